Context: an optimization exercise on an open-source flow, tuned for small area. The choices shown serve that exercise and are no tape-out recipe. Only simulation tests tie the RTL to the original design; equivalence was not proved. Order is by start time. A run may have started before the one above it ended, and the first run may already hold edits. The series may have gaps, and a smaller design here may also do less where the tests do not look. Power and IR drop assume default switching activity. The flow treats the clock pin as an ideal source, which a real chip does not have.

===== flow/constraint.sdc =====
create_clock -name core_clock -period 4.0 [get_ports {clk}]
set_input_delay 0.8000 -clock core_clock [delete_from_list [all_inputs] [get_ports {clk}]]
set_output_delay 0.8000 -clock core_clock [all_outputs]
set_load 0.01 [all_outputs]

===== flow/run.sh =====
#!/bin/bash
# synth_recipe.tcl (not shown) runs the flow's synth.tcl, then flattens the netlist and writes it again
# the make line also repeats each setting of config.mk as NAME=value (left out here)
make -C /OpenROAD-flow-scripts/flow DESIGN_CONFIG=/design/flow/config.mk WORK_HOME=/design/flow/orfs CLKGATE_MAP_FILE= SYNTH_SCRIPT=/design/flow/synth_recipe.tcl finish

===== flow/config.mk =====
export PLATFORM = sky130hd
export DESIGN_NAME = fc_output_collector
export DESIGN_NICKNAME = fc_output_collector
export VERILOG_FILES = /design/flow/design.v
export SDC_FILE = /design/flow/constraint.sdc
export NUM_CORES = 4
export LEC_CHECK = 0
export CAP_MARGIN = 20
export CORE_MARGIN = 2
export CORE_UTILIZATION = 40
export SLEW_MARGIN = 20

===== flow/design.v =====
package fc_output_collector_pkg;
    localparam int N_HIDDEN   = 128;
    localparam int DATA_W_DEF = 16;
    localparam int CNT_W_DEF  = 8;
endpackage
module fc_output_collector_act_buffer #(
    parameter int DEPTH  = 128,
    parameter int DATA_W = 15
) (
    input  logic              clk,
    input  logic              shift,
    input  logic [DATA_W-1:0] din,
    output logic [DATA_W-1:0] dout
);
    logic [DATA_W-1:0] mem_r [DEPTH];
    always_ff @(posedge clk) begin
        if (shift) begin
            mem_r[0] <= din;
            for (int i = 1; i < DEPTH; i++) begin
                mem_r[i] <= mem_r[i-1];
            end
        end
    end
    assign dout = mem_r[DEPTH-1];
endmodule
module fc_output_collector #(
    parameter int N_NEURONS = fc_output_collector_pkg::N_HIDDEN,
    parameter int DATA_W    = fc_output_collector_pkg::DATA_W_DEF,
    parameter bit RELU_EN   = 1'b1,
    parameter int CNT_W     = fc_output_collector_pkg::CNT_W_DEF
) (
    input  logic                  clk,
    input  logic                  reset,
    input  logic [DATA_W-1:0]     s_data,
    input  logic                  s_valid,
    input  logic                  s_done,
    output logic                  m_start,
    output logic [DATA_W-1:0]     m_data,
    output logic                  m_valid,
    output logic                  frame_done,
    output logic                  busy,
    output logic                  err_short,
    output logic                  err_drop
);
    localparam int IDX_W = (N_NEURONS > 1) ? $clog2(N_NEURONS) : 1;
    localparam int MEM_W = RELU_EN ? DATA_W - 1 : DATA_W;
    logic [IDX_W-1:0]  idx_r;
    logic              last_s;
    logic              we_s;
    logic              complete_s;
    logic              abort_s;
    logic              next_valid_s;
    logic [MEM_W-1:0]  wdata_s;
    logic [MEM_W-1:0]  rdata_s;
    logic              m_start_r;
    logic [MEM_W-1:0]  m_data_r;
    logic              m_valid_r;
    logic              frame_done_r;
    logic              busy_r;
    logic              err_short_r;
    logic              err_drop_r;
    assign last_s       = (idx_r == IDX_W'(N_NEURONS - 1));
    assign we_s         = !busy_r && s_valid;
    assign complete_s   = we_s && last_s;
    assign abort_s      = !busy_r && s_done && !complete_s && (idx_r != '0);
    assign next_valid_s = m_start_r || (m_valid_r && !last_s);
    if (RELU_EN) begin : g_relu
        assign wdata_s = s_data[DATA_W-1] ? '0 : s_data[MEM_W-1:0];
    end else begin : g_norelu
        assign wdata_s = s_data;
    end
    fc_output_collector_act_buffer #(
        .DEPTH  (N_NEURONS),
        .DATA_W (MEM_W)
    ) u_act_buffer (
        .clk   (clk),
        .shift (s_valid || busy_r),
        .din   (wdata_s),
        .dout  (rdata_s)
    );
    always_ff @(posedge clk or negedge reset) begin
        if (!reset) begin
            idx_r        <= '0;
            m_start_r    <= 1'b0;
            m_data_r     <= '0;
            m_valid_r    <= 1'b0;
            frame_done_r <= 1'b0;
            busy_r       <= 1'b0;
            err_short_r  <= 1'b0;
            err_drop_r   <= 1'b0;
        end else begin
            if (abort_s) begin
                idx_r <= '0;
            end else if (we_s || m_valid_r) begin
                idx_r <= idx_r + 1'b1;
            end
            m_start_r    <= complete_s;
            m_valid_r    <= next_valid_s;
            m_data_r     <= next_valid_s ? rdata_s : '0;
            frame_done_r <= m_valid_r && last_s;
            busy_r       <= complete_s || (busy_r && !frame_done_r);
            err_short_r  <= err_short_r || abort_s;
            err_drop_r   <= err_drop_r || (busy_r && s_valid);
        end
    end
    assign m_start    = m_start_r;
    assign m_data     = {{(DATA_W-MEM_W){1'b0}}, m_data_r};
    assign m_valid    = m_valid_r;
    assign frame_done = frame_done_r;
    assign busy       = busy_r;
    assign err_short  = err_short_r;
    assign err_drop   = err_drop_r;
endmodule

==> results of run 1 <==
==> layer usage <==
layer	global-route usage [%]	vias to the layer above
met3	2.65	147
met2	11.6	319
met4	3.95	0
met1	12.7	9934
met5	0	-
li1	-	8800
==> Yosys cell counts <==
cell       number  area, sq um
xor2_1          4         35.0
conb_1          1         3.75
nand4_1         1         6.26
and2_1         15         93.8
a21oi_1         1         5.00
edfxtp_1     1920        57700
o2111ai_1       2         17.5
buf_2           1         5.00
o21a_1          1         7.51
o22ai_1         1         6.26
xnor2_1         1         8.76
nor4_1          1         6.26
inv_1           7         26.3
clkbuf_1        1         3.75
o211ai_2        1         12.5
a21o_1          2         15.0
or3_2           1         7.51
o21ai_0         3         15.0
or4b_4          1         13.8
dfrtp_1        28          701
or2_1           1         6.26
a311oi_1        1         8.76
and3_1          2         12.5
ha_1            2         25.0
nor2b_1        16          100
nor2_1          8         30.0
nand2_1         4         15.0
buf_4           1         7.51
==> cells by family after synthesis <==
family                     Yosys count  synth area share, %
xor gates and xnor gates             5               0.0744
and+or+nand+nor                     50                0.495
buffers and inverters               10               0.0723
other                                1              0.00637
AOI/OAI and AO/OA                   12                0.149
adders and majority gates            2               0.0425
DFF                               1948                 99.2
==> power breakdown <==
| part | switching, mW | internal (mW) | total (mW) |
|---|---|---|---|
| Clock | 7.00 | 9.66 | 16.7 |
| Sequential | 0.119 | 22.6 | 22.7 |
| Combinational | 0.0151 | 0.0230 | 0.0381 |
==> final timing paths <==
kind,from,endpoint,slack (ns)
min in group asynchronous,reset,idx_r[3],0.55
max in group asynchronous,reset,idx_r[2],2.98
worst min register to register,u_act_buffer.mem_r[113][13],u_act_buffer.mem_r[114][13],0.39
worst max register to register,busy_r,u_act_buffer.mem_r[3][11],1.97
worst min-delay path,u_act_buffer.mem_r[113][13],u_act_buffer.mem_r[114][13],0.39
worst max-delay path,m_valid_r,m_valid,1.33
==> layout by cell type, fill, tap and decap left out, types with 2 or more instances in the layout <==
cell type	instances
o21ai_0	3
clkdlybuf4s50_1	39
o2111ai_1	2
clkbuf_1	36
clkinv_8	4
buf_12	23
ha_1	2
and2_1	15
inv_1	6
and3_1	2
clkinv_2	35
xor2_1	4
clkinv_4	2
buf_4	33
inv_6	8
clkinvlp_4	5
a21o_1	2
bufinv_16	17
clkbuf_16	187
nand2_1	3
clkinv_1	42
nor2_1	8
edfxtp_1	1920
nor2b_1	16
dfrtp_1	28
==> flip-flops by register name, summed over array words and instances, names as in the netlist <==
register	flops
u_act_buffer.mem_r	1920
m_data_r	15
idx_r	7
busy_r	1
err_drop_r	1
err_short_r	1
frame_done_r	1
m_start_r	1
m_valid_r	1
==> cell type report <==
| cell class | count | area share (%) |
|---|---|---|
| clock buffers | 223 | 7.06 |
| clock inverters | 112 | 1.50 |
| inverters | 7 | 0.0440 |
| multi-input cells | 70 | 0.686 |
| flip-flops and latches | 1948 | 85.6 |
| well taps | 1917 | 3.52 |
| repair buffers | 97 | 1.63 |
==> through the flow <==
stage	hold slack, ns	setup TNS (ns)	setup WS (ns)
2_1_floorplan	0.400	-9322.44	-4.86
3_3_place_gp	0.400	0	1.03
3_5_place_dp	0.405	0	0.986
4_1_cts	0.387	0	1.26
6_report	0.393	0	1.33
5_1_grt	0.404	0	1.23
==> timing repair <==
item,4_1_cts,5_1_grt
gates resized for setup,0,0
hold buffers,0,1
hold endpoints to repair,0,4
==> results.ini, run 1 <==
[run_status]
status = no timing/DRC/antenna violations

[pwr]
p_leak_nw = 27.1
power_density_mw_per_mm2 = 578
vdd_ir_drop_max_mv = 0.392
power_mw = 39.4

[clock_tree]
cts_tree = done
post_cts_buffers = 0
clk_latency_ns = 0.78
clk_pin_slew_worst_paths_ns = 0.06
cts_buffers = 182
htreeDepth = 4
root_buffer = clkbuf_16
clkSinkCount = 1948
cts.path.max_buffers = 3

[layout]
fillers = 11585
diodes = 0
multi_input_area_sq_um = 468
regArea_sq_mm = 0.0584
finalInstanceArea_sq_mm = 0.0682
area_delta_synth_final_pct = 15.9
final_nets = 2328
final_util_pct = 46.7
layout-drive-gt1-share_pct = 13.0
fin_cells = 4374

[setup_path]
path_class = flip-flop to output port
path_delay_family = buffers and inverters
path_depth = 1
path_cells = clkdlybuf4s50_1
crit_arrival_ns = 1.87
crit_fanout = 9
critical_path_required_ns = 3.20
critPathCaptureType = output port
cp_num_buf_inv = 1
crit_slowest_cell = clkdlybuf4s50_1
cp-start-kind = flip-flop
ff2ff_path_depth = 4
crit_path_max_incr_delay_ns = 0.60

[sta]
finClkSkew_ns = 0.0319
slew_headroom_pct = 54.3
worstMarginPinSlew_ns = 0.686
maxSlewViolCount = 0
finalCritPeriodShare_pct = 66.6
finalSetupViolations = 0
rsz0062_at_grt = false
fmax_mhz = 375
final-hold-violation-count = 0
period_needed_ns = 2.67

[hold_path]
min_path_type = flip-flop to flip-flop
min_path_cells = 0

[yosys]
syn_area_sq_mm = 0.0589
ys_seq_area_share_pct = 99.2
ys.warnings.count = 3
postSynthAreaPerCell_sq_um = 29.0
synthCells = 2028
synth_cell_types = 28
synth_fp_nets = 2050
ys_ff_latch = 1948

[global_route]
grt_max_degree = 134
overflow = 0
grt_pass1_vias = 19314
grt_util_all_layers_pct = 8.57
antenna_found_initial = 0
grt_pass1_wl_microns = 105000

[die]
start_util_pct = 40.3
dieArea_sq_mm = 0.150
die_w_microns = 388
rows = 140
fp.coreArea_sq_mm = 0.146
ios = 42
die_y_microns = 388

[placed_design]
dp.cells = 4038
hpwl_microns = 27900
placed_area_sq_mm = 0.0624
port-buffer-count = 40
place_congestion = 0.694

[detailed_routing]
highest_layer = met4
detail-route-antenna-nets = 0
drt-total-wl_microns = 65500
dr.pass1.iters = 5
wl_met2_microns = 27900
drt_first_iter_violations = 1879
wl_per_cell_microns = 15.0
via_per_inst = 4.39
wl_met1_microns = 32800
drc_errors = 0
dr_wl_met3_microns = 3100
vias = 19200

[flow_run]
maxCapViolCount = 0

==> run 2, diff against run 1 <==
--- a/flow/design.v
+++ b/flow/design.v
@@ -8,20 +8,29 @@
     parameter int DATA_W = 15
 ) (
     input  logic              clk,
+    input  logic              load,
     input  logic              shift,
+    input  logic              shift_n,
+    input  logic              par,
     input  logic [DATA_W-1:0] din,
     output logic [DATA_W-1:0] dout
 );
-    logic [DATA_W-1:0] mem_r [DEPTH];
+    logic [DATA_W-1:0] in_r;
+    logic [DATA_W-1:0] sr_r [1:DEPTH-1];
     always_ff @(posedge clk) begin
-        if (shift) begin
-            mem_r[0] <= din;
-            for (int i = 1; i < DEPTH; i++) begin
-                mem_r[i] <= mem_r[i-1];
-            end
+        if (load) begin
+            in_r <= din;
         end
     end
-    assign dout = mem_r[DEPTH-1];
+    always_ff @(posedge clk) begin
+        sr_r[1] <= ~((({DATA_W{par}} ^ in_r) | {DATA_W{shift_n}}) & (sr_r[1] | {DATA_W{shift}}));
+    end
+    for (genvar i = 2; i < DEPTH; i++) begin : g_stage
+        always_ff @(posedge clk) begin
+            sr_r[i] <= ~((sr_r[i-1] | {DATA_W{shift_n}}) & (sr_r[i] | {DATA_W{shift}}));
+        end
+    end
+    assign dout = sr_r[DEPTH-1] ^ {DATA_W{par}};
 endmodule
 module fc_output_collector #(
     parameter int N_NEURONS = fc_output_collector_pkg::N_HIDDEN,
@@ -52,6 +61,9 @@
     logic              next_valid_s;
     logic [MEM_W-1:0]  wdata_s;
     logic [MEM_W-1:0]  rdata_s;
+    logic              shift_r;
+    logic              shift_n_r;
+    logic              par_r;
     logic              m_start_r;
     logic [MEM_W-1:0]  m_data_r;
     logic              m_valid_r;
@@ -73,11 +85,25 @@
         .DEPTH  (N_NEURONS),
         .DATA_W (MEM_W)
     ) u_act_buffer (
-        .clk   (clk),
-        .shift (s_valid || busy_r),
-        .din   (wdata_s),
-        .dout  (rdata_s)
+        .clk     (clk),
+        .load    (s_valid),
+        .shift   (shift_r),
+        .shift_n (shift_n_r),
+        .par     (par_r),
+        .din     (wdata_s),
+        .dout    (rdata_s)
     );
+    always_ff @(posedge clk or negedge reset) begin
+        if (!reset) begin
+            shift_r   <= 1'b0;
+            shift_n_r <= 1'b1;
+            par_r     <= 1'b0;
+        end else begin
+            shift_r   <= s_valid || busy_r;
+            shift_n_r <= !(s_valid || busy_r);
+            par_r     <= !par_r;
+        end
+    end
     always_ff @(posedge clk or negedge reset) begin
         if (!reset) begin
             idx_r        <= '0;
==> run 2 against run 1 <==
Net effect: final area shrank 9.3%; non-clock buffer count grew 12; via count grew 69%; global-route usage grew 3.4 points; critical path type unchanged; sequential cell count grew 3; wire length grew 27%; hold slack gained 0.015 ns; highest routed layer unchanged.
==> results.ini, run 2 <==
[run_status]
status = no timing/DRC/antenna violations

[yosys]
synth-xor-area-share_pct = 0.536
synth_fp_nets = 4424
ys_seq_area_share_pct = 73.0
synth-simple-area-share_pct = 0.534
postSynthAreaPerCell_sq_um = 12.2
post-synth-top-area-fraction_pct = 70.8
synth_cell_types = 43
synth_mux_area_share_pct = 0.0186
async_flop_share_pct = 1.59
synth_common_cells = dfxtp_1 (1,905), o22ai_1 (1,905), clkbuf_1 (200)
synthFlopType = dfxtp_1
ys.warnings.count = 3
synth_enable_flop_cells = 15
synthCells = 4402
syn_area_sq_mm = 0.0539
yosys.area_share.adder_pct = 0.0464
ys_ff_latch = 1951
synth_compound_gate_area_share_pct = 22.3
synth_top_cell_by_area = dfxtp_1
netlist_top_cells_area = dfxtp_1 (71%), o22ai_1 (22%), buf_2 (1.6%)
synth_comb_area_leader = compound AO/OA/AOI/OAI gates

[clock_tree]
clk_latency_ns = 0.78
clkSinkCount = 1951
clk_pin_slew_worst_paths_ns = 0.06
post_cts_buffers = 0
cts-resized-gates = 0
root_buffer = clkbuf_16
cts.path.max_buffers = 3
cts_hold_buf = 0
htreeDepth = 4
cts_buffers = 182
cts_tree = done

[setup_path]
crit_fanout = 8
cp-start-kind = flip-flop
path_delay_family = buffers and inverters
critPathCaptureType = output port
crit_arrival_ns = 2.03
crit_path_max_incr_delay_ns = 0.75
critical_path_required_ns = 3.20
cp_num_buf_inv = 1
path_cells = clkdlybuf4s50_1
crit_slowest_cell = clkdlybuf4s50_1
path_class = flip-flop to output port

[sta]
finalCritPeriodShare_pct = 70.7
fmax_mhz = 354
slew_headroom_pct = 30.0
maxSlewViolCount = 0
final-hold-violation-count = 0
finClkSkew_ns = 0.0395
hold_slack_ns = 0.408
finalSetupViolations = 0
rsz0062_at_grt = false
finalWorstSetupSlack_ns = 1.17
period_needed_ns = 2.83
worstMarginPinSlew_ns = 1.05
tns_ns = 0

[pwr]
vdd_ir_drop_max_mv = 0.435
power_density_mw_per_mm2 = 714
p_leak_nw = 23.1

[hold_path]
min_path_type = flip-flop to flip-flop

[layout]
final_nets = 4285
fillers = 11928
fin_cells = 6184
top_regs = u_act_buffer.sr_r: 1905 flops, m_data_r: 15 flops, u_act_buffer.in_r: 15 flops
top_register = u_act_buffer.sr_r
layout_common_cells = o22ai_1 (1,905), dfxtp_1 (1,905), clkbuf_16 (184), clkbuf_1 (40), clkdlybuf4s50_1 (40)
layout-drive-gt1-share_pct = 8.56
largest_register_ffs = 1905
final_util_pct = 46.3
area_delta_synth_final_pct = 14.8

[die]
rows = 134
fp.coreArea_sq_mm = 0.134
start_util_pct = 40.3
ios = 42
die_w_microns = 371
dieArea_sq_mm = 0.138
die_y_microns = 371

[global_route]
antenna_found_initial = 1
grt_util_all_layers_pct = 11.9
overflow = 0
grt_max_degree = 232
grt_pass1_vias = 31099
grt_pass1_wl_microns = 146000

[detailed_routing]
drt_first_iter_violations = 1788
drc_errors = 0
drt-total-wl_microns = 83100
wl_per_cell_microns = 13.4
detail-route-antenna-nets = 0
dr.pass1.iters = 5
vias = 32417
via_per_inst = 5.24

[placed_design]
hpwl_microns = 42100
dp.cells = 5847
preCtsSetupSlack_ns = 1.46
port-buffer-count = 40
place_congestion = 0.677

[flow_run]
maxCapViolCount = 0

## run 2: logic make-up after synthesis
| family | Yosys count |
|---|---|
| fa+ha+maj | 2 |
| xor+xnor | 33 |
| other cells | 1 |
| flops | 1951 |
| mux | 1 |
| buf+inv | 441 |
| compound gates | 1920 |
| simple gates | 53 |
## run 2: final cells by class
type	instances	area [sq um]	area share [%]
antenna	1	2.50	0.00404
clock buffer	261	5260	8.51
clock inverter	75	1010	1.63
inverter	9	33.8	0.0546
multi-input combinational	2010	12600	20.4
sequential	1951	39400	63.6
tap	1768	2210	3.58
timing repair buffer	109	1330	2.15
## run 2: path summary, 6_finish.rpt
kind / from / to / slack [ns] / depth (start not counted)
setup / recovery: m_valid_r / m_valid / 1.17 / 1
hold / removal: u_act_buffer.sr_r[103][6] / u_act_buffer.sr_r[104][6] / 0.41 / 1
setup reg to reg: shift_n_r / u_act_buffer.sr_r[77][9] / 1.77 / 3
hold reg to reg: u_act_buffer.sr_r[103][6] / u_act_buffer.sr_r[104][6] / 0.41 / 1
max in group asynchronous: reset / shift_n_r / 2.76 / 2
min in group asynchronous: reset / m_valid_r / 0.48 / 1
## run 2: per-layer routing
metal	share of wire, %	wire, microns	track usage [%]
met5	0	0	0
met1	53	44000	16.5
met2	42	34800	18.3
met4	2.1	1790	4.37
met3	3.1	2540	2.65
## run 2: metrics by stage
stage,area [sq um],power [mW]
floorplan,53900,26.4
global placement,55600,27.0
detailed placement,55600,27.2
CTS,61900,44.8
global route,61900,46.3
finish,61900,44.2
## run 2: where the power goes
part | switching, mW | internal, mW
clock network | 7.20 | 10.2
logic | 1.19 | 1.47
registers | 1.59 | 22.5
total | 9.98 | 34.2
==> run 3, diff against run 2 <==
--- a/flow/config.mk
+++ b/flow/config.mk
@@ -8,4 +8,5 @@
 export CAP_MARGIN = 20
 export CORE_MARGIN = 2
 export CORE_UTILIZATION = 40
+export CTS_BUF_LIST = sky130_fd_sc_hd__clkbuf_4 sky130_fd_sc_hd__clkbuf_8
 export SLEW_MARGIN = 20
==> run 3 against run 2 <==
Net effect: still clean on timing, DRC and antenna; worst setup slack lost 0.15 ns; total power decreased by 1.9%; area after synthesis is the same; clock skew grew 0.020 ns; cell count is 2.8% higher; register-to-register slack worse by 0.02 ns; die area unchanged; critical path depth unchanged; wire length up 1.7%; clock-buffer cell count is 225 higher; utilization barely moved; critical path type unchanged; largest power group unchanged; highest routed layer unchanged.
==> results.ini, run 3 <==
[setup_path]
crit_path_max_incr_delay_ns = 0.75
critical_path_required_ns = 3.20
path_cells = clkdlybuf4s50_1
path_depth = 1
crit_slowest_cell = clkdlybuf4s50_1
path_class = flip-flop to output port
rr_startpoint = shift_n_r
crit_arrival_ns = 2.18
r2r_slack_ns = 1.75
path_delay_family = buffers and inverters
cp-start-kind = flip-flop
crit_fanout = 8
cp_num_buf_inv = 1
critPathCaptureType = output port
reg2reg_to = u_act_buffer.sr_r[45][7]
ff2ff_path_depth = 3

[die]
rows = 134
die_y_microns = 371
die_w_microns = 371
ios = 42
dieArea_sq_mm = 0.138
start_util_pct = 40.3
fp.coreArea_sq_mm = 0.134

[yosys]
synth_common_cells = dfxtp_1 (1,905), o22ai_1 (1,905), clkbuf_1 (200)
ys_seq_area_share_pct = 73.0
synth_cell_types = 43
synth_fp_nets = 4424
async_flop_share_pct = 1.59
syn_area_sq_mm = 0.0539
ys_ff_latch = 1951
ys.warnings.count = 3
synthFlopType = dfxtp_1
synth_top_cell_by_area = dfxtp_1
postSynthAreaPerCell_sq_um = 12.2
post-synth-top-area-fraction_pct = 70.8
netlist_top_cells_area = dfxtp_1 (71%), o22ai_1 (22%), buf_2 (1.6%)
synth_enable_flop_cells = 15
synthCells = 4402

[pwr]
p_leak_nw = 23.3
power_mw = 43.3
power_density_mw_per_mm2 = 701
vdd_ir_drop_max_mv = 0.336

[layout]
layout-drive-gt1-share_pct = 12.9
top_register = u_act_buffer.sr_r
top_regs = u_act_buffer.sr_r: 1905 flops, m_data_r: 15 flops, u_act_buffer.in_r: 15 flops
final_nets = 4414
fillers = 12050
layout_common_cells = o22ai_1 (1,905), dfxtp_1 (1,905), clkbuf_8 (383), clkbuf_4 (103), clkdlybuf4s50_1 (40)
area_delta_synth_final_pct = 14.7
largest_register_ffs = 1905

[global_route]
met3_usage_pct = 3.59
antenna_found_initial = 2
grt_max_degree = 232
grt_pass1_wl_microns = 148000
top_usage_layer = met2
grt.met2_usage_pct = 18.1
overflow = 0
grt_pass1_vias = 32103
grt_util_all_layers_pct = 12.1
met1_usage_pct = 16.5

[clock_tree]
post_cts_buffers = 0
htreeDepth = 5
clkSinkCount = 1951
cts_hold_buf = 0
cts-resized-gates = 0
root_buffer = clkbuf_8
cts.path.max_buffers = 4
clk_latency_ns = 0.94
cts_buffers = 311
clk_pin_slew_worst_paths_ns = 0.06
cts_tree = done

[sta]
slew_headroom_pct = 30.8
final-hold-violation-count = 0
worstMarginPinSlew_ns = 1.04
maxSlewViolCount = 0
tns_ns = 0
finalCritPeriodShare_pct = 74.5
fmax_mhz = 335
rsz0062_at_grt = false
hold_slack_ns = 0.318
finalSetupViolations = 0
finClkSkew_ns = 0.0592
period_needed_ns = 2.98

[detailed_routing]
vias = 33042
drc_errors = 0
detail-route-antenna-nets = 0
drt-total-wl_microns = 84500
drt_first_iter_violations = 1735
wl_per_cell_microns = 13.3
dr.pass1.iters = 5
via_per_inst = 5.20

[run_status]
status = no timing/DRC/antenna violations

[hold_path]
min_path_type = input port to asynchronous set/reset pin

[placed_design]
port-buffer-count = 40
place_congestion = 0.677
hpwl_microns = 42100

[flow_run]
maxCapViolCount = 0

## run 3: cell types whose count changed in the layout (fill, tap and decap cells not counted), sizes merged
cell,delta
clkinvlp,-5
inv,-4
diode,+1
bufinv,-14
clkbuf,+225
clkinv,-27
## run 3: worst max path at each step
stage	startpoint	endpoint
5_1_grt	m_valid_r	m_valid
3_3_place_gp	s_done	idx_r[1]
2_1_floorplan	s_valid	idx_r[3]
4_1_cts	m_valid_r	m_valid
6_report	m_valid_r	m_valid
3_5_place_dp	s_done	idx_r[1]
## run 3: area by class of cell
cell class                      count  area (sq um)  share of cell area, %
Antenna cell                        2          5.00                0.00810
Multi-Input combinational cell   2010         12600                   20.5
Timing Repair Buffer              109          1330                   2.15
Tap cell                         1768          2210                   3.58
Clock inverter                     25           166                  0.269
Sequential cell                  1951         39400                   63.7
Clock buffer                      486          6040                   9.78
Inverter                            9          33.8                 0.0547
## run 3: layer usage
metal	share of wire, %	vias up
li1	-	17191
met1	52	15283
met2	42	396
met3	4.3	172
met4	2.1	0
met5	0	-
## run 3: cell families after synthesis
group	Yosys count	share of synthesized area (%)
multiplexers	1	0.0186
buffers and inverters	441	3.49
adder cells (fa/ha/maj)	2	0.0464
AO/OA/AOI/OAI	1920	22.3
other	1	0.00696
AND/OR/NAND/NOR	53	0.534
flip-flops	1951	73.0
XOR/XNOR	33	0.536
## run 3: through the flow
stage / instances / instance area (sq um) / utilization [%] / setup slack [ns]
after detailed placement: 5847 / 55600 / 41.6 / 1.46
after global placement: 5847 / 55600 / 41.6 / 1.49
final: 6360 / 61800 / 46.3 / 1.02
after floorplan: 4402 / 53900 / - / 2.29
after global routing: 6360 / 61800 / 46.3 / 0.858
after CTS: 6358 / 61800 / 46.3 / 0.818
## run 3: power by group
group	internal [mW]	switching (mW)
sequential	22.5	1.59
clock	9.58	6.97
combinational	1.47	1.19
==> run 4, diff against run 3 <==
--- a/flow/config.mk
+++ b/flow/config.mk
@@ -8,5 +8,7 @@
 export CAP_MARGIN = 20
 export CORE_MARGIN = 2
 export CORE_UTILIZATION = 40
-export CTS_BUF_LIST = sky130_fd_sc_hd__clkbuf_4 sky130_fd_sc_hd__clkbuf_8
+export CTS_BUF_LIST = sky130_fd_sc_hd__clkbuf_16
+export CTS_CLUSTER_DIAMETER = 80
+export CTS_CLUSTER_SIZE = 30
 export SLEW_MARGIN = 20
==> run 4 against run 3 <==
Net effect: clock skew is 0.0096 ns lower; cell count is 6.4% lower; non-clock buffer count stayed put; first-iteration DRC count is 5.2% higher.
==> results.ini, run 4 <==
[die]
ios = 42
fp.coreArea_sq_mm = 0.134
dieArea_sq_mm = 0.138
die_y_microns = 371
rows = 134
start_util_pct = 40.3
die_w_microns = 371

[yosys]
postSynthAreaPerCell_sq_um = 12.2
synth_top_cell_by_area = dfxtp_1
synth_mux_area_share_pct = 0.0186
synth_comb_area_leader = compound AO/OA/AOI/OAI gates
ys_ff_latch = 1951
synth_fp_nets = 4424
synth-xor-area-share_pct = 0.536
synthCells = 4402
synth-simple-area-share_pct = 0.534
synthFlopType = dfxtp_1
yosys.area_share.adder_pct = 0.0464
post-synth-top-area-fraction_pct = 70.8
async_flop_share_pct = 1.59
netlist_top_cells_area = dfxtp_1 (71%), o22ai_1 (22%), buf_2 (1.6%)
ys.warnings.count = 3
ys_seq_area_share_pct = 73.0
synth_enable_flop_cells = 15
synth_compound_gate_area_share_pct = 22.3
synth_common_cells = dfxtp_1 (1,905), o22ai_1 (1,905), clkbuf_1 (200)
syn_area_sq_mm = 0.0539
synth_cell_types = 43

[setup_path]
path_delay_family = buffers and inverters
cp-start-kind = flip-flop
path_cells = clkdlybuf4s50_1
crit_path_max_incr_delay_ns = 0.77
critical_path_required_ns = 3.20
crit_fanout = 8
crit_slowest_cell = clkdlybuf4s50_1
path_class = flip-flop to output port
cp_num_buf_inv = 1
crit_arrival_ns = 2.01
critPathCaptureType = output port

[placed_design]
place_congestion = 0.677
port-buffer-count = 40
dp.cells = 5847
hpwl_microns = 42100
placed_area_sq_mm = 0.0556

[sta]
worstMarginPinSlew_ns = 1.03
finalCritPeriodShare_pct = 70.3
period_needed_ns = 2.81
slew_headroom_pct = 31.2
maxSlewViolCount = 0
final-hold-violation-count = 0
tns_ns = 0
fmax_mhz = 356
finalSetupViolations = 0
rsz0062_at_grt = false
finClkSkew_ns = 0.0496

[detailed_routing]
via_per_inst = 5.30
vias = 31540
wl_per_cell_microns = 13.5
drt_first_iter_violations = 1826
detail-route-antenna-nets = 0
drt-total-wl_microns = 80300
drc_errors = 0
dr.pass1.iters = 5

[flow_run]
maxCapViolCount = 0

[run_status]
status = no timing/DRC/antenna violations

[clock_tree]
root_buffer = clkbuf_16
clk_pin_slew_worst_paths_ns = 0.12
cts_tree = done
cts_hold_buf = 0
htreeDepth = 3
cts.path.max_buffers = 3
clkSinkCount = 1951
cts-resized-gates = 0
clk_latency_ns = 0.71
cts_buffers = 77
post_cts_buffers = 0

[hold_path]
min_path_type = flip-flop to flip-flop

[global_route]
grt_max_degree = 232
grt_util_all_layers_pct = 11.4
overflow = 0
grt_pass1_vias = 29915
grt_pass1_wl_microns = 140000
antenna_found_initial = 0

[pwr]
power_mw = 36.0
p_leak_nw = 21.1
vdd_ir_drop_max_mv = 0.413
power_density_mw_per_mm2 = 623

[layout]
largest_register_ffs = 1905
top_regs = u_act_buffer.sr_r: 1905 flops, m_data_r: 15 flops, u_act_buffer.in_r: 15 flops
area_delta_synth_final_pct = 7.23
layout-drive-gt1-share_pct = 4.14
fin_cells = 5951
layout_common_cells = o22ai_1 (1,905), dfxtp_1 (1,905), clkbuf_16 (78), clkdlybuf4s50_1 (40), buf_4 (36)
diodes = 0
final_nets = 4180
top_register = u_act_buffer.sr_r
finalInstanceArea_sq_mm = 0.0578

## run 4: cell counts after synthesis
Identical to the previous run, type by type.
## run 4: cell type report
cell class | count | area (sq um)
Tap cell | 1768 | 2210
Timing Repair Buffer | 109 | 1330
Sequential cell | 1951 | 39400
Inverter | 9 | 33.8
Multi-Input combinational cell | 2010 | 12600
Clock buffer | 78 | 1950
Fill cell | 12309 | 75800
Clock inverter | 26 | 239
## run 4: power breakdown
group / leakage [nW] / switching, mW / total (mW) / internal [mW]
Combinational: 3.37 / 1.18 / 2.66 / 1.47
Clock: 1.11 / 5.63 / 9.28 / 3.65
Sequential: 16.6 / 1.59 / 24.1 / 22.5
Total: 21.1 / 8.40 / 36.0 / 27.6
## run 4: final timing paths
kind                            slack, ns                      start                          to  cells after the start
worst max-delay path                 1.19                  m_valid_r                     m_valid                      1
worst min-delay path                 0.42  u_act_buffer.sr_r[124][3]   u_act_buffer.sr_r[125][3]                      1
worst max register to register       1.76                  shift_n_r  u_act_buffer.sr_r[123][12]                      3
worst min register to register       0.42  u_act_buffer.sr_r[124][3]   u_act_buffer.sr_r[125][3]                      1
max in group asynchronous            2.71                      reset                   shift_n_r                      2
min in group asynchronous            0.53                      reset                   m_valid_r                      1
## run 4: cell families (layout without fill, tap and decap cells)
family	Yosys count	after routing
other	1	1
AO/OA/AOI/OAI	1920	1920
adder cells (fa/ha/maj)	2	2
multiplexers	1	1
XOR/XNOR	33	33
flip-flops	1951	1951
AND/OR/NAND/NOR	53	53
buffers and inverters	441	222
## run 4: metrics by stage
step	worst slack (ns)	util (%)	hold WS, ns
4_1_cts	1.07	43.2	0.422
2_1_floorplan	2.29	-	0.422
5_1_grt	1.09	43.2	0.440
6_report	1.19	43.2	0.422
3_3_place_gp	1.49	41.6	0.430
3_5_place_dp	1.46	41.6	0.431
## run 4: routing by layer
| metal | vias up | routed length [microns] | global-route usage, % |
|---|---|---|---|
| li1 | 16585 | - | - |
| met1 | 14678 | 43100 | 16.0 |
| met2 | 187 | 33600 | 18.1 |
| met3 | 90 | 2110 | 1.92 |
| met4 | 0 | 1460 | 3.27 |
| met5 | - | 0 | 0 |
==> run 5, diff against run 4 <==
--- a/flow/config.mk
+++ b/flow/config.mk
@@ -7,8 +7,8 @@
 export LEC_CHECK = 0
 export CAP_MARGIN = 20
 export CORE_MARGIN = 2
-export CORE_UTILIZATION = 40
-export CTS_BUF_LIST = sky130_fd_sc_hd__clkbuf_16
-export CTS_CLUSTER_DIAMETER = 80
-export CTS_CLUSTER_SIZE = 30
+export CORE_UTILIZATION = 65
+export CTS_BUF_LIST = sky130_fd_sc_hd__clkbuf_8
+export CTS_CLUSTER_DIAMETER = 50
+export CTS_CLUSTER_SIZE = 22
 export SLEW_MARGIN = 20
==> run 5 against run 4 <==
Net effect: still clean on timing, DRC and antenna; worst setup slack improved by 0.10 ns; sequential power about the same; global-route usage increased by 7.9 points; critical path depth unchanged; utilization up 27 points; sequential cell count unchanged; via count up 3.2%; critical endpoint unchanged; largest cell class unchanged.
==> results.ini, run 5 <==
[run_status]
status = no timing/DRC/antenna violations

[yosys]
synthCells = 4402
synth_compound_gate_area_share_pct = 22.3
synth_mux_area_share_pct = 0.0186
ys.warnings.count = 3
synth_common_cells = dfxtp_1 (1,905), o22ai_1 (1,905), clkbuf_1 (200)
async_flop_share_pct = 1.59
synth_comb_area_leader = compound AO/OA/AOI/OAI gates
synth_top_cell_by_area = dfxtp_1
synth-simple-area-share_pct = 0.534
synth_fp_nets = 4424
netlist_top_cells_area = dfxtp_1 (71%), o22ai_1 (22%), buf_2 (1.6%)
synth-xor-area-share_pct = 0.536
post-synth-top-area-fraction_pct = 70.8
synthFlopType = dfxtp_1
ys_seq_area_share_pct = 73.0
yosys.area_share.adder_pct = 0.0464
postSynthAreaPerCell_sq_um = 12.2
synth_cell_types = 43
synth_enable_flop_cells = 15
syn_area_sq_mm = 0.0539
ys_ff_latch = 1951

[placed_design]
port-buffer-count = 40
place_congestion = 0.736
preCtsSetupSlack_ns = 1.42
hpwl_microns = 45800
dp.cells = 5146

[setup_path]
cp_num_buf_inv = 1
crit_path_max_incr_delay_ns = 0.62
path_delay_family = buffers and inverters
path_class = flip-flop to output port
crit_slowest_cell = clkdlybuf4s50_1
crit_arrival_ns = 1.91
path_cells = clkdlybuf4s50_1
critPathCaptureType = output port
cp-start-kind = flip-flop
crit_fanout = 8
critical_path_required_ns = 3.20

[die]
start_util_pct = 65.6
ios = 42
dieArea_sq_mm = 0.0852
rows = 105
fp.coreArea_sq_mm = 0.0821
die_w_microns = 292
die_y_microns = 292

[layout]
layout_common_cells = o22ai_1 (1,905), dfxtp_1 (1,905), clkbuf_8 (147), buf_4 (41), clkdlybuf4s50_1 (40)
top_register = u_act_buffer.sr_r
area_delta_synth_final_pct = 7.25
layout-drive-gt1-share_pct = 7.47
top_regs = u_act_buffer.sr_r: 1905 flops, m_data_r: 15 flops, u_act_buffer.in_r: 15 flops
fillers = 5833
final_nets = 4242
largest_register_ffs = 1905
final_util_pct = 70.4
fin_cells = 5407

[clock_tree]
cts_tree = done
cts-resized-gates = 0
cts.path.max_buffers = 3
post_cts_buffers = 0
htreeDepth = 4
clk_latency_ns = 0.81
root_buffer = clkbuf_8
clkSinkCount = 1951
cts_hold_buf = 0
clk_pin_slew_worst_paths_ns = 0.09
cts_buffers = 142

[sta]
rsz0062_at_grt = false
final-hold-violation-count = 0
slew_headroom_pct = 34.4
fmax_mhz = 369
finalWorstSetupSlack_ns = 1.29
period_needed_ns = 2.71
finalCritPeriodShare_pct = 67.7
maxSlewViolCount = 0
finalSetupViolations = 0
tns_ns = 0
finClkSkew_ns = 0.0443
worstMarginPinSlew_ns = 0.984

[global_route]
grt_max_degree = 229
grt_pass1_wl_microns = 146000
grt_pass1_vias = 31888
grt_util_all_layers_pct = 19.3
overflow = 0
antenna_found_initial = 1

[detailed_routing]
vias = 32548
wl_per_cell_microns = 15.5
drt_first_iter_violations = 1751
detail-route-antenna-nets = 0
via_per_inst = 6.02
drt-total-wl_microns = 83700
dr.pass1.iters = 5
drc_errors = 0

[pwr]
power_mw = 37.8
vdd_ir_drop_max_mv = 0.532
p_leak_nw = 21.6
power_density_mw_per_mm2 = 654

[flow_run]
maxCapViolCount = 0

[hold_path]
min_path_type = input port to asynchronous set/reset pin

[run 5: cell count changes in the layout (fill, tap and decap cells not counted), sizes merged]
cell / delta
buf: -3
clkinv: +25
diode: +1
bufinv: +13
clkbuf: +69
clkinvlp: +18
inv: +31
[run 5: power breakdown]
group	switching [mW]	total [mW]	internal, mW
clock network	6.36	10.9	4.58
logic	1.23	2.69	1.46
registers	1.66	24.2	22.5
[run 5: final cells by class]
cell class / count / area, sq um / area share [%]
Antenna cell: 1 / 2.50 / 0.00433
Multi-Input combinational cell: 2010 / 12600 / 21.9
Tap cell: 1070 / 1340 / 2.32
Inverter: 9 / 33.8 / 0.0584
Clock inverter: 113 / 1170 / 2.03
Sequential cell: 1951 / 39400 / 68.1
Timing Repair Buffer: 106 / 1210 / 2.09
Clock buffer: 147 / 2020 / 3.50
[run 5: kinds of logic after synthesis]
group / count (synthesis)
AO/OA/AOI/OAI: 1920
XOR/XNOR: 33
adder cells (fa/ha/maj): 2
buffers and inverters: 441
flip-flops: 1951
multiplexers: 1
other: 1
AND/OR/NAND/NOR: 53
[run 5: worst paths after layout]
check / from / end / depth (start not counted) / slack (ns)
worst max-delay path: m_valid_r / m_valid / 1 / 1.29
worst min-delay path: reset / m_data_r[2] / 2 / 0.42
worst max register to register: shift_n_r / u_act_buffer.sr_r[67][4] / 2 / 1.79
worst min register to register: u_act_buffer.sr_r[4][4] / u_act_buffer.sr_r[5][4] / 1 / 0.42
max in group asynchronous: reset / shift_n_r / 2 / 3.26
min in group core_clock: u_act_buffer.sr_r[4][4] / u_act_buffer.sr_r[5][4] / 1 / 0.42
[run 5: worst register-to-register path, delay by kind of cell (launching register included)]
family | cells | cell delay [ns]
DFF | 1 | 1.11
buffers and inverters | 1 | 0.74
AOI/OAI and AO/OA | 1 | 0.22
[run 5: metrics by stage]
stage	instance area (sq um)	hold slack [ns]
floorplan	53900	0.422
global placement	54600	0.432
detailed placement	54600	0.431
CTS	57800	0.350
global route	57800	0.384
finish	57800	0.417
[run 5: metal layers]
layer,part of all wire [%],vias up,GRT usage [%]
met5,0,-,0
met4,1.8,0,5.73
met3,2.7,128,3.36
met2,44,313,31.0
met1,52,15358,27.1
li1,-,16749,-
==> run 6, diff against run 5 <==
==> flow/config.mk (replaced) <==
export PLATFORM = sky130hd
export DESIGN_NAME = fc_output_collector
export DESIGN_NICKNAME = fc_output_collector
export VERILOG_FILES = /design/flow/design.v
export SDC_FILE = /design/flow/constraint.sdc
export NUM_CORES = 4
export LEC_CHECK = 0
export CAP_MARGIN = 0
export CORE_MARGIN = 2
export CORE_UTILIZATION = 40
export CTS_BUF_LIST = sky130_fd_sc_hd__clkbuf_16
export CTS_CLUSTER_DIAMETER = 80
export CTS_CLUSTER_SIZE = 30
export SLEW_MARGIN = 0
==> run 6 against run 5 <==
Net effect: register-to-register slack lost 0.03 ns; fmax fell by 3.6%; combinational power is essentially flat; largest cell class unchanged.
==> results.ini, run 6 <==
[layout]
area_delta_synth_final_pct = 7.23
top_register = u_act_buffer.sr_r
largest_register_ffs = 1905
fillers = 12309
layout-drive-gt1-share_pct = 4.14
finalInstanceArea_sq_mm = 0.0578
final_nets = 4180
top_regs = u_act_buffer.sr_r: 1905 flops, m_data_r: 15 flops, u_act_buffer.in_r: 15 flops
diodes = 0
layout_common_cells = o22ai_1 (1,905), dfxtp_1 (1,905), clkbuf_16 (78), clkdlybuf4s50_1 (40), buf_4 (36)

[setup_path]
crit_arrival_ns = 2.01
cp_num_buf_inv = 1
crit_path_max_incr_delay_ns = 0.77
cp-start-kind = flip-flop
path_class = flip-flop to output port
path_cells = clkdlybuf4s50_1
critical_path_required_ns = 3.20
crit_fanout = 8
critPathCaptureType = output port
crit_slowest_cell = clkdlybuf4s50_1
path_delay_family = buffers and inverters

[flow_run]
maxCapViolCount = 0

[detailed_routing]
vias = 31540
drt-total-wl_microns = 80300
drc_errors = 0
via_per_inst = 5.30
wl_per_cell_microns = 13.5
dr.pass1.iters = 5
drt_first_iter_violations = 1826
detail-route-antenna-nets = 0

[sta]
finClkSkew_ns = 0.0496
period_needed_ns = 2.81
final-hold-violation-count = 0
slew_headroom_pct = 31.2
fmax_mhz = 356
rsz0062_at_grt = false
worstMarginPinSlew_ns = 1.03
maxSlewViolCount = 0
tns_ns = 0
finalSetupViolations = 0
finalCritPeriodShare_pct = 70.3

[clock_tree]
post_cts_buffers = 0
clk_pin_slew_worst_paths_ns = 0.12
cts.path.max_buffers = 3
clk_latency_ns = 0.71
clkSinkCount = 1951
cts_hold_buf = 0
root_buffer = clkbuf_16
cts_buffers = 77
cts_tree = done
htreeDepth = 3
cts-resized-gates = 0

[placed_design]
hpwl_microns = 42100
place_congestion = 0.677
port-buffer-count = 40
placed_area_sq_mm = 0.0556

[yosys]
synth_top_cell_by_area = dfxtp_1
syn_area_sq_mm = 0.0539
synth_common_cells = dfxtp_1 (1,905), o22ai_1 (1,905), clkbuf_1 (200)
synth_enable_flop_cells = 15
ys.warnings.count = 3
synth_fp_nets = 4424
synth_cell_types = 43
ys_seq_area_share_pct = 73.0
synthFlopType = dfxtp_1
async_flop_share_pct = 1.59
postSynthAreaPerCell_sq_um = 12.2
post-synth-top-area-fraction_pct = 70.8
synthCells = 4402
netlist_top_cells_area = dfxtp_1 (71%), o22ai_1 (22%), buf_2 (1.6%)
ys_ff_latch = 1951

[global_route]
overflow = 0
grt.met2_usage_pct = 18.1
grt_max_degree = 232
grt_pass1_vias = 29915
grt_pass1_wl_microns = 140000
met1_usage_pct = 16.0
antenna_found_initial = 0
met3_usage_pct = 1.92
top_usage_layer = met2
grt_util_all_layers_pct = 11.4

[die]
die_y_microns = 371
dieArea_sq_mm = 0.138
rows = 134
start_util_pct = 40.3
ios = 42
die_w_microns = 371
fp.coreArea_sq_mm = 0.134

[pwr]
internal_power_mw = 27.6
swShare_pct = 23.3
pwr-share-clk_pct = 25.8
vdd_ir_drop_max_mv = 0.413
seq_power_share_pct = 66.9
power_density_mw_per_mm2 = 623
p_leak_nw = 21.1
p_switching_mw = 8.40
combPwrFrac_pct = 7.4

[run_status]
status = no timing/DRC/antenna violations

[hold_path]
min_path_type = flip-flop to flip-flop

[run 6: cell counts after synthesis]
Identical to the previous run, type by type.
[run 6: worst paths after layout]
| kind | start | slack [ns] | to | cells after the start |
|---|---|---|---|---|
| worst min-delay path | u_act_buffer.sr_r[124][3] | 0.42 | u_act_buffer.sr_r[125][3] | 1 |
| max in group asynchronous | reset | 2.71 | shift_n_r | 2 |
| worst max-delay path | m_valid_r | 1.19 | m_valid | 1 |
| worst max register to register | shift_n_r | 1.76 | u_act_buffer.sr_r[123][12] | 3 |
| worst min register to register | u_act_buffer.sr_r[124][3] | 0.42 | u_act_buffer.sr_r[125][3] | 1 |
| min in group asynchronous | reset | 0.53 | m_valid_r | 1 |
[run 6: kinds of logic (layout without fill, tap and decap cells)]
| family | Yosys count | after routing | share of synthesized area (%) |
|---|---|---|---|
| xor gates and xnor gates | 33 | 33 | 0.536 |
| muxes | 1 | 1 | 0.0186 |
| and+or+nand+nor | 53 | 53 | 0.534 |
| other | 1 | 1 | 0.00696 |
| adders and majority gates | 2 | 2 | 0.0464 |
| buffers and inverters | 441 | 222 | 3.49 |
| DFF | 1951 | 1951 | 73.0 |
| AOI/OAI and AO/OA | 1920 | 1920 | 22.3 |
[run 6: cell type report]
| type | count | area (sq um) | share of cell area (%) |
|---|---|---|---|
| inverter | 9 | 33.8 | 0.0585 |
| sequential | 1951 | 39400 | 68.1 |
| clock inverter | 26 | 239 | 0.414 |
| tap | 1768 | 2210 | 3.83 |
| timing repair buffer | 109 | 1330 | 2.30 |
| multi-input combinational | 2010 | 12600 | 21.9 |
| clock buffer | 78 | 1950 | 3.38 |
[run 6: through the flow]
stage / total power, mW / utilization, % / worst slack [ns] / hold slack (ns) / cells
3_3_place_gp: 27.0 / 41.6 / 1.49 / 0.430 / 5847
5_1_grt: 37.9 / 43.2 / 1.09 / 0.440 / 5951
2_1_floorplan: 26.4 / - / 2.29 / 0.422 / 4402
4_1_cts: 36.5 / 43.2 / 1.07 / 0.422 / 5951
6_report: 36.0 / 43.2 / 1.19 / 0.422 / 5951
3_5_place_dp: 27.2 / 41.6 / 1.46 / 0.431 / 5847
[run 6: per-layer routing]
layer / wire (microns) / vias up
li1: - / 16585
met1: 43100 / 14678
met2: 33600 / 187
met3: 2110 / 90
met4: 1460 / 0
met5: 0 / -
[run 6: power groups by stage]
stage | registers (mW) | logic (mW) | clock network [mW]
final | 24.1 | 2.66 | 9.28
after global routing | 24.5 | 3.02 | 10.4
after CTS | 24.1 | 2.69 | 9.77
after detailed placement | 24.5 | 2.68 | 0
after global placement | 24.5 | 2.55 | 0
after floorplan | 24.1 | 2.30 | 0
==> run 7, diff against run 6 <==
==> flow/config.mk (replaced) <==
export PLATFORM = sky130hd
export DESIGN_NAME = fc_output_collector
export DESIGN_NICKNAME = fc_output_collector
export VERILOG_FILES = /design/flow/design.v
export SDC_FILE = /design/flow/constraint.sdc
export NUM_CORES = 4
export LEC_CHECK = 0
export CAP_MARGIN = 20
export CORE_MARGIN = 2
export CORE_UTILIZATION = 40
export CTS_BUF_LIST = sky130_fd_sc_hd__clkbuf_16
export CTS_CLUSTER_DIAMETER = 60
export CTS_CLUSTER_SIZE = 36
export SLEW_MARGIN = 20
==> run 7 against run 6 <==
Net effect: worst setup slack got worse by 0.031 ns; via count increased by 1.1%; global-route usage increased by 0.14 points; critical path depth unchanged; utilization increased by 1.3 points; non-clock buffer count unchanged; clock power increased by 38%; highest routed layer unchanged; synthesized cell count unchanged; sequential share of layout area decreased by 2.0 points; wire length increased by 0.99%; fmax decreased by 1.1%; sequential power about the same.
==> results.ini, run 7 <==
[setup_path]
cp-start-kind = flip-flop
path_class = flip-flop to output port
path_delay_family = buffers and inverters
path_cells = clkdlybuf4s50_1
crit_slowest_cell = clkdlybuf4s50_1
crit_fanout = 8
cp_num_buf_inv = 1
critical_path_required_ns = 3.20
critPathCaptureType = output port
crit_path_max_incr_delay_ns = 0.78
crit_arrival_ns = 2.04

[detailed_routing]
vias = 31902
via_per_inst = 5.27
detail-route-antenna-nets = 0
dr.pass1.iters = 5
wl_per_cell_microns = 13.4
drt-total-wl_microns = 81100
drc_errors = 0
drt_first_iter_violations = 1862

[yosys]
post-synth-top-area-fraction_pct = 70.8
ys_seq_area_share_pct = 73.0
synth_top_cell_by_area = dfxtp_1
synthCells = 4402
ys_ff_latch = 1951
postSynthAreaPerCell_sq_um = 12.2
ys.warnings.count = 3
synth_common_cells = dfxtp_1 (1,905), o22ai_1 (1,905), clkbuf_1 (200)
async_flop_share_pct = 1.59
synth_enable_flop_cells = 15
synth_fp_nets = 4424
synthFlopType = dfxtp_1
netlist_top_cells_area = dfxtp_1 (71%), o22ai_1 (22%), buf_2 (1.6%)
syn_area_sq_mm = 0.0539
synth_cell_types = 43

[sta]
worstMarginPinSlew_ns = 1.04
finalCritPeriodShare_pct = 71.0
period_needed_ns = 2.84
final-hold-violation-count = 0
finClkSkew_ns = 0.0460
tns_ns = 0
rsz0062_at_grt = false
fmax_mhz = 352
slew_headroom_pct = 31.0
finalSetupViolations = 0
finalWorstSetupSlack_ns = 1.16
hold_slack_ns = 0.408
maxSlewViolCount = 0

[pwr]
vdd_ir_drop_max_mv = 0.416
p_leak_nw = 21.9
power_density_mw_per_mm2 = 664

[layout]
final_util_pct = 44.5
layout_common_cells = o22ai_1 (1,905), dfxtp_1 (1,905), clkbuf_16 (108), clkdlybuf4s50_1 (40), buf_4 (36)
largest_register_ffs = 1905
top_regs = u_act_buffer.sr_r: 1905 flops, m_data_r: 15 flops, u_act_buffer.in_r: 15 flops
final_nets = 4211
area_delta_synth_final_pct = 10.4
top_register = u_act_buffer.sr_r
layout-drive-gt1-share_pct = 6.43

[clock_tree]
htreeDepth = 3
clk_pin_slew_worst_paths_ns = 0.09
cts_tree = done
root_buffer = clkbuf_16
cts_hold_buf = 0
post_cts_buffers = 0
clk_latency_ns = 0.73
cts_buffers = 108
clkSinkCount = 1951
cts.path.max_buffers = 3
cts-resized-gates = 0

[hold_path]
min_path_type = flip-flop to flip-flop

[placed_design]
preCtsSetupSlack_ns = 1.46
place_congestion = 0.677
hpwl_microns = 42100
port-buffer-count = 40

[die]
dieArea_sq_mm = 0.138
start_util_pct = 40.3
die_y_microns = 371
die_w_microns = 371
rows = 134
fp.coreArea_sq_mm = 0.134
ios = 42

[global_route]
grt_util_all_layers_pct = 11.6
antenna_found_initial = 0
overflow = 0
grt_pass1_vias = 30271
grt_max_degree = 232
grt_pass1_wl_microns = 142000

[run_status]
status = no timing/DRC/antenna violations

[flow_run]
maxCapViolCount = 0

==> run 7: layout make-up <==
class | count | area (sq um)
Clock buffer | 108 | 2700
Multi-Input combinational cell | 2010 | 12600
Inverter | 9 | 33.8
Fill cell | 12167 | 74100
Sequential cell | 1951 | 39400
Tap cell | 1768 | 2210
Clock inverter | 93 | 1210
Timing Repair Buffer | 109 | 1330
Antenna cell | 1 | 2.50
==> run 7: metrics by stage <==
step                instance area (sq um)  instances  power (mW)
floorplan                           53900       4402        26.4
global placement                    55600       5847        27.0
detailed placement                  55600       5847        27.2
CTS                                 59500       6048        40.0
global route                        59500       6048        41.5
finish                              59500       6049        39.5
==> run 7: per-layer routing <==
metal	wire length (microns)	global-route usage (%)	part of all wire, %	up-vias
met2	33800	18.0	42	205
met3	2290	2.04	2.8	107
met1	43400	16.2	53	14876
met4	1590	3.70	2.0	0
met5	0	0	0	-
li1	-	-	-	16714
==> run 7: kinds of logic (layout without fill, tap and decap cells) <==
family | after synthesis | after routing | share of synthesized area, %
AND/OR/NAND/NOR | 53 | 53 | 0.534
other | 1 | 2 | 0.00696
flip-flops | 1951 | 1951 | 73.0
adder cells (fa/ha/maj) | 2 | 2 | 0.0464
buffers and inverters | 441 | 319 | 3.49
XOR/XNOR | 33 | 33 | 0.536
multiplexers | 1 | 1 | 0.0186
AO/OA/AOI/OAI | 1920 | 1920 | 22.3
==> run 7: worst paths after layout <==
kind | from | to | slack [ns] | depth (start not counted)
min in group asynchronous | reset | m_valid_r | 0.51 | 1
worst max register to register | shift_n_r | u_act_buffer.sr_r[104][10] | 1.77 | 3
max in group asynchronous | reset | shift_n_r | 2.72 | 2
worst max-delay path | m_valid_r | m_valid | 1.16 | 1
worst min-delay path | u_act_buffer.sr_r[16][8] | u_act_buffer.sr_r[17][8] | 0.41 | 1
worst min register to register | u_act_buffer.sr_r[16][8] | u_act_buffer.sr_r[17][8] | 0.41 | 1
==> run 7: power breakdown <==
group | total (mW) | internal [mW] | switching [mW]
registers | 24.1 | 22.5 | 1.59
clock network | 12.8 | 6.02 | 6.74
logic | 2.66 | 1.47 | 1.19
==> run 8, diff against run 7 <==
--- a/flow/design.v
+++ b/flow/design.v
@@ -8,7 +8,6 @@
     parameter int DATA_W = 15
 ) (
     input  logic              clk,
-    input  logic              load,
     input  logic              shift,
     input  logic              shift_n,
     input  logic              par,
@@ -18,9 +17,7 @@
     logic [DATA_W-1:0] in_r;
     logic [DATA_W-1:0] sr_r [1:DEPTH-1];
     always_ff @(posedge clk) begin
-        if (load) begin
-            in_r <= din;
-        end
+        in_r <= din;
     end
     always_ff @(posedge clk) begin
         sr_r[1] <= ~((({DATA_W{par}} ^ in_r) | {DATA_W{shift_n}}) & (sr_r[1] | {DATA_W{shift}}));
@@ -86,7 +83,6 @@
         .DATA_W (MEM_W)
     ) u_act_buffer (
         .clk     (clk),
-        .load    (s_valid),
         .shift   (shift_r),
         .shift_n (shift_n_r),
         .par     (par_r),
==> flow/config.mk (replaced) <==
export PLATFORM = sky130hd
export DESIGN_NAME = fc_output_collector
export DESIGN_NICKNAME = fc_output_collector
export VERILOG_FILES = /design/flow/design.v
export SDC_FILE = /design/flow/constraint.sdc
export NUM_CORES = 4
export LEC_CHECK = 0
export CAP_MARGIN = 0
export CORE_MARGIN = 2
export CORE_UTILIZATION = 40
export CTS_BUF_LIST = sky130_fd_sc_hd__clkbuf_16
export CTS_CLUSTER_DIAMETER = 80
export CTS_CLUSTER_SIZE = 30
export GPL_TIMING_DRIVEN = 0
export SLEW_MARGIN = 0
==> run 8 against run 7 <==
Net effect: still clean; global-route usage rose by 2.8 points; hold slack got worse by 0.27 ns; sequential share of layout area up 0.96 points; worst setup slack better by 0.20 ns; sequential power about the same; area after synthesis shrank 0.28%; sequential cell count is the same; critical endpoint is now busy.
==> results.ini, run 8 <==
[clock_tree]
htreeDepth = 3
post_cts_buffers = 0
clk_pin_slew_worst_paths_ns = 0.11
clk_latency_ns = 0.69
clkSinkCount = 1951
root_buffer = clkbuf_16
cts_tree = done
cts_buffers = 76
cts.path.max_buffers = 3
cts_hold_buf = 0
cts-resized-gates = 0

[global_route]
grt_util_all_layers_pct = 14.4
antenna_found_initial = 0
grt_pass1_wl_microns = 171000
grt_pass1_vias = 33438
grt_max_degree = 32
overflow = 0

[yosys]
async_flop_share_pct = 1.59
ys_ff_latch = 1951
ys.warnings.count = 3
syn_area_sq_mm = 0.0537
postSynthAreaPerCell_sq_um = 12.2
synth_top_cell_by_area = dfxtp_1
synth_common_cells = dfxtp_1 (1,920), o22ai_1 (1,905), clkbuf_1 (202)
synth_cell_types = 42
ys_seq_area_share_pct = 73.0
synthCells = 4402
synth_enable_flop_cells = 0
synthFlopType = dfxtp_1
synth_fp_nets = 4424
netlist_top_cells_area = dfxtp_1 (72%), o22ai_1 (22%), buf_2 (1.6%)
yosysMostFrequentCell = dfxtp_1
post-synth-top-area-fraction_pct = 71.5

[layout]
layout_common_cells = dfxtp_1 (1,920), o22ai_1 (1,905), clkbuf_1 (202), buf_2 (175), clkbuf_16 (79)
top_register = u_act_buffer.sr_r
area_delta_synth_final_pct = 8.70
top_regs = u_act_buffer.sr_r: 1905 flops, m_data_r: 15 flops, u_act_buffer.in_r: 15 flops
fin_cells = 6297
largest_register_ffs = 1905
diodes = 0
final_common_cell = dfxtp_1
final_nets = 4542
layout-drive-gt1-share_pct = 6.03

[sta]
finalCritPeriodShare_pct = 65.9
finClkSkew_ns = 0.0292
final-hold-violation-count = 0
slew_headroom_pct = 51.7
worstMarginPinSlew_ns = 0.725
finalSetupViolations = 0
fmax_mhz = 379
rsz0062_at_grt = false
tns_ns = 0
maxSlewViolCount = 0
period_needed_ns = 2.64
finalWorstSetupSlack_ns = 1.36

[pwr]
power_density_mw_per_mm2 = 621
pwr-share-clk_pct = 25.5
p_leak_nw = 21.5
power_mw = 36.3
internal_power_mw = 27.6
swShare_pct = 24.0
p_switching_mw = 8.69
vdd_ir_drop_max_mv = 0.327
combPwrFrac_pct = 7.7
seq_power_share_pct = 66.9

[setup_path]
crit_slowest_cell = clkdlybuf4s50_1
crit_path_start = busy_r
path_delay_family = buffers and inverters
crit_arrival_ns = 1.84
critPathCaptureType = output port
rr_startpoint = shift_n_r
crit_fanout = 8
critical_path_required_ns = 3.20
path_cells = clkdlybuf4s50_1
path_class = flip-flop to output port
cp_num_buf_inv = 1
cp-start-kind = flip-flop
crit_path_max_incr_delay_ns = 0.60

[detailed_routing]
dr.pass1.iters = 5
wl_per_cell_microns = 15.9
drt-total-wl_microns = 100000
via_per_inst = 5.31
drt_first_iter_violations = 1632
vias = 33422
detail-route-antenna-nets = 0
drc_errors = 0

[flow_run]
maxCapViolCount = 0

[placed_design]
preCtsSetupSlack_ns = 1.56
hpwl_microns = 67500
port-buffer-count = 40
place_congestion = 0.736
dp.cells = 6210

[die]
start_util_pct = 40.3
die_w_microns = 371
die_y_microns = 371
ios = 42
rows = 134
dieArea_sq_mm = 0.137
fp.coreArea_sq_mm = 0.133

[run_status]
status = no timing/DRC/antenna violations

[hold_path]
min_path_type = input port to asynchronous set/reset pin

==> run 8: area by class of cell <==
cell class	instances	area (sq um)
Fill cell	12411	75000
Sequential cell	1951	39200
Multi-Input combinational cell	2010	12600
Tap cell	1768	2210
Clock buffer	79	1980
Buffer	432	1850
Timing Repair Buffer	40	395
Clock inverter	8	91.3
Inverter	9	33.8
==> run 8: cell families after synthesis <==
family                   count (synthesis)  share of synthesized area [%]
AND/OR/NAND/NOR                         53                          0.535
XOR/XNOR                                33                          0.538
buffers and inverters                  441                           3.50
flip-flops                            1951                           73.0
multiplexers                             1                         0.0186
other                                    1                        0.00698
AO/OA/AOI/OAI                         1920                           22.4
adder cells (fa/ha/maj)                  2                         0.0466
==> run 8: layer usage <==
layer | track usage, % | vias to the layer above | share of wire (%)
li1 | - | 17248 | -
met1 | 21.5 | 15821 | 53
met2 | 22.0 | 243 | 43
met3 | 2.27 | 110 | 2.4
met4 | 2.81 | 0 | 1.6
met5 | 0 | - | 0
==> run 8: power groups by stage <==
stage,logic [mW],registers (mW),clock network [mW]
floorplan,2.30,24.0,0
global placement,2.65,24.7,0
detailed placement,2.79,24.6,0
CTS,2.80,24.2,9.55
global route,3.16,24.6,10.2
finish,2.78,24.2,9.24
==> run 8: through the flow <==
step,instance area (sq um),utilization (%),hold slack (ns)
2_1_floorplan,53700,-,0.422
3_3_place_gp,56400,42.2,0.431
3_5_place_dp,56400,42.2,0.432
4_1_cts,58400,43.8,0.436
5_1_grt,58400,43.8,0.135
6_report,58400,43.8,0.134
==> run 8: final timing paths <==
check                      slack [ns]  cells after the start                        to
hold / removal                   0.13                      1               m_data_r[7]
setup reg to reg                 1.76                      5  u_act_buffer.sr_r[68][2]
min in group core_clock          0.43                      1  u_act_buffer.sr_r[37][7]
setup / recovery                 1.36                      1                      busy
hold reg to reg                  0.43                      1  u_act_buffer.sr_r[37][7]
max in group asynchronous        3.42                      1                  idx_r[0]
==> run 9, diff against run 8 <==
--- a/flow/config.mk
+++ b/flow/config.mk
@@ -5,11 +5,10 @@
 export SDC_FILE = /design/flow/constraint.sdc
 export NUM_CORES = 4
 export LEC_CHECK = 0
-export CAP_MARGIN = 0
+export CAP_MARGIN = 20
 export CORE_MARGIN = 2
 export CORE_UTILIZATION = 40
 export CTS_BUF_LIST = sky130_fd_sc_hd__clkbuf_16
 export CTS_CLUSTER_DIAMETER = 80
 export CTS_CLUSTER_SIZE = 30
-export GPL_TIMING_DRIVEN = 0
-export SLEW_MARGIN = 0
+export SLEW_MARGIN = 20
==> run 9 against run 8 <==
Net effect: still clean on timing, DRC and antenna; worst setup slack better by 0.047 ns; hold slack better by 0.29 ns; register-to-register slack better by 0.02 ns; critical path depth stayed put; global-route usage is 3.4 points lower; utilization is 0.91 points lower; cell count is 6.1% lower; sequential share of layout area is 1.4 points higher; final area is 2.1% lower; clock power is 2.2% lower; sequential power hardly changed; total power is 1.6% lower; largest power group unchanged.
==> results.ini, run 9 <==
[setup_path]
cp-start-kind = flip-flop
path_class = flip-flop to output port
crit_slowest_cell = clkdlybuf4s50_1
cp_num_buf_inv = 1
crit_path_start = busy_r
critical_path_required_ns = 3.20
reg2reg_to = u_act_buffer.sr_r[83][11]
crit_path_max_incr_delay_ns = 0.60
rr_startpoint = shift_n_r
critPathCaptureType = output port
crit_fanout = 8
crit_arrival_ns = 1.79
path_cells = clkdlybuf4s50_1
path_delay_family = buffers and inverters
r2r_slack_ns = 1.78
ff2ff_path_depth = 2
path_depth = 1
cp-endpoint = busy

[die]
dieArea_sq_mm = 0.137
die_y_microns = 371
die_w_microns = 371
fp.coreArea_sq_mm = 0.133
rows = 134
start_util_pct = 40.3
ios = 42

[layout]
top_regs = u_act_buffer.sr_r: 1905 flops, m_data_r: 15 flops, u_act_buffer.in_r: 15 flops
largest_register_ffs = 1905
fin_cells = 5910
final_common_cell = dfxtp_1
layout-drive-gt1-share_pct = 3.38
area_delta_synth_final_pct = 6.43
diodes = 0
fillers = 12464
top_register = u_act_buffer.sr_r
finalInstanceArea_sq_mm = 0.0572
layout_common_cells = dfxtp_1 (1,920), o22ai_1 (1,905), clkbuf_16 (79), clkdlybuf4s50_1 (40), dfrtp_1 (28)
final_nets = 4151
final_util_pct = 42.9

[clock_tree]
cts_buffers = 76
post_cts_buffers = 0
root_buffer = clkbuf_16
cts.path.max_buffers = 3
htreeDepth = 3
cts-resized-gates = 0
cts_tree = done
clkSinkCount = 1951
clk_pin_slew_worst_paths_ns = 0.11
clk_latency_ns = 0.67
cts_hold_buf = 0

[placed_design]
place_congestion = 0.697
placed_area_sq_mm = 0.0551
port-buffer-count = 40
preCtsSetupSlack_ns = 1.66
hpwl_microns = 39300
dp.cells = 5819

[detailed_routing]
dr.pass1.iters = 5
drc_errors = 0
wl_per_cell_microns = 13.1
detail-route-antenna-nets = 0
vias = 31555
drt_first_iter_violations = 1729
via_per_inst = 5.34
drt-total-wl_microns = 77600

[yosys]
yosysMostFrequentCell = dfxtp_1
ys_seq_area_share_pct = 73.0
postSynthAreaPerCell_sq_um = 12.2
synthCells = 4402
synth_mux_area_share_pct = 0.0186
netlist_top_cells_area = dfxtp_1 (72%), o22ai_1 (22%), buf_2 (1.6%)
post-synth-top-area-fraction_pct = 71.5
syn_area_sq_mm = 0.0537
synth_common_cells = dfxtp_1 (1,920), o22ai_1 (1,905), clkbuf_1 (202)
synth_compound_gate_area_share_pct = 22.4
synth-simple-area-share_pct = 0.535
synthFlopType = dfxtp_1
synth_comb_area_leader = compound AO/OA/AOI/OAI gates
async_flop_share_pct = 1.59
synth_enable_flop_cells = 0
ys_ff_latch = 1951
synth-xor-area-share_pct = 0.538
ys.warnings.count = 3
synth_cell_types = 42
synth_top_cell_by_area = dfxtp_1
synth_fp_nets = 4424
yosys.area_share.adder_pct = 0.0466

[sta]
maxSlewViolCount = 0
finClkSkew_ns = 0.0377
rsz0062_at_grt = false
finalCritPeriodShare_pct = 64.8
slew_headroom_pct = 34.1
worstMarginPinSlew_ns = 0.988
final-hold-violation-count = 0
tns_ns = 0
hold_slack_ns = 0.429
fmax_mhz = 386
finalWorstSetupSlack_ns = 1.41
period_needed_ns = 2.59
finalSetupViolations = 0

[global_route]
grt_pass1_vias = 29948
antenna_found_initial = 0
grt_max_degree = 199
overflow = 0
grt_util_all_layers_pct = 11.0
grt_pass1_wl_microns = 137000

[pwr]
power_density_mw_per_mm2 = 623
vdd_ir_drop_max_mv = 0.444
power_mw = 35.7
p_leak_nw = 20.8

[flow_run]
maxCapViolCount = 0

[run_status]
status = no timing/DRC/antenna violations

[hold_path]
min_path_type = flip-flop to flip-flop

-- run 9: cell counts after synthesis --
Identical to the previous run, type by type.
-- run 9: layer usage --
metal  wire [microns]  GRT usage, %  vias up
li1                 -             -    16423
met1            41300          15.0    14896
met2            33200          18.0      136
met3             1590          1.76      100
met4             1620          2.94        0
met5                0             0        -
-- run 9: cell type report --
class	instances	area, sq um	share of cell area (%)
multi-input combinational	2010	12600	22.1
clock buffer	79	1980	3.46
timing repair buffer	81	1010	1.76
sequential	1951	39200	68.6
tap	1768	2210	3.87
clock inverter	12	97.6	0.171
inverter	9	33.8	0.0591
-- run 9: cell families (layout without fill, tap and decap cells) --
logic type,Yosys count,in the layout
AO/OA/AOI/OAI,1920,1920
other,1,1
buffers and inverters,441,181
XOR/XNOR,33,33
AND/OR/NAND/NOR,53,53
adder cells (fa/ha/maj),2,2
flip-flops,1951,1951
multiplexers,1,1
-- run 9: worst min path at each step --
| stage | start | endpoint | slack [ns] | cells past startpoint |
|---|---|---|---|---|
| 6_report | u_act_buffer.sr_r[76][0] | u_act_buffer.sr_r[77][0] | 0.43 | 1 |
| 3_5_place_dp | u_act_buffer.sr_r[65][2] | u_act_buffer.sr_r[66][2] | 0.43 | 1 |
| 5_1_grt | u_act_buffer.sr_r[58][11] | u_act_buffer.sr_r[59][11] | 0.45 | 1 |
| 2_1_floorplan | u_act_buffer.sr_r[1][0] | u_act_buffer.sr_r[1][0] | 0.42 | 1 |
| 4_1_cts | u_act_buffer.sr_r[54][2] | u_act_buffer.sr_r[55][2] | 0.43 | 1 |
| 3_3_place_gp | u_act_buffer.sr_r[6][12] | u_act_buffer.sr_r[7][12] | 0.43 | 1 |
-- run 9: report_power, final --
group	leakage [nW]	total (mW)	switching (mW)	internal, mW
sequential	16.6	24.0	1.57	22.5
combinational	3.20	2.60	1.16	1.44
clock	1.04	9.04	5.42	3.62
total	20.8	35.7	8.15	27.5
==> run 10, diff against run 9 <==
==> flow/flow/run.sh (new file) <==
#!/bin/bash
# Layout flow: the standard ORFS flow (standard.sh) with two changes:
# port buffers use the smallest buffer cell, and clock tree synthesis uses
# larger sink clusters of clkbuf_16 and inserts no dummy loads.
set -euo pipefail
CTS="-sink_clustering_enable -repair_clock_nets -sink_clustering_size 30 -sink_clustering_max_diameter 80 -buf_list sky130_fd_sc_hd__clkbuf_16 -dont_use_dummy_load"
bash standard.sh \
  "BUFFER_PORTS_ARGS=-buffer_cell sky130_fd_sc_hd__buf_1" \
  "CTS_ARGS=$CTS" \
  finish > orfs_make.log 2>&1
==> flow/standard.sh (new file) <==
#!/bin/bash
# synth_recipe.tcl (not shown) runs the flow's synth.tcl, then flattens the netlist and writes it again
# the make line also repeats each setting of config.mk as NAME=value (left out here)
make -C /OpenROAD-flow-scripts/flow DESIGN_CONFIG=/design/flow/config.mk WORK_HOME=/design/flow/orfs CLKGATE_MAP_FILE= SYNTH_SCRIPT=/design/flow/synth_recipe.tcl "${@:-finish}"
removed: flow/run.sh
==> run 10 against run 9 <==
Net effect: sequential cell count stayed put; fmax up 19%; sequential power hardly changed; final area is essentially flat; largest power group unchanged.
==> results.ini, run 10 <==
[clock_tree]
cts_buffers = 76
post_cts_buffers = 0
htreeDepth = 3
cts_tree = done
clk_latency_ns = 0.67
cts-resized-gates = 0
cts.path.max_buffers = 3
clkSinkCount = 1951
cts_hold_buf = 0
root_buffer = clkbuf_16
clk_pin_slew_worst_paths_ns = 0.11

[placed_design]
placed_area_sq_mm = 0.0553
place_congestion = 0.692
port-buffer-count = 40
hpwl_microns = 41600
dp.cells = 5855

[sta]
rsz0062_at_grt = false
final-hold-violation-count = 0
tns_ns = 0
worstMarginPinSlew_ns = 0.994
fmax_mhz = 458
finalCritPeriodShare_pct = 54.6
maxSlewViolCount = 0
finalSetupViolations = 0
slew_headroom_pct = 33.7
period_needed_ns = 2.18
hold_slack_ns = 0.129
finClkSkew_ns = 0.0841

[hold_path]
min_path_type = input port to asynchronous set/reset pin

[detailed_routing]
detail-route-antenna-nets = 0
wl_per_cell_microns = 13.3
dr_wl_met3_microns = 1620
drc_errors = 0
wl_met2_microns = 33400
dr.pass1.iters = 5
vias = 31700
drt_first_iter_violations = 1690
highest_layer = met4
via_per_inst = 5.34
wl_met1_microns = 42000
drt-total-wl_microns = 78800

[yosys]
yosysMostFrequentCell = dfxtp_1
ys_ff_latch = 1951
postSynthAreaPerCell_sq_um = 12.2
synth_common_cells = dfxtp_1 (1,920), o22ai_1 (1,905), clkbuf_1 (202)
synth_cell_types = 42
async_flop_share_pct = 1.59
ys_seq_area_share_pct = 73.0
post-synth-top-area-fraction_pct = 71.5
synthCells = 4402
synth_enable_flop_cells = 0
ys.warnings.count = 3
syn_area_sq_mm = 0.0537
netlist_top_cells_area = dfxtp_1 (72%), o22ai_1 (22%), buf_2 (1.6%)
synth_fp_nets = 4424
synthFlopType = dfxtp_1
synth_top_cell_by_area = dfxtp_1

[setup_path]
path_cells = buf_1
ff2ff_path_depth = 2
r2r_slack_ns = 1.86
crit_slowest_cell = dfrtp_1
path_class = flip-flop to output port
rr_startpoint = shift_n_r
cp-start-kind = flip-flop
critPathCaptureType = output port
path_depth = 1
crit_arrival_ns = 1.38
crit_path_start = busy_r
path_delay_family = flip-flops
cp_num_buf_inv = 1
reg2reg_to = u_act_buffer.sr_r[58][1]
critical_path_required_ns = 3.20
crit_fanout = 8
crit_path_max_incr_delay_ns = 0.54
cp-endpoint = busy

[layout]
top_register = u_act_buffer.sr_r
finalInstanceArea_sq_mm = 0.0572
final_util_pct = 42.9
final_nets = 4187
layout-drive-gt1-share_pct = 3.99
fin_cells = 5931
layout_common_cells = dfxtp_1 (1,920), o22ai_1 (1,905), clkbuf_16 (76), buf_4 (41), buf_1 (40)
top_regs = u_act_buffer.sr_r: 1905 flops, m_data_r: 15 flops, u_act_buffer.in_r: 15 flops
final_common_cell = dfxtp_1
area_delta_synth_final_pct = 6.43
diodes = 0
largest_register_ffs = 1905

[pwr]
p_leak_nw = 20.9
power_density_mw_per_mm2 = 619
vdd_ir_drop_max_mv = 0.371

[die]
start_util_pct = 40.3
die_y_microns = 371
fp.coreArea_sq_mm = 0.133
die_w_microns = 371
rows = 134
dieArea_sq_mm = 0.137
ios = 42

[run_status]
status = no timing/DRC/antenna violations

[global_route]
grt_max_degree = 177
overflow = 0
antenna_found_initial = 0
grt_util_all_layers_pct = 11.1
grt_pass1_vias = 29674
grt_pass1_wl_microns = 138000

[flow_run]
maxCapViolCount = 0

[run 10: cell counts after synthesis]
Identical to the previous run, type by type.
[run 10: metrics by stage]
step / setup slack, ns / total power, mW
2_1_floorplan: 2.29 / 26.3
3_3_place_gp: 1.92 / 27.0
3_5_place_dp: 1.90 / 27.1
4_1_cts: 1.76 / 35.9
5_1_grt: 1.73 / 37.2
6_report: 1.82 / 35.4
[run 10: power breakdown]
| group | switching, mW | leakage [nW] | total [mW] | internal [mW] |
|---|---|---|---|---|
| registers | 1.59 | 16.6 | 24.0 | 22.4 |
| clock network | 5.31 | 0.937 | 8.74 | 3.44 |
| logic | 1.17 | 3.32 | 2.63 | 1.46 |
[run 10: metal layers]
metal	track usage, %	vias to the layer above
li1	-	16484
met1	15.4	14970
met2	17.8	141
met3	1.77	105
met4	3.15	0
met5	0	-
[run 10: cell type report]
| type | count | area, sq um |
|---|---|---|
| Clock buffer | 76 | 1900 |
| Fill cell | 12481 | 76300 |
| Inverter | 9 | 33.8 |
| Multi-Input combinational cell | 2010 | 12600 |
| Sequential cell | 1951 | 39200 |
| Tap cell | 1768 | 2210 |
| Timing Repair Buffer | 117 | 1180 |
[run 10: how the worst min path moves through the flow]
stage	start	endpoint	slack [ns]	cells past startpoint
floorplan	u_act_buffer.sr_r[1][0]	u_act_buffer.sr_r[1][0]	0.42	1
global placement	u_act_buffer.sr_r[116][4]	u_act_buffer.sr_r[117][4]	0.43	1
detailed placement	u_act_buffer.sr_r[124][14]	u_act_buffer.sr_r[125][14]	0.43	1
CTS	reset	m_data_r[6]	0.1	1
global route	reset	m_data_r[4]	0.14	1
finish	reset	m_data_r[4]	0.13	1
[run 10: kinds of logic (layout without fill, tap and decap cells)]
group	Yosys count	after routing	share of synthesized area [%]
xor+xnor	33	33	0.538
fa+ha+maj	2	2	0.0466
other cells	1	1	0.00698
compound gates	1920	1920	22.4
flops	1951	1951	73.0
buf+inv	441	202	3.50
simple gates	53	53	0.535
mux	1	1	0.0186
==> run 11, diff against run 10 <==
==> flow/flow/run.sh (replaced) <==
#!/bin/bash
# Layout flow: the standard ORFS flow (standard.sh) with two changes:
# port buffers use the smallest buffer cell, and clock tree synthesis uses
# larger sink clusters of clkbuf_16 and inserts no dummy loads.
set -euo pipefail
CTS="-sink_clustering_enable -repair_clock_nets -sink_clustering_size 36 -sink_clustering_max_diameter 80 -buf_list sky130_fd_sc_hd__clkbuf_16 -dont_use_dummy_load"
bash standard.sh \
  "BUFFER_PORTS_ARGS=-buffer_cell sky130_fd_sc_hd__buf_1" \
  "CTS_ARGS=$CTS" \
  finish > orfs_make.log 2>&1
==> run 11 against run 10 <==
Net effect: still clean on timing, DRC and antenna; sequential share of layout area is 0.30 points higher; synthesized cell count stayed put; critical path depth stayed put; sequential cell count stayed put; sequential power hardly changed; fmax is 0.87% higher; utilization is 0.19 points lower; clock skew is 0.012 ns lower; critical path type unchanged; largest cell class unchanged.
==> results.ini, run 11 <==
[global_route]
grt_pass1_wl_microns = 137000
antenna_found_initial = 0
overflow = 0
grt_pass1_vias = 29564
grt_max_degree = 177
grt_util_all_layers_pct = 11.0

[layout]
top_regs = u_act_buffer.sr_r: 1905 flops, m_data_r: 15 flops, u_act_buffer.in_r: 15 flops
layout-drive-gt1-share_pct = 3.76
area_delta_synth_final_pct = 5.96
top_register = u_act_buffer.sr_r
final_common_cell = dfxtp_1
final_util_pct = 42.7
final_nets = 4177
finalInstanceArea_sq_mm = 0.0569
fin_cells = 5921
largest_register_ffs = 1905
layout_common_cells = dfxtp_1 (1,920), o22ai_1 (1,905), clkbuf_16 (66), buf_4 (41), buf_1 (40)
diodes = 0

[detailed_routing]
drc_errors = 0
via_per_inst = 5.35
dr.pass1.iters = 6
vias = 31663
drt_first_iter_violations = 1771
detail-route-antenna-nets = 0
drt-total-wl_microns = 78300
wl_per_cell_microns = 13.2

[placed_design]
place_congestion = 0.692
dp.cells = 5855
hpwl_microns = 41600
port-buffer-count = 40
placed_area_sq_mm = 0.0553
preCtsSetupSlack_ns = 1.90

[setup_path]
critical_path_required_ns = 3.20
path_class = flip-flop to output port
cp_num_buf_inv = 1
cp-start-kind = flip-flop
path_cells = buf_1
crit_fanout = 8
crit_path_max_incr_delay_ns = 0.54
crit_arrival_ns = 1.36
path_delay_family = flip-flops
critPathCaptureType = output port
crit_slowest_cell = dfrtp_1

[pwr]
pwr-share-clk_pct = 23.6
combPwrFrac_pct = 7.5
seq_power_share_pct = 68.9
internal_power_mw = 26.9
p_leak_nw = 20.7
power_mw = 34.9
swShare_pct = 22.8
vdd_ir_drop_max_mv = 0.389
p_switching_mw = 7.97
power_density_mw_per_mm2 = 613

[clock_tree]
cts.path.max_buffers = 3
clk_pin_slew_worst_paths_ns = 0.12
clkSinkCount = 1951
post_cts_buffers = 0
htreeDepth = 3
cts-resized-gates = 0
cts_tree = done
cts_hold_buf = 0
clk_latency_ns = 0.66
cts_buffers = 66
root_buffer = clkbuf_16

[yosys]
synth_top_cell_by_area = dfxtp_1
synthCells = 4402
syn_area_sq_mm = 0.0537
synth_enable_flop_cells = 0
ys_ff_latch = 1951
synth_common_cells = dfxtp_1 (1,920), o22ai_1 (1,905), clkbuf_1 (202)
yosysMostFrequentCell = dfxtp_1
post-synth-top-area-fraction_pct = 71.5
synth_cell_types = 42
netlist_top_cells_area = dfxtp_1 (72%), o22ai_1 (22%), buf_2 (1.6%)
ys_seq_area_share_pct = 73.0
ys.warnings.count = 3
postSynthAreaPerCell_sq_um = 12.2
synthFlopType = dfxtp_1
synth_fp_nets = 4424
async_flop_share_pct = 1.59

[sta]
worstMarginPinSlew_ns = 0.986
rsz0062_at_grt = false
slew_headroom_pct = 34.3
finClkSkew_ns = 0.0716
finalWorstSetupSlack_ns = 1.84
fmax_mhz = 462
finalSetupViolations = 0
period_needed_ns = 2.16
final-hold-violation-count = 0
hold_slack_ns = 0.133
maxSlewViolCount = 0
tns_ns = 0
finalCritPeriodShare_pct = 54.1

[die]
rows = 134
fp.coreArea_sq_mm = 0.133
die_w_microns = 371
dieArea_sq_mm = 0.137
die_y_microns = 371
ios = 42
start_util_pct = 40.3

[flow_run]
maxCapViolCount = 0

[run_status]
status = no timing/DRC/antenna violations

[hold_path]
min_path_type = input port to asynchronous set/reset pin

-- run 11: cell count changes in the layout (fill, tap and decap cells not counted), sizes merged --
cell / before / now
clkbuf: 76 / 66
-- run 11: kinds of logic (layout without fill, tap and decap cells) --
kind of cell	after synthesis	count (layout)	synth area share, %
flops	1951	1951	73.0
compound gates	1920	1920	22.4
buf+inv	441	192	3.50
simple gates	53	53	0.535
xor+xnor	33	33	0.538
fa+ha+maj	2	2	0.0466
other cells	1	1	0.00698
mux	1	1	0.0186
-- run 11: path summary, 6_finish.rpt --
| kind | from | end | slack, ns | cells past startpoint |
|---|---|---|---|---|
| max | busy_r | busy | 1.84 | 1 |
| min | reset | m_data_r[4] | 0.13 | 1 |
| max reg2reg | shift_n_r | u_act_buffer.sr_r[25][12] | 1.88 | 3 |
| min reg2reg | u_act_buffer.sr_r[41][4] | u_act_buffer.sr_r[42][4] | 0.37 | 1 |
| max in group asynchronous | reset | shift_n_r | 3.10 | 2 |
| min in group core_clock | s_data[7] | u_act_buffer.in_r[7] | 0.34 | 2 |
-- run 11: area by class of cell --
cell class                 count  area, sq um
clock buffer                  66         1650
multi-input combinational   2010        12600
sequential                  1951        39200
timing repair buffer         117         1180
tap                         1768         2210
fill                       12502        76500
inverter                       9         33.8
-- run 11: power by group through the flow --
stage / combinational [mW] / clock [mW] / sequential (mW)
4_1_cts: 2.67 / 8.66 / 24.0
5_1_grt: 2.99 / 9.24 / 24.4
3_5_place_dp: 2.66 / 0 / 24.4
3_3_place_gp: 2.52 / 0 / 24.4
6_report: 2.63 / 8.23 / 24.0
2_1_floorplan: 2.30 / 0 / 24.0
-- run 11: per-layer routing --
| layer | vias up | global-route usage, % | part of all wire, % |
|---|---|---|---|
| li1 | 16461 | - | - |
| met1 | 14979 | 15.4 | 53 |
| met2 | 139 | 17.8 | 43 |
| met3 | 84 | 1.76 | 2.1 |
| met4 | 0 | 2.80 | 2.0 |
| met5 | - | 0 | 0 |
==> run 12, diff against run 11 <==
==> flow/flow/run.sh (replaced) <==
#!/bin/bash
# Layout flow: the standard ORFS flow (standard.sh) with two changes:
# port buffers use the smallest buffer cell, and clock tree synthesis uses
# larger sink clusters of clkbuf_16 and inserts no dummy loads.
set -euo pipefail
CTS="-sink_clustering_enable -repair_clock_nets -sink_clustering_size 33 -sink_clustering_max_diameter 80 -buf_list sky130_fd_sc_hd__clkbuf_16 -dont_use_dummy_load"
bash standard.sh \
  "BUFFER_PORTS_ARGS=-buffer_cell sky130_fd_sc_hd__buf_1" \
  "CTS_ARGS=$CTS" \
  finish > orfs_make.log 2>&1
--- a/flow/config.mk
+++ b/flow/config.mk
@@ -7,7 +7,7 @@
 export LEC_CHECK = 0
 export CAP_MARGIN = 20
 export CORE_MARGIN = 2
-export CORE_UTILIZATION = 40
+export CORE_UTILIZATION = 60
 export CTS_BUF_LIST = sky130_fd_sc_hd__clkbuf_16
 export CTS_CLUSTER_DIAMETER = 80
 export CTS_CLUSTER_SIZE = 30
==> run 12 against run 11 <==
Net effect: hold slack better by 0.088 ns; combinational power barely moved; clock skew is 0.039 ns lower; non-clock buffer count shrank 16; total power rose by 0.46%; area after synthesis stayed put; first-iteration DRC count is 10% higher; global-route usage up 5.7 points; largest cell class unchanged; critical path type unchanged; wire length rose by 0.96%; clock-buffer cell count is 3 higher; largest power group unchanged; die area is 33% lower; worst setup slack better by 0.0043 ns.
==> results.ini, run 12 <==
[run_status]
status = no timing/DRC/antenna violations

[die]
dieArea_sq_mm = 0.0920
start_util_pct = 60.7
fp.coreArea_sq_mm = 0.0885
die_y_microns = 303
ios = 42
die_w_microns = 303
rows = 109

[sta]
worstMarginPinSlew_ns = 0.876
tns_ns = 0
final-hold-violation-count = 0
finalCritPeriodShare_pct = 54.0
finalSetupViolations = 0
finClkSkew_ns = 0.0327
period_needed_ns = 2.16
maxSlewViolCount = 0
rsz0062_at_grt = false
slew_headroom_pct = 41.6
fmax_mhz = 463

[placed_design]
place_congestion = 0.706
dp.cells = 5236
hpwl_microns = 41800
port-buffer-count = 40

[detailed_routing]
detail-route-antenna-nets = 0
vias = 31303
wl_per_cell_microns = 14.9
drt-total-wl_microns = 79100
drc_errors = 0
dr.pass1.iters = 4
via_per_inst = 5.90
drt_first_iter_violations = 1956

[pwr]
combPwrFrac_pct = 7.5
seq_power_share_pct = 68.6
swShare_pct = 22.9
p_leak_nw = 20.7
power_density_mw_per_mm2 = 625
internal_power_mw = 27.0
p_switching_mw = 8.02
vdd_ir_drop_max_mv = 0.402
power_mw = 35.1
pwr-share-clk_pct = 23.9

[layout]
diodes = 0
layout_common_cells = dfxtp_1 (1,920), o22ai_1 (1,905), clkbuf_16 (69), buf_1 (39), buf_12 (33)
final_common_cell = dfxtp_1
largest_register_ffs = 1905
fillers = 7072
final_nets = 4164
area_delta_synth_final_pct = 4.40
top_register = u_act_buffer.sr_r
fin_cells = 5305
layout-drive-gt1-share_pct = 3.48
top_regs = u_act_buffer.sr_r: 1905 flops, m_data_r: 15 flops, u_act_buffer.in_r: 15 flops

[yosys]
synthCells = 4402
ys_seq_area_share_pct = 73.0
synthFlopType = dfxtp_1
netlist_top_cells_area = dfxtp_1 (72%), o22ai_1 (22%), buf_2 (1.6%)
ys_ff_latch = 1951
ys.warnings.count = 3
synth_cell_types = 42
synth_common_cells = dfxtp_1 (1,920), o22ai_1 (1,905), clkbuf_1 (202)
synth_fp_nets = 4424
syn_area_sq_mm = 0.0537
yosysMostFrequentCell = dfxtp_1
synth_enable_flop_cells = 0
async_flop_share_pct = 1.59
postSynthAreaPerCell_sq_um = 12.2
post-synth-top-area-fraction_pct = 71.5
synth_top_cell_by_area = dfxtp_1

[clock_tree]
post_cts_buffers = 0
cts_tree = done
htreeDepth = 3
clk_pin_slew_worst_paths_ns = 0.11
cts_buffers = 69
cts-resized-gates = 0
clkSinkCount = 1951
cts.path.max_buffers = 3
root_buffer = clkbuf_16
clk_latency_ns = 0.64
cts_hold_buf = 0

[global_route]
grt_util_all_layers_pct = 16.7
grt_pass1_vias = 29041
antenna_found_initial = 0
overflow = 0
grt_max_degree = 178
grt_pass1_wl_microns = 136000

[setup_path]
path_depth = 1
path_cells = buf_1
critical_path_required_ns = 3.20
crit_fanout = 8
critPathCaptureType = output port
cp_num_buf_inv = 1
ff2ff_path_depth = 3
path_delay_family = flip-flops
crit_arrival_ns = 1.36
r2r_slack_ns = 1.85
crit_path_max_incr_delay_ns = 0.53
crit_slowest_cell = dfrtp_1
path_class = flip-flop to output port
cp-start-kind = flip-flop

[flow_run]
maxCapViolCount = 0

[hold_path]
min_path_type = input port to asynchronous set/reset pin

==> run 12: cell types whose count changed in the layout (fill, tap and decap cells not counted), sizes merged <==
| cell | delta |
|---|---|
| buf | -17 |
| clkbuf | +4 |
==> run 12: cells by family (layout without fill, tap and decap cells) <==
group / Yosys count / in the layout / synth area share, %
mux: 1 / 1 / 0.0186
buf+inv: 441 / 179 / 3.50
other cells: 1 / 1 / 0.00698
fa+ha+maj: 2 / 2 / 0.0466
compound gates: 1920 / 1920 / 22.4
xor+xnor: 33 / 33 / 0.538
simple gates: 53 / 53 / 0.535
flops: 1951 / 1951 / 73.0
==> run 12: metal layers <==
layer / up-vias / routed length (microns) / global-route usage, % / part of all wire, %
li1: 16475 / - / - / -
met1: 14619 / 42800 / 24.3 / 54
met2: 127 / 33300 / 26.4 / 42
met5: - / 0 / 0 / 0
met3: 82 / 1480 / 2.45 / 1.9
met4: 0 / 1520 / 3.86 / 1.9
==> run 12: area by class of cell <==
class	instances	area, sq um	area share [%]
repair buffers	101	1020	1.82
multi-input cells	2010	12600	22.5
well taps	1165	1460	2.60
clock buffers	69	1730	3.08
flip-flops and latches	1951	39200	69.9
inverters	9	33.8	0.0602
==> run 12: worst paths after layout <==
check,from,to
setup / recovery,busy_r,busy
hold reg to reg,u_act_buffer.sr_r[99][3],u_act_buffer.sr_r[100][3]
min in group core_clock,s_data[2],u_act_buffer.in_r[2]
setup reg to reg,shift_n_r,u_act_buffer.sr_r[29][0]
max in group asynchronous,reset,shift_r
hold / removal,reset,m_data_r[3]
==> run 12: power by group through the flow <==
stage	clock network, mW	logic (mW)	registers (mW)
3_5_place_dp	0	2.65	24.5
3_3_place_gp	0	2.52	24.5
6_report	8.39	2.62	24.1
5_1_grt	9.40	2.97	24.4
4_1_cts	8.79	2.65	24.1
2_1_floorplan	0	2.30	24.0
==> run 12: per-stage QoR <==
step	setup slack [ns]	instance area [sq um]	utilization [%]	hold slack (ns)
finish	1.84	56100	63.4	0.221
global route	1.72	56100	63.4	0.250
CTS	1.78	56100	63.4	0.199
detailed placement	1.85	54400	61.4	0.431
global placement	1.88	54400	61.4	0.427
floorplan	2.29	53700	-	0.422
==> run 13, diff against run 12 <==
--- a/flow/config.mk
+++ b/flow/config.mk
@@ -7,7 +7,7 @@
 export LEC_CHECK = 0
 export CAP_MARGIN = 20
 export CORE_MARGIN = 2
-export CORE_UTILIZATION = 60
+export CORE_UTILIZATION = 70
 export CTS_BUF_LIST = sky130_fd_sc_hd__clkbuf_16
 export CTS_CLUSTER_DIAMETER = 80
 export CTS_CLUSTER_SIZE = 30
==> run 13 against run 12 <==
Net effect: still clean; critical endpoint is now u_act_buffer.sr_r[45][5]; register-to-register slack lost 0.02 ns; worst setup slack lost 0.0066 ns; highest routed layer unchanged; non-clock buffer count shrank 4; critical path type is now flip-flop to flip-flop; largest cell class unchanged; critical path depth grew 1; die area shrank 14%.
==> results.ini, run 13 <==
[layout]
final_common_cell = dfxtp_1
final_nets = 4160
fillers = 5109
top_register = u_act_buffer.sr_r
top_regs = u_act_buffer.sr_r: 1905 flops, m_data_r: 15 flops, u_act_buffer.in_r: 15 flops
multi_input_area_sq_mm = 0.0126
regArea_sq_mm = 0.0392
diodes = 0
area_delta_synth_final_pct = 4.01
layout-drive-gt1-share_pct = 3.36
largest_register_ffs = 1905
layout_common_cells = dfxtp_1 (1,920), o22ai_1 (1,905), clkbuf_16 (69), buf_1 (39), buf_12 (32)

[placed_design]
port-buffer-count = 40
place_congestion = 0.728
hpwl_microns = 46400

[clock_tree]
htreeDepth = 3
clk_pin_slew_worst_paths_ns = 0.11
cts-resized-gates = 0
cts_hold_buf = 0
clkSinkCount = 1951
root_buffer = clkbuf_16
post_cts_buffers = 0
clk_latency_ns = 0.64
cts.path.max_buffers = 3
cts_buffers = 69
cts_tree = done

[sta]
finalCritPeriodShare_pct = 54.2
period_needed_ns = 2.17
worstMarginPinSlew_ns = 0.928
rsz0062_at_grt = false
slew_headroom_pct = 38.1
finClkSkew_ns = 0.0660
maxSlewViolCount = 0
fmax_mhz = 462
final-hold-violation-count = 0
finalSetupViolations = 0
hold_slack_ns = 0.256
tns_ns = 0

[yosys]
ys_seq_area_share_pct = 73.0
yosysMostFrequentCell = dfxtp_1
synth_top_cell_by_area = dfxtp_1
synth_fp_nets = 4424
netlist_top_cells_area = dfxtp_1 (72%), o22ai_1 (22%), buf_2 (1.6%)
post-synth-top-area-fraction_pct = 71.5
synthCells = 4402
ys_ff_latch = 1951
synthFlopType = dfxtp_1
postSynthAreaPerCell_sq_um = 12.2
async_flop_share_pct = 1.59
ys.warnings.count = 3
syn_area_sq_mm = 0.0537
synth_common_cells = dfxtp_1 (1,920), o22ai_1 (1,905), clkbuf_1 (202)
synth_enable_flop_cells = 0
synth_cell_types = 42

[setup_path]
ff2ff_path_depth = 2
cp-start-kind = flip-flop
path_class = flip-flop to flip-flop
critical_path_required_ns = 4.48
crit_fanout = 76
critPathCaptureType = flip-flop
crit_arrival_ns = 2.65

[die]
rows = 101
die_w_microns = 281
ios = 42
start_util_pct = 70.8
die_y_microns = 281
fp.coreArea_sq_mm = 0.0759
dieArea_sq_mm = 0.0790

[global_route]
grt_pass1_vias = 30589
overflow = 0
antenna_found_initial = 0
grt_max_degree = 194
grt_util_all_layers_pct = 20.3
grt_pass1_wl_microns = 141000

[hold_path]
min_path_type = input port to asynchronous set/reset pin

[detailed_routing]
drt-total-wl_microns = 82800
drt_first_iter_violations = 1779
drc_errors = 0
via_per_inst = 6.19
wl_per_cell_microns = 16.0
detail-route-antenna-nets = 0
dr.pass1.iters = 5
vias = 31990

[pwr]
vdd_ir_drop_max_mv = 0.469
p_leak_nw = 20.7
power_density_mw_per_mm2 = 629

[flow_run]
maxCapViolCount = 0

[run_status]
status = no timing/DRC/antenna violations

-- run 13: cell count changes in the layout (fill, tap and decap cells not counted) --
cell	delta
buf_4	-3
buf_12	-1
dfrtp_1	+1
dfrtp_2	-1
-- run 13: per-layer routing --
metal  vias to the layer above  wire length (microns)  track usage [%]
met2                       210                  38200             34.7
met1                     15282                  41300             27.6
met4                         0                   1740             5.38
met5                         -                      0                0
met3                       109                   1560             2.31
li1                      16389                      -                -
-- run 13: report_power, final --
group | internal (mW) | switching, mW
registers | 22.5 | 1.69
logic | 1.45 | 1.23
clock network | 3.14 | 5.18
-- run 13: worst max-delay path, stage by stage (launching register included) --
cell and delay [ns]:
dfstp_4 1.07, buf_4 0.67, o22ai_1 0.21
-- run 13: logic make-up after synthesis --
logic type | Yosys count | synth area share, %
AOI/OAI and AO/OA | 1920 | 22.4
adders and majority gates | 2 | 0.0466
xor gates and xnor gates | 33 | 0.538
and+or+nand+nor | 53 | 0.535
muxes | 1 | 0.0186
DFF | 1951 | 73.0
buffers and inverters | 441 | 3.50
other | 1 | 0.00698
-- run 13: path summary, 6_finish.rpt --
path | from | end | slack (ns)
max in group asynchronous | reset | shift_r | 3.10
min in group core_clock | s_data[6] | u_act_buffer.in_r[6] | 0.36
max reg2reg | shift_n_r | u_act_buffer.sr_r[45][5] | 1.83
min | reset | m_data_r[1] | 0.26
max | shift_n_r | u_act_buffer.sr_r[45][5] | 1.83
min reg2reg | u_act_buffer.sr_r[114][3] | u_act_buffer.sr_r[115][3] | 0.38
-- run 13: area by class of cell --
cell class / instances / share of cell area (%)
flip-flops and latches: 1951 / 70.2
clock buffers: 69 / 3.09
well taps: 1030 / 2.31
inverters: 9 / 0.0604
multi-input cells: 2010 / 22.6
repair buffers: 97 / 1.75
-- run 13: through the flow --
stage               power, mW  std cells  setup slack [ns]  utilization, %  cell area, sq um
global route             36.7       5166              1.69            73.6             55900
detailed placement       27.2       5097              1.85            71.3             54200
finish                   35.1       5166              1.83            73.6             55900
floorplan                26.3       4402              2.29               -             53700
global placement         26.9       5097              1.94            71.3             54200
CTS                      35.4       5166              1.83            73.6             55900
==> run 14, diff against run 13 <==
==> flow/flow/run.sh (replaced) <==
#!/bin/bash
# Layout flow: the standard ORFS flow (standard.sh) with two changes:
# port buffers use the smallest buffer cell, and clock tree synthesis uses
# larger sink clusters of clkbuf_16 and inserts no dummy loads.
set -euo pipefail
CTS="-sink_clustering_enable -repair_clock_nets -sink_clustering_size 40 -sink_clustering_max_diameter 50 -buf_list sky130_fd_sc_hd__clkbuf_16 -dont_use_dummy_load"
bash standard.sh \
  "BUFFER_PORTS_ARGS=-buffer_cell sky130_fd_sc_hd__buf_1" \
  "CTS_ARGS=$CTS" \
  finish > orfs_make.log 2>&1
==> run 14 against run 13 <==
Net effect: global-route usage rose by 0.85 points; still clean on timing, DRC and antenna; largest power group unchanged; area after synthesis did not move; via count rose by 1.7%.
==> results.ini, run 14 <==
[run_status]
status = no timing/DRC/antenna violations

[layout]
final_common_cell = dfxtp_1
finalInstanceArea_sq_mm = 0.0576
top_regs = u_act_buffer.sr_r: 1905 flops, m_data_r: 15 flops, u_act_buffer.in_r: 15 flops
final_util_pct = 75.9
final_nets = 4229
diodes = 0
layout_common_cells = dfxtp_1 (1,920), o22ai_1 (1,905), clkbuf_16 (138), buf_1 (39), buf_12 (32)
layout-drive-gt1-share_pct = 4.95
fin_cells = 5235
area_delta_synth_final_pct = 7.22
largest_register_ffs = 1905
top_register = u_act_buffer.sr_r

[pwr]
vdd_ir_drop_max_mv = 0.453
seq_power_share_pct = 62.4
power_density_mw_per_mm2 = 673
p_switching_mw = 8.75
swShare_pct = 22.6
pwr-share-clk_pct = 30.7
internal_power_mw = 30.0
p_leak_nw = 21.5
combPwrFrac_pct = 6.9

[yosys]
yosys.area_share.adder_pct = 0.0466
synth_comb_area_leader = compound AO/OA/AOI/OAI gates
synth_top_cell_by_area = dfxtp_1
synth-xor-area-share_pct = 0.538
syn_area_sq_mm = 0.0537
ys_ff_latch = 1951
synth_mux_area_share_pct = 0.0186
netlist_top_cells_area = dfxtp_1 (72%), o22ai_1 (22%), buf_2 (1.6%)
async_flop_share_pct = 1.59
ys.warnings.count = 3
synth_common_cells = dfxtp_1 (1,920), o22ai_1 (1,905), clkbuf_1 (202)
synthFlopType = dfxtp_1
yosysMostFrequentCell = dfxtp_1
synth-simple-area-share_pct = 0.535
synth_enable_flop_cells = 0
synth_cell_types = 42
synth_compound_gate_area_share_pct = 22.4
synthCells = 4402
ys_seq_area_share_pct = 73.0
synth_fp_nets = 4424
post-synth-top-area-fraction_pct = 71.5
postSynthAreaPerCell_sq_um = 12.2

[placed_design]
placed_area_sq_mm = 0.0542
place_congestion = 0.728
preCtsSetupSlack_ns = 1.85
dp.cells = 5097
hpwl_microns = 46400
port-buffer-count = 40

[clock_tree]
clkSinkCount = 1951
cts_buffers = 138
cts.path.max_buffers = 3
root_buffer = clkbuf_16
cts_tree = done
cts_hold_buf = 0
post_cts_buffers = 0
htreeDepth = 4
cts-resized-gates = 0
clk_latency_ns = 0.71
clk_pin_slew_worst_paths_ns = 0.07

[sta]
rsz0062_at_grt = false
worstMarginPinSlew_ns = 0.952
period_needed_ns = 2.16
finalSetupViolations = 0
finClkSkew_ns = 0.0466
fmax_mhz = 463
maxSlewViolCount = 0
finalCritPeriodShare_pct = 53.9
tns_ns = 0
finalWorstSetupSlack_ns = 1.84
slew_headroom_pct = 36.6
final-hold-violation-count = 0

[detailed_routing]
drt-total-wl_microns = 85300
drc_errors = 0
wl_per_cell_microns = 16.3
detail-route-antenna-nets = 0
via_per_inst = 6.22
vias = 32540
dr.pass1.iters = 5
drt_first_iter_violations = 1816

[flow_run]
maxCapViolCount = 0

[setup_path]
path_class = flip-flop to flip-flop
path_cells = buf_4 -> o22ai_1
ff2ff_path_depth = 2
critical_path_required_ns = 4.52
rr_startpoint = shift_n_r
reg2reg_to = u_act_buffer.sr_r[64][6]
crit_path_max_incr_delay_ns = 1.05
critPathCaptureType = flip-flop
crit_arrival_ns = 2.67
crit_slowest_cell = dfstp_4
cp-endpoint = u_act_buffer.sr_r[64][6]
crit_path_start = shift_n_r
crit_fanout = 76
cp-start-kind = flip-flop
r2r_slack_ns = 1.84

[global_route]
overflow = 0
antenna_found_initial = 0
grt_pass1_wl_microns = 145000
grt_util_all_layers_pct = 21.2
grt_pass1_vias = 30941
grt_max_degree = 194

[die]
fp.coreArea_sq_mm = 0.0759
start_util_pct = 70.8
die_y_microns = 281
die_w_microns = 281
ios = 42
rows = 101
dieArea_sq_mm = 0.0790

[hold_path]
min_path_type = input port to asynchronous set/reset pin

[run 14: worst min-delay path by stage]
stage,from,endpoint,slack (ns)
6_report,reset,m_data_r[8],0.19
5_1_grt,reset,m_data_r[8],0.22
4_1_cts,reset,m_data_r[4],0.17
3_5_place_dp,u_act_buffer.sr_r[63][0],u_act_buffer.sr_r[64][0],0.43
3_3_place_gp,frame_done_r,busy_r,0.43
2_1_floorplan,u_act_buffer.sr_r[1][0],u_act_buffer.sr_r[1][0],0.42
[run 14: power by group through the flow]
stage | Clock, mW | Sequential, mW | Combinational, mW
final | 11.9 | 24.2 | 2.68
after detailed placement | 0 | 24.5 | 2.69
after floorplan | 0 | 24.0 | 2.30
after CTS | 12.2 | 24.2 | 2.70
after global routing | 12.9 | 24.5 | 3.02
after global placement | 0 | 24.4 | 2.47
[run 14: metrics by stage]
step | hold WS [ns] | power [mW]
after floorplan | 0.422 | 26.3
after global placement | 0.430 | 26.9
after detailed placement | 0.432 | 27.2
after CTS | 0.170 | 39.1
after global routing | 0.223 | 40.5
final | 0.188 | 38.8
[run 14: layout make-up]
class                           count  area, sq um
Timing Repair Buffer               97          980
Fill cell                        4881        18300
Clock buffer                      138         3450
Tap cell                         1030         1290
Multi-Input combinational cell   2010        12600
Sequential cell                  1951        39200
Inverter                            9         33.8
[run 14: metal layers]
metal  global-route usage, %  part of all wire, %  vias up
met5                       0                    0        -
met2                    33.7                   46      315
li1                        -                    -    16546
met3                    3.17                  2.4      147
met1                    29.8                   50    15532
met4                    7.01                  2.1        0
[run 14: worst max-delay path: cells and delay by family, from the launching register on]
family | cells | cell delay [ns]
flops | 1 | 1.05
compound gates | 1 | 0.21
buf+inv | 1 | 0.68
[run 14: cells by family (layout without fill, tap and decap cells)]
kind of cell / count (synthesis) / after routing
compound gates: 1920 / 1920
xor+xnor: 33 / 33
fa+ha+maj: 2 / 2
buf+inv: 441 / 244
flops: 1951 / 1951
mux: 1 / 1
other cells: 1 / 1
simple gates: 53 / 53
==> run 15, diff against run 14 <==
==> flow/flow/run.sh (replaced) <==
#!/bin/bash
# Layout flow: the standard ORFS flow (standard.sh) with two changes:
# port buffers use the smallest buffer cell, and clock tree synthesis uses
# larger sink clusters of clkbuf_16 and inserts no dummy loads.
set -euo pipefail
CTS="-sink_clustering_enable -repair_clock_nets -sink_clustering_size 36 -sink_clustering_max_diameter 60 -buf_list sky130_fd_sc_hd__clkbuf_16 -dont_use_dummy_load"
bash standard.sh \
  "BUFFER_PORTS_ARGS=-buffer_cell sky130_fd_sc_hd__buf_1" \
  "CTS_ARGS=$CTS" \
  finish > orfs_make.log 2>&1
==> run 15 against run 14 <==
Net effect: sequential power about the same; non-clock buffer count unchanged; hold slack improved by 0.044 ns; area after synthesis unchanged; critical endpoint is now u_act_buffer.sr_r[56][5]; utilization decreased by 1.7 points; register-to-register slack got worse by 0.06 ns; highest routed layer unchanged; still clean on timing, DRC and antenna; sequential cell count unchanged; sequential share of layout area increased by 1.6 points; synthesized cell count unchanged; cell count decreased by 0.99%.
==> results.ini, run 15 <==
[sta]
finalSetupViolations = 0
fmax_mhz = 451
slew_headroom_pct = 37.9
worstMarginPinSlew_ns = 0.932
tns_ns = 0
hold_slack_ns = 0.232
maxSlewViolCount = 0
period_needed_ns = 2.22
finalCritPeriodShare_pct = 55.4
finalWorstSetupSlack_ns = 1.78
final-hold-violation-count = 0
rsz0062_at_grt = false
finClkSkew_ns = 0.0600

[layout]
diodes = 0
multi_input_area_sq_mm = 0.0126
area_delta_synth_final_pct = 4.80
final_common_cell = dfxtp_1
regArea_sq_mm = 0.0392
layout-drive-gt1-share_pct = 3.76
top_register = u_act_buffer.sr_r
largest_register_ffs = 1905
finalInstanceArea_sq_mm = 0.0563
layout_common_cells = dfxtp_1 (1,920), o22ai_1 (1,905), clkbuf_16 (86), buf_1 (39), buf_12 (32)
fillers = 5031
top_regs = u_act_buffer.sr_r: 1905 flops, m_data_r: 15 flops, u_act_buffer.in_r: 15 flops
final_nets = 4177
final_util_pct = 74.2

[clock_tree]
clk_pin_slew_worst_paths_ns = 0.12
cts_buffers = 86
clk_latency_ns = 0.67
htreeDepth = 3
cts-resized-gates = 0
clkSinkCount = 1951
post_cts_buffers = 0
cts_tree = done
cts_hold_buf = 0
cts.path.max_buffers = 3
root_buffer = clkbuf_16

[yosys]
postSynthAreaPerCell_sq_um = 12.2
ys.warnings.count = 3
synthFlopType = dfxtp_1
synth_cell_types = 42
ys_ff_latch = 1951
synth_common_cells = dfxtp_1 (1,920), o22ai_1 (1,905), clkbuf_1 (202)
yosysMostFrequentCell = dfxtp_1
synth_fp_nets = 4424
synth_top_cell_by_area = dfxtp_1
synth_enable_flop_cells = 0
async_flop_share_pct = 1.59
ys_seq_area_share_pct = 73.0
syn_area_sq_mm = 0.0537
post-synth-top-area-fraction_pct = 71.5
synthCells = 4402
netlist_top_cells_area = dfxtp_1 (72%), o22ai_1 (22%), buf_2 (1.6%)

[die]
die_w_microns = 281
dieArea_sq_mm = 0.0790
rows = 101
start_util_pct = 70.8
fp.coreArea_sq_mm = 0.0759
ios = 42
die_y_microns = 281

[placed_design]
place_congestion = 0.728
preCtsSetupSlack_ns = 1.85
port-buffer-count = 40
placed_area_sq_mm = 0.0542
hpwl_microns = 46400

[run_status]
status = no timing/DRC/antenna violations

[global_route]
overflow = 0
grt_max_degree = 194
grt_pass1_wl_microns = 143000
grt_pass1_vias = 30614
antenna_found_initial = 0
grt_util_all_layers_pct = 20.6

[hold_path]
min_path_type = input port to asynchronous set/reset pin

[setup_path]
crit_slowest_cell = dfstp_4
cp_num_buf_inv = 1
crit_arrival_ns = 2.68
cp-start-kind = flip-flop
path_cells = buf_4 -> o22ai_1
crit_fanout = 76
critical_path_required_ns = 4.46
path_class = flip-flop to flip-flop
path_delay_family = flip-flops
crit_path_max_incr_delay_ns = 1.07
critPathCaptureType = flip-flop

[pwr]
vdd_ir_drop_max_mv = 0.432
p_leak_nw = 20.9
power_density_mw_per_mm2 = 639

[detailed_routing]
detail-route-antenna-nets = 0
drc_errors = 0
via_per_inst = 6.22
drt_first_iter_violations = 1803
dr.pass1.iters = 6
drt-total-wl_microns = 83400
vias = 32217
wl_per_cell_microns = 16.1

[flow_run]
maxCapViolCount = 0

[run 15: cell types whose count changed in the layout (fill, tap and decap cells not counted), sizes merged]
cell    delta
clkbuf    -52
[run 15: stage by stage]
stage	total power, mW	cells
after floorplan	26.3	4402
final	36.0	5183
after global placement	26.9	5097
after CTS	36.3	5183
after detailed placement	27.2	5097
after global routing	37.7	5183
[run 15: per-layer routing]
metal | up-vias | wire length (microns) | global-route usage [%]
li1 | 16451 | - | -
met1 | 15402 | 41400 | 28.8
met2 | 262 | 38700 | 34.1
met3 | 102 | 2030 | 2.73
met4 | 0 | 1320 | 5.00
met5 | - | 0 | 0
[run 15: final cells by class]
type,count,share of cell area (%)
flip-flops and latches,1951,69.6
repair buffers,97,1.74
well taps,1030,2.29
multi-input cells,2010,22.5
clock buffers,86,3.82
inverters,9,0.0600
[run 15: worst paths after layout]
kind / from / end / slack [ns] / depth (start not counted)
max: shift_n_r / u_act_buffer.sr_r[56][5] / 1.78 / 2
min: reset / m_data_r[2] / 0.23 / 1
max reg2reg: shift_n_r / u_act_buffer.sr_r[56][5] / 1.78 / 2
min reg2reg: u_act_buffer.sr_r[12][14] / u_act_buffer.sr_r[13][14] / 0.38 / 1
max in group asynchronous: reset / shift_r / 3.13 / 1
min in group core_clock: s_data[6] / u_act_buffer.in_r[6] / 0.36 / 2
[run 15: logic make-up (layout without fill, tap and decap cells)]
group | Yosys count | after routing | share of synthesized area, %
and+or+nand+nor | 53 | 53 | 0.535
adders and majority gates | 2 | 2 | 0.0466
muxes | 1 | 1 | 0.0186
xor gates and xnor gates | 33 | 33 | 0.538
DFF | 1951 | 1951 | 73.0
other | 1 | 1 | 0.00698
buffers and inverters | 441 | 192 | 3.50
AOI/OAI and AO/OA | 1920 | 1920 | 22.4
[run 15: power by group]
group	internal, mW	total (mW)	switching (mW)
Combinational	1.45	2.67	1.23
Clock	3.86	9.19	5.34
Sequential	22.5	24.1	1.69
[run 15: worst reg2reg max path: stages, from the launching register on]
cell and delay [ns]:
dfstp_4 1.07, buf_4 0.71, o22ai_1 0.24
==> run 16, diff against run 15 <==
==> flow/flow/run.sh (replaced) <==
#!/bin/bash
# Layout flow: the standard ORFS flow (standard.sh) with two changes:
# port buffers use the smallest buffer cell, and clock tree synthesis uses
# larger sink clusters of clkbuf_16 and inserts no dummy loads.
set -euo pipefail
CTS="-sink_clustering_enable -repair_clock_nets -sink_clustering_size 36 -sink_clustering_max_diameter 120 -buf_list sky130_fd_sc_hd__clkbuf_16 -dont_use_dummy_load"
bash standard.sh \
  "BUFFER_PORTS_ARGS=-buffer_cell sky130_fd_sc_hd__buf_1" \
  "CTS_ARGS=$CTS" \
  finish > orfs_make.log 2>&1
==> run 16 against run 15 <==
Net effect: still clean; worst setup slack better by 0.037 ns; register-to-register slack improved by 0.05 ns; clock skew increased by 0.014 ns; wire length fell by 1.4%; critical path depth is 1 lower; fmax rose by 1.7%; global-route usage shrank 0.41 points; total power down 3.9%; final area shrank 1.2%; cell count down 0.50%; die area stayed put; utilization fell by 0.86 points.
==> results.ini, run 16 <==
[setup_path]
path_class = flip-flop to output port
path_delay_family = flip-flops
critical_path_required_ns = 3.20
cp_num_buf_inv = 1
critPathCaptureType = output port
path_cells = buf_1
crit_arrival_ns = 1.38
crit_slowest_cell = dfrtp_1
crit_path_max_incr_delay_ns = 0.52
cp-start-kind = flip-flop
crit_fanout = 8

[clock_tree]
cts_hold_buf = 0
root_buffer = clkbuf_16
cts_buffers = 60
clkSinkCount = 1951
cts_tree = done
cts.path.max_buffers = 3
cts-resized-gates = 0
clk_pin_slew_worst_paths_ns = 0.12
htreeDepth = 2
clk_latency_ns = 0.68
post_cts_buffers = 0

[detailed_routing]
drc_errors = 0
detail-route-antenna-nets = 0
drt_first_iter_violations = 1800
drt-total-wl_microns = 82300
dr.pass1.iters = 5
via_per_inst = 6.20
wl_per_cell_microns = 16.0
vias = 31969

[global_route]
met1_usage_pct = 27.6
grt_pass1_wl_microns = 141000
antenna_found_initial = 0
grt_util_all_layers_pct = 20.2
top_usage_layer = met2
grt.met2_usage_pct = 34.8
grt_max_degree = 194
grt_pass1_vias = 30689
overflow = 0
met3_usage_pct = 2.14

[sta]
rsz0062_at_grt = false
finalSetupViolations = 0
finClkSkew_ns = 0.0744
slew_headroom_pct = 36.8
fmax_mhz = 459
finalWorstSetupSlack_ns = 1.82
hold_slack_ns = 0.210
period_needed_ns = 2.18
maxSlewViolCount = 0
worstMarginPinSlew_ns = 0.948
tns_ns = 0
finalCritPeriodShare_pct = 54.5
final-hold-violation-count = 0

[yosys]
async_flop_share_pct = 1.59
synth-xor-area-share_pct = 0.538
post-synth-top-area-fraction_pct = 71.5
synth-simple-area-share_pct = 0.535
ys_ff_latch = 1951
ys.warnings.count = 3
synthCells = 4402
synth_enable_flop_cells = 0
synth_fp_nets = 4424
synth_compound_gate_area_share_pct = 22.4
synth_common_cells = dfxtp_1 (1,920), o22ai_1 (1,905), clkbuf_1 (202)
synth_comb_area_leader = compound AO/OA/AOI/OAI gates
yosys.area_share.adder_pct = 0.0466
postSynthAreaPerCell_sq_um = 12.2
synth_cell_types = 42
ys_seq_area_share_pct = 73.0
yosysMostFrequentCell = dfxtp_1
netlist_top_cells_area = dfxtp_1 (72%), o22ai_1 (22%), buf_2 (1.6%)
synth_top_cell_by_area = dfxtp_1
synthFlopType = dfxtp_1
syn_area_sq_mm = 0.0537
synth_mux_area_share_pct = 0.0186

[layout]
top_register = u_act_buffer.sr_r
area_delta_synth_final_pct = 3.59
top_regs = u_act_buffer.sr_r: 1905 flops, m_data_r: 15 flops, u_act_buffer.in_r: 15 flops
fillers = 5130
finalInstanceArea_sq_mm = 0.0557
multi_input_area_sq_mm = 0.0126
regArea_sq_mm = 0.0392
final_common_cell = dfxtp_1
final_util_pct = 73.3
final_nets = 4151
largest_register_ffs = 1905
diodes = 0
layout-drive-gt1-share_pct = 3.15
fin_cells = 5157
layout_common_cells = dfxtp_1 (1,920), o22ai_1 (1,905), clkbuf_16 (60), buf_1 (39), buf_12 (32)

[die]
dieArea_sq_mm = 0.0790
start_util_pct = 70.8
die_w_microns = 281
ios = 42
rows = 101
die_y_microns = 281
fp.coreArea_sq_mm = 0.0759

[pwr]
vdd_ir_drop_max_mv = 0.491
p_leak_nw = 20.6
power_density_mw_per_mm2 = 622
power_mw = 34.6

[hold_path]
min_path_type = input port to asynchronous set/reset pin

[placed_design]
hpwl_microns = 46400
dp.cells = 5097
preCtsSetupSlack_ns = 1.85
placed_area_sq_mm = 0.0542
place_congestion = 0.728
port-buffer-count = 40

[flow_run]
maxCapViolCount = 0

[run_status]
status = no timing/DRC/antenna violations

-- run 16: cell counts after synthesis --
Identical to the previous run, type by type.
-- run 16: final timing paths --
path	from	to	slack (ns)	cells past startpoint
min reg2reg	u_act_buffer.sr_r[124][2]	u_act_buffer.sr_r[125][2]	0.36	1
min in group core_clock	s_data[6]	u_act_buffer.in_r[6]	0.32	2
max in group asynchronous	reset	shift_r	3.16	1
min	reset	m_data_r[14]	0.21	1
max reg2reg	shift_n_r	u_act_buffer.sr_r[50][5]	1.83	2
max	busy_r	busy	1.82	1
-- run 16: cell families (layout without fill, tap and decap cells) --
| kind of cell | after synthesis | in the layout |
|---|---|---|
| and+or+nand+nor | 53 | 53 |
| adders and majority gates | 2 | 2 |
| AOI/OAI and AO/OA | 1920 | 1920 |
| other | 1 | 1 |
| muxes | 1 | 1 |
| buffers and inverters | 441 | 166 |
| xor gates and xnor gates | 33 | 33 |
| DFF | 1951 | 1951 |
-- run 16: metal layers --
layer  part of all wire, %  routed length [microns]
met4                   1.8                     1480
met2                    46                    38100
met3                   1.9                     1540
met1                    50                    41100
met5                     0                        0
-- run 16: layout make-up --
class | instances | share of cell area [%]
sequential | 1951 | 70.4
multi-input combinational | 2010 | 22.7
clock buffer | 60 | 2.70
tap | 1030 | 2.31
timing repair buffer | 97 | 1.76
inverter | 9 | 0.0607
-- run 16: worst reg2reg max path: stages (launching register included) --
cell and delay, ns:
dfstp_4 1.07, buf_4 0.70, o22ai_1 0.24
-- run 16: where the power goes --
part           switching (mW)  internal (mW)  total (mW)
Combinational            1.22           1.45        2.67
Sequential               1.69           22.5        24.1
Clock                    5.09           2.72        7.81
Total                    7.99           26.6        34.6
==> run 17, diff against run 16 <==
==> flow/flow/run.sh (replaced) <==
#!/bin/bash
# Layout flow: the standard ORFS flow (standard.sh) with two changes:
# port buffers use the smallest buffer cell, and clock tree synthesis uses
# larger sink clusters of clkbuf_16 and inserts no dummy loads.
set -euo pipefail
CTS="-sink_clustering_enable -repair_clock_nets -sink_clustering_size 36 -sink_clustering_max_diameter 80 -buf_list sky130_fd_sc_hd__clkbuf_16 -dont_use_dummy_load"
bash standard.sh \
  "BUFFER_PORTS_ARGS=-buffer_cell sky130_fd_sc_hd__buf_1" \
  "CTS_ARGS=$CTS" \
  finish > orfs_make.log 2>&1
--- a/flow/config.mk
+++ b/flow/config.mk
@@ -7,7 +7,7 @@
 export LEC_CHECK = 0
 export CAP_MARGIN = 20
 export CORE_MARGIN = 2
-export CORE_UTILIZATION = 70
+export CORE_UTILIZATION = 60
 export CTS_BUF_LIST = sky130_fd_sc_hd__clkbuf_16
 export CTS_CLUSTER_DIAMETER = 80
 export CTS_CLUSTER_SIZE = 30
==> run 17 against run 16 <==
Net effect: still clean on timing, DRC and antenna; global-route usage fell by 3.6 points; sequential power hardly changed; fmax decreased by 1.1%; register-to-register slack improved by 0.03 ns; non-clock buffer count is 4 higher; critical path depth did not move; synthesized cell count is the same; final area up 0.38%; via count is 2.1% lower; total power down 0.20%; area after synthesis unchanged.
==> results.ini, run 17 <==
[run_status]
status = no timing/DRC/antenna violations

[layout]
top_regs = u_act_buffer.sr_r: 1905 flops, m_data_r: 15 flops, u_act_buffer.in_r: 15 flops
top_register = u_act_buffer.sr_r
area_delta_synth_final_pct = 3.99
regArea_sq_mm = 0.0392
fillers = 7123
final_util_pct = 63.1
layout-drive-gt1-share_pct = 3.27
final_common_cell = dfxtp_1
multi_input_area_sq_mm = 0.0126
layout_common_cells = dfxtp_1 (1,920), o22ai_1 (1,905), clkbuf_16 (60), buf_1 (39), buf_12 (33)
diodes = 0
final_nets = 4155
fin_cells = 5296
finalInstanceArea_sq_mm = 0.0559
largest_register_ffs = 1905

[clock_tree]
root_buffer = clkbuf_16
cts_tree = done
cts-resized-gates = 0
htreeDepth = 2
post_cts_buffers = 0
clk_pin_slew_worst_paths_ns = 0.12
cts.path.max_buffers = 3
clk_latency_ns = 0.69
cts_hold_buf = 0
cts_buffers = 60
clkSinkCount = 1951

[yosys]
ys.warnings.count = 3
async_flop_share_pct = 1.59
synth_common_cells = dfxtp_1 (1,920), o22ai_1 (1,905), clkbuf_1 (202)
synth_cell_types = 42
postSynthAreaPerCell_sq_um = 12.2
synthCells = 4402
synth_enable_flop_cells = 0
synthFlopType = dfxtp_1
netlist_top_cells_area = dfxtp_1 (72%), o22ai_1 (22%), buf_2 (1.6%)
synth_top_cell_by_area = dfxtp_1
synth_fp_nets = 4424
post-synth-top-area-fraction_pct = 71.5
syn_area_sq_mm = 0.0537
yosysMostFrequentCell = dfxtp_1
ys_ff_latch = 1951
ys_seq_area_share_pct = 73.0

[sta]
rsz0062_at_grt = false
slew_headroom_pct = 40.8
period_needed_ns = 2.20
fmax_mhz = 454
tns_ns = 0
finClkSkew_ns = 0.0231
finalSetupViolations = 0
finalCritPeriodShare_pct = 55.1
maxSlewViolCount = 0
final-hold-violation-count = 0
worstMarginPinSlew_ns = 0.889

[setup_path]
cp-start-kind = flip-flop
reg2reg_to = u_act_buffer.sr_r[21][9]
crit_arrival_ns = 1.40
path_cells = buf_1
rr_startpoint = shift_n_r
crit_slowest_cell = dfrtp_1
crit_path_max_incr_delay_ns = 0.53
path_delay_family = flip-flops
cp_num_buf_inv = 1
critPathCaptureType = output port
critical_path_required_ns = 3.20
ff2ff_path_depth = 3
r2r_slack_ns = 1.86
crit_fanout = 8
path_class = flip-flop to output port

[die]
fp.coreArea_sq_mm = 0.0885
ios = 42
die_w_microns = 303
dieArea_sq_mm = 0.0920
rows = 109
die_y_microns = 303
start_util_pct = 60.7

[detailed_routing]
drt_first_iter_violations = 1955
dr.pass1.iters = 5
drt-total-wl_microns = 78800
drc_errors = 0
via_per_inst = 5.91
vias = 31288
wl_per_cell_microns = 14.9
detail-route-antenna-nets = 0

[global_route]
grt_max_degree = 178
overflow = 0
antenna_found_initial = 0
grt_pass1_wl_microns = 136000
grt_util_all_layers_pct = 16.6
grt_pass1_vias = 29137

[flow_run]
maxCapViolCount = 0

[pwr]
vdd_ir_drop_max_mv = 0.457
power_density_mw_per_mm2 = 618
p_leak_nw = 20.6
power_mw = 34.5

[placed_design]
place_congestion = 0.706
placed_area_sq_mm = 0.0544
dp.cells = 5236
port-buffer-count = 40
hpwl_microns = 41800

[hold_path]
min_path_type = input port to asynchronous set/reset pin

## run 17: cell counts after synthesis
No cell type changed its count.
## run 17: layout make-up
class | instances | area share [%]
clock buffers | 60 | 2.69
inverters | 9 | 0.0604
multi-input cells | 2010 | 22.6
flip-flops and latches | 1951 | 70.2
well taps | 1165 | 2.61
repair buffers | 101 | 1.83
## run 17: per-stage QoR
step,hold slack [ns],worst slack (ns)
floorplan,0.422,2.29
global placement,0.427,1.88
detailed placement,0.431,1.85
CTS,0.161,1.73
global route,0.215,1.72
finish,0.198,1.80
## run 17: power breakdown
group	switching, mW	internal (mW)
combinational	1.17	1.45
clock	5.15	2.72
sequential	1.61	22.5
total	7.93	26.6
## run 17: layer usage
| layer | vias up | wire [microns] | GRT usage [%] |
|---|---|---|---|
| met1 | 14658 | 42700 | 24.0 |
| li1 | 16427 | - | - |
| met5 | - | 0 | 0 |
| met4 | 0 | 1290 | 3.71 |
| met2 | 129 | 33300 | 26.8 |
| met3 | 74 | 1540 | 2.09 |
## run 17: worst max path at each step
stage	to	start	slack (ns)	cells after the start
2_1_floorplan	idx_r[3]	s_valid	2.29	4
3_3_place_gp	u_act_buffer.sr_r[28][9]	shift_n_r	1.88	3
3_5_place_dp	u_act_buffer.sr_r[21][9]	shift_n_r	1.85	3
4_1_cts	busy	busy_r	1.73	1
5_1_grt	busy	busy_r	1.72	1
6_report	busy	busy_r	1.80	1
## run 17: cells by family after synthesis
group | after synthesis | synth area share (%)
flops | 1951 | 73.0
buf+inv | 441 | 3.50
mux | 1 | 0.0186
simple gates | 53 | 0.535
other cells | 1 | 0.00698
fa+ha+maj | 2 | 0.0466
compound gates | 1920 | 22.4
xor+xnor | 33 | 0.538
==> run 18, diff against run 17 <==
==> flow/flow/run.sh (replaced) <==
#!/bin/bash
# Layout flow: the standard ORFS flow (standard.sh) with these changes:
# port buffers use the smallest buffer cell; clock tree synthesis uses
# larger sink clusters of clkbuf_16 and inserts no dummy loads; global
# placement is not timing driven, and synthesis buffers are removed before it
# so that the resize step buffers the design.
set -euo pipefail
HERE=$(pwd)
CTS="-sink_clustering_enable -repair_clock_nets -sink_clustering_size 36 -sink_clustering_max_diameter 80 -buf_list sky130_fd_sc_hd__clkbuf_16 -dont_use_dummy_load"
bash standard.sh \
  "BUFFER_PORTS_ARGS=-buffer_cell sky130_fd_sc_hd__buf_1" \
  "CTS_ARGS=$CTS" \
  "GPL_TIMING_DRIVEN=0" \
  "PRE_GLOBAL_PLACE_TCL=$HERE/flow/pre_gpl.tcl" \
  finish > orfs_make.log 2>&1
==> flow/flow/pre_gpl.tcl (new file) <==
remove_buffers
==> flow/config.mk (replaced) <==
export PLATFORM = sky130hd
export DESIGN_NAME = fc_output_collector
export DESIGN_NICKNAME = fc_output_collector
export VERILOG_FILES = /design/flow/design.v
export SDC_FILE = /design/flow/constraint.sdc
export NUM_CORES = 4
export LEC_CHECK = 0
export CAP_MARGIN = 0
export CORE_MARGIN = 2
export CORE_UTILIZATION = 60
export SLEW_MARGIN = 0
==> run 18 against run 17 <==
Net effect: utilization up 0.89 points; critical path depth up 10; area after synthesis unchanged; clock-buffer cell count up 1; final area up 1.4%; clock skew up 0.040 ns; synthesized cell count unchanged; via count up 0.93%; critical endpoint is now u_act_buffer.sr_r[11][5]; largest power group unchanged; still clean on timing, DRC and antenna.
==> results.ini, run 18 <==
[global_route]
grt_util_all_layers_pct = 16.6
antenna_found_initial = 0
grt_pass1_vias = 29520
overflow = 0
grt_pass1_wl_microns = 137000
grt_max_degree = 116

[sta]
rsz0062_at_grt = false
maxSlewViolCount = 0
finalCritPeriodShare_pct = 92.0
slew_headroom_pct = 47.2
worstMarginPinSlew_ns = 0.792
finClkSkew_ns = 0.0632
final-hold-violation-count = 0
fmax_mhz = 272
finalSetupViolations = 0
period_needed_ns = 3.68

[yosys]
postSynthAreaPerCell_sq_um = 12.2
synth_common_cells = dfxtp_1 (1,920), o22ai_1 (1,905), clkbuf_1 (202)
ys_ff_latch = 1951
synth_fp_nets = 4424
synth_cell_types = 42
async_flop_share_pct = 1.59
yosysMostFrequentCell = dfxtp_1
synthFlopType = dfxtp_1
syn_area_sq_mm = 0.0537
ys.warnings.count = 3
synth_enable_flop_cells = 0
netlist_top_cells_area = dfxtp_1 (72%), o22ai_1 (22%), buf_2 (1.6%)
synthCells = 4402
ys_seq_area_share_pct = 73.0
synth_top_cell_by_area = dfxtp_1
post-synth-top-area-fraction_pct = 71.5

[layout]
final_common_cell = dfxtp_1
top_register = u_act_buffer.sr_r
fin_cells = 5297
largest_register_ffs = 1905
layout_common_cells = dfxtp_1 (1,920), o22ai_1 (1,905), clkbuf_16 (65), buf_16 (41), buf_1 (39)
final_nets = 4156
layout-drive-gt1-share_pct = 3.29
diodes = 0
area_delta_synth_final_pct = 5.45
top_regs = u_act_buffer.sr_r: 1905 flops, m_data_r: 15 flops, u_act_buffer.in_r: 15 flops
final_util_pct = 64.0
fillers = 6922

[setup_path]
r2r_slack_ns = 0.32
crit_arrival_ns = 4.25
critPathCaptureType = flip-flop
rr_startpoint = shift_n_r
critical_path_required_ns = 4.57
ff2ff_path_depth = 11
reg2reg_to = u_act_buffer.sr_r[11][5]
crit_fanout = 49
cp-start-kind = flip-flop
path_class = flip-flop to flip-flop

[detailed_routing]
dr.pass1.iters = 5
drt-total-wl_microns = 80100
vias = 31580
detail-route-antenna-nets = 0
wl_per_cell_microns = 15.1
via_per_inst = 5.96
drt_first_iter_violations = 1818
drc_errors = 0

[die]
start_util_pct = 60.7
dieArea_sq_mm = 0.0920
die_w_microns = 303
rows = 109
die_y_microns = 303
ios = 42
fp.coreArea_sq_mm = 0.0885

[clock_tree]
clkSinkCount = 1951
cts_hold_buf = 0
clk_latency_ns = 0.69
cts_buffers = 61
cts.path.max_buffers = 3
root_buffer = clkbuf_16
cts-resized-gates = 0
clk_pin_slew_worst_paths_ns = 0.12
htreeDepth = 2
cts_tree = done

[pwr]
power_density_mw_per_mm2 = 612
vdd_ir_drop_max_mv = 0.414
p_leak_nw = 20.9

[placed_design]
place_congestion = 0.668
port-buffer-count = 40
hpwl_microns = 41500
dp.cells = 5219

[hold_path]
min_path_type = input port to asynchronous set/reset pin

[run_status]
status = no timing/DRC/antenna violations

[flow_run]
maxCapViolCount = 0

[run 18: worst max path at each step]
stage	start	endpoint	slack [ns]	cells after the start
6_report	shift_n_r	u_act_buffer.sr_r[11][5]	0.32	11
5_1_grt	shift_r	u_act_buffer.sr_r[34][2]	0.07	9
4_1_cts	shift_r	u_act_buffer.sr_r[32][3]	0.01	9
3_5_place_dp	shift_n_r	u_act_buffer.sr_r[32][3]	-1.0	11
3_3_place_gp	shift_r	u_act_buffer.sr_r[1][3]	-40.45	1
2_1_floorplan	s_valid	idx_r[3]	2.29	4
[run 18: final cells by class]
| type | instances | area [sq um] | share of cell area [%] |
|---|---|---|---|
| well taps | 1165 | 1460 | 2.57 |
| clock buffers | 61 | 1530 | 2.69 |
| inverters | 9 | 33.8 | 0.0596 |
| multi-input cells | 2010 | 12600 | 22.3 |
| flip-flops and latches | 1951 | 39200 | 69.2 |
| repair buffers | 101 | 1780 | 3.15 |
[run 18: kinds of logic (layout without fill, tap and decap cells)]
kind of cell / after synthesis / after routing / share of synthesized area, %
simple gates: 53 / 53 / 0.535
flops: 1951 / 1951 / 73.0
compound gates: 1920 / 1920 / 22.4
buf+inv: 441 / 171 / 3.50
fa+ha+maj: 2 / 2 / 0.0466
other cells: 1 / 1 / 0.00698
xor+xnor: 33 / 33 / 0.538
mux: 1 / 1 / 0.0186
[run 18: through the flow]
stage	power [mW]	area (sq um)	setup TNS [ns]	worst slack (ns)	hold slack, ns
CTS	35.1	56500	0	0.0125	0.111
global route	36.4	56700	0	0.0686	0.174
floorplan	26.3	53700	0	2.29	0.422
global placement	28.5	53500	-	-40.45	0.427
detailed placement	27.1	54700	-399.13	-0.998	0.431
finish	34.7	56700	0	0.320	0.143
[run 18: what timing repair did]
action	4_1_cts	5_1_grt
pin swaps	0	0
gates cloned	8	4
setup endpoints to repair	621	116
setup buffers	3	2
[run 18: report_power, final]
| group | total, mW | internal, mW | leakage, nW | switching [mW] |
|---|---|---|---|---|
| Combinational | 2.75 | 1.53 | 3.59 | 1.22 |
| Clock | 7.91 | 2.76 | 0.752 | 5.15 |
| Sequential | 24.0 | 22.4 | 16.6 | 1.57 |
| Total | 34.7 | 26.7 | 20.9 | 7.94 |
[run 18: critical path: stages (launching register included)]
cell and delay [ns]:
dfstp_4 0.82, buf_16 0.24, buf_16 0.24, buf_16 0.25
buf_16 0.24, buf_16 0.25, buf_16 0.24, buf_16 0.23
buf_16 0.25, buf_16 0.24, bufbuf_16 0.39, o22ai_1 0.11
[run 18: per-layer routing]
metal  wire length, microns  vias to the layer above  global-route usage [%]
met3                   1670                       73                    2.13
met1                  43400                    14930                    24.0
met5                      0                        -                       0
li1                       -                    16425                       -
met2                  33900                      152                    26.9
met4                   1070                        0                    3.36
==> run 19, diff against run 18 <==
--- a/flow/config.mk
+++ b/flow/config.mk
@@ -5,7 +5,7 @@
 export SDC_FILE = /design/flow/constraint.sdc
 export NUM_CORES = 4
 export LEC_CHECK = 0
-export CAP_MARGIN = 0
+export CAP_MARGIN = 20
 export CORE_MARGIN = 2
 export CORE_UTILIZATION = 60
-export SLEW_MARGIN = 0
+export SLEW_MARGIN = 20
==> run 19 against run 18 <==
Net effect: global-route usage shrank 0.35 points; first-iteration DRC count shrank 5.9%; clock skew grew 0.0044 ns; critical path type unchanged; critical endpoint is now u_act_buffer.sr_r[47][1].
==> results.ini, run 19 <==
[clock_tree]
clkSinkCount = 1951
clk_pin_slew_worst_paths_ns = 0.12
cts.path.max_buffers = 3
root_buffer = clkbuf_16
cts_hold_buf = 0
cts_buffers = 61
clk_latency_ns = 0.69
htreeDepth = 2
cts_tree = done

[layout]
multi_input_area_sq_mm = 0.0126
top_register = u_act_buffer.sr_r
fillers = 6946
fin_cells = 5292
top_regs = u_act_buffer.sr_r: 1905 flops, m_data_r: 15 flops, u_act_buffer.in_r: 15 flops
largest_register_ffs = 1905
final_common_cell = dfxtp_1
diodes = 0
layout_common_cells = dfxtp_1 (1,920), o22ai_1 (1,905), clkbuf_16 (63), buf_16 (46), buf_1 (39)
final_nets = 4151
layout-drive-gt1-share_pct = 3.17
area_delta_synth_final_pct = 5.15
regArea_sq_mm = 0.0392

[sta]
rsz0062_at_grt = false
final-hold-violation-count = 0
tns_ns = 0
slew_headroom_pct = 47.7
maxSlewViolCount = 0
worstMarginPinSlew_ns = 0.784
finClkSkew_ns = 0.0676
finalWorstSetupSlack_ns = 0.307
finalCritPeriodShare_pct = 92.3
fmax_mhz = 271
period_needed_ns = 3.69
finalSetupViolations = 0

[hold_path]
min_path_type = input port to asynchronous set/reset pin

[setup_path]
critical_path_required_ns = 4.56
critPathCaptureType = flip-flop
r2r_slack_ns = 0.31
crit_arrival_ns = 4.26
path_class = flip-flop to flip-flop
crit_fanout = 76
cp-start-kind = flip-flop

[yosys]
ys_seq_area_share_pct = 73.0
netlist_top_cells_area = dfxtp_1 (72%), o22ai_1 (22%), buf_2 (1.6%)
async_flop_share_pct = 1.59
post-synth-top-area-fraction_pct = 71.5
ys.warnings.count = 3
synth_cell_types = 42
synth_top_cell_by_area = dfxtp_1
synth_enable_flop_cells = 0
synth_common_cells = dfxtp_1 (1,920), o22ai_1 (1,905), clkbuf_1 (202)
synth_fp_nets = 4424
syn_area_sq_mm = 0.0537
synthFlopType = dfxtp_1
postSynthAreaPerCell_sq_um = 12.2
ys_ff_latch = 1951
synthCells = 4402
yosysMostFrequentCell = dfxtp_1

[pwr]
p_switching_mw = 7.91
seq_power_share_pct = 69.4
swShare_pct = 22.8
vdd_ir_drop_max_mv = 0.461
p_leak_nw = 20.8
combPwrFrac_pct = 7.8
pwr-share-clk_pct = 22.8
internal_power_mw = 26.7
power_mw = 34.6
power_density_mw_per_mm2 = 613

[placed_design]
hpwl_microns = 42500
port-buffer-count = 40
preCtsSetupSlack_ns = -0.174
dp.cells = 5227
place_congestion = 0.668

[die]
ios = 42
rows = 109
die_w_microns = 303
fp.coreArea_sq_mm = 0.0885
die_y_microns = 303
dieArea_sq_mm = 0.0920
start_util_pct = 60.7

[global_route]
grt_pass1_wl_microns = 135000
grt_pass1_vias = 29497
grt_util_all_layers_pct = 16.2
overflow = 0
antenna_found_initial = 0
grt_max_degree = 95

[detailed_routing]
vias = 31497
drt-total-wl_microns = 77400
drc_errors = 0
wl_per_cell_microns = 14.6
drt_first_iter_violations = 1711
dr.pass1.iters = 5
via_per_inst = 5.95
detail-route-antenna-nets = 0

[flow_run]
maxCapViolCount = 0

[run_status]
status = no timing/DRC/antenna violations

==> run 19: cell counts after synthesis <==
Identical to the previous run, type by type.
==> run 19: worst paths after layout <==
path	end	cells after the start	from
min	par_r	1	reset
max reg2reg	u_act_buffer.sr_r[47][1]	9	shift_r
min in group core_clock	u_act_buffer.in_r[1]	2	s_data[1]
min reg2reg	u_act_buffer.sr_r[123][3]	1	u_act_buffer.sr_r[122][3]
max in group asynchronous	shift_r	1	reset
max	u_act_buffer.sr_r[47][1]	9	shift_r
==> run 19: power groups by stage <==
stage                     registers (mW)  logic [mW]  clock network (mW)
after floorplan                     24.0        2.30                   0
after global placement              25.2        3.22                   0
after detailed placement            24.4        2.71                   0
after CTS                           24.0        2.72                8.31
after global routing                24.4        3.06                8.90
final                               24.0        2.70                7.90
==> run 19: what timing repair did <==
action,CTS,global route
setup buffers,1,1
endpoints found under the hold margin,0,0
resized for setup,0,0
endpoints found under the setup margin,156,156
gates cloned,0,2
==> run 19: metal layers <==
metal | up-vias | GRT usage [%] | share of wire, %
met5 | - | 0 | 0
met4 | 0 | 3.48 | 1.5
met3 | 69 | 2.13 | 2.2
met2 | 125 | 26.3 | 42
met1 | 14853 | 23.5 | 54
li1 | 16450 | - | -
==> run 19: cell type report <==
cell class                 instances  area share, %
inverter                           9         0.0598
timing repair buffer              96           2.87
sequential                      1951           69.4
tap                             1165           2.58
clock buffer                      61           2.70
multi-input combinational       2010           22.4
==> run 19: kinds of logic (layout without fill, tap and decap cells) <==
family | Yosys count | after routing | synth area share (%)
other cells | 1 | 1 | 0.00698
xor+xnor | 33 | 33 | 0.538
buf+inv | 441 | 166 | 3.50
simple gates | 53 | 53 | 0.535
compound gates | 1920 | 1920 | 22.4
mux | 1 | 1 | 0.0186
fa+ha+maj | 2 | 2 | 0.0466
flops | 1951 | 1951 | 73.0
==> run 19: critical path, stage by stage, from the launching register on <==
cell and delay [ns]:
dfrtp_4 0.92, buf_16 0.32, buf_16 0.27, buf_16 0.28
buf_16 0.31, buf_12 0.29, buf_16 0.28, buf_16 0.30
buf_16 0.29, o22ai_1 0.12
==> run 19: metrics by stage <==
step | cell area (sq um) | hold WS [ns] | util, %
2_1_floorplan | 53700 | 0.422 | -
3_3_place_gp | 53500 | 0.427 | 60.5
3_5_place_dp | 54900 | 0.432 | 62.0
4_1_cts | 56400 | 0.112 | 63.8
5_1_grt | 56500 | 0.170 | 63.8
6_report | 56500 | 0.146 | 63.8
==> run 20, diff against run 19 <==
==> flow/flow/run.sh (replaced) <==
#!/bin/bash
# Layout flow: the standard ORFS flow (standard.sh) with these changes:
# - port buffers use the smallest buffer cell;
# - after global placement, flow/fanout_tree.tcl rebuilds the buffer trees of
#   the two shift-register control nets as one level of clustered buf_4s;
# - clock tree synthesis uses larger sink clusters of clkbuf_16 and inserts
#   no dummy loads.
# make's output goes to orfs_make.log; each ORFS step logs under orfs/logs.
set -euo pipefail
HERE=$(pwd)
CTS="-sink_clustering_enable -repair_clock_nets -sink_clustering_size 36 -sink_clustering_max_diameter 80 -buf_list sky130_fd_sc_hd__clkbuf_16 -dont_use_dummy_load"
bash standard.sh \
  "BUFFER_PORTS_ARGS=-buffer_cell sky130_fd_sc_hd__buf_1" \
  "POST_GLOBAL_PLACE_TCL=$HERE/flow/fanout_tree.tcl" \
  "CTS_ARGS=$CTS" \
  finish > orfs_make.log 2>&1
==> flow/flow/fanout_tree.tcl (new file) <==
# Rebuild the buffer trees of the shift-register control nets (the nets driven
# by the shift_r and shift_n_r flip-flops): the loads are split by recursive
# bisection into clusters of at most ft_max pins, each driven by one
# buf_4 placed at its centre, and the leaf buffers are driven by one buf_12
# at their centre.
proc ft_is_buf {master} {
  return [regexp {__(buf|clkbuf)_[0-9]+$} $master]
}

proc ft_split {pts k} {
  # pts: list of {x y pinname}; splits them into k clusters of near-equal
  # size by recursive bisection across the longer side.
  if {$k <= 1} { return [list $pts] }
  set xs [lsort -real [lmap p $pts {lindex $p 0}]]
  set ys [lsort -real [lmap p $pts {lindex $p 1}]]
  set dx [expr {[lindex $xs end] - [lindex $xs 0]}]
  set dy [expr {[lindex $ys end] - [lindex $ys 0]}]
  set i [expr {$dx >= $dy ? 0 : 1}]
  set s [lsort -real -index $i $pts]
  set k1 [expr {$k / 2}]
  set h [expr {[llength $s] * $k1 / $k}]
  return [concat [ft_split [lrange $s 0 [expr {$h - 1}]] $k1] \
            [ft_split [lrange $s $h end] [expr {$k - $k1}]]]
}

proc ft_centre {pts} {
  set sx 0.0; set sy 0.0
  foreach p $pts { set sx [expr {$sx + [lindex $p 0]}]; set sy [expr {$sy + [lindex $p 1]}] }
  set n [llength $pts]
  return [list [expr {$sx / $n}] [expr {$sy / $n}]]
}

proc ft_rebuild {pattern max leaf root} {
  set block [ord::get_db_block]
  set dbu [$block getDbUnitsPerMicron]
  set drv ""
  foreach inst [$block getInsts] {
    if {[string match $pattern [$inst getName]]} { set drv $inst; break }
  }
  if {$drv eq ""} { puts "fanout_tree: no instance matches $pattern"; return }
  set q [$drv findITerm Q]
  # Walk the buffer tree below the flip-flop.
  set bufs {}
  set todo [list [$q getNet]]
  set nloads 0
  while {[llength $todo]} {
    set net [lindex $todo 0]; set todo [lrange $todo 1 end]
    foreach it [$net getITerms] {
      if {[$it isOutputSignal]} { continue }
      set inst [$it getInst]
      if {[ft_is_buf [[$inst getMaster] getName]]} {
        lappend bufs [$inst getName]
        lappend todo [[$inst findITerm X] getNet]
      } else {
        incr nloads
      }
    }
  }
  puts "fanout_tree: [$drv getName]: [llength $bufs] buffers, $nloads loads"
  # Remove the old tree: bypass each buffer, leaves first.
  foreach name [lreverse $bufs] {
    set b [$block findInst $name]
    set in [[[$b findITerm A] getNet] getName]
    set out [[[$b findITerm X] getNet] getName]
    set loads {}
    foreach it [[[$b findITerm X] getNet] getITerms] {
      if {[$it getInst] eq $b} { continue }
      lappend loads "[[$it getInst] getName]/[[$it getMTerm] getName]"
    }
    foreach l $loads {
      disconnect_pin $out [get_pins $l]
      connect_pin $in [get_pins $l]
    }
    delete_instance [get_cells $name]
    delete_net [get_nets $out]
  }
  estimate_parasitics -placement
  set net [$q getNet]
  set pts {}
  foreach it [$net getITerms] {
    if {[$it isOutputSignal]} { continue }
    set inst [$it getInst]
    set b [$inst getBBox]
    lappend pts [list [expr {([$b xMin] + [$b xMax]) / 2.0 / $dbu}] [expr {([$b yMin] + [$b yMax]) / 2.0 / $dbu}] "[$inst getName]/[[$it getMTerm] getName]"]
  }
  set clusters [ft_split $pts [expr {([llength $pts] + $max - 1) / $max}]]
  set leafins {}
  set i 0
  foreach c $clusters {
    set pins [get_pins [lmap p $c {lindex $p 2}]]
    set xy [ft_centre $c]
    set b [insert_buffer -buffer_cell $leaf -net [get_nets [$net getName]] -load_pins $pins -location $xy]
    lappend leafins [list {*}$xy "[get_full_name $b]/A"]
    incr i
  }
  set xy [ft_centre $leafins]
  insert_buffer -buffer_cell $root -net [get_nets [[$q getNet] getName]] -load_pins [get_pins [lmap p $leafins {lindex $p 2}]] -location $xy
  puts "fanout_tree: [$drv getName]: $i leaf buffers"
}

if {![info exists ft_max]} { set ft_max 100 }
foreach pat {shift_r$* shift_n_r$*} {
  ft_rebuild $pat $ft_max sky130_fd_sc_hd__buf_4 sky130_fd_sc_hd__buf_12
}
removed: flow/flow/pre_gpl.tcl
==> run 20 against run 19 <==
Net effect: critical path depth fell by 8; register-to-register slack gained 1.5 ns; largest power group unchanged; area after synthesis stayed put; first-iteration DRC count up 31%; clock-buffer cell count did not move.
==> results.ini, run 20 <==
[yosys]
synth_fp_nets = 4424
ys.warnings.count = 3
async_flop_share_pct = 1.59
synth_common_cells = dfxtp_1 (1,920), o22ai_1 (1,905), clkbuf_1 (202)
postSynthAreaPerCell_sq_um = 12.2
synth_cell_types = 42
syn_area_sq_mm = 0.0537
yosysMostFrequentCell = dfxtp_1
netlist_top_cells_area = dfxtp_1 (72%), o22ai_1 (22%), buf_2 (1.6%)
synth_top_cell_by_area = dfxtp_1
ys_ff_latch = 1951
synthCells = 4402
post-synth-top-area-fraction_pct = 71.5
ys_seq_area_share_pct = 73.0
synthFlopType = dfxtp_1
synth_enable_flop_cells = 0

[sta]
finClkSkew_ns = 0.0514
worstMarginPinSlew_ns = 0.907
tns_ns = 0
period_needed_ns = 2.19
rsz0062_at_grt = false
slew_headroom_pct = 39.5
final-hold-violation-count = 0
maxSlewViolCount = 0
finalSetupViolations = 0
fmax_mhz = 456
hold_slack_ns = 0.153
finalCritPeriodShare_pct = 54.8

[global_route]
grt_util_all_layers_pct = 16.7
grt_pass1_wl_microns = 136000
grt_pass1_vias = 28664
antenna_found_initial = 0
grt_max_degree = 97
overflow = 0

[setup_path]
crit_slowest_cell = dfrtp_1
cp_num_buf_inv = 1
cp-start-kind = flip-flop
crit_arrival_ns = 1.39
rr_startpoint = shift_n_r
path_class = flip-flop to output port
path_cells = buf_1
path_depth = 1
critical_path_required_ns = 3.20
ff2ff_path_depth = 3
crit_fanout = 8
critPathCaptureType = output port
path_delay_family = flip-flops
crit_path_max_incr_delay_ns = 0.52
reg2reg_to = u_act_buffer.sr_r[102][3]
r2r_slack_ns = 1.82

[die]
fp.coreArea_sq_mm = 0.0885
ios = 42
dieArea_sq_mm = 0.0920
rows = 109
die_y_microns = 303
start_util_pct = 60.7
die_w_microns = 303

[pwr]
power_mw = 34.6
vdd_ir_drop_max_mv = 0.498
p_leak_nw = 20.4
power_density_mw_per_mm2 = 624

[clock_tree]
cts_hold_buf = 0
clk_pin_slew_worst_paths_ns = 0.12
clkSinkCount = 1951
cts.path.max_buffers = 3
cts_buffers = 61
cts_tree = done
cts-resized-gates = 0
clk_latency_ns = 0.70
root_buffer = clkbuf_16
htreeDepth = 2
post_cts_buffers = 0

[run_status]
status = no timing/DRC/antenna violations

[detailed_routing]
detail-route-antenna-nets = 0
vias = 31152
wl_per_cell_microns = 15.1
via_per_inst = 5.90
dr.pass1.iters = 4
drc_errors = 0
drt_first_iter_violations = 2237
drt-total-wl_microns = 79800

[layout]
multi_input_area_sq_mm = 0.0126
final_nets = 4137
top_register = u_act_buffer.sr_r
regArea_sq_mm = 0.0392
layout_common_cells = dfxtp_1 (1,920), o22ai_1 (1,905), clkbuf_16 (61), buf_4 (40), buf_1 (39)
fillers = 7168
largest_register_ffs = 1905
diodes = 0
final_util_pct = 62.6
top_regs = u_act_buffer.sr_r: 1905 flops, m_data_r: 15 flops, u_act_buffer.in_r: 15 flops
layout-drive-gt1-share_pct = 2.84
area_delta_synth_final_pct = 3.05
final_common_cell = dfxtp_1

[flow_run]
maxCapViolCount = 0

[placed_design]
hpwl_microns = 39800
port-buffer-count = 40

[hold_path]
min_path_type = input port to asynchronous set/reset pin

run 20: per-stage QoR:
stage                     cell area [sq um]  cells  setup WS (ns)
after floorplan                       53700   4402           2.29
after global placement                54400   5236           1.88
after detailed placement              53900   5217           1.86
after CTS                             55400   5278           1.74
after global routing                  55400   5278           1.69
final                                 55400   5278           1.81
run 20: cell families (layout without fill, tap and decap cells):
logic type,Yosys count,in the layout,share of synthesized area (%)
compound gates,1920,1920,22.4
xor+xnor,33,33,0.538
fa+ha+maj,2,2,0.0466
buf+inv,441,152,3.50
flops,1951,1951,73.0
mux,1,1,0.0186
other cells,1,1,0.00698
simple gates,53,53,0.535
run 20: area by class of cell:
type / instances / share of cell area, %
well taps: 1165 / 2.63
flip-flops and latches: 1951 / 70.8
inverters: 9 / 0.0610
multi-input cells: 2010 / 22.8
clock buffers: 61 / 2.76
repair buffers: 82 / 0.888
run 20: power by group:
part | total (mW) | internal (mW) | switching [mW]
Combinational | 2.59 | 1.40 | 1.18
Sequential | 24.0 | 22.5 | 1.58
Clock | 7.94 | 2.76 | 5.18
Total | 34.6 | 26.6 | 7.95
run 20: worst max-delay path by stage:
stage,startpoint,end,slack (ns)
after global routing,shift_n_r,u_act_buffer.sr_r[125][11],1.69
after CTS,busy_r,busy,1.74
after detailed placement,shift_n_r,u_act_buffer.sr_r[34][4],1.86
after global placement,shift_n_r,u_act_buffer.sr_r[28][9],1.88
final,busy_r,busy,1.81
after floorplan,s_valid,idx_r[3],2.29
run 20: per-layer routing:
layer / routed length (microns) / vias up / GRT usage, %
met5: 0 / - / 0
met4: 1550 / 0 / 4.34
met3: 1590 / 85 / 2.06
met2: 33500 / 133 / 26.3
met1: 43100 / 14506 / 24.7
li1: - / 16428 / -
==> run 21, diff against run 20 <==
--- a/flow/flow/fanout_tree.tcl
+++ b/flow/flow/fanout_tree.tcl
@@ -98,7 +98,7 @@
   puts "fanout_tree: [$drv getName]: $i leaf buffers"
 }
 
-if {![info exists ft_max]} { set ft_max 100 }
+if {![info exists ft_max]} { set ft_max 120 }
 foreach pat {shift_r$* shift_n_r$*} {
   ft_rebuild $pat $ft_max sky130_fd_sc_hd__buf_4 sky130_fd_sc_hd__buf_12
 }
==> run 21 against run 20 <==
Net effect: total power about the same; area after synthesis unchanged; largest power group unchanged; worst setup slack improved by 0.040 ns; combinational power barely moved; non-clock buffer count down 6; die area did not move; still clean on timing, DRC and antenna; clock skew fell by 0.019 ns; sequential power about the same; via count decreased by 0.18%; global-route usage is essentially flat; utilization increased by 0.12 points; clock-buffer cell count stayed put.
==> results.ini, run 21 <==
[run_status]
status = no timing/DRC/antenna violations

[clock_tree]
post_cts_buffers = 0
cts_buffers = 61
clk_latency_ns = 0.68
root_buffer = clkbuf_16
cts_hold_buf = 0
clkSinkCount = 1951
cts-resized-gates = 0
htreeDepth = 2
clk_pin_slew_worst_paths_ns = 0.11
cts_tree = done
cts.path.max_buffers = 3

[yosys]
synth-xor-area-share_pct = 0.538
synth_fp_nets = 4424
synth-simple-area-share_pct = 0.535
post-synth-top-area-fraction_pct = 71.5
yosysMostFrequentCell = dfxtp_1
syn_area_sq_mm = 0.0537
synth_enable_flop_cells = 0
synth_top_cell_by_area = dfxtp_1
synth_cell_types = 42
synthCells = 4402
ys_seq_area_share_pct = 73.0
yosys.area_share.adder_pct = 0.0466
synthFlopType = dfxtp_1
ys.warnings.count = 3
ys_ff_latch = 1951
postSynthAreaPerCell_sq_um = 12.2
synth_mux_area_share_pct = 0.0186
synth_common_cells = dfxtp_1 (1,920), o22ai_1 (1,905), clkbuf_1 (202)
async_flop_share_pct = 1.59
synth_compound_gate_area_share_pct = 22.4
netlist_top_cells_area = dfxtp_1 (72%), o22ai_1 (22%), buf_2 (1.6%)
synth_comb_area_leader = compound AO/OA/AOI/OAI gates

[pwr]
swShare_pct = 23.0
seq_power_share_pct = 69.5
p_switching_mw = 7.95
p_leak_nw = 20.4
combPwrFrac_pct = 7.5
internal_power_mw = 26.6
power_density_mw_per_mm2 = 623
pwr-share-clk_pct = 23.0
vdd_ir_drop_max_mv = 0.458

[layout]
final_nets = 4131
area_delta_synth_final_pct = 3.25
layout_common_cells = dfxtp_1 (1,920), o22ai_1 (1,905), clkbuf_16 (61), buf_1 (39), buf_6 (30)
largest_register_ffs = 1905
top_register = u_act_buffer.sr_r
top_regs = u_act_buffer.sr_r: 1905 flops, m_data_r: 15 flops, u_act_buffer.in_r: 15 flops
final_util_pct = 62.7
final_common_cell = dfxtp_1
diodes = 0
layout-drive-gt1-share_pct = 2.70

[sta]
hold_slack_ns = 0.190
finalWorstSetupSlack_ns = 1.85
finClkSkew_ns = 0.0329
worstMarginPinSlew_ns = 0.886
rsz0062_at_grt = false
finalSetupViolations = 0
fmax_mhz = 464
finalCritPeriodShare_pct = 53.8
period_needed_ns = 2.15
final-hold-violation-count = 0
maxSlewViolCount = 0
slew_headroom_pct = 40.9
tns_ns = 0

[setup_path]
crit_arrival_ns = 1.35
cp_num_buf_inv = 1
path_cells = buf_1
critical_path_required_ns = 3.20
r2r_slack_ns = 1.94
crit_fanout = 8
ff2ff_path_depth = 3
critPathCaptureType = output port
rr_startpoint = shift_n_r
path_class = flip-flop to output port
path_delay_family = flip-flops
cp-start-kind = flip-flop
reg2reg_to = u_act_buffer.sr_r[117][13]
path_depth = 1
crit_slowest_cell = dfrtp_1
crit_path_max_incr_delay_ns = 0.51

[global_route]
overflow = 0
antenna_found_initial = 0
grt_pass1_vias = 28876
grt_max_degree = 121
grt_pass1_wl_microns = 137000
grt_util_all_layers_pct = 16.7

[die]
die_w_microns = 303
start_util_pct = 60.7
fp.coreArea_sq_mm = 0.0885
die_y_microns = 303
ios = 42
dieArea_sq_mm = 0.0920
rows = 109

[flow_run]
maxCapViolCount = 0

[hold_path]
min_path_type = input port to asynchronous set/reset pin

[detailed_routing]
dr.pass1.iters = 4
vias = 31096
wl_per_cell_microns = 15.2
via_per_inst = 5.90
drc_errors = 0
drt-total-wl_microns = 80100
drt_first_iter_violations = 2274
detail-route-antenna-nets = 0

[placed_design]
port-buffer-count = 40
hpwl_microns = 39100
preCtsSetupSlack_ns = 1.72

-- run 21: kinds of logic (layout without fill, tap and decap cells) --
kind of cell / after synthesis / count (layout)
muxes: 1 / 1
and+or+nand+nor: 53 / 53
AOI/OAI and AO/OA: 1920 / 1920
other: 1 / 1
adders and majority gates: 2 / 2
xor gates and xnor gates: 33 / 33
buffers and inverters: 441 / 146
DFF: 1951 / 1951
-- run 21: layout make-up --
class	instances	area [sq um]
clock buffer	61	1530
tap	1165	1460
fill	7134	33000
sequential	1951	39200
timing repair buffer	76	599
multi-input combinational	2010	12600
inverter	9	33.8
-- run 21: how the worst max path moves through the flow --
stage                   start                    endpoint  slack [ns]
CTS                 shift_n_r  u_act_buffer.sr_r[126][11]        1.67
global route        m_valid_r                     m_valid        1.74
detailed placement  shift_n_r  u_act_buffer.sr_r[124][12]        1.72
global placement    shift_n_r    u_act_buffer.sr_r[28][9]        1.88
finish                 busy_r                        busy        1.85
floorplan             s_valid                    idx_r[3]        2.29
-- run 21: per-stage QoR --
stage	instance area, sq um	power (mW)	std cells
2_1_floorplan	53700	26.3	4402
3_3_place_gp	54400	27.0	5236
3_5_place_dp	53800	27.1	5209
4_1_cts	55300	35.0	5270
5_1_grt	55500	36.3	5272
6_report	55500	34.6	5272
-- run 21: power groups by stage --
stage / combinational, mW / sequential, mW / clock (mW)
after floorplan: 2.30 / 24.0 / 0
after global placement: 2.52 / 24.5 / 0
after detailed placement: 2.61 / 24.4 / 0
after CTS: 2.62 / 24.0 / 8.32
after global routing: 2.96 / 24.4 / 8.91
final: 2.60 / 24.0 / 7.94
-- run 21: metal layers --
metal	track usage [%]	vias up	wire, microns
li1	-	16390	-
met5	0	-	0
met1	25.0	14517	44300
met2	26.3	114	33100
met3	2.06	75	1540
met4	3.50	0	1260
==> run 22, diff against run 21 <==
--- a/flow/flow/run.sh
+++ b/flow/flow/run.sh
@@ -8,7 +8,7 @@
 # make's output goes to orfs_make.log; each ORFS step logs under orfs/logs.
 set -euo pipefail
 HERE=$(pwd)
-CTS="-sink_clustering_enable -repair_clock_nets -sink_clustering_size 36 -sink_clustering_max_diameter 80 -buf_list sky130_fd_sc_hd__clkbuf_16 -dont_use_dummy_load"
+CTS="-sink_clustering_enable -repair_clock_nets -sink_clustering_size 34 -sink_clustering_max_diameter 90 -buf_list sky130_fd_sc_hd__clkbuf_16 -dont_use_dummy_load"
 bash standard.sh \
   "BUFFER_PORTS_ARGS=-buffer_cell sky130_fd_sc_hd__buf_1" \
   "POST_GLOBAL_PLACE_TCL=$HERE/flow/fanout_tree.tcl" \
--- a/flow/flow/fanout_tree.tcl
+++ b/flow/flow/fanout_tree.tcl
@@ -98,7 +98,7 @@
   puts "fanout_tree: [$drv getName]: $i leaf buffers"
 }
 
-if {![info exists ft_max]} { set ft_max 120 }
+if {![info exists ft_max]} { set ft_max 100 }
 foreach pat {shift_r$* shift_n_r$*} {
   ft_rebuild $pat $ft_max sky130_fd_sc_hd__buf_4 sky130_fd_sc_hd__buf_12
 }
==> run 22 against run 21 <==
Net effect: still clean on timing, DRC and antenna; non-clock buffer count up 6; register-to-register slack got worse by 0.09 ns; cell count rose by 0.23%; via count rose by 0.13%; fmax hardly changed; global-route usage grew 0.079 points; sequential share of layout area shrank 0.054 points; area after synthesis is the same; worst setup slack got worse by 0.0018 ns; clock skew rose by 0.022 ns; hold slack gained 0.034 ns; critical path type is now flip-flop to flip-flop.
==> results.ini, run 22 <==
[clock_tree]
clkSinkCount = 1951
htreeDepth = 3
root_buffer = clkbuf_16
clk_latency_ns = 0.66
cts_buffers = 67
clk_pin_slew_worst_paths_ns = 0.12
cts_tree = done
cts-resized-gates = 0
cts.path.max_buffers = 3
post_cts_buffers = 0
cts_hold_buf = 0

[yosys]
yosysMostFrequentCell = dfxtp_1
synth_common_cells = dfxtp_1 (1,920), o22ai_1 (1,905), clkbuf_1 (202)
ys_ff_latch = 1951
synth_fp_nets = 4424
synth_enable_flop_cells = 0
ys.warnings.count = 3
post-synth-top-area-fraction_pct = 71.5
ys_seq_area_share_pct = 73.0
synthCells = 4402
synth_top_cell_by_area = dfxtp_1
synthFlopType = dfxtp_1
async_flop_share_pct = 1.59
syn_area_sq_mm = 0.0537
netlist_top_cells_area = dfxtp_1 (72%), o22ai_1 (22%), buf_2 (1.6%)
synth_cell_types = 42
postSynthAreaPerCell_sq_um = 12.2

[sta]
finalCritPeriodShare_pct = 53.9
rsz0062_at_grt = false
finClkSkew_ns = 0.0552
maxSlewViolCount = 0
fmax_mhz = 464
slew_headroom_pct = 39.5
finalSetupViolations = 0
final-hold-violation-count = 0
tns_ns = 0
worstMarginPinSlew_ns = 0.907
period_needed_ns = 2.15

[pwr]
pwr-share-clk_pct = 23.7
vdd_ir_drop_max_mv = 0.451
combPwrFrac_pct = 7.4
internal_power_mw = 26.9
seq_power_share_pct = 68.9
p_leak_nw = 20.4
swShare_pct = 22.9
power_density_mw_per_mm2 = 629
p_switching_mw = 7.99

[detailed_routing]
drt_first_iter_violations = 2222
wl_per_cell_microns = 15.2
drt-total-wl_microns = 80100
drc_errors = 0
dr.pass1.iters = 4
detail-route-antenna-nets = 0
vias = 31136
via_per_inst = 5.89

[global_route]
grt_max_degree = 97
grt_pass1_wl_microns = 136000
top_usage_layer = met2
grt.met2_usage_pct = 26.6
grt_pass1_vias = 28807
overflow = 0
antenna_found_initial = 0
grt_util_all_layers_pct = 16.8
met1_usage_pct = 24.7
met3_usage_pct = 2.29

[layout]
final_nets = 4143
layout_common_cells = dfxtp_1 (1,920), o22ai_1 (1,905), clkbuf_16 (67), buf_4 (40), buf_1 (39)
diodes = 0
top_regs = u_act_buffer.sr_r: 1905 flops, m_data_r: 15 flops, u_act_buffer.in_r: 15 flops
top_register = u_act_buffer.sr_r
final_common_cell = dfxtp_1
area_delta_synth_final_pct = 3.32
layout-drive-gt1-share_pct = 2.99
largest_register_ffs = 1905
fin_cells = 5284

[die]
dieArea_sq_mm = 0.0920
fp.coreArea_sq_mm = 0.0885
ios = 42
die_y_microns = 303
die_w_microns = 303
start_util_pct = 60.7
rows = 109

[flow_run]
maxCapViolCount = 0

[placed_design]
port-buffer-count = 40
hpwl_microns = 39800
dp.cells = 5217

[hold_path]
min_path_type = input port to asynchronous set/reset pin

[setup_path]
crit_fanout = 96
crit_arrival_ns = 2.61
path_class = flip-flop to flip-flop
critical_path_required_ns = 4.45
cp-start-kind = flip-flop
critPathCaptureType = flip-flop

[run_status]
status = no timing/DRC/antenna violations

## run 22: path summary, 6_finish.rpt
check | startpoint | endpoint | slack, ns | depth (start not counted)
min in group core_clock | s_data[14] | u_act_buffer.in_r[14] | 0.36 | 2
setup reg to reg | shift_n_r | u_act_buffer.sr_r[11][10] | 1.85 | 3
setup / recovery | shift_n_r | u_act_buffer.sr_r[11][10] | 1.85 | 3
max in group asynchronous | reset | shift_r | 3.18 | 1
hold / removal | reset | m_data_r[3] | 0.22 | 1
hold reg to reg | u_act_buffer.sr_r[15][4] | u_act_buffer.sr_r[16][4] | 0.41 | 1
## run 22: critical path, cell delays in order, from the launching register on
cell and delay (ns):
dfstp_4 0.68, buf_12 0.29, buf_4 0.77, o22ai_1 0.21
## run 22: kinds of logic after synthesis
kind of cell	Yosys count	share of synthesized area, %
AND/OR/NAND/NOR	53	0.535
other	1	0.00698
multiplexers	1	0.0186
AO/OA/AOI/OAI	1920	22.4
adder cells (fa/ha/maj)	2	0.0466
buffers and inverters	441	3.50
XOR/XNOR	33	0.538
flip-flops	1951	73.0
## run 22: cell type report
type                    count  area [sq um]
repair buffers             82           492
clock buffers              67          1680
fillers                  7154         33000
multi-input cells        2010         12600
inverters                   9          33.8
flip-flops and latches   1951         39200
well taps                1165          1460
## run 22: per-stage QoR
stage                     utilization, %  worst slack [ns]  hold WS (ns)  power [mW]  cell area [sq um]
after CTS                           62.7              1.83         0.216        35.4              55500
after global routing                62.7              1.72         0.259        36.6              55500
after floorplan                        -              2.29         0.422        26.3              53700
final                               62.7              1.85         0.224        34.9              55500
after global placement              61.4              1.88         0.427        27.0              54400
after detailed placement            60.8              1.86         0.431        27.1              53900
## run 22: power by group through the flow
stage | Clock (mW) | Sequential (mW) | Combinational (mW)
2_1_floorplan | 0 | 24.0 | 2.30
3_3_place_gp | 0 | 24.5 | 2.52
3_5_place_dp | 0 | 24.4 | 2.62
4_1_cts | 8.69 | 24.0 | 2.62
5_1_grt | 9.26 | 24.4 | 2.95
6_report | 8.28 | 24.0 | 2.59
## run 22: routing by layer
layer	part of all wire (%)	vias to the layer above
met3	1.9	90
met2	42	132
met4	1.8	0
li1	-	16431
met5	0	-
met1	54	14483
==> run 23, diff against run 22 <==
--- a/flow/flow/run.sh
+++ b/flow/flow/run.sh
@@ -8,7 +8,7 @@
 # make's output goes to orfs_make.log; each ORFS step logs under orfs/logs.
 set -euo pipefail
 HERE=$(pwd)
-CTS="-sink_clustering_enable -repair_clock_nets -sink_clustering_size 34 -sink_clustering_max_diameter 90 -buf_list sky130_fd_sc_hd__clkbuf_16 -dont_use_dummy_load"
+CTS="-sink_clustering_enable -repair_clock_nets -sink_clustering_size 35 -sink_clustering_max_diameter 80 -buf_list sky130_fd_sc_hd__clkbuf_16 -dont_use_dummy_load"
 bash standard.sh \
   "BUFFER_PORTS_ARGS=-buffer_cell sky130_fd_sc_hd__buf_1" \
   "POST_GLOBAL_PLACE_TCL=$HERE/flow/fanout_tree.tcl" \
==> run 23 against run 22 <==
Net effect: via count down 0.14%; worst setup slack gained 0.010 ns; first-iteration DRC count decreased by 1.5%; largest cell class unchanged; register-to-register slack about the same; clock-buffer cell count shrank 1; fmax increased by 0.47%; sequential power about the same; wire length fell by 0.15%; area after synthesis unchanged; final area is essentially flat; non-clock buffer count is the same; total power decreased by 0.15%; still clean.
==> results.ini, run 23 <==
[clock_tree]
root_buffer = clkbuf_16
clkSinkCount = 1951
htreeDepth = 3
cts-resized-gates = 0
cts_tree = done
clk_latency_ns = 0.66
cts.path.max_buffers = 3
cts_buffers = 66
clk_pin_slew_worst_paths_ns = 0.12
post_cts_buffers = 0
cts_hold_buf = 0

[layout]
final_nets = 4142
final_util_pct = 62.7
layout_common_cells = dfxtp_1 (1,920), o22ai_1 (1,905), clkbuf_16 (66), buf_4 (40), buf_1 (39)
fin_cells = 5283
diodes = 0
top_register = u_act_buffer.sr_r
final_common_cell = dfxtp_1
fillers = 7143
largest_register_ffs = 1905
area_delta_synth_final_pct = 3.28
finalInstanceArea_sq_mm = 0.0555
top_regs = u_act_buffer.sr_r: 1905 flops, m_data_r: 15 flops, u_act_buffer.in_r: 15 flops
layout-drive-gt1-share_pct = 2.96

[sta]
hold_slack_ns = 0.226
fmax_mhz = 466
finalCritPeriodShare_pct = 53.6
finalWorstSetupSlack_ns = 1.86
rsz0062_at_grt = false
worstMarginPinSlew_ns = 0.911
maxSlewViolCount = 0
final-hold-violation-count = 0
finalSetupViolations = 0
period_needed_ns = 2.14
tns_ns = 0
slew_headroom_pct = 39.2
finClkSkew_ns = 0.0346

[pwr]
p_leak_nw = 20.4
pwr-share-clk_pct = 23.6
vdd_ir_drop_max_mv = 0.475
swShare_pct = 22.9
seq_power_share_pct = 69.0
p_switching_mw = 7.98
power_density_mw_per_mm2 = 628
internal_power_mw = 26.9
combPwrFrac_pct = 7.4
power_mw = 34.9

[yosys]
netlist_top_cells_area = dfxtp_1 (72%), o22ai_1 (22%), buf_2 (1.6%)
synthCells = 4402
ys.warnings.count = 3
ys_seq_area_share_pct = 73.0
synth_common_cells = dfxtp_1 (1,920), o22ai_1 (1,905), clkbuf_1 (202)
synth_enable_flop_cells = 0
yosysMostFrequentCell = dfxtp_1
synthFlopType = dfxtp_1
synth_top_cell_by_area = dfxtp_1
async_flop_share_pct = 1.59
post-synth-top-area-fraction_pct = 71.5
syn_area_sq_mm = 0.0537
ys_ff_latch = 1951
synth_cell_types = 42
postSynthAreaPerCell_sq_um = 12.2
synth_fp_nets = 4424

[setup_path]
crit_fanout = 95
crit_path_start = shift_n_r
rr_startpoint = shift_n_r
cp-start-kind = flip-flop
crit_arrival_ns = 2.60
critical_path_required_ns = 4.45
critPathCaptureType = flip-flop
path_class = flip-flop to flip-flop

[detailed_routing]
detail-route-antenna-nets = 0
drt-total-wl_microns = 80000
vias = 31091
drc_errors = 0
dr.pass1.iters = 5
via_per_inst = 5.89
wl_per_cell_microns = 15.1
drt_first_iter_violations = 2189

[die]
ios = 42
start_util_pct = 60.7
fp.coreArea_sq_mm = 0.0885
die_w_microns = 303
rows = 109
die_y_microns = 303
dieArea_sq_mm = 0.0920

[global_route]
antenna_found_initial = 0
grt_pass1_vias = 28855
overflow = 0
grt_util_all_layers_pct = 16.8
grt_pass1_wl_microns = 136000
grt_max_degree = 97

[placed_design]
hpwl_microns = 39800
preCtsSetupSlack_ns = 1.86
port-buffer-count = 40
dp.cells = 5217
placed_area_sq_mm = 0.0539

[flow_run]
maxCapViolCount = 0

[hold_path]
min_path_type = input port to asynchronous set/reset pin

[run_status]
status = no timing/DRC/antenna violations

==> run 23: critical path: stages (launching register included) <==
cell     delay, ns
dfstp_4       0.68
buf_12        0.29
buf_4         0.76
o22ai_1       0.19
==> run 23: final timing paths <==
kind / to / slack (ns) / cells after the start
setup reg to reg: u_act_buffer.sr_r[126][12] / 1.86 / 3
setup / recovery: u_act_buffer.sr_r[126][12] / 1.86 / 3
max in group asynchronous: shift_r / 3.19 / 1
min in group core_clock: u_act_buffer.in_r[2] / 0.36 / 2
hold reg to reg: u_act_buffer.sr_r[50][4] / 0.43 / 1
hold / removal: m_data_r[3] / 0.23 / 1
==> run 23: per-layer routing <==
metal | vias to the layer above | track usage, % | share of wire, %
met5 | - | 0 | 0
met4 | 0 | 4.03 | 1.5
met3 | 72 | 2.32 | 2.4
met2 | 145 | 26.7 | 42
met1 | 14433 | 24.6 | 54
li1 | 16441 | - | -
==> run 23: logic make-up after synthesis <==
group | count (synthesis) | share of synthesized area, %
adders and majority gates | 2 | 0.0466
and+or+nand+nor | 53 | 0.535
muxes | 1 | 0.0186
AOI/OAI and AO/OA | 1920 | 22.4
xor gates and xnor gates | 33 | 0.538
other | 1 | 0.00698
buffers and inverters | 441 | 3.50
DFF | 1951 | 73.0
==> run 23: cell type report <==
type | instances | area, sq um | share of cell area (%)
Inverter | 9 | 33.8 | 0.0609
Timing Repair Buffer | 82 | 492 | 0.886
Tap cell | 1165 | 1460 | 2.63
Multi-Input combinational cell | 2010 | 12600 | 22.8
Clock buffer | 66 | 1650 | 2.98
Sequential cell | 1951 | 39200 | 70.7
==> run 23: power groups by stage <==
stage	logic, mW	registers, mW	clock network (mW)
6_report	2.59	24.0	8.23
5_1_grt	2.95	24.4	9.23
4_1_cts	2.62	24.0	8.66
3_5_place_dp	2.62	24.4	0
3_3_place_gp	2.52	24.5	0
2_1_floorplan	2.30	24.0	0
==> run 24, diff against run 23 <==
--- a/flow/flow/run.sh
+++ b/flow/flow/run.sh
@@ -8,7 +8,7 @@
 # make's output goes to orfs_make.log; each ORFS step logs under orfs/logs.
 set -euo pipefail
 HERE=$(pwd)
-CTS="-sink_clustering_enable -repair_clock_nets -sink_clustering_size 35 -sink_clustering_max_diameter 80 -buf_list sky130_fd_sc_hd__clkbuf_16 -dont_use_dummy_load"
+CTS="-sink_clustering_enable -repair_clock_nets -sink_clustering_size 18 -sink_clustering_max_diameter 70 -buf_list sky130_fd_sc_hd__clkbuf_8 -dont_use_dummy_load"
 bash standard.sh \
   "BUFFER_PORTS_ARGS=-buffer_cell sky130_fd_sc_hd__buf_1" \
   "POST_GLOBAL_PLACE_TCL=$HERE/flow/fanout_tree.tcl" \
==> run 24 against run 23 <==
Net effect: area after synthesis stayed put; sequential cell count did not move; critical path depth decreased by 2; first-iteration DRC count up 4.9%; combinational power about the same; hold slack got worse by 0.15 ns; critical endpoint is now busy; highest routed layer unchanged.
==> results.ini, run 24 <==
[run_status]
status = no timing/DRC/antenna violations

[global_route]
grt_pass1_wl_microns = 138000
overflow = 0
grt_max_degree = 97
grt_pass1_vias = 29166
grt_util_all_layers_pct = 17.1
antenna_found_initial = 3

[detailed_routing]
via_per_inst = 5.88
detail-route-antenna-nets = 0
dr.pass1.iters = 5
drc_errors = 0
wl_per_cell_microns = 15.1
drt_first_iter_violations = 2297
vias = 31366
drt-total-wl_microns = 80900

[sta]
finalSetupViolations = 0
finClkSkew_ns = 0.0389
slew_headroom_pct = 38.1
worstMarginPinSlew_ns = 0.929
finalCritPeriodShare_pct = 57.2
period_needed_ns = 2.29
finalWorstSetupSlack_ns = 1.71
final-hold-violation-count = 0
rsz0062_at_grt = false
maxSlewViolCount = 0
tns_ns = 0
fmax_mhz = 437

[die]
rows = 109
die_w_microns = 303
die_y_microns = 303
start_util_pct = 60.7
ios = 42
fp.coreArea_sq_mm = 0.0885
dieArea_sq_mm = 0.0920

[setup_path]
r2r_slack_ns = 1.88
crit_slowest_cell = dfrtp_1
crit_arrival_ns = 1.49
path_depth = 1
path_cells = buf_1
cp-endpoint = busy
crit_path_max_incr_delay_ns = 0.53
path_class = flip-flop to output port
reg2reg_to = u_act_buffer.sr_r[60][6]
critical_path_required_ns = 3.20
ff2ff_path_depth = 3
cp-start-kind = flip-flop
crit_fanout = 8
cp_num_buf_inv = 1
crit_path_start = busy_r
critPathCaptureType = output port
rr_startpoint = shift_n_r
path_delay_family = flip-flops

[yosys]
yosysMostFrequentCell = dfxtp_1
synthCells = 4402
netlist_top_cells_area = dfxtp_1 (72%), o22ai_1 (22%), buf_2 (1.6%)
ys_seq_area_share_pct = 73.0
synthFlopType = dfxtp_1
post-synth-top-area-fraction_pct = 71.5
ys_ff_latch = 1951
synth_fp_nets = 4424
synth_top_cell_by_area = dfxtp_1
synth_common_cells = dfxtp_1 (1,920), o22ai_1 (1,905), clkbuf_1 (202)
synth_enable_flop_cells = 0
postSynthAreaPerCell_sq_um = 12.2
synth_cell_types = 42
async_flop_share_pct = 1.59
syn_area_sq_mm = 0.0537
ys.warnings.count = 3

[clock_tree]
cts_hold_buf = 0
clkSinkCount = 1951
cts.path.max_buffers = 3
root_buffer = clkbuf_8
htreeDepth = 3
cts_tree = done
cts_buffers = 118
post_cts_buffers = 0
cts-resized-gates = 0
clk_pin_slew_worst_paths_ns = 0.11
clk_latency_ns = 0.78

[layout]
largest_register_ffs = 1905
layout_common_cells = dfxtp_1 (1,920), o22ai_1 (1,905), clkbuf_8 (118), buf_4 (40), buf_1 (39)
top_register = u_act_buffer.sr_r
area_delta_synth_final_pct = 3.24
final_nets = 4194
finalInstanceArea_sq_mm = 0.0555
final_common_cell = dfxtp_1
layout-drive-gt1-share_pct = 4.17
top_regs = u_act_buffer.sr_r: 1905 flops, m_data_r: 15 flops, u_act_buffer.in_r: 15 flops

[placed_design]
hpwl_microns = 39800
preCtsSetupSlack_ns = 1.86
placed_area_sq_mm = 0.0539
port-buffer-count = 40

[hold_path]
min_path_type = input port to asynchronous set/reset pin

[flow_run]
maxCapViolCount = 0

[pwr]
power_density_mw_per_mm2 = 624
vdd_ir_drop_max_mv = 0.433
power_mw = 34.6
p_leak_nw = 20.5

==> run 24: cell counts after synthesis <==
No cell type changed its count.
==> run 24: layer usage <==
layer	track usage, %	wire [microns]
met3	2.91	2030
met5	0	0
met2	26.2	33600
met4	4.52	1620
met1	25.2	43600
==> run 24: kinds of logic (layout without fill, tap and decap cells) <==
group	after synthesis	in the layout	share of synthesized area, %
flip-flops	1951	1951	73.0
AO/OA/AOI/OAI	1920	1920	22.4
buffers and inverters	441	209	3.50
AND/OR/NAND/NOR	53	53	0.535
XOR/XNOR	33	33	0.538
adder cells (fa/ha/maj)	2	2	0.0466
other	1	4	0.00698
multiplexers	1	1	0.0186
==> run 24: worst min-delay path by stage <==
stage / start / end / slack [ns] / depth (start not counted)
after floorplan: u_act_buffer.sr_r[1][0] / u_act_buffer.sr_r[1][0] / 0.42 / 1
after global placement: u_act_buffer.sr_r[43][6] / u_act_buffer.sr_r[44][6] / 0.43 / 1
after detailed placement: u_act_buffer.sr_r[80][5] / u_act_buffer.sr_r[81][5] / 0.43 / 1
after CTS: reset / m_data_r[2] / 0.02 / 1
after global routing: reset / m_data_r[6] / 0.07 / 1
final: reset / m_data_r[6] / 0.07 / 1
==> run 24: cell type report <==
cell class / instances / area [sq um]
tap: 1165 / 1460
multi-input combinational: 2010 / 12600
timing repair buffer: 82 / 492
clock buffer: 118 / 1620
fill: 7162 / 33000
antenna: 3 / 7.51
sequential: 1951 / 39200
inverter: 9 / 33.8
==> run 24: where the power goes <==
part	switching, mW	internal (mW)	leakage [nW]	total [mW]
combinational	1.18	1.40	3.00	2.59
clock	5.33	2.64	0.848	7.98
sequential	1.58	22.5	16.6	24.0
==> run 24: stage by stage <==
| stage | util, % | std cells | hold WS (ns) |
|---|---|---|---|
| finish | 62.7 | 5338 | 0.0741 |
| CTS | 62.7 | 5335 | 0.0198 |
| global placement | 61.4 | 5236 | 0.427 |
| floorplan | - | 4402 | 0.422 |
| detailed placement | 60.8 | 5217 | 0.431 |
| global route | 62.7 | 5338 | 0.0728 |
==> run 24: worst reg2reg max path, stage by stage (launching register included) <==
cell and delay (ns):
dfstp_4 0.67, buf_12 0.29, buf_4 0.79, o22ai_1 0.23
==> run 25, diff against run 24 <==
--- a/flow/flow/run.sh
+++ b/flow/flow/run.sh
@@ -8,7 +8,7 @@
 # make's output goes to orfs_make.log; each ORFS step logs under orfs/logs.
 set -euo pipefail
 HERE=$(pwd)
-CTS="-sink_clustering_enable -repair_clock_nets -sink_clustering_size 18 -sink_clustering_max_diameter 70 -buf_list sky130_fd_sc_hd__clkbuf_8 -dont_use_dummy_load"
+CTS="-sink_clustering_enable -repair_clock_nets -sink_clustering_size 20 -sink_clustering_max_diameter 80 -buf_list sky130_fd_sc_hd__clkbuf_8 -dont_use_dummy_load"
 bash standard.sh \
   "BUFFER_PORTS_ARGS=-buffer_cell sky130_fd_sc_hd__buf_1" \
   "POST_GLOBAL_PLACE_TCL=$HERE/flow/fanout_tree.tcl" \
==> run 25 against run 24 <==
Net effect: sequential share of layout area grew 0.19 points; register-to-register slack is essentially flat; sequential power is essentially flat; combinational power is essentially flat; final area shrank 0.26%; critical path type unchanged; clock power shrank 3.6%; via count is essentially flat; fmax grew 0.53%; still clean on timing, DRC and antenna; die area is the same; wire length shrank 0.33%.
==> results.ini, run 25 <==
[yosys]
async_flop_share_pct = 1.59
synth-xor-area-share_pct = 0.538
synth_comb_area_leader = compound AO/OA/AOI/OAI gates
yosys.area_share.adder_pct = 0.0466
synth_fp_nets = 4424
synth_compound_gate_area_share_pct = 22.4
postSynthAreaPerCell_sq_um = 12.2
synth_common_cells = dfxtp_1 (1,920), o22ai_1 (1,905), clkbuf_1 (202)
synthFlopType = dfxtp_1
synth_top_cell_by_area = dfxtp_1
post-synth-top-area-fraction_pct = 71.5
yosysMostFrequentCell = dfxtp_1
synth_enable_flop_cells = 0
synth-simple-area-share_pct = 0.535
netlist_top_cells_area = dfxtp_1 (72%), o22ai_1 (22%), buf_2 (1.6%)
ys_ff_latch = 1951
synth_mux_area_share_pct = 0.0186
ys_seq_area_share_pct = 73.0
synth_cell_types = 42
ys.warnings.count = 3
synthCells = 4402
syn_area_sq_mm = 0.0537

[global_route]
grt_util_all_layers_pct = 17.0
grt_pass1_vias = 29105
grt_pass1_wl_microns = 137000
overflow = 0
grt_max_degree = 97
antenna_found_initial = 1

[sta]
period_needed_ns = 2.28
final-hold-violation-count = 0
hold_slack_ns = 0.0770
rsz0062_at_grt = false
finalWorstSetupSlack_ns = 1.72
finalSetupViolations = 0
finalCritPeriodShare_pct = 56.9
slew_headroom_pct = 39.7
fmax_mhz = 439
worstMarginPinSlew_ns = 0.905
tns_ns = 0
maxSlewViolCount = 0
finClkSkew_ns = 0.0439

[clock_tree]
clk_pin_slew_worst_paths_ns = 0.12
clkSinkCount = 1951
clk_latency_ns = 0.79
cts_hold_buf = 0
cts_buffers = 107
post_cts_buffers = 0
cts-resized-gates = 0
root_buffer = clkbuf_8
cts_tree = done
cts.path.max_buffers = 3
htreeDepth = 3

[detailed_routing]
drt_first_iter_violations = 2295
drt-total-wl_microns = 80600
dr.pass1.iters = 5
wl_per_cell_microns = 15.1
drc_errors = 0
vias = 31339
detail-route-antenna-nets = 0
via_per_inst = 5.88

[setup_path]
cp-start-kind = flip-flop
cp_num_buf_inv = 1
crit_path_max_incr_delay_ns = 0.53
crit_fanout = 8
crit_arrival_ns = 1.48
crit_slowest_cell = dfrtp_1
critPathCaptureType = output port
path_delay_family = flip-flops
critical_path_required_ns = 3.20
path_class = flip-flop to output port
path_cells = buf_1

[layout]
layout-drive-gt1-share_pct = 3.92
area_delta_synth_final_pct = 2.97
layout_common_cells = dfxtp_1 (1,920), o22ai_1 (1,905), clkbuf_8 (107), buf_4 (40), buf_1 (39)
largest_register_ffs = 1905
finalInstanceArea_sq_mm = 0.0553
top_register = u_act_buffer.sr_r
final_common_cell = dfxtp_1
final_nets = 4183
fin_cells = 5329
final_util_pct = 62.5
fillers = 7194
top_regs = u_act_buffer.sr_r: 1905 flops, m_data_r: 15 flops, u_act_buffer.in_r: 15 flops

[die]
ios = 42
rows = 109
fp.coreArea_sq_mm = 0.0885
die_y_microns = 303
start_util_pct = 60.7
die_w_microns = 303
dieArea_sq_mm = 0.0920

[run_status]
status = no timing/DRC/antenna violations

[pwr]
power_mw = 34.3
power_density_mw_per_mm2 = 620
p_switching_mw = 8.04
internal_power_mw = 26.3
seq_power_share_pct = 70.1
p_leak_nw = 20.4
pwr-share-clk_pct = 22.4
vdd_ir_drop_max_mv = 0.382
swShare_pct = 23.4
combPwrFrac_pct = 7.5

[placed_design]
preCtsSetupSlack_ns = 1.86
dp.cells = 5217
port-buffer-count = 40
placed_area_sq_mm = 0.0539
hpwl_microns = 39800

[hold_path]
min_path_type = input port to asynchronous set/reset pin

[flow_run]
maxCapViolCount = 0

[run 25: cell counts after synthesis]
Identical to the previous run, type by type.
[run 25: layout make-up]
type                            count  area [sq um]  share of cell area, %
Sequential cell                  1951         39200                   70.9
Inverter                            9          33.8                 0.0610
Antenna cell                        5          12.5                 0.0226
Tap cell                         1165          1460                   2.63
Clock buffer                      107          1470                   2.66
Multi-Input combinational cell   2010         12600                   22.9
Timing Repair Buffer               82           492                  0.889
[run 25: worst register-to-register path, stage by stage (launching register included)]
cell and delay [ns]:
dfstp_4 0.68, buf_12 0.29, buf_4 0.75, o22ai_1 0.26
[run 25: cells by family after synthesis]
| kind of cell | after synthesis |
|---|---|
| AOI/OAI and AO/OA | 1920 |
| xor gates and xnor gates | 33 |
| buffers and inverters | 441 |
| DFF | 1951 |
| and+or+nand+nor | 53 |
| adders and majority gates | 2 |
| muxes | 1 |
| other | 1 |
[run 25: power groups by stage]
stage               sequential (mW)  combinational [mW]  clock (mW)
detailed placement             24.4                2.62           0
global placement               24.5                2.52           0
finish                         24.0                2.59        7.69
floorplan                      24.0                2.30           0
CTS                            24.0                2.61        8.10
global route                   24.4                2.94        8.73
[run 25: worst paths after layout]
| kind | start | end | slack (ns) | depth (start not counted) |
|---|---|---|---|---|
| hold reg to reg | u_act_buffer.sr_r[103][3] | u_act_buffer.sr_r[104][3] | 0.40 | 1 |
| setup reg to reg | shift_n_r | u_act_buffer.sr_r[112][0] | 1.88 | 3 |
| max in group asynchronous | reset | shift_r | 3.31 | 1 |
| hold / removal | reset | m_data_r[2] | 0.08 | 1 |
| setup / recovery | busy_r | busy | 1.72 | 1 |
| min in group core_clock | s_data[14] | u_act_buffer.in_r[14] | 0.22 | 2 |
[run 25: per-layer routing]
layer  track usage, %  part of all wire (%)  vias up
met5                0                     0        -
met4             4.38                   2.0        0
met3             2.83                   2.4      117
met2             26.4                    41      201
met1             24.9                    54    14508
li1                 -                     -    16513
==> run 26, diff against run 25 <==
--- a/flow/flow/run.sh
+++ b/flow/flow/run.sh
@@ -8,7 +8,7 @@
 # make's output goes to orfs_make.log; each ORFS step logs under orfs/logs.
 set -euo pipefail
 HERE=$(pwd)
-CTS="-sink_clustering_enable -repair_clock_nets -sink_clustering_size 20 -sink_clustering_max_diameter 80 -buf_list sky130_fd_sc_hd__clkbuf_8 -dont_use_dummy_load"
+CTS="-sink_clustering_enable -repair_clock_nets -sink_clustering_size 11 -sink_clustering_max_diameter 60 -buf_list sky130_fd_sc_hd__clkbuf_4 -dont_use_dummy_load"
 bash standard.sh \
   "BUFFER_PORTS_ARGS=-buffer_cell sky130_fd_sc_hd__buf_1" \
   "POST_GLOBAL_PLACE_TCL=$HERE/flow/fanout_tree.tcl" \
==> run 26 against run 25 <==
Net effect: still clean on timing, DRC and antenna; global-route usage increased by 0.56 points; clock skew increased by 0.0054 ns; sequential cell count unchanged; cell count increased by 2.0%; total power about the same; critical path type unchanged.
==> results.ini, run 26 <==
[run_status]
status = no timing/DRC/antenna violations

[sta]
finalCritPeriodShare_pct = 64.5
finClkSkew_ns = 0.0493
slew_headroom_pct = 39.4
period_needed_ns = 2.58
tns_ns = 0
hold_slack_ns = 0.193
finalWorstSetupSlack_ns = 1.42
worstMarginPinSlew_ns = 0.908
maxSlewViolCount = 0
fmax_mhz = 388
finalSetupViolations = 0
rsz0062_at_grt = false
final-hold-violation-count = 0

[detailed_routing]
vias = 31939
drt_first_iter_violations = 2101
via_per_inst = 5.87
dr.pass1.iters = 4
drt-total-wl_microns = 82300
detail-route-antenna-nets = 0
drc_errors = 0
wl_per_cell_microns = 15.1

[yosys]
synth_cell_types = 42
ys_ff_latch = 1951
postSynthAreaPerCell_sq_um = 12.2
ys.warnings.count = 3
netlist_top_cells_area = dfxtp_1 (72%), o22ai_1 (22%), buf_2 (1.6%)
synthCells = 4402
async_flop_share_pct = 1.59
yosysMostFrequentCell = dfxtp_1
synth_top_cell_by_area = dfxtp_1
synthFlopType = dfxtp_1
syn_area_sq_mm = 0.0537
synth_fp_nets = 4424
post-synth-top-area-fraction_pct = 71.5
ys_seq_area_share_pct = 73.0
synth_enable_flop_cells = 0
synth_common_cells = dfxtp_1 (1,920), o22ai_1 (1,905), clkbuf_1 (202)

[setup_path]
path_depth = 1
critPathCaptureType = output port
path_delay_family = flip-flops
ff2ff_path_depth = 3
crit_slowest_cell = dfrtp_1
critical_path_required_ns = 3.20
crit_fanout = 8
cp-start-kind = flip-flop
path_cells = buf_1
path_class = flip-flop to output port
cp_num_buf_inv = 1
crit_path_max_incr_delay_ns = 0.53
crit_arrival_ns = 1.78
r2r_slack_ns = 1.86

[layout]
regArea_sq_mm = 0.0392
layout-drive-gt1-share_pct = 5.89
top_register = u_act_buffer.sr_r
finalInstanceArea_sq_mm = 0.0555
top_regs = u_act_buffer.sr_r: 1905 flops, m_data_r: 15 flops, u_act_buffer.in_r: 15 flops
layout_common_cells = dfxtp_1 (1,920), o22ai_1 (1,905), clkbuf_4 (195), buf_4 (40), buf_1 (39)
area_delta_synth_final_pct = 3.30
final_nets = 4289
largest_register_ffs = 1905
multi_input_area_sq_mm = 0.0126
fillers = 7215
final_common_cell = dfxtp_1

[clock_tree]
htreeDepth = 4
clk_latency_ns = 1.05
post_cts_buffers = 0
cts.path.max_buffers = 3
clk_pin_slew_worst_paths_ns = 0.12
cts_buffers = 195
root_buffer = clkbuf_4
clkSinkCount = 1951
cts_hold_buf = 18
cts_tree = done
cts-resized-gates = 0

[hold_path]
min_path_cells = 2
min_path_type = input port to flip-flop

[pwr]
p_leak_nw = 20.6
vdd_ir_drop_max_mv = 0.404
power_density_mw_per_mm2 = 618
power_mw = 34.3

[die]
die_y_microns = 303
dieArea_sq_mm = 0.0920
ios = 42
fp.coreArea_sq_mm = 0.0885
rows = 109
die_w_microns = 303
start_util_pct = 60.7

[placed_design]
hpwl_microns = 39800
port-buffer-count = 40
preCtsSetupSlack_ns = 1.86
placed_area_sq_mm = 0.0539

[global_route]
antenna_found_initial = 3
grt_util_all_layers_pct = 17.6
grt_pass1_wl_microns = 140000
grt_max_degree = 97
grt_pass1_vias = 30025
overflow = 0

[flow_run]
maxCapViolCount = 0

[run 26: cell count changes in the layout (fill, tap and decap cells not counted), sizes merged]
| cell | delta |
|---|---|
| dlygate4sd3 | +18 |
| clkbuf | +88 |
| diode | +3 |
[run 26: per-stage QoR]
| step | instances | utilization (%) |
|---|---|---|
| 4_1_cts | 5430 | 62.7 |
| 2_1_floorplan | 4402 | - |
| 5_1_grt | 5437 | 62.7 |
| 3_5_place_dp | 5217 | 60.8 |
| 6_report | 5438 | 62.7 |
| 3_3_place_gp | 5236 | 61.4 |
[run 26: cell families (layout without fill, tap and decap cells)]
kind of cell | Yosys count | after routing | share of synthesized area (%)
DFF | 1951 | 1951 | 73.0
AOI/OAI and AO/OA | 1920 | 1920 | 22.4
buffers and inverters | 441 | 304 | 3.50
and+or+nand+nor | 53 | 53 | 0.535
xor gates and xnor gates | 33 | 33 | 0.538
adders and majority gates | 2 | 2 | 0.0466
other | 1 | 9 | 0.00698
muxes | 1 | 1 | 0.0186
[run 26: final cells by class]
class                      instances  area share, %
tap                             1165           2.63
multi-input combinational       2010           22.8
timing repair buffer             100           1.21
clock buffer                     195           2.64
antenna                            8         0.0361
inverter                           9         0.0608
sequential                      1951           70.6
[run 26: final timing paths]
path / to / start
setup reg to reg: u_act_buffer.sr_r[94][1] / shift_n_r
max in group asynchronous: shift_r / reset
setup / recovery: busy / busy_r
hold reg to reg: u_act_buffer.sr_r[97][1] / u_act_buffer.sr_r[96][1]
min in group asynchronous: m_data_r[2] / reset
hold / removal: u_act_buffer.in_r[14] / s_data[15]
[run 26: report_power, final]
group,internal (mW),switching (mW),total [mW]
logic,1.41,1.19,2.60
clock network,2.24,5.42,7.67
registers,22.5,1.58,24.0
[run 26: metal layers]
metal	up-vias	GRT usage (%)	wire length (microns)
li1	16794	-	-
met1	14730	25.1	43700
met2	273	26.7	34300
met3	142	3.70	2630
met4	0	6.00	1610
met5	-	0	0
==> run 27, diff against run 26 <==
--- a/flow/flow/run.sh
+++ b/flow/flow/run.sh
@@ -8,7 +8,7 @@
 # make's output goes to orfs_make.log; each ORFS step logs under orfs/logs.
 set -euo pipefail
 HERE=$(pwd)
-CTS="-sink_clustering_enable -repair_clock_nets -sink_clustering_size 11 -sink_clustering_max_diameter 60 -buf_list sky130_fd_sc_hd__clkbuf_4 -dont_use_dummy_load"
+CTS="-sink_clustering_enable -repair_clock_nets -sink_clustering_size 22 -sink_clustering_max_diameter 90 -buf_list sky130_fd_sc_hd__clkbuf_8 -dont_use_dummy_load"
 bash standard.sh \
   "BUFFER_PORTS_ARGS=-buffer_cell sky130_fd_sc_hd__buf_1" \
   "POST_GLOBAL_PLACE_TCL=$HERE/flow/fanout_tree.tcl" \
--- a/flow/config.mk
+++ b/flow/config.mk
@@ -7,5 +7,5 @@
 export LEC_CHECK = 0
 export CAP_MARGIN = 20
 export CORE_MARGIN = 2
-export CORE_UTILIZATION = 60
+export CORE_UTILIZATION = 70
 export SLEW_MARGIN = 20
==> run 27 against run 26 <==
Net effect: still clean on timing, DRC and antenna; sequential power about the same; first-iteration DRC count down 24%; area after synthesis unchanged; sequential share of layout area is 0.61 points higher; critical path type unchanged; largest power group unchanged.
==> results.ini, run 27 <==
[run_status]
status = no timing/DRC/antenna violations

[yosys]
synth_enable_flop_cells = 0
yosysMostFrequentCell = dfxtp_1
synth_common_cells = dfxtp_1 (1,920), o22ai_1 (1,905), clkbuf_1 (202)
netlist_top_cells_area = dfxtp_1 (72%), o22ai_1 (22%), buf_2 (1.6%)
synth_top_cell_by_area = dfxtp_1
postSynthAreaPerCell_sq_um = 12.2
synth_compound_gate_area_share_pct = 22.4
ys_ff_latch = 1951
synth-simple-area-share_pct = 0.535
syn_area_sq_mm = 0.0537
ys.warnings.count = 3
synthCells = 4402
synthFlopType = dfxtp_1
async_flop_share_pct = 1.59
post-synth-top-area-fraction_pct = 71.5
yosys.area_share.adder_pct = 0.0466
synth_comb_area_leader = compound AO/OA/AOI/OAI gates
synth_mux_area_share_pct = 0.0186
synth_fp_nets = 4424
ys_seq_area_share_pct = 73.0
synth-xor-area-share_pct = 0.538
synth_cell_types = 42

[clock_tree]
cts.path.max_buffers = 3
cts_tree = done
clkSinkCount = 1951
root_buffer = clkbuf_8
htreeDepth = 3
cts_buffers = 98
cts-resized-gates = 0
cts_hold_buf = 0
clk_pin_slew_worst_paths_ns = 0.12
clk_latency_ns = 0.75
post_cts_buffers = 0

[sta]
tns_ns = 0
rsz0062_at_grt = false
period_needed_ns = 2.22
finalCritPeriodShare_pct = 55.4
finalSetupViolations = 0
worstMarginPinSlew_ns = 0.926
maxSlewViolCount = 0
finClkSkew_ns = 0.0505
fmax_mhz = 451
hold_slack_ns = 0.152
final-hold-violation-count = 0
slew_headroom_pct = 38.3

[setup_path]
r2r_slack_ns = 1.90
rr_startpoint = shift_n_r
cp-start-kind = flip-flop
ff2ff_path_depth = 3
path_cells = buf_1
path_depth = 1
path_class = flip-flop to output port
reg2reg_to = u_act_buffer.sr_r[107][4]
critPathCaptureType = output port
path_delay_family = flip-flops
crit_slowest_cell = dfrtp_1
crit_path_max_incr_delay_ns = 0.52
crit_arrival_ns = 1.42
critical_path_required_ns = 3.20
cp_num_buf_inv = 1
crit_fanout = 8

[global_route]
overflow = 0
grt_pass1_vias = 30740
grt_pass1_wl_microns = 141000
top_usage_layer = met2
antenna_found_initial = 2
met3_usage_pct = 2.95
met1_usage_pct = 27.8
grt_max_degree = 97
grt_util_all_layers_pct = 20.4
grt.met2_usage_pct = 34.4

[die]
start_util_pct = 70.8
rows = 101
fp.coreArea_sq_mm = 0.0759
die_w_microns = 281
die_y_microns = 281
dieArea_sq_mm = 0.0790
ios = 42

[detailed_routing]
dr.pass1.iters = 5
drt_first_iter_violations = 1605
vias = 31995
drt-total-wl_microns = 83200
detail-route-antenna-nets = 0
drc_errors = 0
via_per_inst = 6.17
wl_per_cell_microns = 16.1

[hold_path]
min_path_type = input port to asynchronous set/reset pin

[layout]
top_regs = u_act_buffer.sr_r: 1905 flops, m_data_r: 15 flops, u_act_buffer.in_r: 15 flops
layout_common_cells = dfxtp_1 (1,920), o22ai_1 (1,905), clkbuf_8 (98), buf_4 (41), buf_1 (39)
largest_register_ffs = 1905
area_delta_synth_final_pct = 2.42
top_register = u_act_buffer.sr_r
layout-drive-gt1-share_pct = 3.71
final_common_cell = dfxtp_1
final_nets = 4175
fin_cells = 5182

[placed_design]
hpwl_microns = 45400
dp.cells = 5083
port-buffer-count = 40

[pwr]
power_density_mw_per_mm2 = 620
p_leak_nw = 20.3
vdd_ir_drop_max_mv = 0.456

[flow_run]
maxCapViolCount = 0

run 27: per-stage QoR:
| step | instance area (sq um) | util [%] | setup WS, ns | power (mW) |
|---|---|---|---|---|
| 4_1_cts | 55000 | 72.5 | 1.71 | 34.4 |
| 3_5_place_dp | 53700 | 70.7 | 1.92 | 27.2 |
| 5_1_grt | 55000 | 72.5 | 1.68 | 35.7 |
| 6_report | 55000 | 72.5 | 1.78 | 34.1 |
| 3_3_place_gp | 54200 | 71.3 | 1.94 | 26.9 |
| 2_1_floorplan | 53700 | - | 2.29 | 26.3 |
run 27: worst max path at each step:
stage	start	end	slack [ns]
after floorplan	s_valid	idx_r[3]	2.29
after global placement	shift_n_r	u_act_buffer.sr_r[36][5]	1.94
after detailed placement	shift_n_r	u_act_buffer.sr_r[39][3]	1.92
after CTS	busy_r	busy	1.71
after global routing	busy_r	busy	1.68
final	busy_r	busy	1.78
run 27: per-layer routing:
layer | wire length [microns] | part of all wire [%]
met2 | 37900 | 46
met3 | 1890 | 2.3
met4 | 1800 | 2.2
met1 | 41600 | 50
met5 | 0 | 0
run 27: worst reg2reg max path, stage by stage, from the launching register on:
cell and delay, ns:
dfstp_4 0.67, buf_12 0.27, buf_4 0.76, o22ai_1 0.25
run 27: layout make-up:
class	instances	area (sq um)
Tap cell	1030	1290
Antenna cell	1	2.50
Fill cell	5211	20900
Clock buffer	98	1350
Multi-Input combinational cell	2010	12600
Sequential cell	1951	39200
Inverter	9	33.8
Timing Repair Buffer	83	499
run 27: cells by family (layout without fill, tap and decap cells):
logic type	after synthesis	in the layout
adder cells (fa/ha/maj)	2	2
XOR/XNOR	33	33
other	1	2
AND/OR/NAND/NOR	53	53
multiplexers	1	1
buffers and inverters	441	190
AO/OA/AOI/OAI	1920	1920
flip-flops	1951	1951
run 27: where the power goes:
part / total (mW) / leakage (nW) / internal [mW] / switching (mW)
sequential: 24.1 / 16.6 / 22.5 / 1.66
combinational: 2.64 / 3.01 / 1.40 / 1.24
clock: 7.35 / 0.705 / 2.23 / 5.13
==> run 28, diff against run 27 <==
--- a/flow/flow/run.sh
+++ b/flow/flow/run.sh
@@ -8,7 +8,7 @@
 # make's output goes to orfs_make.log; each ORFS step logs under orfs/logs.
 set -euo pipefail
 HERE=$(pwd)
-CTS="-sink_clustering_enable -repair_clock_nets -sink_clustering_size 22 -sink_clustering_max_diameter 90 -buf_list sky130_fd_sc_hd__clkbuf_8 -dont_use_dummy_load"
+CTS="-sink_clustering_enable -repair_clock_nets -sink_clustering_size 20 -sink_clustering_max_diameter 80 -buf_list sky130_fd_sc_hd__clkbuf_8 -dont_use_dummy_load"
 bash standard.sh \
   "BUFFER_PORTS_ARGS=-buffer_cell sky130_fd_sc_hd__buf_1" \
   "POST_GLOBAL_PLACE_TCL=$HERE/flow/fanout_tree.tcl" \
==> run 28 against run 27 <==
Net effect: still clean; sequential share of layout area shrank 0.16 points; clock-buffer cell count grew 9; critical path depth is the same; highest routed layer unchanged; combinational power is essentially flat; fmax shrank 1.1%; clock skew shrank 0.015 ns; die area is the same.
==> results.ini, run 28 <==
[yosys]
synthCells = 4402
syn_area_sq_mm = 0.0537
netlist_top_cells_area = dfxtp_1 (72%), o22ai_1 (22%), buf_2 (1.6%)
synth_cell_types = 42
ys.warnings.count = 3
post-synth-top-area-fraction_pct = 71.5
ys_seq_area_share_pct = 73.0
synth_enable_flop_cells = 0
synth_common_cells = dfxtp_1 (1,920), o22ai_1 (1,905), clkbuf_1 (202)
synthFlopType = dfxtp_1
synth_fp_nets = 4424
ys_ff_latch = 1951
async_flop_share_pct = 1.59
postSynthAreaPerCell_sq_um = 12.2
yosysMostFrequentCell = dfxtp_1
synth_top_cell_by_area = dfxtp_1

[run_status]
status = no timing/DRC/antenna violations

[layout]
layout_common_cells = dfxtp_1 (1,920), o22ai_1 (1,905), clkbuf_8 (107), buf_4 (41), buf_1 (39)
area_delta_synth_final_pct = 2.65
top_regs = u_act_buffer.sr_r: 1905 flops, m_data_r: 15 flops, u_act_buffer.in_r: 15 flops
layout-drive-gt1-share_pct = 3.92
largest_register_ffs = 1905
multi_input_area_sq_mm = 0.0126
fillers = 5206
final_common_cell = dfxtp_1
final_nets = 4184
top_register = u_act_buffer.sr_r
regArea_sq_mm = 0.0392

[die]
dieArea_sq_mm = 0.0790
fp.coreArea_sq_mm = 0.0759
ios = 42
die_y_microns = 281
die_w_microns = 281
rows = 101
start_util_pct = 70.8

[global_route]
antenna_found_initial = 2
grt_pass1_wl_microns = 142000
grt_max_degree = 97
grt_pass1_vias = 30697
grt_util_all_layers_pct = 20.6
overflow = 0

[clock_tree]
root_buffer = clkbuf_8
post_cts_buffers = 0
clk_latency_ns = 0.75
cts_buffers = 107
clk_pin_slew_worst_paths_ns = 0.12
cts.path.max_buffers = 3
cts-resized-gates = 0
htreeDepth = 3
cts_hold_buf = 0
clkSinkCount = 1951
cts_tree = done

[sta]
finalCritPeriodShare_pct = 56.1
finalSetupViolations = 0
worstMarginPinSlew_ns = 0.929
slew_headroom_pct = 38.0
rsz0062_at_grt = false
tns_ns = 0
finClkSkew_ns = 0.0357
final-hold-violation-count = 0
maxSlewViolCount = 0
fmax_mhz = 446
period_needed_ns = 2.24

[detailed_routing]
drt_first_iter_violations = 1603
wl_per_cell_microns = 16.1
detail-route-antenna-nets = 0
drc_errors = 0
drt-total-wl_microns = 83700
via_per_inst = 6.19
vias = 32122
dr.pass1.iters = 4

[setup_path]
path_class = flip-flop to output port
cp-start-kind = flip-flop
crit_slowest_cell = dfrtp_1
critical_path_required_ns = 3.20
crit_fanout = 8
path_cells = buf_1
crit_path_max_incr_delay_ns = 0.52
r2r_slack_ns = 1.89
cp_num_buf_inv = 1
path_delay_family = flip-flops
critPathCaptureType = output port
crit_arrival_ns = 1.44

[flow_run]
maxCapViolCount = 0

[placed_design]
hpwl_microns = 45400
port-buffer-count = 40

[hold_path]
min_path_type = input port to asynchronous set/reset pin

[pwr]
power_density_mw_per_mm2 = 623
vdd_ir_drop_max_mv = 0.441
power_mw = 34.4
p_leak_nw = 20.4

run 28: cell counts after synthesis:
No cell type changed its count.
run 28: area by class of cell:
class	instances	area share [%]
well taps	1030	2.34
multi-input cells	2010	22.9
diodes	1	0.00454
repair buffers	83	0.905
clock buffers	107	2.67
flip-flops and latches	1951	71.1
inverters	9	0.0612
run 28: kinds of logic (layout without fill, tap and decap cells):
kind of cell	count (synthesis)	count (layout)	synth area share, %
DFF	1951	1951	73.0
AOI/OAI and AO/OA	1920	1920	22.4
buffers and inverters	441	199	3.50
and+or+nand+nor	53	53	0.535
xor gates and xnor gates	33	33	0.538
adders and majority gates	2	2	0.0466
other	1	2	0.00698
muxes	1	1	0.0186
run 28: metal layers:
metal  share of wire (%)  GRT usage (%)  vias up  wire length [microns]
met5                   0              0        -                      0
met4                 2.2           5.55        0                   1830
met3                 2.5           3.11      138                   2110
met2                  45           34.1      283                  38000
met1                  50           28.5    15259                  41800
li1                    -              -    16442                      -
run 28: path summary, 6_finish.rpt:
check                                          startpoint                        end  cells after the start
worst max-delay path                               busy_r                       busy                      1
worst min-delay path                                reset                      par_r                      1
worst max register to register                  shift_n_r  u_act_buffer.sr_r[97][14]                      3
worst min register to register  u_act_buffer.sr_r[123][2]  u_act_buffer.sr_r[124][2]                      1
max in group asynchronous                           reset                    shift_r                      1
min in group core_clock                         s_data[1]       u_act_buffer.in_r[1]                      2
run 28: metrics by stage:
step           hold WS (ns)  instance area (sq um)  instances  setup WS (ns)  util (%)
2_1_floorplan         0.422                  53700       4402           2.29         -
3_3_place_gp          0.430                  54200       5097           1.94      71.3
6_report              0.158                  55200       5191           1.76      72.6
4_1_cts               0.113                  55200       5190           1.69      72.6
5_1_grt               0.161                  55200       5191           1.67      72.6
3_5_place_dp          0.431                  53700       5083           1.92      70.7
run 28: report_power, final:
part	switching, mW	leakage (nW)	internal [mW]	total, mW
Clock	5.20	0.769	2.41	7.61
Sequential	1.66	16.6	22.5	24.1
Combinational	1.24	3.01	1.40	2.64
Total	8.10	20.4	26.3	34.4
==> run 29, diff against run 28 <==
--- a/flow/flow/run.sh
+++ b/flow/flow/run.sh
@@ -3,7 +3,8 @@
 # - port buffers use the smallest buffer cell;
 # - after global placement, flow/fanout_tree.tcl rebuilds the buffer trees of
 #   the two shift-register control nets as one level of clustered buf_4s;
-# - clock tree synthesis uses larger sink clusters of clkbuf_16 and inserts
+# - clock tree synthesis uses sink clusters of up to 20 flip-flops on clkbuf_8
+#   and inserts
 #   no dummy loads.
 # make's output goes to orfs_make.log; each ORFS step logs under orfs/logs.
 set -euo pipefail
--- a/flow/config.mk
+++ b/flow/config.mk
@@ -7,5 +7,5 @@
 export LEC_CHECK = 0
 export CAP_MARGIN = 20
 export CORE_MARGIN = 2
-export CORE_UTILIZATION = 70
+export CORE_UTILIZATION = 60
 export SLEW_MARGIN = 20
==> run 29 against run 28 <==
Net effect: still clean; clock power is 1% higher; global-route usage is 3.6 points lower; critical path depth stayed put; synthesized cell count stayed put; final area is 0.31% higher; cell count is 2.7% higher; largest cell class unchanged; highest routed layer unchanged.
==> results.ini, run 29 <==
[global_route]
overflow = 0
grt_pass1_vias = 29105
grt_pass1_wl_microns = 137000
grt_max_degree = 97
grt_util_all_layers_pct = 17.0
antenna_found_initial = 1

[setup_path]
path_delay_family = flip-flops
crit_fanout = 8
path_cells = buf_1
critical_path_required_ns = 3.20
critPathCaptureType = output port
cp_num_buf_inv = 1
ff2ff_path_depth = 3
r2r_slack_ns = 1.88
rr_startpoint = shift_n_r
crit_path_max_incr_delay_ns = 0.53
path_class = flip-flop to output port
crit_arrival_ns = 1.48
reg2reg_to = u_act_buffer.sr_r[112][0]
crit_slowest_cell = dfrtp_1
cp-start-kind = flip-flop

[sta]
finalCritPeriodShare_pct = 56.9
slew_headroom_pct = 39.7
finClkSkew_ns = 0.0439
hold_slack_ns = 0.0770
maxSlewViolCount = 0
finalSetupViolations = 0
rsz0062_at_grt = false
final-hold-violation-count = 0
fmax_mhz = 439
tns_ns = 0
period_needed_ns = 2.28
worstMarginPinSlew_ns = 0.905
finalWorstSetupSlack_ns = 1.72

[detailed_routing]
dr.pass1.iters = 5
drt_first_iter_violations = 2295
drc_errors = 0
vias = 31339
drt-total-wl_microns = 80600
wl_per_cell_microns = 15.1
via_per_inst = 5.88
detail-route-antenna-nets = 0

[yosys]
ys_ff_latch = 1951
netlist_top_cells_area = dfxtp_1 (72%), o22ai_1 (22%), buf_2 (1.6%)
synthCells = 4402
ys.warnings.count = 3
async_flop_share_pct = 1.59
synth_fp_nets = 4424
yosysMostFrequentCell = dfxtp_1
synth_enable_flop_cells = 0
postSynthAreaPerCell_sq_um = 12.2
synthFlopType = dfxtp_1
post-synth-top-area-fraction_pct = 71.5
synth_top_cell_by_area = dfxtp_1
ys_seq_area_share_pct = 73.0
synth_common_cells = dfxtp_1 (1,920), o22ai_1 (1,905), clkbuf_1 (202)
syn_area_sq_mm = 0.0537
synth_cell_types = 42

[flow_run]
maxCapViolCount = 0

[clock_tree]
cts-resized-gates = 0
cts_buffers = 107
cts_tree = done
clkSinkCount = 1951
root_buffer = clkbuf_8
clk_latency_ns = 0.79
cts.path.max_buffers = 3
post_cts_buffers = 0
htreeDepth = 3
cts_hold_buf = 0
clk_pin_slew_worst_paths_ns = 0.12

[pwr]
vdd_ir_drop_max_mv = 0.382
power_density_mw_per_mm2 = 620
p_leak_nw = 20.4
power_mw = 34.3

[run_status]
status = no timing/DRC/antenna violations

[layout]
fillers = 7194
layout_common_cells = dfxtp_1 (1,920), o22ai_1 (1,905), clkbuf_8 (107), buf_4 (40), buf_1 (39)
largest_register_ffs = 1905
top_register = u_act_buffer.sr_r
area_delta_synth_final_pct = 2.97
final_util_pct = 62.5
fin_cells = 5329
final_common_cell = dfxtp_1
final_nets = 4183
finalInstanceArea_sq_mm = 0.0553
top_regs = u_act_buffer.sr_r: 1905 flops, m_data_r: 15 flops, u_act_buffer.in_r: 15 flops
layout-drive-gt1-share_pct = 3.92

[die]
ios = 42
die_y_microns = 303
fp.coreArea_sq_mm = 0.0885
dieArea_sq_mm = 0.0920
rows = 109
start_util_pct = 60.7
die_w_microns = 303

[placed_design]
preCtsSetupSlack_ns = 1.86
dp.cells = 5217
port-buffer-count = 40
placed_area_sq_mm = 0.0539
hpwl_microns = 39800

[hold_path]
min_path_type = input port to asynchronous set/reset pin

[run 29: cell counts after synthesis]
No cell type changed its count.
[run 29: how the worst max path moves through the flow]
stage	startpoint	to	slack [ns]	depth (start not counted)
2_1_floorplan	s_valid	idx_r[3]	2.29	4
3_3_place_gp	shift_n_r	u_act_buffer.sr_r[28][9]	1.88	3
3_5_place_dp	shift_n_r	u_act_buffer.sr_r[34][4]	1.86	3
4_1_cts	busy_r	busy	1.62	1
5_1_grt	busy_r	busy	1.61	1
6_report	busy_r	busy	1.72	1
[run 29: final cells by class]
cell class | count | area (sq um) | area share, %
Sequential cell | 1951 | 39200 | 70.9
Antenna cell | 5 | 12.5 | 0.0226
Multi-Input combinational cell | 2010 | 12600 | 22.9
Timing Repair Buffer | 82 | 492 | 0.889
Tap cell | 1165 | 1460 | 2.63
Clock buffer | 107 | 1470 | 2.66
Inverter | 9 | 33.8 | 0.0610
[run 29: layer usage]
metal / GRT usage (%) / wire [microns] / vias to the layer above
li1: - / - / 16513
met1: 24.9 / 43700 / 14508
met2: 26.4 / 33400 / 201
met3: 2.83 / 1900 / 117
met4: 4.38 / 1580 / 0
met5: 0 / 0 / -
[run 29: cell families (layout without fill, tap and decap cells)]
kind of cell | after synthesis | count (layout) | synth area share (%)
other | 1 | 6 | 0.00698
buffers and inverters | 441 | 198 | 3.50
AND/OR/NAND/NOR | 53 | 53 | 0.535
multiplexers | 1 | 1 | 0.0186
AO/OA/AOI/OAI | 1920 | 1920 | 22.4
flip-flops | 1951 | 1951 | 73.0
XOR/XNOR | 33 | 33 | 0.538
adder cells (fa/ha/maj) | 2 | 2 | 0.0466
[run 29: report_power, final]
group | switching, mW | internal [mW]
Combinational | 1.18 | 1.40
Clock | 5.27 | 2.41
Sequential | 1.58 | 22.5
==> run 30, diff against run 29 <==
--- a/flow/design.v
+++ b/flow/design.v
@@ -17,10 +17,10 @@
     logic [DATA_W-1:0] in_r;
     logic [DATA_W-1:0] sr_r [1:DEPTH-1];
     always_ff @(posedge clk) begin
-        in_r <= din;
+        in_r <= ~din;
     end
     always_ff @(posedge clk) begin
-        sr_r[1] <= ~((({DATA_W{par}} ^ in_r) | {DATA_W{shift_n}}) & (sr_r[1] | {DATA_W{shift}}));
+        sr_r[1] <= ~((({DATA_W{~par}} ^ in_r) | {DATA_W{shift_n}}) & (sr_r[1] | {DATA_W{shift}}));
     end
     for (genvar i = 2; i < DEPTH; i++) begin : g_stage
         always_ff @(posedge clk) begin
--- a/flow/flow/run.sh
+++ b/flow/flow/run.sh
@@ -3,9 +3,8 @@
 # - port buffers use the smallest buffer cell;
 # - after global placement, flow/fanout_tree.tcl rebuilds the buffer trees of
 #   the two shift-register control nets as one level of clustered buf_4s;
-# - clock tree synthesis uses sink clusters of up to 20 flip-flops on clkbuf_8
-#   and inserts
-#   no dummy loads.
+# - clock tree synthesis uses sink clusters of up to 20 flip-flops on
+#   clkbuf_8 and inserts no dummy loads.
 # make's output goes to orfs_make.log; each ORFS step logs under orfs/logs.
 set -euo pipefail
 HERE=$(pwd)
==> run 30 against run 29 <==
Net effect: still clean on timing, DRC and antenna; sequential cell count unchanged; hold slack better by 0.088 ns; fmax down 0.79%; wire length decreased by 0.77%; synthesized cell count down 0.14%; critical path depth did not move; highest routed layer unchanged.
==> results.ini, run 30 <==
[die]
rows = 109
ios = 42
fp.coreArea_sq_mm = 0.0886
die_y_microns = 303
start_util_pct = 60.7
die_w_microns = 303
dieArea_sq_mm = 0.0921

[layout]
final_util_pct = 62.3
fin_cells = 5318
top_regs = u_act_buffer.sr_r: 1905 flops, m_data_r: 15 flops, u_act_buffer.in_r: 15 flops
final_common_cell = dfxtp_1
top_register = u_act_buffer.sr_r
finalInstanceArea_sq_mm = 0.0553
largest_register_ffs = 1905
multi_input_area_sq_mm = 0.0126
area_delta_synth_final_pct = 2.74
fillers = 7248
final_nets = 4176
layout-drive-gt1-share_pct = 3.73
regArea_sq_mm = 0.0392
layout_common_cells = dfxtp_1 (1,920), o22ai_1 (1,905), clkbuf_8 (107), buf_4 (40), buf_1 (39)

[setup_path]
cp-start-kind = flip-flop
critical_path_required_ns = 3.20
critPathCaptureType = output port
path_cells = buf_1
cp_num_buf_inv = 1
crit_fanout = 10
path_class = flip-flop to output port
crit_arrival_ns = 1.50
crit_path_max_incr_delay_ns = 0.56
crit_slowest_cell = dfrtp_1
path_delay_family = flip-flops

[yosys]
postSynthAreaPerCell_sq_um = 12.2
synth_enable_flop_cells = 0
synth_common_cells = dfxtp_1 (1,920), o22ai_1 (1,905), buf_2 (253)
ys_ff_latch = 1951
synth_fp_nets = 4418
ys_seq_area_share_pct = 72.9
netlist_top_cells_area = dfxtp_1 (71%), o22ai_1 (22%), buf_2 (2.4%)
post-synth-top-area-fraction_pct = 71.5
synthFlopType = dfxtp_1
syn_area_sq_mm = 0.0538
ys.warnings.count = 3
yosysMostFrequentCell = dfxtp_1
async_flop_share_pct = 1.59
synth_top_cell_by_area = dfxtp_1
synth_cell_types = 31
synthCells = 4396

[global_route]
grt_pass1_vias = 29118
grt_pass1_wl_microns = 136000
top_usage_layer = met2
met1_usage_pct = 24.4
grt_max_degree = 97
overflow = 0
grt.met2_usage_pct = 26.4
met3_usage_pct = 2.90
antenna_found_initial = 1
grt_util_all_layers_pct = 16.8

[clock_tree]
cts.path.max_buffers = 3
cts_tree = done
clk_latency_ns = 0.77
root_buffer = clkbuf_8
cts_buffers = 107
htreeDepth = 3
clkSinkCount = 1951
cts_hold_buf = 0
post_cts_buffers = 0
clk_pin_slew_worst_paths_ns = 0.11
cts-resized-gates = 0

[detailed_routing]
vias = 31479
detail-route-antenna-nets = 0
drt_first_iter_violations = 2386
dr.pass1.iters = 4
via_per_inst = 5.92
drc_errors = 0
wl_per_cell_microns = 15.0
drt-total-wl_microns = 80000

[sta]
period_needed_ns = 2.30
fmax_mhz = 436
finClkSkew_ns = 0.0348
rsz0062_at_grt = false
final-hold-violation-count = 0
finalCritPeriodShare_pct = 57.4
finalSetupViolations = 0
tns_ns = 0
maxSlewViolCount = 0
worstMarginPinSlew_ns = 1.03
slew_headroom_pct = 31.5

[placed_design]
dp.cells = 5210
port-buffer-count = 40
hpwl_microns = 39500
placed_area_sq_mm = 0.0538

[flow_run]
maxCapViolCount = 0

[run_status]
status = no timing/DRC/antenna violations

[pwr]
p_leak_nw = 20.4
power_density_mw_per_mm2 = 620
power_mw = 34.2
vdd_ir_drop_max_mv = 0.393

[hold_path]
min_path_type = input port to asynchronous set/reset pin

==> run 30: cell types whose count changed after synthesis, moves of 3 or more <==
cell | before | now
o2111ai_1 | 0 | 3
nand2b_1 | 0 | 15
buf_2 | 174 | 253
nor2b_1 | 16 | 1
clkbuf_1 | 202 | 149
xnor2_1 | 16 | 32
buf_1 | 53 | 28
and3_1 | 0 | 4
xor2_1 | 17 | 4
==> run 30: layout make-up <==
cell class | count | share of cell area (%)
diodes | 1 | 0.00453
flip-flops and latches | 1951 | 71.0
repair buffers | 82 | 0.890
clock buffers | 107 | 2.66
multi-input cells | 2005 | 22.8
well taps | 1165 | 2.64
inverters | 7 | 0.0475
==> run 30: kinds of logic (layout without fill, tap and decap cells) <==
| kind of cell | after synthesis | after routing | synth area share (%) |
|---|---|---|---|
| adders and majority gates | 2 | 2 | 0.0465 |
| other | 1 | 2 | 0.00697 |
| xor gates and xnor gates | 36 | 36 | 0.586 |
| buffers and inverters | 440 | 196 | 3.69 |
| muxes | 1 | 1 | 0.0186 |
| and+or+nand+nor | 50 | 50 | 0.463 |
| DFF | 1951 | 1951 | 72.9 |
| AOI/OAI and AO/OA | 1915 | 1915 | 22.3 |
==> run 30: final timing paths <==
path | from | endpoint | slack (ns) | cells past startpoint
max | m_valid_r | m_valid | 1.70 | 1
min | reset | m_data_r[3] | 0.17 | 1
max reg2reg | shift_n_r | u_act_buffer.sr_r[119][0] | 1.89 | 3
min reg2reg | u_act_buffer.sr_r[74][14] | u_act_buffer.sr_r[75][14] | 0.41 | 1
max in group asynchronous | reset | shift_r | 3.13 | 1
min in group core_clock | s_data[3] | u_act_buffer.in_r[3] | 0.18 | 2
==> run 30: routing by layer <==
metal  up-vias  part of all wire, %
li1      16387                    -
met1     14788                   54
met2       192                   41
met3       112                  2.4
met4         0                  2.1
met5         -                    0
==> run 30: stage by stage <==
stage	worst slack, ns	hold WS [ns]
finish	1.70	0.165
global route	1.57	0.0941
floorplan	2.45	0.423
global placement	1.86	0.427
detailed placement	1.91	0.431
CTS	1.62	0.0840
==> run 30: power breakdown <==
group / internal (mW) / switching (mW) / leakage, nW
logic: 1.39 / 1.17 / 3.02
registers: 22.5 / 1.58 / 16.6
clock network: 2.41 / 5.23 / 0.769
total: 26.3 / 7.98 / 20.4

port drivers added, routing unchanged:
The results above use ideal ports. As a check the final layouts listed here were re-extracted and re-timed, cells and wires unchanged. Step 1: set_driving_cell puts a clkbuf_16 on clk and a buf_2 on each other input, an assumption about the parent block. Step 2 also shifts input and output timing later by t, the mid clock arrival at the registers, as if the neighbouring blocks saw the same clock. Three values: ideal, step 1, step 2; two values: the first two.
run	t (ns)	setup slack, ns	latest minus earliest clock arrival (ns)
run 1	0.827	1.334 / 1.272 / 0.965	0.034 / 0.035
run 2	0.835	1.173 / 1.098 / 1.478	0.051 / 0.051
run 3	0.984	1.019 / 0.945 / 1.464	0.080 / 0.081
run 4	0.763	1.190 / 1.112 / 1.478	0.056 / 0.056
run 5	0.849	1.291 / 1.231 / 1.402	0.047 / 0.047
run 6	0.763	1.190 / 1.112 / 1.478	0.056 / 0.056
run 7	0.791	1.159 / 1.084 / 1.461	0.064 / 0.065
run 8	0.750	1.363 / 1.288 / 1.676	0.034 / 0.034
run 9	0.722	1.410 / 1.340 / 1.705	0.041 / 0.042
run 10	0.699	1.817 / 1.746 / 1.860	0.087 / 0.088
run 11	0.696	1.836 / 1.764 / 1.881	0.074 / 0.073
run 12	0.698	1.840 / 1.775 / 1.850	0.042 / 0.042
run 13	0.682	1.834 / 1.799 / 1.834	0.088 / 0.087
run 14	0.758	1.842 / 1.776 / 1.842	0.061 / 0.062
run 15	0.699	1.783 / 1.783 / 1.783	0.078 / 0.079
run 16	0.711	1.820 / 1.753 / 1.833	0.075 / 0.075
run 17	0.738	1.797 / 1.731 / 1.862	0.033 / 0.033
run 18	0.719	0.320 / 0.320 / 0.320	0.067 / 0.066
run 19	0.719	0.307 / 0.307 / 0.307	0.072 / 0.073
run 20	0.742	1.806 / 1.742 / 1.821	0.054 / 0.054
run 21	0.731	1.847 / 1.782 / 1.940	0.041 / 0.042
run 22	0.693	1.845 / 1.824 / 1.845	0.061 / 0.061
run 23	0.696	1.855 / 1.812 / 1.855	0.055 / 0.055
run 24	0.828	1.711 / 1.650 / 1.876	0.045 / 0.045
run 25	0.829	1.723 / 1.657 / 1.877	0.050 / 0.051
run 26	1.106	1.420 / 1.358 / 1.512	0.081 / 0.082
run 27	0.785	1.783 / 1.720 / 1.904	0.051 / 0.050
run 28	0.792	1.758 / 1.693 / 1.890	0.037 / 0.037
run 29	0.829	1.723 / 1.657 / 1.877	0.050 / 0.051
run 30	0.809	1.705 / 1.645 / 1.893	0.038 / 0.038
After both steps setup and hold are still met in every run listed. For run 1, which loses most, drivers alone change the setup slack by -0.062 ns; drivers and shift together by -0.369 ns.
